Source: an optimization exercise on an open RTL-to-GDS flow (aim: small area and a short achievable clock period). Production flows keep margins and buffers that such runs may drop. At most, simulation tests tie the RTL to the original design; equivalence was not proved. Runs are listed by start time; runs that overlapped did not see each other's results, and the first one shown may already differ from the original design. Some runs may be left out. An edit can pass the tests and still lose a function that they never use. Only the layout flow was run in runs 2 to 6, 9 to 14 and 20 to 24; the RTL was not checked for function there. Power figures rest on the tool's default switching activity, not on a simulated workload.

## flow/design.v

```verilog
`default_nettype none
package spm_pkg;
    parameter int SAMPLE_WIDTH_DEFAULT = 16;
    parameter int FIFO_DEPTH_DEFAULT = 16;
    parameter int INTERVAL_WIDTH = 32;
    parameter int TIMER_WIDTH = 32;
    parameter int SAMPLE_MAX_WIDTH = 32;
    function automatic logic [SAMPLE_MAX_WIDTH-1:0] end_marker(input integer width);
        end_marker = 32'd1 << (width - 1);
    endfunction
    function automatic logic [SAMPLE_MAX_WIDTH-1:0] most_negative(input integer width);
        most_negative = end_marker(width) + 32'd1;
    endfunction
    function automatic logic [SAMPLE_MAX_WIDTH-1:0] most_positive(input integer width);
        most_positive = end_marker(width) - 32'd1;
    endfunction
endpackage
`default_nettype wire
`default_nettype none
`timescale 1ns/10ps
module spm_control (
    input  logic                            clk,
    input  logic                            reset,
    input  logic                            enable,
    input  logic                            start,
    input  logic                            stream_end,
    output logic                            collecting,
    output logic [spm_pkg::TIMER_WIDTH-1:0] timer,
    output logic                            busy,
    output logic                            done
);
    localparam logic STATE_IDLE    = 1'b0;
    localparam logic STATE_COLLECT = 1'b1;
    logic state;
    logic start_run;
    assign start_run = (state == STATE_IDLE) && start;
    assign collecting = (state == STATE_COLLECT);
    always_ff @(posedge clk or posedge reset) begin
        if (reset) begin
            state <= STATE_IDLE;
            busy  <= 1'b0;
            done  <= 1'b0;
        end else if (enable) begin
            case (state)
                STATE_IDLE: begin
                    if (start_run) begin
                        state <= STATE_COLLECT;
                        busy  <= 1'b1;
                        done  <= 1'b0;
                    end
                end
                STATE_COLLECT: begin
                    if (stream_end) begin
                        state <= STATE_IDLE;
                        busy  <= 1'b0;
                        done  <= 1'b1;
                    end
                end
                default: begin
                    state <= STATE_IDLE;
                end
            endcase
        end
    end
    always_ff @(posedge clk or posedge reset) begin
        if (reset) begin
            timer <= '0;
        end else if (enable) begin
            if (start_run) begin
                timer <= '0;
            end else if (busy) begin
                timer <= timer + spm_pkg::TIMER_WIDTH'(1);
            end
        end
    end
endmodule
`default_nettype wire
`default_nettype none
`timescale 1ns/10ps
module interval_extrema #(
    parameter int SAMPLE_WIDTH = spm_pkg::SAMPLE_WIDTH_DEFAULT
) (
    input  logic                               clk,
    input  logic                               reset,
    input  logic                               enable,
    input  logic                               collecting,
    input  logic [spm_pkg::INTERVAL_WIDTH-1:0] interval,
    input  logic signed [SAMPLE_WIDTH-1:0]     data_in,
    input  logic                               data_in_valid,
    output logic                               data_in_ready,
    input  logic                               min_full,
    input  logic                               max_full,
    output logic                               push,
    output logic signed [SAMPLE_WIDTH-1:0]     push_min,
    output logic signed [SAMPLE_WIDTH-1:0]     push_max,
    output logic                               stream_end
);
    localparam logic [spm_pkg::SAMPLE_MAX_WIDTH-1:0] MARKER_WIDE = spm_pkg::end_marker(SAMPLE_WIDTH);
    localparam logic [spm_pkg::SAMPLE_MAX_WIDTH-1:0] NEG_WIDE = spm_pkg::most_negative(SAMPLE_WIDTH);
    localparam logic [spm_pkg::SAMPLE_MAX_WIDTH-1:0] POS_WIDE = spm_pkg::most_positive(SAMPLE_WIDTH);
    localparam logic signed [SAMPLE_WIDTH-1:0] END_MARKER = MARKER_WIDE[SAMPLE_WIDTH-1:0];
    localparam logic signed [SAMPLE_WIDTH-1:0] SAMPLE_NEG = NEG_WIDE[SAMPLE_WIDTH-1:0];
    localparam logic signed [SAMPLE_WIDTH-1:0] SAMPLE_POS = POS_WIDE[SAMPLE_WIDTH-1:0];
    logic [spm_pkg::INTERVAL_WIDTH-1:0]     interval_q;
    logic [spm_pkg::INTERVAL_WIDTH-1:0]     count;
    logic [spm_pkg::INTERVAL_WIDTH-1:0]     count_next;
    logic signed [SAMPLE_WIDTH-1:0] run_min;
    logic signed [SAMPLE_WIDTH-1:0] run_max;
    logic signed [SAMPLE_WIDTH-1:0] cand_min;
    logic signed [SAMPLE_WIDTH-1:0] cand_max;
    logic accept;
    logic is_marker;
    logic last_sample;
    assign data_in_ready = enable && collecting && !min_full && !max_full;
    assign accept        = data_in_valid && data_in_ready;
    assign is_marker     = (data_in == END_MARKER);
    assign stream_end    = accept && is_marker;
    assign cand_min   = (data_in < run_min) ? data_in : run_min;
    assign cand_max   = (data_in > run_max) ? data_in : run_max;
    assign count_next = count + spm_pkg::INTERVAL_WIDTH'(1);
    assign last_sample = (count_next == interval_q);
    assign push = accept && (is_marker ? (count != '0) : last_sample);
    assign push_min = is_marker ? run_min : cand_min;
    assign push_max = is_marker ? run_max : cand_max;
    always_ff @(posedge clk or posedge reset) begin
        if (reset) begin
            interval_q <= '0;
            count      <= '0;
            run_min    <= SAMPLE_POS;
            run_max    <= SAMPLE_NEG;
        end else if (enable) begin
            if (!collecting) begin
                interval_q <= interval;
                count      <= '0;
                run_min    <= SAMPLE_POS;
                run_max    <= SAMPLE_NEG;
            end else if (accept) begin
                if (is_marker || last_sample) begin
                    count   <= '0;
                    run_min <= SAMPLE_POS;
                    run_max <= SAMPLE_NEG;
                end else begin
                    count   <= count_next;
                    run_min <= cand_min;
                    run_max <= cand_max;
                end
            end
        end
    end
endmodule
`default_nettype wire
`default_nettype none
`timescale 1ns/10ps
module extrema_fifo #(
    parameter int SAMPLE_WIDTH = spm_pkg::SAMPLE_WIDTH_DEFAULT,
    parameter int FIFO_DEPTH   = spm_pkg::FIFO_DEPTH_DEFAULT
) (
    input  logic                           clk,
    input  logic                           reset,
    input  logic                           wr_en,
    input  logic signed [SAMPLE_WIDTH-1:0] wr_data,
    output logic                           full,
    output logic signed [SAMPLE_WIDTH-1:0] rd_data,
    output logic                           rd_valid,
    input  logic                           rd_ready
);
    localparam int ADDR_WIDTH = $clog2(FIFO_DEPTH);
    generate
        if (FIFO_DEPTH < 2 || (FIFO_DEPTH & (FIFO_DEPTH - 1)) != 0) begin : g_bad_depth
            $error("extrema_fifo depth must be a power of two and at least 2");
        end
    endgenerate
    logic signed [SAMPLE_WIDTH-1:0] mem [FIFO_DEPTH];
    logic [ADDR_WIDTH-1:0] wr_ptr;
    logic [ADDR_WIDTH-1:0] rd_ptr;
    logic [ADDR_WIDTH:0]   count;
    logic                  rd_en;
    assign full     = (count == (ADDR_WIDTH + 1)'(FIFO_DEPTH));
    assign rd_valid = (count != '0);
    assign rd_data  = mem[rd_ptr];
    assign rd_en    = rd_valid && rd_ready;
    always_ff @(posedge clk) begin
        if (wr_en) begin
            mem[wr_ptr] <= wr_data;
        end
    end
    always_ff @(posedge clk or posedge reset) begin
        if (reset) begin
            wr_ptr <= '0;
            rd_ptr <= '0;
            count  <= '0;
        end else begin
            if (wr_en) begin
                wr_ptr <= wr_ptr + ADDR_WIDTH'(1);
            end
            if (rd_en) begin
                rd_ptr <= rd_ptr + ADDR_WIDTH'(1);
            end
            case ({wr_en, rd_en})
                2'b10:   count <= count + (ADDR_WIDTH + 1)'(1);
                2'b01:   count <= count - (ADDR_WIDTH + 1)'(1);
                default: count <= count;
            endcase
        end
    end
endmodule
`default_nettype wire
`default_nettype none
`timescale 1ns/10ps
module spm_top #(
    parameter int SAMPLE_WIDTH = spm_pkg::SAMPLE_WIDTH_DEFAULT,
    parameter int FIFO_DEPTH   = spm_pkg::FIFO_DEPTH_DEFAULT
) (
    input  logic                               clk,
    input  logic                               reset,
    input  logic                               enable,
    input  logic                               start,
    input  logic [spm_pkg::INTERVAL_WIDTH-1:0] interval,
    input  logic signed [SAMPLE_WIDTH-1:0]     data_in,
    input  logic                               data_in_valid,
    output logic                               data_in_ready,
    output logic signed [SAMPLE_WIDTH-1:0]     min_out,
    output logic signed [SAMPLE_WIDTH-1:0]     max_out,
    output logic                               min_out_valid,
    output logic                               max_out_valid,
    input  logic                               min_out_ready,
    input  logic                               max_out_ready,
    output logic [spm_pkg::TIMER_WIDTH-1:0]    timer,
    output logic                               busy,
    output logic                               done
);
    logic                           collecting;
    logic                           stream_end;
    logic                           push;
    logic signed [SAMPLE_WIDTH-1:0] push_min;
    logic signed [SAMPLE_WIDTH-1:0] push_max;
    logic                           min_full;
    logic                           max_full;
    spm_control i_spm_control (
        .clk        (clk),
        .reset      (reset),
        .enable     (enable),
        .start      (start),
        .stream_end (stream_end),
        .collecting (collecting),
        .timer      (timer),
        .busy       (busy),
        .done       (done)
    );
    interval_extrema #(
        .SAMPLE_WIDTH (SAMPLE_WIDTH)
    ) i_interval_extrema (
        .clk           (clk),
        .reset         (reset),
        .enable        (enable),
        .collecting    (collecting),
        .interval      (interval),
        .data_in       (data_in),
        .data_in_valid (data_in_valid),
        .data_in_ready (data_in_ready),
        .min_full      (min_full),
        .max_full      (max_full),
        .push          (push),
        .push_min      (push_min),
        .push_max      (push_max),
        .stream_end    (stream_end)
    );
    extrema_fifo #(
        .SAMPLE_WIDTH (SAMPLE_WIDTH),
        .FIFO_DEPTH   (FIFO_DEPTH)
    ) min_fifo (
        .clk      (clk),
        .reset    (reset),
        .wr_en    (push),
        .wr_data  (push_min),
        .full     (min_full),
        .rd_data  (min_out),
        .rd_valid (min_out_valid),
        .rd_ready (min_out_ready)
    );
    extrema_fifo #(
        .SAMPLE_WIDTH (SAMPLE_WIDTH),
        .FIFO_DEPTH   (FIFO_DEPTH)
    ) max_fifo (
        .clk      (clk),
        .reset    (reset),
        .wr_en    (push),
        .wr_data  (push_max),
        .full     (max_full),
        .rd_data  (max_out),
        .rd_valid (max_out_valid),
        .rd_ready (max_out_ready)
    );
endmodule
`default_nettype wire
```

## flow/run.sh

```bash
#!/bin/bash
# synth_recipe.tcl (not shown) runs the flow's synth.tcl, then flattens the netlist and writes it again
# the make line also repeats each setting of config.mk as NAME=value (left out here)
make -C /OpenROAD-flow-scripts/flow DESIGN_CONFIG=/design/flow/config.mk WORK_HOME=/design/flow/orfs CLKGATE_MAP_FILE= SYNTH_SCRIPT=/design/flow/synth_recipe.tcl finish
```

## flow/config.mk

```make
export PLATFORM = sky130hd
export DESIGN_NAME = spm_top
export DESIGN_NICKNAME = spm_top
export VERILOG_FILES = /design/flow/design.v
export SDC_FILE = /design/flow/constraint.sdc
export NUM_CORES = 4
export LEC_CHECK = 0
export CAP_MARGIN = 20
export CORE_MARGIN = 2
export CORE_UTILIZATION = 40
export SLEW_MARGIN = 20
```

## flow/constraint.sdc

```tcl
create_clock -name core_clock -period 4.5 [get_ports {clk}]
set_input_delay 0.9000 -clock core_clock [delete_from_list [all_inputs] [get_ports {clk}]]
set_output_delay 0.9000 -clock core_clock [all_outputs]
set_load 0.01 [all_outputs]
```

==> results of run 1 <==
-- through the flow --
step           utilization, %  TNS (ns)  total power [uW]  worst slack, ns
2_1_floorplan               -   -112.86             12300           -0.500
3_3_place_gp             45.8   -0.0785             14800          -0.0264
3_5_place_dp             45.8    -0.343             15000           -0.104
4_1_cts                  49.2         0             21100            0.105
5_1_grt                  49.3         0             21800           0.0199
6_report                 49.3         0             20900            0.188
-- cells by family (layout without fill, tap and decap cells) --
| group | count (synthesis) | in the layout | share of synthesized area [%] |
|---|---|---|---|
| AO/OA/AOI/OAI | 176 | 176 | 4.50 |
| XOR/XNOR | 88 | 88 | 2.65 |
| adder cells (fa/ha/maj) | 54 | 54 | 2.38 |
| buffers and inverters | 169 | 462 | 2.42 |
| flip-flops | 669 | 669 | 66.5 |
| multiplexers | 213 | 213 | 14.4 |
| AND/OR/NAND/NOR | 377 | 377 | 7.16 |
-- flip-flops by register name, summed over array words and instances (netlist names), 5 cells and up --
name and flops:
min_fifo.count 5, min_fifo.mem 256, i_spm_control.timer 32, max_fifo.mem 256
max_fifo.count 5, i_interval_extrema.interval_q 32, i_interval_extrema.count 32, i_interval_extrema.run_min 16
i_interval_extrema.run_max 16
-- how the worst max path moves through the flow --
stage	slack, ns	endpoint	cells after the start	startpoint
detailed placement	-0.10	max_fifo.count[4]	19	data_in[15]
global route	0.02	max_fifo.count[4]	18	i_interval_extrema.count[2]
finish	0.19	min_out[3]	4	min_fifo.rd_ptr[0]
CTS	0.10	min_out[3]	4	min_fifo.rd_ptr[0]
global placement	-0.03	min_fifo.count[4]	19	data_in[15]
floorplan	-0.50	min_fifo.mem[0][0]	11	i_interval_extrema.count[1]
-- power by group through the flow --
stage,combinational (uW),clock [uW],sequential (uW)
global route,6870,6520,8450
finish,6360,6130,8390
CTS,6470,6270,8400
floorplan,4080,0,8210
global placement,6330,0,8510
detailed placement,6450,0,8520
-- repair_timing --
| item | 4_1_cts | 5_1_grt |
|---|---|---|
| setup endpoints to repair | 0 | 4 |
| endpoints found under the hold margin | 0 | 0 |
| setup buffers | 0 | 4 |
| hold buffers | 0 | 0 |
-- final cells by class --
cell class	count	share of cell area, %
Clock inverter	38	1.36
Clock buffer	94	5.59
Timing Repair Buffer	261	8.29
Tap cell	950	3.36
Sequential cell	669	54.7
Inverter	69	0.743
Multi-Input combinational cell	908	26.0
-- routing by layer --
metal  share of wire [%]  routed length (um)  global-route usage (%)
met1                  44               31400                    27.1
met2                  49               34400                    31.2
met3                 5.2                3700                    2.68
met4                 1.7                1230                    5.08
met5               0.023                  16                       0
-- placed cells by master, fill, tap and decap left out, types with 15 or more instances in the layout --
| master | synthesis | layout |
|---|---|---|
| buf_12 | 0 | 53 |
| clkbuf_16 | 0 | 75 |
| xor2_1 | 43 | 43 |
| xnor2_1 | 45 | 45 |
| nor2_1 | 56 | 47 |
| edfxtp_1 | 512 | 512 |
| inv_1 | 68 | 67 |
| o21ai_0 | 32 | 32 |
| a21o_1 | 16 | 16 |
| buf_4 | 3 | 85 |
| or3_1 | 29 | 29 |
| clkbuf_1 | 53 | 16 |
| mux4_2 | 160 | 160 |
| clkdlybuf4s50_1 | 0 | 123 |
| a21oi_1 | 28 | 27 |
| dfrtp_1 | 140 | 136 |
| a22o_1 | 28 | 28 |
| dfstp_2 | 17 | 17 |
| nand4_1 | 30 | 30 |
| mux2_2 | 49 | 49 |
| and2_1 | 16 | 15 |
| nor4_1 | 34 | 18 |
| nand2_1 | 69 | 69 |
| ha_1 | 52 | 52 |
| nor4_2 | 1 | 17 |
| nand3_1 | 67 | 67 |
-- worst max-delay path, delay by kind of cell (launching register included) --
family | cells | cell delay (ns)
buffers and inverters | 2 | 0.87
muxes | 2 | 1.03
DFF | 1 | 0.87
==> run_results.csv, run 1 <==
group,metric,value,unit
power,p_leak,0.0126,uW
synth,yosysWarnings,3,
power,switching_power,6010,uW
timing,finalClockSkew,0.0202,ns
worst_setup_path,path_class,"register to primary output",
die,floorplan.initialDensity,40.5,%
synth,syn_area_per_cell,16.7,um2
clock_tree,path_clk_slew,0.06,ns
worst_setup_path,capturing_element_type_of_the_critical_path,"primary output",
final_layout,fin_area,0.0354,mm2
power,p_comb_share,30.5,%
global_route,grt_first_pass_wirelength,107000,um
route,dr.pass1.iters,4,
synth,synth_instances,1746,
clock_tree,postCtsResizedCells,0,
route,route.detailed.vias_per_inst,5.58,
power,power_density,590,mW/mm2
clock_tree,clock_insertion_delay_worst_skew,0.61,ns
route,drtAntennaViolNets,0,
power,peak_supply_drop,0.280,mV
min_path,hold-path-endpoint,"max_fifo.rd_ptr[3]",
final_layout,regArea,0.0193,mm2
clock_tree,clockBufferDepth,3,
clock_tree,clock_sinks,669,
synth,synth_enable_flop_cells,512,
final_layout,post_route_cells_drive_above_1_share,25.9,%
synth,async_flop_share,23.5,%
final_layout,fillCellCount,5883,
min_path,hold_path.class,"register to register",
timing,rsz0062_at_grt,"false",
global_route,initial_antenna_violation_count,2,
worst_setup_path,timing.reg2reg.setup_slack,0.28,ns
worst_setup_path,critPathSlowestCell,"dfrtp_4",
placed_design,dp_hpwl,43300,um
die,die_h,274,um
placed_design,place.gp.congestion,0.857,
synth,synth.largest_area_cell,"edfxtp_1",
die,die_area,0.0749,mm2
worst_setup_path,crit-reg2reg-launch,"i_interval_extrema.count[2]",
die,core,0.0717,mm2
placed_design,numPortBuffers,123,
timing,final-hold-violation-count,0,
worst_setup_path,arrival,3.41,ns
timing,whs,0.482,ns
route,routedWlPerCell,23.7,um
power,power_report.internal_total,14900,uW
global_route,grt_max_degree,76,
clock_tree,cts-htree-levels,3,
min_path,whs_path_depth,1,
timing,setup-violations-final,0,
synth,synth_top_area_share,52.9,%
timing,worst_slew_margin_rel,44.1,%
outcome,status,"finished clean",
route,first_iter_violations,1484,
synth,ys_top_cells_by_count,"edfxtp_1, mux4_2, dfrtp_1",
worst_setup_path,critical_path.startpoint_type,"register",
die,num_ports,124,
clock_tree,number_of_buffers_inserted_during_clock_tree_synthesis,73,
worst_setup_path,worstRegToRegCells,17,
synth,synth.net_count,1855,
clock_tree,cts_tree,"built",
placed_design,place_area,0.0329,mm2
final_layout,multi_input_gate_area_in_the_final_layout,0.00918,mm2
final_layout,area_growth_syn_to_layout,21.6,%
worst_setup_path,worst_path_most_repeated_cell,"mux4_2",
synth,dominant_cells_by_area_after_synthesis,"edfxtp_1, mux4_2, dfrtp_1, ha_1, mux2_2",
worst_setup_path,cpPeakStageDelay,0.87,ns
job,maxCapViolCount,0,
timing,final-max-slew-violation-count,0,
final_layout,final_net_count,2091,
route,via_count,16700,
synth,synth_sequential_area_ratio,66.5,%
worst_setup_path,terminus_of_the_critical_flop_to_flop_path,"min_fifo.count[4]",
power,switching_power_as_a_share_of_total_power,28.8,%
synth,synth_flop_cell,"edfxtp_1",
final_layout,stdcell_count,2989,
global_route,first_global_vias,17200,
placed_design,dp.cells,2853,
final_layout,antennaDiodeCount,0,
worst_setup_path,critPathRequiredTime,3.60,ns
min_path,min-delay-start,"max_fifo.rd_ptr[3]",
synth,post_synth_instance_area,0.0291,mm2
synth,synthMostInstantiatedCell,"edfxtp_1",
timing,post-route-min-period,4.31,ns
synth,ys_ff_latch,669,
route,drt_wl_total,70700,um
synth,synth_cell_types,82,
die,die_x,274,um
global_route,global_route.overflow_total,0,
clock_tree,cts_root_buffer,"clkbuf_16",
power,seqPwrFrac,40.2,%
route,remaining_drc_errors,0,
global_route,grt_use_total,19.2,%
die,rows,98,
worst_setup_path,crit_fanout,33,
power,p_clk_share,29.4,%
timing,max_freq,232,MHz
timing,tightestPinTransition,0.839,ns
timing,fin_crit_sh,95.8,%
worst_setup_path,crit_chain,"buf_4 > mux4_2 > mux4_2 > clkdlybuf4s50_1",
==> run 2, diff against run 1 <==
==> flow/design.v (replaced) <==
`default_nettype none
package spm_pkg;
    parameter int SAMPLE_WIDTH_DEFAULT = 16;
    parameter int FIFO_DEPTH_DEFAULT = 16;
    parameter int INTERVAL_WIDTH = 32;
    parameter int TIMER_WIDTH = 32;
    parameter int SAMPLE_MAX_WIDTH = 32;
    function automatic logic [SAMPLE_MAX_WIDTH-1:0] end_marker(input integer width);
        end_marker = 32'd1 << (width - 1);
    endfunction
    function automatic logic [SAMPLE_MAX_WIDTH-1:0] most_negative(input integer width);
        most_negative = end_marker(width) + 32'd1;
    endfunction
    function automatic logic [SAMPLE_MAX_WIDTH-1:0] most_positive(input integer width);
        most_positive = end_marker(width) - 32'd1;
    endfunction
endpackage
`default_nettype wire
`default_nettype none
`timescale 1ns/10ps
module spm_top #(
    parameter int SAMPLE_WIDTH = spm_pkg::SAMPLE_WIDTH_DEFAULT,
    parameter int FIFO_DEPTH   = spm_pkg::FIFO_DEPTH_DEFAULT
) (
    input  logic                               clk,
    input  logic                               reset,
    input  logic                               enable,
    input  logic                               start,
    input  logic [spm_pkg::INTERVAL_WIDTH-1:0] interval,
    input  logic signed [SAMPLE_WIDTH-1:0]     data_in,
    input  logic                               data_in_valid,
    output logic                               data_in_ready,
    output logic signed [SAMPLE_WIDTH-1:0]     min_out,
    output logic signed [SAMPLE_WIDTH-1:0]     max_out,
    output logic                               min_out_valid,
    output logic                               max_out_valid,
    input  logic                               min_out_ready,
    input  logic                               max_out_ready,
    output logic [spm_pkg::TIMER_WIDTH-1:0]    timer,
    output logic                               busy,
    output logic                               done
);
    localparam int AW = $clog2(FIFO_DEPTH);
    localparam int IW = spm_pkg::INTERVAL_WIDTH;
    localparam int TW = spm_pkg::TIMER_WIDTH;
    localparam logic [SAMPLE_WIDTH-1:0] END_MARKER = {1'b1, {(SAMPLE_WIDTH-1){1'b0}}};
    logic signed [SAMPLE_WIDTH-1:0] mn [FIFO_DEPTH];
    logic signed [SAMPLE_WIDTH-1:0] mx [FIFO_DEPTH];
    logic [AW:0]   cnt_mn, cnt_mx;
    logic [AW-1:0] idx_mn, idx_mx;
    logic [IW-1:0] iq;       
    logic          n1;       
    logic [IW-1:0] rem;      
    logic          have;     
    logic ready_int, accept, marker, smp, last, shift, push, pop_mn, pop_mx;
    logic wr0_mn, wr0_mx, start_run;
    assign ready_int     = busy && !cnt_mn[AW] && !cnt_mx[AW];
    assign data_in_ready = enable && ready_int;
    assign accept        = data_in_valid && data_in_ready;
    assign marker        = (data_in == END_MARKER);
    assign smp           = accept && !marker;
    assign last          = have ? (rem == IW'(1)) : n1;
    assign shift         = smp && !have;
    assign push          = accept && (marker ? have : last);
    assign wr0_mn        = smp && (!have || (data_in < mn[0]));
    assign wr0_mx        = smp && (!have || (data_in > mx[0]));
    assign start_run     = enable && !busy && start;
    assign min_out_valid = (cnt_mn != '0);
    assign max_out_valid = (cnt_mx != '0);
    assign pop_mn        = min_out_valid && min_out_ready;
    assign pop_mx        = max_out_valid && max_out_ready;
    assign min_out       = mn[idx_mn];
    assign max_out       = mx[idx_mx];
    always_ff @(posedge clk) begin
        if (shift) begin
            for (int i = 1; i < FIFO_DEPTH; i++) begin
                mn[i] <= mn[i-1];
                mx[i] <= mx[i-1];
            end
        end
        if (wr0_mn) mn[0] <= data_in;
        if (wr0_mx) mx[0] <= data_in;
    end
    always_ff @(posedge clk) begin
        if (enable && !busy) begin
            iq <= interval;
            n1 <= (interval == IW'(1));
        end
        if (smp && !last) begin
            rem <= (have ? rem : iq) - IW'(1);
        end
    end
    always_ff @(posedge clk or posedge reset) begin
        if (reset) begin
            cnt_mn <= '0;
            cnt_mx <= '0;
            idx_mn <= '1;
            idx_mx <= '1;
            have   <= 1'b0;
        end else begin
            case ({push, pop_mn})
                2'b10:   cnt_mn <= cnt_mn + 1'b1;
                2'b01:   cnt_mn <= cnt_mn - 1'b1;
                default: ;
            endcase
            case ({push, pop_mx})
                2'b10:   cnt_mx <= cnt_mx + 1'b1;
                2'b01:   cnt_mx <= cnt_mx - 1'b1;
                default: ;
            endcase
            case ({shift, pop_mn})
                2'b10:   idx_mn <= idx_mn + 1'b1;
                2'b01:   idx_mn <= idx_mn - 1'b1;
                default: ;
            endcase
            case ({shift, pop_mx})
                2'b10:   idx_mx <= idx_mx + 1'b1;
                2'b01:   idx_mx <= idx_mx - 1'b1;
                default: ;
            endcase
            if (accept) have <= smp && !last;
        end
    end
    always_ff @(posedge clk or posedge reset) begin
        if (reset) begin
            busy  <= 1'b0;
            done  <= 1'b0;
            timer <= '0;
        end else if (enable) begin
            if (start_run) begin
                busy  <= 1'b1;
                done  <= 1'b0;
                timer <= '0;
            end else if (busy) begin
                timer <= timer + 1'b1;
                if (accept && marker) begin
                    busy <= 1'b0;
                    done <= 1'b1;
                end
            end
        end
    end
endmodule
`default_nettype wire
==> run 2 against run 1 <==
  * Hold slack lost 0.055 ns
  * Flip-flop and latch count down 39
  * Final area decreased by 12%
  * Clock power fell by about 10%
  * Sequential share of layout area is 5.1 points higher
  * Final cell count shrank 3.9%
  * Fmax shrank 0.87%
  * Total power decreased by 6.7%
  * Global-route usage down 0.81 points
  * Core utilization shrank 1.7 points
  * Clock skew increased by 0.0076 ns
  * Highest routed layer unchanged
==> run_results.csv, run 2 <==
group,metric,value,unit
outcome,status,"finished clean",
clock_tree,cts.hold.buffers_added,0,
worst_setup_path,crit_fanout,20,
power,p_leak,0.0105,uW
worst_setup_path,cpPeakStageDelay,0.87,ns
synth,synth_instances,1801,
global_route,grtUsageMet2,27.6,%
power,peak_supply_drop,0.308,mV
synth,ys_ff_latch,630,
global_route,global_route.overflow_total,0,
route,via_count,16300,
global_route,grt_first_pass_wirelength,96600,um
die,rows,94,
clock_tree,cts_root_buffer,"clkbuf_16",
route,routedWlPerCell,21.8,um
worst_setup_path,critical_path.startpoint_type,"register",
route,drtAntennaViolNets,0,
final_layout,most-common-layout-cells,"edfxtp_1, clkdlybuf4s50_1, nor2_1, a21oi_1, nand2_1",
synth,synth_sequential_area_ratio,70.5,%
worst_setup_path,critical_path.startpoint,"idx_mn[3]",
clock_tree,path_clk_slew,0.06,ns
synth,post_synth_instance_area,0.0265,mm2
power,power_density,624,mW/mm2
final_layout,fillCellCount,5662,
die,core,0.0656,mm2
global_route,grt_use_total,18.4,%
timing,rsz0062_at_grt,"false",
timing,max_freq,230,MHz
clock_tree,clock_insertion_delay_worst_skew,0.60,ns
synth,synth_cell_types,70,
timing,final-max-slew-violation-count,0,
global_route,gr-usage-met1,26.6,%
final_layout,utilization,47.6,%
die,die_x,261,um
timing,whs,0.427,ns
global_route,globalRouteMet3Util,3.95,%
worst_setup_path,arrival,3.45,ns
synth,yosysWarnings,3,
clock_tree,cts_tree,"built",
final_layout,multi_input_gate_area_in_the_final_layout,0.00726,mm2
timing,final-hold-violation-count,0,
route,remaining_drc_errors,0,
worst_setup_path,terminus_of_the_critical_flop_to_flop_path,"cnt_mx[4]",
synth,dominant_cells_by_area_after_synthesis,"edfxtp_1, dfrtp_1, ha_1, mux2i_1, a21oi_1",
final_layout,largestRegisters,"mn: 256 flops, mx: 256 flops",
global_route,grt_max_degree,134,
worst_setup_path,timing.reg2reg.setup_slack,0.91,ns
timing,post-route-min-period,4.35,ns
min_path,hold_path.class,"register to register",
timing,fin_crit_sh,96.7,%
worst_setup_path,worstSetupEndpoint,"min_out[6]",
route,dr.pass1.iters,6,
timing,worst_slew_margin_rel,26.1,%
die,num_ports,124,
placed_design,numPortBuffers,123,
worst_setup_path,critPathRequiredTime,3.60,ns
synth,synth.largest_area_cell,"edfxtp_1",
die,floorplan.initialDensity,40.3,%
timing,finalClockSkew,0.0278,ns
worst_setup_path,path_delay_family,"simple AND/OR/NAND/NOR gates",
synth,synth_enable_flop_cells,577,
clock_tree,cts-htree-levels,3,
global_route,initial_antenna_violation_count,8,
clock_tree,clockBufferDepth,3,
final_layout,post_route_cells_drive_above_1_share,11.7,%
worst_setup_path,worstRegToRegCells,15,
route,drt_wl_total,62500,um
worst_setup_path,crit-reg2reg-launch,"rem[19]",
placed_design,place.gp.congestion,0.838,
clock_tree,number_of_buffers_inserted_during_clock_tree_synthesis,68,
worst_setup_path,capturing_element_type_of_the_critical_path,"primary output",
die,die_area,0.0682,mm2
global_route,first_global_vias,16100,
global_route,busiest_layer,"met2",
die,die_h,261,um
job,maxCapViolCount,0,
final_layout,final_net_count,2070,
synth,synthMostInstantiatedCell,"edfxtp_1",
worst_setup_path,path_class,"register to primary output",
synth,synth_top_area_share,65.5,%
final_layout,regArea,0.0187,mm2
final_layout,most_common_cell_after_layout_fill_and_taps_aside,"edfxtp_1",
synth,syn_area_per_cell,14.7,um2
worst_setup_path,cp.depth,6,
worst_setup_path,crit_chain,"buf_4 > nor2_1 > a22o_1 > a22oi_1 > a41oi_1 > clkdlybuf4s50_1",
clock_tree,clock_sinks,630,
placed_design,dp_hpwl,40400,um
synth,synth.net_count,1911,
final_layout,area_growth_syn_to_layout,17.9,%
route,route.detailed.vias_per_inst,5.66,
worst_setup_path,critical_path_buf_inv_count,2,
worst_setup_path,critPathSlowestCell,"nor2_1",
synth,async_flop_share,8.41,%
timing,setup-violations-final,0,
timing,tightestPinTransition,1.11,ns
synth,ys_top_cells_by_count,"edfxtp_1, nor2_1, a21oi_1, nand2_1, o21ai_0",
route,first_iter_violations,1897,
synth,synth_flop_cell,"edfxtp_1",
==> run 2: changes by cell type after synthesis, sizes merged, moves of 25 or more <==
cell | before | now
o21ai | 33 | 68
dfrtp | 140 | 45
a21oi | 30 | 88
mux2i | 4 | 56
a22oi | 5 | 50
edfxtp | 512 | 577
nor3 | 14 | 39
a222oi | 0 | 31
mux4 | 160 | 6
a221oi | 1 | 30
nor2 | 56 | 103
==> run 2: metrics by stage <==
step | instance area (um2) | std cells | setup TNS, ns | total power (uW) | setup WS (ns)
after floorplan | 26500 | 1801 | -2221.09 | 11400 | -4.63
after global routing | 31200 | 2871 | 0 | 20400 | 0.0139
final | 31200 | 2873 | 0 | 19500 | 0.150
after detailed placement | 29000 | 2748 | 0 | 14000 | 0.386
after CTS | 31100 | 2865 | 0 | 19600 | 0.0171
after global placement | 29000 | 2748 | 0 | 13900 | 0.431
==> run 2: worst min path at each step <==
stage | from | endpoint | slack, ns | cells past startpoint
6_report | mx[7][12] | mx[8][12] | 0.43 | 0
2_1_floorplan | mx[2][7] | mx[3][7] | 0.42 | 0
3_5_place_dp | mx[2][7] | mx[3][7] | 0.43 | 0
5_1_grt | mx[7][12] | mx[8][12] | 0.43 | 0
3_3_place_gp | mx[12][15] | mx[13][15] | 0.42 | 0
4_1_cts | mx[7][12] | mx[8][12] | 0.42 | 0
==> run 2: kinds of logic (layout without fill, tap and decap cells) <==
| group | after synthesis | after routing | share of synthesized area (%) |
|---|---|---|---|
| fa+ha+maj | 55 | 55 | 2.66 |
| flops | 630 | 630 | 70.5 |
| other cells | 0 | 2 | 0 |
| mux | 94 | 94 | 4.02 |
| compound gates | 401 | 401 | 10.7 |
| simple gates | 398 | 398 | 7.51 |
| buf+inv | 155 | 361 | 2.34 |
| xor+xnor | 68 | 68 | 2.25 |
==> run 2: area by class of cell <==
type	count	area share, %
sequential	630	59.8
multi-input combinational	1016	23.3
timing repair buffer	188	5.84
clock buffer	81	5.71
tap	864	3.46
clock inverter	36	1.20
inverter	56	0.698
antenna	2	0.0160
==> run 2: repair_timing <==
| action | CTS | global route |
|---|---|---|
| setup buffers | 0 | 6 |
| gates resized for setup | 2 | 7 |
| endpoints found under the setup margin | 6 | 20 |
==> run 2: metal layers <==
metal | up-vias | part of all wire (%)
met3 | 99 | 7.6
met4 | 12 | 2.3
met5 | - | 0.12
li1 | 7405 | -
met2 | 610 | 45
met1 | 8124 | 45
==> run 2: where the power goes <==
| group | total (uW) | leakage [uW] | internal [uW] | switching [uW] |
|---|---|---|---|---|
| combinational | 6550 | 0.00354 | 2760 | 3790 |
| sequential | 7410 | 0.00590 | 7040 | 369 |
| clock | 5510 | 0.00106 | 3270 | 2230 |
| total | 19500 | 0.0105 | 13100 | 6390 |
==> run 3, diff against run 2 <==
--- a/flow/config.mk
+++ b/flow/config.mk
@@ -5,7 +5,9 @@
 export SDC_FILE = /design/flow/constraint.sdc
 export NUM_CORES = 4
 export LEC_CHECK = 0
+export ABC_CLOCK_PERIOD_IN_PS = 2500
 export CAP_MARGIN = 20
 export CORE_MARGIN = 2
-export CORE_UTILIZATION = 40
+export CORE_UTILIZATION = 60
+export SETUP_SLACK_MARGIN = 2.0
 export SLEW_MARGIN = 20
==> run 3 against run 2 <==
  * Still clean
  * Total power up 19%
  * Critical path depth up 4
  * First-iteration DRC count up 30%
  * Final area up 12%
  * Final cell count down 1.9%
  * Global-route usage up 12 points
  * Register-to-register slack better by 0.33 ns
  * Count of clock-buffer cells in the layout up 3
  * Die area down 33%
  * Sequential power up 0.8%
==> run_results.csv, run 3 <==
group,metric,value,unit
synth,synthMostInstantiatedCell,"edfxtp_1",
final_layout,final_net_count,2294,
outcome,status,"finished clean",
clock_tree,cts-htree-levels,3,
power,power_density,661,mW/mm2
synth,synth_cell_types,70,
timing,worst_slew_margin_rel,30.8,%
synth,yosysWarnings,3,
route,first_iter_violations,2461,
die,num_ports,124,
synth,ys_ff_latch,630,
die,die_h,214,um
timing,fin_crit_sh,83.8,%
synth,async_flop_share,8.41,%
placed_design,place_area,0.0291,mm2
synth,post_synth_instance_area,0.0265,mm2
worst_setup_path,critPathRequiredTime,3.60,ns
synth,synth.net_count,1911,
route,route.detailed.vias_per_inst,6.47,
global_route,first_global_vias,18000,
timing,rsz0062_at_grt,"true",
synth,ys_top_cells_by_count,"edfxtp_1, nor2_1, a21oi_1, nand2_1, o21ai_0",
die,die_x,214,um
timing,post-route-min-period,3.77,ns
global_route,grt_max_degree,107,
synth,syn_area_per_cell,14.7,um2
min_path,hold_path.class,"register to register",
power,p_leak,0.0125,uW
final_layout,largestRegisters,"mn: 256 flops, mx: 256 flops",
die,die_area,0.0458,mm2
clock_tree,number_of_buffers_inserted_during_clock_tree_synthesis,66,
final_layout,stdcell_count,2818,
worst_setup_path,path_class,"register to primary output",
worst_setup_path,critical_path.startpoint_type,"register",
die,core,0.0433,mm2
timing,final-hold-violation-count,0,
synth,synth_instances,1801,
synth,dominant_cells_by_area_after_synthesis,"edfxtp_1, dfrtp_1, ha_1, mux2i_1, a21oi_1",
global_route,grt_use_total,30.5,%
synth,synth_sequential_area_ratio,70.5,%
final_layout,post_route_cells_drive_above_1_share,33.7,%
final_layout,area_growth_syn_to_layout,32.4,%
final_layout,fin_area,0.0350,mm2
route,dr.pass1.iters,6,
route,drt_wl_total,73200,um
clock_tree,cts_root_buffer,"clkbuf_16",
route,drtAntennaViolNets,0,
clock_tree,clockBufferDepth,3,
route,routedWlPerCell,26.0,um
final_layout,fillCellCount,2282,
die,rows,76,
timing,tightestPinTransition,1.04,ns
synth,synth_enable_flop_cells,577,
placed_design,place.gp.congestion,0.844,
clock_tree,cts_tree,"built",
placed_design,dp_hpwl,38800,um
power,post-layout-total-power,23200,uW
clock_tree,path_clk_slew,0.07,ns
power,peak_supply_drop,0.448,mV
global_route,grt_first_pass_wirelength,107000,um
synth,synth_flop_cell,"edfxtp_1",
route,via_count,18200,
synth,synth.largest_area_cell,"edfxtp_1",
placed_design,dp.cells,2460,
timing,finalClockSkew,0.0255,ns
clock_tree,clock_sinks,630,
clock_tree,cts.hold.buffers_added,0,
timing,final.setup.tns,0,ns
worst_setup_path,capturing_element_type_of_the_critical_path,"primary output",
die,floorplan.initialDensity,61.2,%
worst_setup_path,arrival,2.87,ns
job,maxCapViolCount,0,
timing,max_freq,265,MHz
clock_tree,clock_insertion_delay_worst_skew,0.60,ns
worst_setup_path,crit_fanout,8,
placed_design,numPortBuffers,123,
route,remaining_drc_errors,0,
timing,final-max-slew-violation-count,0,
final_layout,most_common_cell_after_layout_fill_and_taps_aside,"edfxtp_1",
global_route,initial_antenna_violation_count,6,
global_route,global_route.overflow_total,0,
final_layout,most-common-layout-cells,"edfxtp_1, buf_4, nor2_1, nand2_1, clkbuf_16",
timing,setup-violations-final,0,
synth,synth_top_area_share,65.5,%
==> run 3: cell counts after synthesis <==
Identical to the previous run, type by type.
==> run 3: path summary, 6_finish.rpt <==
kind	endpoint	startpoint	slack [ns]	depth (start not counted)
max	max_out[14]	idx_mx[0]	0.73	10
max reg2reg	cnt_mn[4]	rem[19]	1.24	15
min	mx[7][2]	mx[6][2]	0.44	0
min in group asynchronous	cnt_mx[1]	reset	0.77	2
min reg2reg	mx[7][2]	mx[6][2]	0.44	0
max in group asynchronous	timer[10]	reset	3.24	2
==> run 3: timing repair <==
item                                    CTS  global route
gates resized for setup                 401           183
cloned                                   12             8
pin swaps                               131           108
setup buffers                           169            52
endpoints found under the setup margin  630           360
==> run 3: area by class of cell <==
cell class                 count  area (um2)  share of cell area, %
sequential                   630       18700                   53.3
antenna                        1        2.50                0.00714
timing repair buffer         411        4230                   12.1
inverter                      56         234                  0.668
multi-input combinational   1019        8960                   25.6
clock inverter                32         333                  0.950
clock buffer                  84        1870                   5.32
tap                          585         732                   2.09
==> run 3: critical path, cell delays in order (launching register included) <==
cell and delay (ns):
dfstp_2 0.58, buf_6 0.14, ha_4 0.27, buf_6 0.13, nor2b_4 0.27, buf_4 0.16, a32oi_1 0.05, nand3_1 0.12
o21ai_1 0.12, a31oi_2 0.23, buf_2 0.18
==> run 3: metal layers <==
| metal | vias up | GRT usage (%) | wire [um] |
|---|---|---|---|
| li1 | 7884 | - | - |
| met1 | 9162 | 43.6 | 29600 |
| met2 | 1012 | 46.6 | 34300 |
| met3 | 171 | 6.98 | 7000 |
| met4 | 6 | 10.5 | 2320 |
| met5 | - | 0 | 37 |
==> run 3: kinds of logic after synthesis <==
group,count (synthesis),share of synthesized area [%]
flip-flops,630,70.5
AO/OA/AOI/OAI,401,10.7
AND/OR/NAND/NOR,398,7.51
buffers and inverters,155,2.34
multiplexers,94,4.02
XOR/XNOR,68,2.25
adder cells (fa/ha/maj),55,2.66
==> run 3: where the power goes <==
part / internal, uW / total (uW) / switching (uW)
clock: 3330 / 5620 / 2290
combinational: 4790 / 10100 / 5290
sequential: 7050 / 7470 / 417
==> run 3: stage by stage <==
step	setup slack [ns]	hold slack [ns]	util (%)
global route	0.654	0.450	81.0
floorplan	-4.63	0.417	-
global placement	0.457	0.424	67.3
detailed placement	0.411	0.425	67.3
finish	0.728	0.439	81.0
CTS	0.816	0.440	78.3
==> run 4, diff against run 3 <==
==> flow/config.mk (replaced) <==
export PLATFORM = sky130hd
export DESIGN_NAME = spm_top
export DESIGN_NICKNAME = spm_top
export VERILOG_FILES = /design/flow/design.v
export SDC_FILE = /design/flow/constraint.sdc
export NUM_CORES = 4
export LEC_CHECK = 0
export CAP_MARGIN = 20
export CORE_MARGIN = 2
export CORE_UTILIZATION = 60
export CTS_BUF_LIST = sky130_fd_sc_hd__clkbuf_4 sky130_fd_sc_hd__clkbuf_8
export CTS_CLUSTER_SIZE = 30
export SETUP_SLACK_MARGIN = 1.8
export SLEW_MARGIN = 20
==> run 4 against run 3 <==
  * Still clean on timing, DRC and antenna
  * Synthesized cell count stayed put
  * Sequential power hardly changed
  * Setup slack worse by 0.044 ns
  * Area after synthesis stayed put
  * Clock skew is 0.00060 ns higher
  * Die area stayed put
  * Sequential share of layout area is 1.2 points higher
  * Core utilization is 1.7 points lower
  * Critical path type unchanged
==> run_results.csv, run 4 <==
group,metric,value,unit
outcome,status,"finished clean",
final_layout,most-common-layout-cells,"edfxtp_1, buf_4, clkbuf_8, nor2_1, nand2_1",
synth,synth_sequential_area_ratio,70.5,%
clock_tree,cts_root_buffer,"clkbuf_8",
die,floorplan.initialDensity,61.2,%
placed_design,place.gp.congestion,0.813,
clock_tree,cts-htree-levels,3,
synth,dominant_cells_by_area_after_synthesis,"edfxtp_1, dfrtp_1, ha_1, mux2i_1, a21oi_1",
power,peak_supply_drop,0.361,mV
synth,ys_top_cells_by_count,"edfxtp_1, nor2_1, a21oi_1, nand2_1, o21ai_0",
route,routedWlPerCell,25.2,um
final_layout,utilization,79.2,%
worst_setup_path,critPathSlowestCell,"dfstp_2",
worst_setup_path,capturing_element_type_of_the_critical_path,"primary output",
worst_setup_path,path_delay_family,"compound AO/OA/AOI/OAI gates",
timing,whs,0.436,ns
final_layout,largestRegisters,"mn: 256 flops, mx: 256 flops",
route,remaining_drc_errors,0,
timing,setup-violations-final,0,
worst_setup_path,critical_path_buf_inv_count,4,
synth,synth_top_area_share,65.5,%
global_route,grt_use_total,30.2,%
worst_setup_path,cpPeakStageDelay,0.58,ns
power,p_leak,0.0121,uW
clock_tree,clockBufferDepth,3,
synth,synthMostInstantiatedCell,"edfxtp_1",
min_path,hold_path.class,"register to register",
synth,synth.net_count,1911,
worst_setup_path,critPathRequiredTime,3.60,ns
die,die_area,0.0458,mm2
global_route,global_route.overflow_total,0,
synth,yosysWarnings,3,
route,first_iter_violations,2334,
placed_design,place_area,0.0288,mm2
worst_setup_path,crit_fanout,6,
placed_design,dp_hpwl,38300,um
synth,synth_cell_types,70,
timing,finalClockSkew,0.0261,ns
global_route,grt_first_pass_wirelength,107000,um
worst_setup_path,crit_chain,"inv_4 > ha_4 > buf_12 > buf_16 > a222oi_1 > a21oi_1 > a221oi_2 > a21oi_2 > buf_4",
clock_tree,clock_insertion_delay_worst_skew,0.71,ns
synth,post_synth_instance_area,0.0265,mm2
route,drtAntennaViolNets,0,
synth,synth.largest_area_cell,"edfxtp_1",
timing,post-route-min-period,3.82,ns
global_route,initial_antenna_violation_count,6,
synth,synth_flop_cell,"edfxtp_1",
clock_tree,cts_tree,"built",
job,maxCapViolCount,0,
timing,worst_slew_margin_rel,36.5,%
global_route,first_global_vias,18000,
synth,synth_instances,1801,
timing,final-max-slew-violation-count,0,
final_layout,post_route_cells_drive_above_1_share,31.8,%
timing,max_freq,262,MHz
clock_tree,cts.hold.buffers_added,0,
synth,syn_area_per_cell,14.7,um2
timing,rsz0062_at_grt,"true",
timing,tightestPinTransition,0.951,ns
route,dr.pass1.iters,6,
power,post-layout-total-power,22700,uW
final_layout,regArea,0.0187,mm2
worst_setup_path,path_class,"register to primary output",
final_layout,area_growth_syn_to_layout,29.5,%
final_layout,final_net_count,2295,
synth,async_flop_share,8.41,%
final_layout,fillCellCount,2429,
clock_tree,number_of_buffers_inserted_during_clock_tree_synthesis,101,
clock_tree,clock_sinks,630,
synth,synth_enable_flop_cells,577,
final_layout,fin_area,0.0343,mm2
placed_design,numPortBuffers,123,
route,drt_wl_total,71800,um
global_route,grt_max_degree,118,
die,die_h,214,um
route,route.detailed.vias_per_inst,6.40,
timing,final.setup.tns,0,ns
timing,fin_crit_sh,84.8,%
final_layout,most_common_cell_after_layout_fill_and_taps_aside,"edfxtp_1",
die,core,0.0433,mm2
final_layout,multi_input_gate_area_in_the_final_layout,0.00849,mm2
route,via_count,18300,
timing,final-hold-violation-count,0,
die,num_ports,124,
synth,ys_ff_latch,630,
clock_tree,path_clk_slew,0.07,ns
die,die_x,214,um
worst_setup_path,arrival,2.92,ns
worst_setup_path,critical_path.startpoint_type,"register",
die,rows,76,
power,power_density,661,mW/mm2
[run 4: cell counts after synthesis]
Identical to the previous run, type by type.
[run 4: routing by layer]
layer  track usage, %  share of wire, %  vias up
met4             9.84               2.6       10
li1                 -                 -     7908
met1             43.6                40     9177
met5                0             0.095        -
met3             7.84                11      156
met2             45.4                46     1017
[run 4: area by class of cell]
cell class,count,share of cell area [%]
Antenna cell,2,0.0146
Clock buffer,139,4.96
Clock inverter,46,1.00
Inverter,56,0.675
Multi-Input combinational cell,1018,24.8
Sequential cell,630,54.5
Tap cell,585,2.14
Timing Repair Buffer,378,12.0
[run 4: final timing paths]
| kind | start | end | slack, ns | cells after the start |
|---|---|---|---|---|
| setup / recovery | idx_mn[0] | min_out[14] | 0.68 | 9 |
| hold / removal | mx[2][2] | mx[3][2] | 0.44 | 0 |
| setup reg to reg | rem[11] | cnt_mn[4] | 1.39 | 14 |
| hold reg to reg | mx[2][2] | mx[3][2] | 0.44 | 0 |
| max in group asynchronous | reset | timer[18] | 3.10 | 3 |
| min in group asynchronous | reset | timer[0] | 0.57 | 2 |
[run 4: timing repair]
item | CTS | global route
pin swaps | 112 | 88
setup buffers | 134 | 51
resized for setup | 355 | 136
setup endpoints to repair | 565 | 84
gates cloned | 16 | 6
[run 4: through the flow]
step                instances  worst slack (ns)
global route             2852             0.556
global placement         2460             0.520
detailed placement       2460             0.481
CTS                      2795             0.674
finish                   2854             0.684
floorplan                1801             -4.63
[run 4: logic make-up (layout without fill, tap and decap cells)]
kind of cell	count (synthesis)	count (layout)	share of synthesized area (%)
flops	630	630	70.5
compound gates	401	402	10.7
simple gates	398	399	7.51
buf+inv	155	619	2.34
mux	94	94	4.02
xor+xnor	68	68	2.25
fa+ha+maj	55	55	2.66
other cells	0	2	0
[run 4: report_power, final]
part | switching [uW] | total [uW] | internal [uW] | leakage, uW
clock network | 2300 | 5030 | 2740 | 0.00109
logic | 5280 | 10200 | 4880 | 0.00513
registers | 411 | 7470 | 7060 | 0.00589
==> run 5, diff against run 4 <==
--- a/flow/design.v
+++ b/flow/design.v
@@ -47,30 +47,41 @@
     logic signed [SAMPLE_WIDTH-1:0] mn [FIFO_DEPTH];
     logic signed [SAMPLE_WIDTH-1:0] mx [FIFO_DEPTH];
     logic [AW:0]   cnt_mn, cnt_mx;
-    logic [AW-1:0] idx_mn, idx_mx;
+    logic [AW-1:0] occ_mn, occ_mx;
     logic [IW-1:0] iq;       
     logic          n1;       
     logic [IW-1:0] rem;      
+    logic [IW-1:0] base;     
     logic          have;     
-    logic ready_int, accept, marker, smp, last, shift, push, pop_mn, pop_mx;
-    logic wr0_mn, wr0_mx, start_run;
+    logic          last;     
+    logic ready_int, accept, marker, smp, shift, push, pop_mn, pop_mx;
+    logic wr0_mn, wr0_mx, start_run, head_mn, head_mx;
+    logic signed [SAMPLE_WIDTH-1:0] push_mn, push_mx, rd_mn, rd_mx;
     assign ready_int     = busy && !cnt_mn[AW] && !cnt_mx[AW];
     assign data_in_ready = enable && ready_int;
     assign accept        = data_in_valid && data_in_ready;
     assign marker        = (data_in == END_MARKER);
     assign smp           = accept && !marker;
-    assign last          = have ? (rem == IW'(1)) : n1;
     assign shift         = smp && !have;
     assign push          = accept && (marker ? have : last);
     assign wr0_mn        = smp && (!have || (data_in < mn[0]));
     assign wr0_mx        = smp && (!have || (data_in > mx[0]));
     assign start_run     = enable && !busy && start;
-    assign min_out_valid = (cnt_mn != '0);
-    assign max_out_valid = (cnt_mx != '0);
+    assign base          = have ? rem : iq;
     assign pop_mn        = min_out_valid && min_out_ready;
     assign pop_mx        = max_out_valid && max_out_ready;
-    assign min_out       = mn[idx_mn];
-    assign max_out       = mx[idx_mx];
+    assign head_mn       = push && (cnt_mn == '0 || (cnt_mn == (AW+1)'(1) && pop_mn));
+    assign head_mx       = push && (cnt_mx == '0 || (cnt_mx == (AW+1)'(1) && pop_mx));
+    assign push_mn       = wr0_mn ? data_in : mn[0];
+    assign push_mx       = wr0_mx ? data_in : mx[0];
+    always_comb begin
+        rd_mn = '0;
+        rd_mx = '0;
+        for (int i = 0; i < FIFO_DEPTH; i++) begin
+            rd_mn = rd_mn | (mn[i] & {SAMPLE_WIDTH{occ_mn == AW'(i + 2)}});
+            rd_mx = rd_mx | (mx[i] & {SAMPLE_WIDTH{occ_mx == AW'(i + 2)}});
+        end
+    end
     always_ff @(posedge clk) begin
         if (shift) begin
             for (int i = 1; i < FIFO_DEPTH; i++) begin
@@ -80,42 +91,51 @@
         end
         if (wr0_mn) mn[0] <= data_in;
         if (wr0_mx) mx[0] <= data_in;
+        if (head_mn)     min_out <= push_mn;
+        else if (pop_mn) min_out <= rd_mn;
+        if (head_mx)     max_out <= push_mx;
+        else if (pop_mx) max_out <= rd_mx;
     end
     always_ff @(posedge clk) begin
         if (enable && !busy) begin
-            iq <= interval;
-            n1 <= (interval == IW'(1));
+            iq   <= interval;
+            n1   <= (interval == IW'(1));
+            last <= (interval == IW'(1));
+        end else if (accept) begin
+            last <= (smp && !last) ? (base == IW'(2)) : n1;
         end
         if (smp && !last) begin
-            rem <= (have ? rem : iq) - IW'(1);
+            rem <= base - IW'(1);
         end
     end
     always_ff @(posedge clk or posedge reset) begin
         if (reset) begin
-            cnt_mn <= '0;
-            cnt_mx <= '0;
-            idx_mn <= '1;
-            idx_mx <= '1;
-            have   <= 1'b0;
+            cnt_mn        <= '0;
+            cnt_mx        <= '0;
+            occ_mn        <= '0;
+            occ_mx        <= '0;
+            min_out_valid <= 1'b0;
+            max_out_valid <= 1'b0;
+            have          <= 1'b0;
         end else begin
             case ({push, pop_mn})
-                2'b10:   cnt_mn <= cnt_mn + 1'b1;
-                2'b01:   cnt_mn <= cnt_mn - 1'b1;
+                2'b10:   begin cnt_mn <= cnt_mn + 1'b1; min_out_valid <= 1'b1; end
+                2'b01:   begin cnt_mn <= cnt_mn - 1'b1; min_out_valid <= (cnt_mn != (AW+1)'(1)); end
                 default: ;
             endcase
             case ({push, pop_mx})
-                2'b10:   cnt_mx <= cnt_mx + 1'b1;
-                2'b01:   cnt_mx <= cnt_mx - 1'b1;
+                2'b10:   begin cnt_mx <= cnt_mx + 1'b1; max_out_valid <= 1'b1; end
+                2'b01:   begin cnt_mx <= cnt_mx - 1'b1; max_out_valid <= (cnt_mx != (AW+1)'(1)); end
                 default: ;
             endcase
             case ({shift, pop_mn})
-                2'b10:   idx_mn <= idx_mn + 1'b1;
-                2'b01:   idx_mn <= idx_mn - 1'b1;
+                2'b10:   occ_mn <= occ_mn + 1'b1;
+                2'b01:   occ_mn <= occ_mn - 1'b1;
                 default: ;
             endcase
             case ({shift, pop_mx})
-                2'b10:   idx_mx <= idx_mx + 1'b1;
-                2'b01:   idx_mx <= idx_mx - 1'b1;
+                2'b10:   occ_mx <= occ_mx + 1'b1;
+                2'b01:   occ_mx <= occ_mx - 1'b1;
                 default: ;
             endcase
             if (accept) have <= smp && !last;
==> flow/config.mk (replaced) <==
export PLATFORM = sky130hd
export DESIGN_NAME = spm_top
export DESIGN_NICKNAME = spm_top
export VERILOG_FILES = /design/flow/design.v
export SDC_FILE = /design/flow/constraint.sdc
export NUM_CORES = 4
export LEC_CHECK = 0
export ABC_CLOCK_PERIOD_IN_PS = 2500
export CAP_MARGIN = 20
export CORE_MARGIN = 2
export CORE_UTILIZATION = 60
export SETUP_SLACK_MARGIN = 2.0
export SLEW_MARGIN = 20
==> run 5 against run 4 <==
  * First-iteration DRC count down 2.7%
  * Count of clock-buffer cells in the layout down 42
  * Global-route usage shrank 1.4 points
  * Non-clock buffer count shrank 58
  * Sequential share of layout area rose by 0.75 points
  * Final area is 2.8% higher
  * Sequential power rose by 18%
  * Critical path depth is the same
  * Die area rose by 4.7%
  * Hold slack worse by 0.0018 ns
  * Clock power grew 11%
  * Clock skew shrank 0.0070 ns
  * Critical path type is now input port to register
  * Largest cell class unchanged
  * Highest routed layer is now met4
==> run_results.csv, run 5 <==
group,metric,value,unit
outcome,status,"finished clean",
synth,ys_top_cells_by_count,"edfxtp_1, nand2_1, nor2_1",
route,dr.pass1.iters,8,
power,p_clk_share,24.9,%
clock_tree,clockBufferDepth,3,
final_layout,stdcell_count,2843,
timing,setup-violations-final,0,
worst_setup_path,worstSetupEndpoint,"min_out[4]",
final_layout,fin_area,0.0352,mm2
worst_setup_path,critical_path.startpoint_type,"input port",
timing,worst_slew_margin_rel,39.0,%
synth,synth_instances,1902,
timing,finalClockSkew,0.0192,ns
die,rows,78,
power,seqPwrFrac,39.1,%
synth,synth_top_area_share,62.6,%
final_layout,area_growth_syn_to_layout,27.0,%
route,routedWlPerCell,25.3,um
route,drtAntennaViolNets,0,
clock_tree,cts.hold.buffers_added,0,
synth,synth_enable_flop_cells,578,
die,num_ports,124,
placed_design,pre_cts_ws,0.214,ns
final_layout,largestRegisters,"mn: 256 flops, mx: 256 flops",
worst_setup_path,critical_path.startpoint,"data_in[1]",
global_route,grt_use_total,28.8,%
synth,syn_area_per_cell,14.6,um2
die,die_area,0.0480,mm2
synth,synthMostInstantiatedCell,"edfxtp_1",
worst_setup_path,capturing_element_type_of_the_critical_path,"register",
timing,post-route-min-period,2.96,ns
min_path,whs_path_depth,0,
power,p_comb_share,36.0,%
clock_tree,cts_root_buffer,"clkbuf_16",
placed_design,dp.cells,2565,
clock_tree,path_clk_slew,0.06,ns
job,maxCapViolCount,0,
clock_tree,number_of_buffers_inserted_during_clock_tree_synthesis,69,
timing,max_freq,338,MHz
min_path,hold_path.class,"register to register",
global_route,grt_first_pass_wirelength,105000,um
power,power_report.internal_total,14800,uW
worst_setup_path,path_class,"input port to register",
timing,setup_slack,1.54,ns
die,die_x,219,um
clock_tree,clock_insertion_delay_worst_skew,0.61,ns
timing,tightestPinTransition,0.914,ns
power,post-layout-total-power,22500,uW
synth,post_synth_instance_area,0.0277,mm2
timing,fin_crit_sh,65.8,%
route,via_count,18500,
placed_design,place_area,0.0302,mm2
synth,yosysWarnings,3,
final_layout,most_common_cell_after_layout_fill_and_taps_aside,"edfxtp_1",
timing,whs,0.434,ns
worst_setup_path,crit-reg2reg-launch,"mn[0][12]",
worst_setup_path,timing.reg2reg.setup_slack,1.55,ns
global_route,global_route.overflow_total,0,
synth,synth.net_count,2011,
route,route.detailed.vias_per_inst,6.52,
global_route,first_global_vias,18200,
synth,synth_cell_types,76,
worst_setup_path,terminus_of_the_critical_flop_to_flop_path,"min_out[4]",
power,power_density,639,mW/mm2
placed_design,place.gp.congestion,0.833,
route,drt_wl_total,71900,um
timing,final-max-slew-violation-count,0,
clock_tree,clock_sinks,665,
timing,final-hold-violation-count,0,
timing,rsz0062_at_grt,"true",
clock_tree,cts_tree,"built",
worst_setup_path,arrival,3.30,ns
placed_design,dp_hpwl,40200,um
die,core,0.0455,mm2
worst_setup_path,worstRegToRegCells,10,
worst_setup_path,crit_fanout,6,
power,p_leak,0.0124,uW
synth,synth.largest_area_cell,"edfxtp_1",
die,die_h,219,um
synth,async_flop_share,8.27,%
final_layout,post_route_cells_drive_above_1_share,27.2,%
synth,ys_ff_latch,665,
final_layout,most-common-layout-cells,"edfxtp_1, buf_4, nand2_1, clkdlybuf4s50_1, nor2_1",
power,switching_power_as_a_share_of_total_power,34.2,%
route,first_iter_violations,2272,
power,peak_supply_drop,0.418,mV
synth,synth_sequential_area_ratio,69.8,%
placed_design,numPortBuffers,123,
die,floorplan.initialDensity,61.0,%
route,remaining_drc_errors,0,
final_layout,antennaDiodeCount,0,
synth,dominant_cells_by_area_after_synthesis,"edfxtp_1, dfrtp_1, ha_1, dfxtp_1, mux2_2",
global_route,grt_max_degree,60,
final_layout,final_net_count,2295,
clock_tree,cts-htree-levels,3,
synth,synth_flop_cell,"edfxtp_1",
worst_setup_path,critPathRequiredTime,4.85,ns
power,switching_power,7690,uW
global_route,initial_antenna_violation_count,0,
## run 5: cell count changes in the layout (fill, tap and decap cells not counted), sizes merged, moves of 13 or more
| cell | change |
|---|---|
| o211ai | +15 |
| xor2 | +13 |
| dfxtp | +32 |
| nand2 | +16 |
| nand3 | +24 |
| nor2 | -15 |
| a211oi | +13 |
| a21oi | -15 |
| mux2i | -16 |
| clkbuf | -48 |
| clkinv | -16 |
| buf | -65 |
| mux2 | +28 |
## run 5: power groups by stage
stage | Sequential (uW) | Combinational (uW) | Clock [uW]
finish | 8810 | 8110 | 5590
global route | 8870 | 8620 | 5920
CTS | 8760 | 7310 | 5660
detailed placement | 8870 | 6220 | 0
global placement | 8850 | 6100 | 0
floorplan | 8530 | 4340 | 0
## run 5: per-layer routing
metal  vias up  GRT usage, %  routed length, um
met5         -             0                  0
met3       145          5.25               6100
met2       948          44.3              34100
met1      9344          42.0              29700
li1       8098             -                  -
met4         0          9.59               1960
## run 5: cell type report
type | count | area [um2]
clock inverter | 31 | 246
sequential | 665 | 19500
fill | 2694 | 10200
timing repair inverter | 1 | 5.00
tap | 600 | 751
multi-input combinational | 1070 | 9340
clock buffer | 97 | 1960
timing repair buffer | 320 | 3230
inverter | 59 | 240
## run 5: critical path, stage by stage
cell and delay [ns]:
buf_12 0.11, ha_4 0.22, a2111o_1 0.36, a311o_1 0.35, o311a_1 0.34, nor3_4 0.25
buf_6 0.19, mux2_4 0.31, mux2_4 0.27
## run 5: worst min-delay path by stage
stage | from | slack, ns | to
after floorplan | mx[11][13] | 0.42 | mx[12][13]
after global placement | mx[7][13] | 0.42 | mx[8][13]
after detailed placement | mx[11][11] | 0.43 | mx[12][11]
after CTS | mn[13][0] | 0.44 | mn[14][0]
after global routing | mn[5][13] | 0.44 | mn[6][13]
final | mx[4][7] | 0.43 | mx[5][7]
## run 5: stage by stage
| step | TNS [ns] | utilization (%) |
|---|---|---|
| floorplan | -2409.61 | - |
| global placement | 0 | 66.4 |
| detailed placement | 0 | 66.4 |
| CTS | 0 | 75.2 |
| global route | 0 | 77.5 |
| finish | 0 | 77.5 |
## run 5: cell families (layout without fill, tap and decap cells)
group           count (synthesis)  in the layout  synth area share (%)
compound gates                429            429                  11.3
xor+xnor                       75             75                  2.37
fa+ha+maj                      54             54                  2.44
buf+inv                       170            508                  2.40
flops                         665            665                  69.8
mux                           107            107                  4.45
simple gates                  402            405                  7.18
## run 5: repair_timing
item | CTS | global route
cloned | 4 | 4
setup endpoints to repair | 709 | 306
setup buffers | 90 | 52
resized for setup | 329 | 134
pin swaps | 64 | 68
==> run 6, diff against run 5 <==
--- a/flow/config.mk
+++ b/flow/config.mk
@@ -5,9 +5,10 @@
 export SDC_FILE = /design/flow/constraint.sdc
 export NUM_CORES = 4
 export LEC_CHECK = 0
-export ABC_CLOCK_PERIOD_IN_PS = 2500
 export CAP_MARGIN = 20
 export CORE_MARGIN = 2
 export CORE_UTILIZATION = 60
+export CTS_BUF_LIST = sky130_fd_sc_hd__clkbuf_4 sky130_fd_sc_hd__clkbuf_8
+export CTS_CLUSTER_SIZE = 30
 export SETUP_SLACK_MARGIN = 2.0
 export SLEW_MARGIN = 20
==> run 6 against run 5 <==
  * Largest power group unchanged
  * Critical path depth rose by 3
  * Die area stayed put
  * Final cell count up 2.0%
  * Critical endpoint is now max_out[6]
==> run_results.csv, run 6 <==
group,metric,value,unit
final_layout,fin_area,0.0348,mm2
worst_setup_path,path_class,"input port to register",
worst_setup_path,crit_chain,"buf_8 > buf_6 > ha_4 > nand4_1 > nor4_4 > a21boi_4 > a311oi_4 > buf_4 > a211oi_4 > buf_12 > o211ai_1 > a31oi_4",
placed_design,pre_cts_ws,0.214,ns
power,p_leak,0.0123,uW
global_route,grt_max_degree,97,
final_layout,most-common-layout-cells,"edfxtp_1, buf_4, clkbuf_8, nand2_1, nor2_1",
route,remaining_drc_errors,0,
worst_setup_path,capturing_element_type_of_the_critical_path,"register",
synth,synthMostInstantiatedCell,"edfxtp_1",
global_route,first_global_vias,18400,
clock_tree,number_of_buffers_inserted_during_clock_tree_synthesis,104,
final_layout,area_growth_syn_to_layout,25.4,%
placed_design,numPortBuffers,123,
clock_tree,cts_tree,"built",
final_layout,fillCellCount,2752,
worst_setup_path,critical_path.startpoint_type,"input port",
outcome,status,"finished clean",
route,route.detailed.vias_per_inst,6.47,
global_route,initial_antenna_violation_count,2,
synth,synth_flop_cell,"edfxtp_1",
timing,worst_slew_margin_rel,37.0,%
timing,final.setup.tns,0,ns
clock_tree,cts.hold.buffers_added,0,
clock_tree,cts_root_buffer,"clkbuf_8",
clock_tree,clock_sinks,665,
route,dr.pass1.iters,8,
route,routedWlPerCell,24.8,um
worst_setup_path,arrival,3.43,ns
final_layout,most_common_cell_after_layout_fill_and_taps_aside,"edfxtp_1",
final_layout,regArea,0.0195,mm2
synth,post_synth_instance_area,0.0277,mm2
placed_design,place_area,0.0302,mm2
job,maxCapViolCount,0,
timing,final-max-slew-violation-count,0,
synth,syn_area_per_cell,14.6,um2
timing,tightestPinTransition,0.944,ns
clock_tree,path_clk_slew,0.07,ns
clock_tree,clockBufferDepth,3,
global_route,global_route.overflow_total,0,
timing,fin_crit_sh,64.5,%
final_layout,final_net_count,2327,
timing,rsz0062_at_grt,"true",
worst_setup_path,critPathSlowestCell,"nor4_4",
timing,final-hold-violation-count,0,
worst_setup_path,critPathRequiredTime,5.03,ns
timing,max_freq,344,MHz
route,drt_wl_total,71900,um
clock_tree,cts-htree-levels,3,
synth,synth_instances,1902,
power,power_density,629,mW/mm2
route,drtAntennaViolNets,0,
worst_setup_path,cpPeakStageDelay,0.38,ns
final_layout,post_route_cells_drive_above_1_share,29.0,%
die,core,0.0455,mm2
synth,dominant_cells_by_area_after_synthesis,"edfxtp_1, dfrtp_1, ha_1, dfxtp_1, mux2_2",
synth,ys_top_cells_by_count,"edfxtp_1, nand2_1, nor2_1",
min_path,hold_path.class,"register to register",
placed_design,dp_hpwl,40200,um
final_layout,antennaDiodeCount,0,
power,p_clk_share,23.3,%
die,die_x,219,um
die,rows,78,
power,switching_power,7640,uW
die,floorplan.initialDensity,61.0,%
synth,synth.largest_area_cell,"edfxtp_1",
power,peak_supply_drop,0.418,mV
global_route,grt_use_total,29.0,%
synth,synth_cell_types,76,
synth,ys_ff_latch,665,
global_route,grt_first_pass_wirelength,106000,um
synth,synth_top_area_share,62.6,%
synth,synth_enable_flop_cells,578,
timing,setup_slack,1.60,ns
final_layout,largestRegisters,"mn: 256 flops, mx: 256 flops",
power,power_report.internal_total,14300,uW
die,die_h,219,um
worst_setup_path,crit_fanout,8,
power,p_comb_share,36.8,%
synth,synth_sequential_area_ratio,69.8,%
power,switching_power_as_a_share_of_total_power,34.9,%
timing,setup-violations-final,0,
die,num_ports,124,
placed_design,place.gp.congestion,0.833,
final_layout,multi_input_gate_area_in_the_final_layout,0.00919,mm2
route,first_iter_violations,2150,
power,seqPwrFrac,39.9,%
timing,post-route-min-period,2.90,ns
synth,yosysWarnings,3,
worst_setup_path,timing.reg2reg.setup_slack,1.64,ns
synth,async_flop_share,8.27,%
timing,finalClockSkew,0.0266,ns
die,die_area,0.0480,mm2
synth,synth.net_count,2011,
clock_tree,clock_insertion_delay_worst_skew,0.70,ns
route,via_count,18800,
-- run 6: cell count changes in the layout (fill, tap and decap cells not counted), moves of 20 or more --
cell             delta
clkbuf_8          +102
clkbuf_4           +25
clkinv_1           +20
clkdlybuf4s50_1    -39
dlygate4sd2_1      +51
clkbuf_16          -68
-- run 6: path summary, 6_finish.rpt --
kind | from | to | cells past startpoint
max | data_in[7] | max_out[6] | 12
min | mn[9][12] | mn[10][12] | 0
max reg2reg | mx[0][7] | max_out[6] | 11
min reg2reg | mn[9][12] | mn[10][12] | 0
max in group asynchronous | reset | timer[19] | 3
min in group asynchronous | reset | cnt_mn[0] | 2
-- run 6: metrics by stage --
step | instances | util, % | hold WS, ns | power (uW)
after floorplan | 1902 | - | 0.418 | 12900
after global placement | 2565 | 66.4 | 0.423 | 14900
after detailed placement | 2565 | 66.4 | 0.427 | 15100
after CTS | 2847 | 74.1 | 0.432 | 21100
after global routing | 2900 | 76.5 | 0.436 | 22800
final | 2900 | 76.5 | 0.436 | 21900
-- run 6: what timing repair did --
action | CTS | global route
pin swaps | 39 | 56
setup buffers | 92 | 45
cloned | 2 | 8
gates resized for setup | 362 | 122
setup endpoints to repair | 722 | 566
-- run 6: cells by family (layout without fill, tap and decap cells) --
| logic type | count (synthesis) | count (layout) | share of synthesized area, % |
|---|---|---|---|
| compound gates | 429 | 429 | 11.3 |
| xor+xnor | 75 | 75 | 2.37 |
| flops | 665 | 665 | 69.8 |
| fa+ha+maj | 54 | 54 | 2.44 |
| buf+inv | 170 | 565 | 2.40 |
| simple gates | 402 | 405 | 7.18 |
| mux | 107 | 107 | 4.45 |
-- run 6: layout make-up --
cell class	instances	share of cell area, %
Sequential cell	665	56.0
Multi-Input combinational cell	1070	26.4
Timing Repair Buffer	317	8.83
Clock buffer	134	4.83
Tap cell	600	2.16
Clock inverter	54	1.06
Inverter	59	0.676
Timing Repair inverter	1	0.0144
-- run 6: worst max-delay path: cells and delay by family --
kind / cells / cell delay (ns)
compound gates: 5 / 1.15
fa+ha+maj: 1 / 0.27
buf+inv: 4 / 0.58
simple gates: 2 / 0.53
-- run 6: layer usage --
| layer | routed length (um) | part of all wire, % | track usage [%] | vias up |
|---|---|---|---|---|
| met5 | 13 | 0.018 | 0 | - |
| met2 | 33900 | 47 | 44.4 | 951 |
| met3 | 6330 | 8.8 | 6.68 | 151 |
| met1 | 29500 | 41 | 40.8 | 9454 |
| met4 | 2180 | 3.0 | 11.1 | 4 |
| li1 | - | - | - | 8190 |
-- run 6: power by group through the flow --
| stage | Clock (uW) | Sequential [uW] | Combinational, uW |
|---|---|---|---|
| final | 5100 | 8730 | 8070 |
| after global routing | 5440 | 8800 | 8600 |
| after CTS | 5180 | 8710 | 7260 |
| after detailed placement | 0 | 8870 | 6220 |
| after global placement | 0 | 8850 | 6100 |
| after floorplan | 0 | 8530 | 4340 |
==> run 7, diff against run 6 <==
--- a/flow/design.v
+++ b/flow/design.v
@@ -44,6 +44,12 @@
     localparam int IW = spm_pkg::INTERVAL_WIDTH;
     localparam int TW = spm_pkg::TIMER_WIDTH;
     localparam logic [SAMPLE_WIDTH-1:0] END_MARKER = {1'b1, {(SAMPLE_WIDTH-1){1'b0}}};
+    function automatic logic [31:0] inc32(input logic [31:0] x);
+        for (int i = 0; i < 32; i++) inc32[i] = x[i] ^ ((x & ((32'd1 << i) - 32'd1)) == ((32'd1 << i) - 32'd1));
+    endfunction
+    function automatic logic [31:0] dec32(input logic [31:0] x);
+        for (int i = 0; i < 32; i++) dec32[i] = x[i] ^ ((x & ((32'd1 << i) - 32'd1)) == 32'd0);
+    endfunction
     logic signed [SAMPLE_WIDTH-1:0] mn [FIFO_DEPTH];
     logic signed [SAMPLE_WIDTH-1:0] mx [FIFO_DEPTH];
     logic [AW:0]   cnt_mn, cnt_mx;
@@ -57,6 +63,9 @@
     logic ready_int, accept, marker, smp, shift, push, pop_mn, pop_mx;
     logic wr0_mn, wr0_mx, start_run, head_mn, head_mx;
     logic signed [SAMPLE_WIDTH-1:0] push_mn, push_mx, rd_mn, rd_mx;
+    logic lt_mn, gt_mx;
+    spm_lt #(.W(SAMPLE_WIDTH)) i_lt_mn (.a(data_in), .b(mn[0]),   .lt(lt_mn));
+    spm_lt #(.W(SAMPLE_WIDTH)) i_gt_mx (.a(mx[0]),   .b(data_in), .lt(gt_mx));
     assign ready_int     = busy && !cnt_mn[AW] && !cnt_mx[AW];
     assign data_in_ready = enable && ready_int;
     assign accept        = data_in_valid && data_in_ready;
@@ -64,8 +73,8 @@
     assign smp           = accept && !marker;
     assign shift         = smp && !have;
     assign push          = accept && (marker ? have : last);
-    assign wr0_mn        = smp && (!have || (data_in < mn[0]));
-    assign wr0_mx        = smp && (!have || (data_in > mx[0]));
+    assign wr0_mn        = smp && (!have || lt_mn);
+    assign wr0_mx        = smp && (!have || gt_mx);
     assign start_run     = enable && !busy && start;
     assign base          = have ? rem : iq;
     assign pop_mn        = min_out_valid && min_out_ready;
@@ -105,7 +114,7 @@
             last <= (smp && !last) ? (base == IW'(2)) : n1;
         end
         if (smp && !last) begin
-            rem <= base - IW'(1);
+            rem <= dec32(base);
         end
     end
     always_ff @(posedge clk or posedge reset) begin
@@ -152,7 +161,7 @@
                 done  <= 1'b0;
                 timer <= '0;
             end else if (busy) begin
-                timer <= timer + 1'b1;
+                timer <= inc32(timer);
                 if (accept && marker) begin
                     busy <= 1'b0;
                     done <= 1'b1;
@@ -162,3 +171,35 @@
     end
 endmodule
 `default_nettype wire
+`default_nettype none
+module spm_lt #(
+    parameter int W = 16
+) (
+    input  logic [W-1:0] a,
+    input  logic [W-1:0] b,
+    output logic         lt
+);
+    localparam int L = $clog2(W);
+    localparam int P = 1 << L;
+    logic [P-1:0] g [L+1];
+    logic [P-1:0] e [L+1];
+    always_comb begin
+        g[0] = '0;
+        e[0] = '1;
+        for (int i = 0; i < W; i++) begin
+            if (i == W - 1) g[0][i] = a[i] & ~b[i];
+            else            g[0][i] = ~a[i] & b[i];
+            e[0][i] = ~(a[i] ^ b[i]);
+        end
+        for (int l = 1; l <= L; l++) begin
+            g[l] = '0;
+            e[l] = '0;
+            for (int i = 0; i < (P >> l); i++) begin
+                g[l][i] = g[l-1][2*i+1] | (e[l-1][2*i+1] & g[l-1][2*i]);
+                e[l][i] = e[l-1][2*i+1] & e[l-1][2*i];
+            end
+        end
+        lt = g[L][0];
+    end
+endmodule
+`default_nettype wire
==> run 7 against run 6 <==
  * Combinational power down 3.2%
  * Clock skew down 0.00080 ns
  * Routed wire length shrank 2.7%
  * Global-route usage decreased by 0.43 points
  * Fmax up 13%
  * Sequential share of layout area grew 1.2 points
  * Area after synthesis about the same
  * Synthesized cell count shrank 2.4%
  * Critical path depth shrank 3
  * Clock power is 0.8% lower
  * Largest cell class unchanged
==> run_results.csv, run 7 <==
group,metric,value,unit
timing,setup-violations-final,0,
synth,synth_sequential_area_ratio,69.9,%
placed_design,numPortBuffers,123,
final_layout,most_common_cell_after_layout_fill_and_taps_aside,"edfxtp_1",
final_layout,antennaDiodeCount,0,
synth,synth.largest_area_cell,"edfxtp_1",
timing,post-route-min-period,2.57,ns
power,p_leak,0.0122,uW
synth,synth_compound_area_share,10.3,%
placed_design,pre_cts_ws,0.407,ns
worst_setup_path,arrival,3.01,ns
timing,worst_slew_margin_rel,32.6,%
synth,synth_xor_xnor_area_share,2.02,%
power,post-layout-total-power,21800,uW
timing,fin_crit_sh,57.2,%
placed_design,place.gp.congestion,0.826,
final_layout,most-common-layout-cells,"edfxtp_1, nand2_1, clkbuf_8, buf_4, nor2_1",
worst_setup_path,critical_path.startpoint_type,"input port",
synth,synth.net_count,1973,
final_layout,area_growth_syn_to_layout,22.5,%
outcome,status,"finished clean",
route,drt_wl_total,70000,um
route,remaining_drc_errors,0,
synth,ys_ff_latch,665,
global_route,grt_first_pass_wirelength,103000,um
global_route,grt_max_degree,65,
synth,syn_area_per_cell,14.9,um2
global_route,global_route.overflow_total,0,
placed_design,dp.cells,2517,
synth,synth_cell_types,70,
synth,dominant_cells_by_area_after_synthesis,"edfxtp_1, dfrtp_1, ha_1, mux2_2, mux2i_1",
die,die_area,0.0479,mm2
global_route,grt_use_total,28.6,%
route,drtAntennaViolNets,0,
worst_setup_path,capturing_element_type_of_the_critical_path,"register",
synth,async_flop_share,8.27,%
clock_tree,number_of_buffers_inserted_during_clock_tree_synthesis,105,
power,peak_supply_drop,0.389,mV
synth,synth_mux_area_share,5.80,%
timing,final.setup.tns,0,ns
synth,combinational_family_with_the_most_area_after_synthesis,"compound AO/OA/AOI/OAI gates",
worst_setup_path,path_class,"input port to register",
die,die_h,219,um
synth,synth-simple-area-share,6.90,%
synth,yosys.area_share.adder,2.75,%
global_route,first_global_vias,17600,
synth,synth_flop_cell,"edfxtp_1",
final_layout,fillCellCount,2888,
job,maxCapViolCount,0,
synth,yosysWarnings,8,
min_path,hold_path.class,"register to register",
final_layout,final_net_count,2250,
timing,rsz0062_at_grt,"true",
die,rows,78,
timing,tightestPinTransition,1.01,ns
die,core,0.0455,mm2
die,floorplan.initialDensity,61.0,%
clock_tree,cts_root_buffer,"clkbuf_8",
global_route,initial_antenna_violation_count,4,
worst_setup_path,timing.reg2reg.setup_slack,1.99,ns
clock_tree,clock_sinks,665,
route,routedWlPerCell,24.9,um
synth,synth_instances,1857,
final_layout,post_route_cells_drive_above_1_share,25.2,%
final_layout,stdcell_count,2815,
synth,synthMostInstantiatedCell,"edfxtp_1",
timing,setup_slack,1.93,ns
clock_tree,clockBufferDepth,3,
route,route.detailed.vias_per_inst,6.38,
clock_tree,cts_tree,"built",
die,num_ports,124,
clock_tree,clock_insertion_delay_worst_skew,0.71,ns
die,die_x,219,um
timing,finalClockSkew,0.0258,ns
power,power_density,643,mW/mm2
route,via_count,17900,
synth,post_synth_instance_area,0.0277,mm2
placed_design,dp_hpwl,39000,um
route,dr.pass1.iters,9,
route,first_iter_violations,2096,
worst_setup_path,crit_fanout,8,
synth,synth_top_area_share,62.6,%
timing,final-max-slew-violation-count,0,
clock_tree,path_clk_slew,0.06,ns
synth,ys_top_cells_by_count,"edfxtp_1, nand2_1, nor2_1",
final_layout,largestRegisters,"mn: 256 flops, mx: 256 flops",
timing,max_freq,389,MHz
worst_setup_path,critPathRequiredTime,4.94,ns
synth,synth_enable_flop_cells,578,
clock_tree,cts-htree-levels,3,
timing,final-hold-violation-count,0,
run 7: per-layer routing:
layer,share of wire (%),up-vias,GRT usage [%]
li1,-,7896,-
met1,43,9061,42.7
met2,46,884,42.7
met3,9.0,100,6.20
met4,1.8,6,8.00
met5,0.049,-,0
run 7: logic make-up (layout without fill, tap and decap cells):
logic type | Yosys count | in the layout
AOI/OAI and AO/OA | 388 | 388
and+or+nand+nor | 381 | 382
buffers and inverters | 160 | 517
xor gates and xnor gates | 64 | 64
muxes | 138 | 138
adders and majority gates | 61 | 61
DFF | 665 | 665
run 7: final timing paths:
check / startpoint / endpoint / cells after the start
min in group asynchronous: reset / cnt_mn[1] / 2
setup reg to reg: cnt_mx[4] / min_out[14] / 8
hold / removal: mx[7][6] / mx[8][6] / 0
max in group asynchronous: reset / timer[26] / 3
hold reg to reg: mx[7][6] / mx[8][6] / 0
setup / recovery: data_in[8] / min_out[14] / 9
run 7: through the flow:
stage | area, um2 | util (%) | hold slack [ns]
after floorplan | 28000 | - | 0.408
after global placement | 30000 | 66.0 | 0.424
after detailed placement | 30000 | 66.0 | 0.429
after CTS | 33200 | 72.9 | 0.439
after global routing | 34000 | 74.7 | 0.438
final | 34000 | 74.7 | 0.434
run 7: what timing repair did:
item                                   in CTS  in global routing
setup buffers                              65                 31
setup endpoints to repair                 708                369
gates cloned                                9                  5
pin swaps                                  17                 41
gates resized for setup                   238                119
endpoints found under the hold margin       0                  0
hold buffers                                0                  0
run 7: worst max-delay path: stages:
cell             delay [ns]
clkdlybuf4s15_2        0.30
nor4_4                 0.06
buf_4                  0.14
nand4_1                0.23
nand3_2                0.28
a31oi_4                0.33
buf_12                 0.19
mux2_4                 0.31
mux2_2                 0.27
run 7: area by class of cell:
cell class	count	area [um2]	share of cell area, %
sequential	665	19400	57.2
clock inverter	30	138	0.405
timing repair buffer	273	2940	8.67
clock buffer	158	1920	5.65
inverter	56	230	0.678
multi-input combinational	1033	8560	25.2
tap	600	751	2.21
run 7: power by group:
part / switching (uW) / leakage, uW / total (uW) / internal, uW
clock: 2360 / 0.00110 / 5060 / 2710
sequential: 909 / 0.00624 / 8970 / 8060
combinational: 4230 / 0.00485 / 7810 / 3580
==> run 8, diff against run 7 <==
==> flow/flow/run.sh (new file) <==
#!/bin/bash
# Standard layout, with two changes: the clock tree is built without dummy
# loads, and the port buffers are the smallest plain buffer (timing repair
# sizes them up where a path needs it).
set -euo pipefail
export CTS_ARGS="-sink_clustering_enable -repair_clock_nets -sink_clustering_size 30 -buf_list {sky130_fd_sc_hd__clkbuf_4 sky130_fd_sc_hd__clkbuf_8} -dont_use_dummy_load"
export BUFFER_PORTS_ARGS="-buffer_cell sky130_fd_sc_hd__buf_1"
bash standard.sh synth > synth.log 2>&1
bash standard.sh finish > layout.log 2>&1
==> flow/standard.sh (new file) <==
#!/bin/bash
# synth_recipe.tcl (not shown) runs the flow's synth.tcl, then flattens the netlist and writes it again
# the make line also repeats each setting of config.mk as NAME=value (left out here)
make -C /OpenROAD-flow-scripts/flow DESIGN_CONFIG=/design/flow/config.mk WORK_HOME=/design/flow/orfs CLKGATE_MAP_FILE= SYNTH_SCRIPT=/design/flow/synth_recipe.tcl "${@:-finish}"
removed: flow/run.sh
==> run 8 against run 7 <==
  * Still clean
  * Via count fell by 4.6%
  * Core utilization fell by 4.2 points
  * Die area unchanged
  * Non-clock buffer count down 30
  * Global-route usage fell by 1.4 points
  * Register-to-register slack about the same
  * Final cell count decreased by 4.0%
  * Fmax up 3.0%
  * Routed wire length shrank 6.8%
  * First-iteration DRC count down 16%
  * Sequential share of layout area grew 3.4 points
  * Critical endpoint is now max_out[15]
  * Largest power group unchanged
  * Highest routed layer unchanged
==> run_results.csv, run 8 <==
group,metric,value,unit
clock_tree,path_clk_slew,0.06,ns
synth,synth_sequential_area_ratio,69.9,%
synth,synth_cell_types,70,
power,p_comb_share,35.3,%
timing,final-hold-violation-count,0,
global_route,grt_max_degree,108,
clock_tree,cts-htree-levels,3,
final_layout,utilization,70.5,%
die,die_x,219,um
synth,post_synth_instance_area,0.0277,mm2
timing,fin_crit_sh,55.5,%
route,routedWlPerCell,24.1,um
power,seqPwrFrac,44.1,%
global_route,initial_antenna_violation_count,3,
final_layout,final_net_count,2219,
route,drt_wl_total,65200,um
final_layout,fin_area,0.0321,mm2
timing,finalClockSkew,0.0567,ns
route,drtAntennaViolNets,0,
clock_tree,cts_root_buffer,"clkbuf_8",
synth,ys_ff_latch,665,
timing,worst_slew_margin_rel,36.0,%
timing,final.setup.tns,0,ns
synth,syn_area_per_cell,14.9,um2
global_route,grt_use_total,27.2,%
synth,synth.net_count,1973,
clock_tree,clock_sinks,665,
die,num_ports,124,
power,p_leak,0.0111,uW
timing,rsz0062_at_grt,"true",
die,rows,78,
worst_setup_path,path_class,"register to register",
final_layout,largestRegisters,"mn: 256 flops, mx: 256 flops",
synth,synth_instances,1857,
timing,tightestPinTransition,0.956,ns
worst_setup_path,crit_fanout,5,
global_route,global_route.overflow_total,0,
clock_tree,clockBufferDepth,3,
synth,yosysWarnings,8,
power,p_clk_share,20.5,%
timing,setup-violations-final,0,
synth,dominant_cells_by_area_after_synthesis,"edfxtp_1, dfrtp_1, ha_1, mux2_2, mux2i_1",
die,die_area,0.0479,mm2
route,route.detailed.vias_per_inst,6.33,
route,first_iter_violations,1761,
final_layout,fillCellCount,3120,
timing,post-route-min-period,2.50,ns
worst_setup_path,arrival,2.92,ns
worst_setup_path,crit-reg2reg-launch,"mx[0][2]",
global_route,first_global_vias,17000,
clock_tree,number_of_buffers_inserted_during_clock_tree_synthesis,105,
placed_design,numPortBuffers,123,
synth,async_flop_share,8.27,%
timing,whs,0.389,ns
worst_setup_path,worstRegToRegCells,10,
synth,synth_enable_flop_cells,578,
final_layout,post_route_cells_drive_above_1_share,21.1,%
worst_setup_path,capturing_element_type_of_the_critical_path,"register",
power,power_report.internal_total,13300,uW
die,floorplan.initialDensity,61.0,%
synth,synthMostInstantiatedCell,"edfxtp_1",
power,peak_supply_drop,0.329,mV
worst_setup_path,critical_path.startpoint_type,"register",
die,die_h,219,um
final_layout,area_growth_syn_to_layout,15.6,%
synth,synth_top_area_share,62.6,%
synth,ys_top_cells_by_count,"edfxtp_1, nand2_1, nor2_1",
final_layout,most-common-layout-cells,"edfxtp_1, nand2_1, buf_1, clkbuf_8, buf_4",
outcome,status,"finished clean",
route,remaining_drc_errors,0,
route,via_count,17100,
clock_tree,cts_tree,"built",
route,dr.pass1.iters,6,
placed_design,place_area,0.0293,mm2
job,maxCapViolCount,0,
placed_design,dp_hpwl,39400,um
power,switching_power_as_a_share_of_total_power,34.5,%
die,core,0.0455,mm2
timing,max_freq,400,MHz
min_path,hold_path.class,"input port to asynchronous set/reset pin",
power,switching_power,7020,uW
worst_setup_path,critPathRequiredTime,4.92,ns
worst_setup_path,timing.reg2reg.setup_slack,2.00,ns
synth,synth_flop_cell,"edfxtp_1",
placed_design,place.gp.congestion,0.795,
power,power_density,634,mW/mm2
timing,final-max-slew-violation-count,0,
synth,synth.largest_area_cell,"edfxtp_1",
clock_tree,clock_insertion_delay_worst_skew,0.70,ns
worst_setup_path,terminus_of_the_critical_flop_to_flop_path,"max_out[15]",
final_layout,most_common_cell_after_layout_fill_and_taps_aside,"edfxtp_1",
global_route,grt_first_pass_wirelength,98900,um
## run 8: changes by cell type in the layout (fill, tap and decap cells not counted), moves of 12 or more
cell             change
buf_4               -15
buf_1              +108
buf_16              -12
dlygate4sd2_1       -67
clkdlybuf4s50_1     -37
clkbuf_4            -42
clkbuf_8            -12
clkinv_1            -17
## run 8: logic make-up (layout without fill, tap and decap cells)
family | Yosys count | in the layout | synth area share [%]
flops | 665 | 665 | 69.9
compound gates | 388 | 388 | 10.3
simple gates | 381 | 381 | 6.90
buf+inv | 160 | 404 | 2.34
mux | 138 | 138 | 5.80
xor+xnor | 64 | 64 | 2.02
fa+ha+maj | 61 | 61 | 2.75
other cells | 0 | 1 | 0
## run 8: per-layer routing
layer | track usage [%] | vias up | routed length [um]
li1 | - | 7728 | -
met1 | 40.4 | 8527 | 28900
met2 | 39.6 | 740 | 29300
met3 | 6.76 | 114 | 5460
met4 | 8.81 | 4 | 1540
met5 | 0 | - | 26
## run 8: final cells by class
cell class	count	area, um2	area share [%]
Multi-Input combinational cell	1032	8410	26.2
Tap cell	600	751	2.34
Timing Repair Buffer	243	1810	5.65
Inverter	56	226	0.706
Antenna cell	1	2.50	0.00780
Sequential cell	665	19400	60.5
Clock buffer	105	1450	4.51
## run 8: how the worst max path moves through the flow
stage	slack, ns	startpoint	to
floorplan	-4.66	data_in[14]	mn[10][0]
global placement	0.87	data_in[2]	min_out[13]
detailed placement	0.84	data_in[2]	max_out[10]
CTS	1.92	have	rem[21]
global route	1.90	have	rem[26]
finish	2.00	mx[0][2]	max_out[15]
## run 8: power by group through the flow
stage,clock (uW),sequential [uW],combinational [uW]
after floorplan,0,8790,4310
after global placement,0,9070,5860
after detailed placement,0,9080,5960
after CTS,4260,8950,6740
after global routing,4500,9060,7740
final,4170,8970,7180
## run 8: critical path: stages, from the launching register on
cell       delay, ns
dfxtp_2         0.33
inv_2           0.05
ha_4            0.27
buf_6           0.08
a211oi_2        0.05
a2111oi_2       0.36
o211ai_1        0.17
a31oi_4         0.22
buf_12          0.16
mux2_4          0.30
mux2_4          0.25
## run 8: timing repair
item                                    in CTS  in global routing
endpoints found under the setup margin     597                 94
resized for setup                           86                 87
pin swaps                                   16                 27
gates cloned                                 2                  2
setup buffers                               49                 20
hold buffers                                 0                  0
## run 8: per-stage QoR
stage / setup slack [ns] / total power (uW) / instances
6_report: 2.00 / 20300 / 2702
5_1_grt: 1.90 / 21300 / 2702
4_1_cts: 1.92 / 19900 / 2679
3_5_place_dp: 0.839 / 15000 / 2523
3_3_place_gp: 0.865 / 14900 / 2523
2_1_floorplan: -4.66 / 13100 / 1857
==> run 9, diff against run 8 <==
--- a/flow/design.v
+++ b/flow/design.v
@@ -50,8 +50,9 @@
     function automatic logic [31:0] dec32(input logic [31:0] x);
         for (int i = 0; i < 32; i++) dec32[i] = x[i] ^ ((x & ((32'd1 << i) - 32'd1)) == 32'd0);
     endfunction
-    logic signed [SAMPLE_WIDTH-1:0] mn [FIFO_DEPTH];
-    logic signed [SAMPLE_WIDTH-1:0] mx [FIFO_DEPTH];
+    localparam int SLOTS = FIFO_DEPTH - 1;
+    logic signed [SAMPLE_WIDTH-1:0] mn [SLOTS];
+    logic signed [SAMPLE_WIDTH-1:0] mx [SLOTS];
     logic [AW:0]   cnt_mn, cnt_mx;
     logic [AW-1:0] occ_mn, occ_mx;
     logic [IW-1:0] iq;       
@@ -86,14 +87,14 @@
     always_comb begin
         rd_mn = '0;
         rd_mx = '0;
-        for (int i = 0; i < FIFO_DEPTH; i++) begin
+        for (int i = 0; i < SLOTS; i++) begin
             rd_mn = rd_mn | (mn[i] & {SAMPLE_WIDTH{occ_mn == AW'(i + 2)}});
             rd_mx = rd_mx | (mx[i] & {SAMPLE_WIDTH{occ_mx == AW'(i + 2)}});
         end
     end
     always_ff @(posedge clk) begin
         if (shift) begin
-            for (int i = 1; i < FIFO_DEPTH; i++) begin
+            for (int i = 1; i < SLOTS; i++) begin
                 mn[i] <= mn[i-1];
                 mx[i] <= mx[i-1];
             end
==> run 9 against run 8 <==
  * Combinational power shrank 14%
  * Register-to-register slack lost 0.23 ns
  * Global-route usage grew 3.1 points
  * Total power shrank 8.5%
  * Critical path type unchanged
  * Synthesized cell count shrank 5.0%
  * Largest cell class unchanged
  * Hold slack gained 0.015 ns
  * Still clean
  * Count of clock-buffer cells in the layout shrank 6
==> run_results.csv, run 9 <==
group,metric,value,unit
worst_setup_path,cpPeakStageDelay,0.43,ns
route,routedWlPerCell,25.9,um
route,drtAntennaViolNets,0,
worst_setup_path,worst_path_most_repeated_cell,"ha_1",
clock_tree,number_of_buffers_inserted_during_clock_tree_synthesis,99,
route,route.detailed.vias_per_inst,6.53,
route,m1WireLength,29300,um
worst_setup_path,path_class,"register to register",
clock_tree,clock_sinks,633,
die,core,0.0431,mm2
worst_setup_path,worstRegToRegCells,11,
synth,synthMostInstantiatedCell,"edfxtp_1",
synth,synth_flop_cell,"edfxtp_1",
route,remaining_drc_errors,0,
job,maxCapViolCount,0,
clock_tree,cts_root_buffer,"clkbuf_8",
synth,synth_enable_flop_cells,546,
final_layout,multi_input_gate_area_in_the_final_layout,0.00811,mm2
timing,setup-violations-final,0,
final_layout,area_growth_syn_to_layout,18.0,%
power,peak_supply_drop,0.326,mV
final_layout,fillCellCount,2873,
timing,max_freq,367,MHz
worst_setup_path,crit_chain,"nor4bb_1 > buf_4 > nand2_4 > or3_4 > ha_1 > ha_1 > a21o_1 > a21oi_2 > xnor2_1 > nor2_1 > xor2_1",
worst_setup_path,arrival,3.29,ns
synth,synth_sequential_area_ratio,70.3,%
global_route,grt_max_degree,84,
route,top_signal_layer_used,"met5",
route,wire_length_on_met3,7080,um
final_layout,post_route_cells_drive_above_1_share,21.3,%
synth,synth_cell_types,78,
synth,synth.net_count,1879,
power,post-layout-total-power,18600,uW
global_route,global_route.overflow_total,0,
worst_setup_path,capturing_element_type_of_the_critical_path,"register",
worst_setup_path,crit_fanout,4,
timing,final-hold-violation-count,0,
synth,synth.largest_area_cell,"edfxtp_1",
timing,post-route-min-period,2.72,ns
die,die_h,213,um
global_route,grt_use_total,30.2,%
timing,rsz0062_at_grt,"true",
timing,finalClockSkew,0.0447,ns
global_route,grt_first_pass_wirelength,101000,um
synth,synth_instances,1765,
synth,dominant_cells_by_area_after_synthesis,"edfxtp_1, dfrtp_1, a22oi_1, mux2i_1, ha_1",
route,drt_wl_total,68600,um
die,floorplan.initialDensity,60.8,%
route,wl_met2,30600,um
timing,worst_slew_margin_rel,41.3,%
global_route,first_global_vias,16800,
timing,final-max-slew-violation-count,0,
die,num_ports,124,
clock_tree,clockBufferDepth,3,
clock_tree,clock_insertion_delay_worst_skew,0.70,ns
clock_tree,cts_tree,"built",
final_layout,final_net_count,2177,
synth,synth_top_area_share,62.6,%
die,die_area,0.0453,mm2
synth,ys_top_cells_by_count,"edfxtp_1, a22oi_1, nor2_1",
worst_setup_path,critPathSlowestCell,"dfrtp_1",
clock_tree,cts-htree-levels,3,
global_route,initial_antenna_violation_count,2,
clock_tree,path_clk_slew,0.06,ns
worst_setup_path,critPathRequiredTime,5.07,ns
final_layout,regArea,0.0185,mm2
placed_design,dp_hpwl,43900,um
timing,tightestPinTransition,0.879,ns
die,die_x,213,um
timing,fin_crit_sh,60.5,%
die,rows,76,
synth,yosysWarnings,8,
route,first_iter_violations,2376,
synth,ys_ff_latch,633,
min_path,hold_path.class,"input port to asynchronous set/reset pin",
synth,post_synth_instance_area,0.0262,mm2
route,dr.pass1.iters,5,
synth,async_flop_share,8.69,%
worst_setup_path,critical_path.startpoint_type,"register",
placed_design,numPortBuffers,123,
outcome,status,"finished clean",
final_layout,largestRegisters,"mn: 240 flops, mx: 240 flops",
route,via_count,17300,
placed_design,place.gp.congestion,0.885,
final_layout,most_common_cell_after_layout_fill_and_taps_aside,"edfxtp_1",
synth,syn_area_per_cell,14.8,um2
power,power_density,602,mW/mm2
power,p_leak,0.0108,uW
final_layout,most-common-layout-cells,"edfxtp_1, a22oi_1, buf_1, clkbuf_8, buf_4",
final_layout,utilization,71.7,%
-- run 9: changes by cell type after synthesis, moves of 15 or more --
cell,delta
a222oi_1,-19
nand4_1,+22
mux2_2,-36
o21ai_0,-21
a22oi_1,+47
nand2_1,-57
buf_2,-15
nor3_1,+26
a21oi_1,-19
edfxtp_1,-32
buf_1,-20
-- run 9: report_power, final --
part / internal, uW / switching (uW) / total (uW)
registers: 7680 / 802 / 8480
logic: 2520 / 3650 / 6170
clock network: 1930 / 2010 / 3940
total: 12100 / 6460 / 18600
-- run 9: kinds of logic after synthesis --
| logic type | after synthesis | synth area share, % |
|---|---|---|
| xor+xnor | 65 | 2.17 |
| fa+ha+maj | 59 | 2.88 |
| compound gates | 348 | 9.84 |
| mux | 100 | 3.95 |
| buf+inv | 137 | 2.05 |
| flops | 633 | 70.3 |
| simple gates | 423 | 8.79 |
-- run 9: through the flow --
step           cells  hold WS, ns  setup TNS [ns]  cell area [um2]  setup WS [ns]
2_1_floorplan   1765        0.417        -1881.51            26600          -4.20
3_3_place_gp    2452        0.425               0            28000          0.934
3_5_place_dp    2452        0.432               0            28000          0.872
4_1_cts         2611        0.385               0            30300           1.80
5_1_grt         2647        0.394               0            30900           1.67
6_report        2647        0.404               0            30900           1.78
-- run 9: path summary, 6_finish.rpt --
check                           startpoint            end  slack [ns]
worst min register to register    mx[3][2]       mx[4][2]        0.42
worst max register to register   cnt_mx[4]      occ_mx[3]        1.78
worst max-delay path             cnt_mx[4]      occ_mx[3]        1.78
min in group core_clock           mx[3][2]       mx[4][2]        0.42
max in group asynchronous            reset           have        3.52
worst min-delay path                 reset  min_out_valid        0.40
-- run 9: metal layers --
layer	up-vias	GRT usage [%]
li1	7539	-
met1	8660	45.5
met2	962	44.0
met3	121	6.88
met4	2	9.55
met5	-	0
-- run 9: cell type report --
type,count,share of cell area [%]
tap,585,2.37
clock buffer,99,4.41
sequential,633,59.7
antenna,1,0.00810
inverter,62,0.765
timing repair buffer,271,6.51
multi-input combinational,996,26.2
-- run 9: timing repair --
action	CTS	global route
gates resized for setup	100	84
setup buffers	59	33
endpoints found under the hold margin	0	0
pin swaps	31	23
gates cloned	1	2
hold buffers	0	0
setup endpoints to repair	594	93
-- run 9: worst max-delay path, delay by kind of cell (launching register included) --
family	cells	cell delay (ns)
AO/OA/AOI/OAI	2	0.37
XOR/XNOR	2	0.27
adder cells (fa/ha/maj)	2	0.53
buffers and inverters	1	0.20
flip-flops	1	0.43
AND/OR/NAND/NOR	4	0.83
==> run 10, diff against run 9 <==
==> flow/flow/run.sh (replaced) <==
#!/bin/bash
# Standard layout, with two changes: the clock tree is built without dummy
# loads, and the port buffers are the smallest plain buffer (timing repair
# sizes them up where a path needs it).
set -euo pipefail
export CTS_ARGS="-sink_clustering_enable -repair_clock_nets -sink_clustering_size 16 -sink_clustering_max_diameter 60 -buf_list {sky130_fd_sc_hd__clkbuf_8 sky130_fd_sc_hd__clkbuf_16} -dont_use_dummy_load"
export BUFFER_PORTS_ARGS="-buffer_cell sky130_fd_sc_hd__buf_1"
bash standard.sh synth > synth.log 2>&1
bash standard.sh finish > layout.log 2>&1
==> run 10 against run 9 <==
  * Critical path depth shrank 1
  * Count of clock-buffer cells in the layout down 51
  * Core utilization down 0.68 points
==> run_results.csv, run 10 <==
group,metric,value,unit
synth,synth_cell_types,78,
power,p_leak,0.0105,uW
global_route,global_route.overflow_total,0,
worst_setup_path,worstSetupEndpoint,"rem[24]",
final_layout,most_common_cell_after_layout_fill_and_taps_aside,"edfxtp_1",
worst_setup_path,path_class,"register to register",
synth,async_flop_share,8.69,%
synth,syn_area_per_cell,14.8,um2
final_layout,final_net_count,2110,
route,dr.pass1.iters,6,
die,core,0.0431,mm2
power,peak_supply_drop,0.335,mV
synth,synth.net_count,1879,
timing,finalClockSkew,0.0342,ns
die,num_ports,124,
die,die_area,0.0453,mm2
route,via_count,17000,
synth,synth_enable_flop_cells,546,
worst_setup_path,critical_path.startpoint,"have",
worst_setup_path,arrival,3.01,ns
timing,whs,0.429,ns
timing,post-route-min-period,2.68,ns
placed_design,pre_cts_ws,0.872,ns
route,route.detailed.vias_per_inst,6.60,
clock_tree,path_clk_slew,0.07,ns
synth,synth_sequential_area_ratio,70.3,%
final_layout,fillCellCount,2891,
clock_tree,cts_tree,"built",
worst_setup_path,crit_fanout,5,
timing,final-max-slew-violation-count,0,
global_route,first_global_vias,16300,
route,routedWlPerCell,26.2,um
final_layout,largestRegisters,"mn: 240 flops, mx: 240 flops",
synth,ys_top_cells_by_count,"edfxtp_1, a22oi_1, nor2_1",
timing,fin_crit_sh,59.6,%
die,floorplan.initialDensity,60.8,%
clock_tree,clock_sinks,633,
timing,final.setup.tns,0,ns
timing,rsz0062_at_grt,"true",
clock_tree,cts.hold.buffers_added,0,
min_path,hold_path.class,"register to register",
timing,setup_slack,1.82,ns
synth,yosysWarnings,8,
clock_tree,clockBufferDepth,3,
placed_design,dp_hpwl,43900,um
die,die_x,213,um
power,power_density,600,mW/mm2
global_route,grt_max_degree,84,
placed_design,place.gp.congestion,0.885,
synth,synth.largest_area_cell,"edfxtp_1",
global_route,grt_first_pass_wirelength,99300,um
synth,ys_ff_latch,633,
synth,synth_top_area_share,62.6,%
synth,dominant_cells_by_area_after_synthesis,"edfxtp_1, dfrtp_1, a22oi_1, mux2i_1, ha_1",
synth,synthMostInstantiatedCell,"edfxtp_1",
synth,synth_instances,1765,
route,drtAntennaViolNets,0,
job,maxCapViolCount,0,
timing,worst_slew_margin_rel,42.3,%
timing,max_freq,373,MHz
route,remaining_drc_errors,0,
placed_design,numPortBuffers,123,
die,rows,76,
worst_setup_path,timing.reg2reg.setup_slack,1.82,ns
synth,post_synth_instance_area,0.0262,mm2
timing,setup-violations-final,0,
clock_tree,clock_insertion_delay_worst_skew,0.60,ns
outcome,status,"finished clean",
clock_tree,cts-htree-levels,2,
timing,final-hold-violation-count,0,
power,post-layout-total-power,18400,uW
global_route,grt_use_total,29.7,%
route,first_iter_violations,2235,
timing,tightestPinTransition,0.863,ns
worst_setup_path,crit-reg2reg-launch,"have",
final_layout,most-common-layout-cells,"edfxtp_1, a22oi_1, buf_1, buf_4, mux2i_1",
worst_setup_path,critical_path.startpoint_type,"register",
final_layout,post_route_cells_drive_above_1_share,19.1,%
clock_tree,cts_root_buffer,"clkbuf_16",
worst_setup_path,worstRegToRegCells,10,
synth,synth_flop_cell,"edfxtp_1",
die,die_h,213,um
clock_tree,number_of_buffers_inserted_during_clock_tree_synthesis,48,
final_layout,area_growth_syn_to_layout,16.9,%
worst_setup_path,critPathRequiredTime,4.82,ns
global_route,initial_antenna_violation_count,2,
route,drt_wl_total,67600,um
worst_setup_path,terminus_of_the_critical_flop_to_flop_path,"rem[24]",
worst_setup_path,capturing_element_type_of_the_critical_path,"register",
==> run 10: cell type report <==
type | instances | area, um2 | area share (%)
antenna | 1 | 2.50 | 0.00817
sequential | 633 | 18400 | 60.3
multi-input combinational | 995 | 8150 | 26.6
clock buffer | 48 | 1200 | 3.92
inverter | 62 | 236 | 0.773
timing repair buffer | 256 | 1840 | 6.01
tap | 585 | 732 | 2.39
==> run 10: worst min path at each step <==
stage / to / cells after the start / start
2_1_floorplan: mx[7][10] / 0 / mx[6][10]
3_3_place_gp: mx[5][1] / 0 / mx[4][1]
3_5_place_dp: mx[4][2] / 0 / mx[3][2]
4_1_cts: mn[2][6] / 0 / mn[1][6]
5_1_grt: mn[3][9] / 0 / mn[2][9]
6_report: mn[2][6] / 0 / mn[1][6]
==> run 10: metrics by stage <==
| step | std cells | cell area, um2 | util [%] |
|---|---|---|---|
| 3_5_place_dp | 2452 | 28000 | 64.9 |
| 4_1_cts | 2559 | 30100 | 69.9 |
| 3_3_place_gp | 2452 | 28000 | 64.9 |
| 2_1_floorplan | 1765 | 26600 | - |
| 6_report | 2580 | 30600 | 71.1 |
| 5_1_grt | 2580 | 30600 | 71.1 |
==> run 10: what timing repair did <==
item                                    4_1_cts  5_1_grt
setup buffers                                58       19
gates resized for setup                     107       85
pin swaps                                    33       30
endpoints found under the setup margin      604       72
gates cloned                                  1        1
==> run 10: power breakdown <==
group          internal [uW]  switching, uW
Combinational           2470           3610
Sequential              7670            831
Clock                   1880           1900
==> run 10: layer usage <==
layer / track usage, % / vias to the layer above / part of all wire [%]
li1: - / 7405 / -
met1: 44.8 / 8597 / 43
met2: 43.1 / 890 / 44
met3: 6.27 / 122 / 10
met4: 10.4 / 2 / 3.0
met5: 0 / - / 0.015
==> run 10: cell families (layout without fill, tap and decap cells) <==
family	count (synthesis)	count (layout)	share of synthesized area (%)
AOI/OAI and AO/OA	348	348	9.84
xor gates and xnor gates	65	65	2.17
adders and majority gates	59	59	2.88
buffers and inverters	137	366	2.05
DFF	633	633	70.3
muxes	100	100	3.95
other	0	1	0
and+or+nand+nor	423	423	8.79
==> run 10: critical path, stage by stage (launching register included) <==
cell and delay [ns]:
dfrtp_4 0.49, buf_12 0.15, mux2i_4 0.16, ha_2 0.20, or4b_4 0.51, o2bb2a_4 0.24, nand4_4 0.10, buf_4 0.18
nor3_2 0.16, xnor2_1 0.14, mux2i_1 0.09
==> run 11, diff against run 10 <==
--- a/flow/design.v
+++ b/flow/design.v
@@ -53,8 +53,15 @@
     localparam int SLOTS = FIFO_DEPTH - 1;
     logic signed [SAMPLE_WIDTH-1:0] mn [SLOTS];
     logic signed [SAMPLE_WIDTH-1:0] mx [SLOTS];
+    localparam int JW = FIFO_DEPTH / 2;
     logic [AW:0]   cnt_mn, cnt_mx;
-    logic [AW-1:0] occ_mn, occ_mx;
+    logic [JW-1:0] occ_mn, occ_mx;
+    function automatic logic jstate(input logic [JW-1:0] j, input int k);
+        if (k == 0)       jstate = !j[JW-1] && !j[0];
+        else if (k < JW)  jstate = j[k-1] && !j[k];
+        else if (k == JW) jstate = j[JW-1] && j[0];
+        else              jstate = !j[k-JW-1] && j[k-JW];
+    endfunction
     logic [IW-1:0] iq;       
     logic          n1;       
     logic [IW-1:0] rem;      
@@ -88,8 +95,8 @@
         rd_mn = '0;
         rd_mx = '0;
         for (int i = 0; i < SLOTS; i++) begin
-            rd_mn = rd_mn | (mn[i] & {SAMPLE_WIDTH{occ_mn == AW'(i + 2)}});
-            rd_mx = rd_mx | (mx[i] & {SAMPLE_WIDTH{occ_mx == AW'(i + 2)}});
+            rd_mn = rd_mn | (mn[i] & {SAMPLE_WIDTH{jstate(occ_mn, (i + 2) % FIFO_DEPTH)}});
+            rd_mx = rd_mx | (mx[i] & {SAMPLE_WIDTH{jstate(occ_mx, (i + 2) % FIFO_DEPTH)}});
         end
     end
     always_ff @(posedge clk) begin
@@ -129,23 +136,23 @@
             have          <= 1'b0;
         end else begin
             case ({push, pop_mn})
-                2'b10:   begin cnt_mn <= cnt_mn + 1'b1; min_out_valid <= 1'b1; end
-                2'b01:   begin cnt_mn <= cnt_mn - 1'b1; min_out_valid <= (cnt_mn != (AW+1)'(1)); end
+                2'b10:   begin cnt_mn <= inc32(32'(cnt_mn)); min_out_valid <= 1'b1; end
+                2'b01:   begin cnt_mn <= dec32(32'(cnt_mn)); min_out_valid <= (cnt_mn != (AW+1)'(1)); end
                 default: ;
             endcase
             case ({push, pop_mx})
-                2'b10:   begin cnt_mx <= cnt_mx + 1'b1; max_out_valid <= 1'b1; end
-                2'b01:   begin cnt_mx <= cnt_mx - 1'b1; max_out_valid <= (cnt_mx != (AW+1)'(1)); end
+                2'b10:   begin cnt_mx <= inc32(32'(cnt_mx)); max_out_valid <= 1'b1; end
+                2'b01:   begin cnt_mx <= dec32(32'(cnt_mx)); max_out_valid <= (cnt_mx != (AW+1)'(1)); end
                 default: ;
             endcase
             case ({shift, pop_mn})
-                2'b10:   occ_mn <= occ_mn + 1'b1;
-                2'b01:   occ_mn <= occ_mn - 1'b1;
+                2'b10:   occ_mn <= {occ_mn[JW-2:0], !occ_mn[JW-1]};
+                2'b01:   occ_mn <= {!occ_mn[0], occ_mn[JW-1:1]};
                 default: ;
             endcase
             case ({shift, pop_mx})
-                2'b10:   occ_mx <= occ_mx + 1'b1;
-                2'b01:   occ_mx <= occ_mx - 1'b1;
+                2'b10:   occ_mx <= {occ_mx[JW-2:0], !occ_mx[JW-1]};
+                2'b01:   occ_mx <= {!occ_mx[0], occ_mx[JW-1:1]};
                 default: ;
             endcase
             if (accept) have <= smp && !last;
==> flow/flow/run.sh (replaced) <==
#!/bin/bash
# Standard layout, with two changes: the clock tree is built without dummy
# loads, and the port buffers are the smallest plain buffer (timing repair
# sizes them up where a path needs it).
set -euo pipefail
export CTS_ARGS="-sink_clustering_enable -repair_clock_nets -sink_clustering_size 30 -buf_list {sky130_fd_sc_hd__clkbuf_4 sky130_fd_sc_hd__clkbuf_8} -dont_use_dummy_load"
export BUFFER_PORTS_ARGS="-buffer_cell sky130_fd_sc_hd__buf_1"
bash standard.sh synth > synth.log 2>&1
bash standard.sh finish > layout.log 2>&1
==> run 11 against run 10 <==
  * Still clean on timing, DRC and antenna
  * Non-clock buffer count up 17
  * Final area is 2.1% higher
  * Total power up 0.91%
  * Routed wire length increased by 6.8%
  * Critical endpoint is now cnt_mx[4]
  * Largest cell class unchanged
  * Largest power group unchanged
  * Highest routed layer is now met4
==> run_results.csv, run 11 <==
group,metric,value,unit
outcome,status,"finished clean",
synth,post_synth_instance_area,0.0262,mm2
power,post-layout-total-power,18500,uW
synth,synth_flop_cell,"edfxtp_1",
synth,syn_area_per_cell,14.5,um2
synth,synth_enable_flop_cells,546,
clock_tree,cts.hold.buffers_added,0,
global_route,grt_max_degree,81,
synth,ys_ff_latch,641,
die,die_area,0.0454,mm2
route,via_count,17900,
placed_design,dp.cells,2526,
route,first_iter_violations,2172,
timing,setup-violations-final,0,
worst_setup_path,path_class,"input port to register",
worst_setup_path,critical_path.startpoint,"data_in[1]",
timing,final.setup.tns,0,ns
timing,post-route-min-period,2.71,ns
global_route,initial_antenna_violation_count,1,
synth,yosysWarnings,8,
placed_design,place.gp.congestion,0.948,
die,die_h,213,um
worst_setup_path,critical_path.startpoint_type,"input port",
synth,synth-simple-area-share,7.99,%
timing,finalClockSkew,0.0651,ns
final_layout,area_growth_syn_to_layout,19.1,%
clock_tree,cts-htree-levels,3,
clock_tree,clockBufferDepth,3,
final_layout,most-common-layout-cells,"edfxtp_1, a22oi_1, buf_1, buf_4, clkbuf_8",
timing,final-hold-violation-count,0,
synth,synth_mux_area_share,2.12,%
global_route,global_route.overflow_total,0,
clock_tree,path_clk_slew,0.06,ns
synth,ys_top_cells_by_count,"edfxtp_1, a22oi_1, nand2_1",
route,drt_wl_total,72200,um
timing,rsz0062_at_grt,"true",
synth,synth_top_area_share,62.5,%
route,drtAntennaViolNets,0,
placed_design,numPortBuffers,123,
min_path,hold_path.class,"input port to asynchronous set/reset pin",
power,power_density,593,mW/mm2
global_route,grt_use_total,32.0,%
timing,tightestPinTransition,0.916,ns
synth,synth_sequential_area_ratio,70.9,%
worst_setup_path,critPathRequiredTime,5.08,ns
global_route,first_global_vias,17400,
worst_setup_path,capturing_element_type_of_the_critical_path,"register",
final_layout,stdcell_count,2695,
final_layout,post_route_cells_drive_above_1_share,21.0,%
timing,fin_crit_sh,60.1,%
route,dr.pass1.iters,7,
synth,synth.net_count,1914,
final_layout,largestRegisters,"mn: 240 flops, mx: 240 flops",
die,die_x,213,um
synth,synth_xor_xnor_area_share,2.00,%
clock_tree,number_of_buffers_inserted_during_clock_tree_synthesis,103,
synth,synth.largest_area_cell,"edfxtp_1",
synth,synth_cell_types,69,
final_layout,final_net_count,2211,
route,routedWlPerCell,26.8,um
synth,yosys.area_share.adder,2.15,%
die,num_ports,124,
clock_tree,cts_root_buffer,"clkbuf_8",
synth,synth_instances,1814,
synth,synth_compound_area_share,12.5,%
route,route.detailed.vias_per_inst,6.65,
clock_tree,clock_insertion_delay_worst_skew,0.71,ns
die,rows,76,
synth,async_flop_share,9.83,%
timing,final-max-slew-violation-count,0,
power,p_leak,0.0108,uW
power,peak_supply_drop,0.284,mV
die,core,0.0431,mm2
synth,combinational_family_with_the_most_area_after_synthesis,"compound AO/OA/AOI/OAI gates",
placed_design,dp_hpwl,45500,um
die,floorplan.initialDensity,60.9,%
timing,worst_slew_margin_rel,38.7,%
placed_design,place_area,0.0279,mm2
global_route,grt_first_pass_wirelength,106000,um
synth,dominant_cells_by_area_after_synthesis,"edfxtp_1, dfrtp_1, a22oi_1, dfxtp_1, ha_1",
timing,max_freq,370,MHz
route,remaining_drc_errors,0,
clock_tree,clock_sinks,641,
worst_setup_path,crit-reg2reg-launch,"occ_mx[7]",
synth,synthMostInstantiatedCell,"edfxtp_1",
worst_setup_path,crit_fanout,4,
job,maxCapViolCount,0,
worst_setup_path,arrival,3.28,ns
final_layout,most_common_cell_after_layout_fill_and_taps_aside,"edfxtp_1",
clock_tree,cts_tree,"built",
final_layout,fin_area,0.0312,mm2
==> run 11: cell count changes in the layout (fill, tap and decap cells not counted), sizes merged, moves of 13 or more <==
cell | before | now
a22oi | 109 | 155
and3 | 21 | 4
nand2 | 67 | 94
nand4 | 34 | 21
clkbuf | 57 | 108
buf | 246 | 267
mux2i | 74 | 50
o21ai | 43 | 81
mux2 | 26 | 5
nor3b | 5 | 19
==> run 11: metrics by stage <==
stage	util [%]	setup slack, ns	hold WS (ns)
after CTS	70.8	1.84	0.295
final	72.5	1.79	0.318
after global placement	64.9	0.603	0.428
after detailed placement	64.9	0.506	0.434
after global routing	72.5	1.77	0.350
after floorplan	-	-4.18	0.422
==> run 11: what timing repair did <==
item / CTS / global route
gates cloned: 7 / 2
resized for setup: 175 / 125
endpoints found under the setup margin: 598 / 349
pin swaps: 24 / 25
setup buffers: 30 / 26
==> run 11: layer usage <==
layer,part of all wire (%),vias up,global-route usage [%],wire length (um)
li1,-,7719,-,-
met4,3.6,0,12.1,2630
met2,45,1064,47.9,32600
met5,0,-,0,0
met3,10,174,7.35,7420
met1,41,8961,45.9,29600
==> run 11: kinds of logic (layout without fill, tap and decap cells) <==
| group | count (synthesis) | in the layout |
|---|---|---|
| XOR/XNOR | 60 | 60 |
| multiplexers | 55 | 55 |
| buffers and inverters | 156 | 449 |
| AO/OA/AOI/OAI | 446 | 446 |
| AND/OR/NAND/NOR | 411 | 413 |
| adder cells (fa/ha/maj) | 45 | 45 |
| flip-flops | 641 | 641 |
| other | 0 | 1 |
==> run 11: worst paths after layout <==
kind | slack, ns | cells after the start | end
setup / recovery | 1.79 | 11 | cnt_mx[4]
hold / removal | 0.32 | 2 | occ_mn[5]
setup reg to reg | 1.95 | 7 | max_out[0]
hold reg to reg | 0.41 | 0 | mn[12][15]
max in group asynchronous | 3.22 | 3 | busy
min in group core_clock | 0.41 | 0 | mn[12][15]
==> run 11: area by class of cell <==
| cell class | instances | area (um2) |
|---|---|---|
| Sequential cell | 641 | 18700 |
| Fill cell | 2898 | 11800 |
| Multi-Input combinational cell | 1019 | 7970 |
| Timing Repair Buffer | 273 | 2170 |
| Clock buffer | 103 | 1420 |
| Tap cell | 585 | 732 |
| Inverter | 73 | 297 |
| Antenna cell | 1 | 2.50 |
==> run 11: power breakdown <==
part	switching, uW	internal [uW]
logic	3560	2210
registers	990	7700
clock network	2050	2010
==> run 11: worst max-delay path: stages <==
cell	delay [ns]
buf_4	0.14
buf_6	0.13
nor4b_4	0.27
and4_4	0.29
mux2i_2	0.24
or2_4	0.18
ha_4	0.13
or4b_4	0.46
mux2_4	0.30
nor2_4	0.08
xor2_1	0.15
==> run 12, diff against run 11 <==
--- a/flow/design.v
+++ b/flow/design.v
@@ -54,13 +54,14 @@
     logic signed [SAMPLE_WIDTH-1:0] mn [SLOTS];
     logic signed [SAMPLE_WIDTH-1:0] mx [SLOTS];
     localparam int JW = FIFO_DEPTH / 2;
-    logic [AW:0]   cnt_mn, cnt_mx;
+    localparam int CW = FIFO_DEPTH / 2 + 1;
+    logic [CW-1:0] cnt_mn, cnt_mx;
     logic [JW-1:0] occ_mn, occ_mx;
-    function automatic logic jstate(input logic [JW-1:0] j, input int k);
-        if (k == 0)       jstate = !j[JW-1] && !j[0];
-        else if (k < JW)  jstate = j[k-1] && !j[k];
-        else if (k == JW) jstate = j[JW-1] && j[0];
-        else              jstate = !j[k-JW-1] && j[k-JW];
+    function automatic logic jstate(input logic [31:0] j, input int w, input int k);
+        if (k == 0)      jstate = !j[w-1] && !j[0];
+        else if (k < w)  jstate = j[k-1] && !j[k];
+        else if (k == w) jstate = j[w-1] && j[0];
+        else             jstate = !j[k-w-1] && j[k-w];
     endfunction
     logic [IW-1:0] iq;       
     logic          n1;       
@@ -74,7 +75,10 @@
     logic lt_mn, gt_mx;
     spm_lt #(.W(SAMPLE_WIDTH)) i_lt_mn (.a(data_in), .b(mn[0]),   .lt(lt_mn));
     spm_lt #(.W(SAMPLE_WIDTH)) i_gt_mx (.a(mx[0]),   .b(data_in), .lt(gt_mx));
-    assign ready_int     = busy && !cnt_mn[AW] && !cnt_mx[AW];
+    logic ready_next;
+    assign ready_next    = (start_run || (busy && !(accept && marker)))
+                        && !((jstate(32'(cnt_mn), CW, FIFO_DEPTH) || (jstate(32'(cnt_mn), CW, FIFO_DEPTH - 1) && push)) && !pop_mn)
+                        && !((jstate(32'(cnt_mx), CW, FIFO_DEPTH) || (jstate(32'(cnt_mx), CW, FIFO_DEPTH - 1) && push)) && !pop_mx);
     assign data_in_ready = enable && ready_int;
     assign accept        = data_in_valid && data_in_ready;
     assign marker        = (data_in == END_MARKER);
@@ -87,16 +91,16 @@
     assign base          = have ? rem : iq;
     assign pop_mn        = min_out_valid && min_out_ready;
     assign pop_mx        = max_out_valid && max_out_ready;
-    assign head_mn       = push && (cnt_mn == '0 || (cnt_mn == (AW+1)'(1) && pop_mn));
-    assign head_mx       = push && (cnt_mx == '0 || (cnt_mx == (AW+1)'(1) && pop_mx));
+    assign head_mn       = push && (!min_out_valid || (jstate(32'(cnt_mn), CW, 1) && pop_mn));
+    assign head_mx       = push && (!max_out_valid || (jstate(32'(cnt_mx), CW, 1) && pop_mx));
     assign push_mn       = wr0_mn ? data_in : mn[0];
     assign push_mx       = wr0_mx ? data_in : mx[0];
     always_comb begin
         rd_mn = '0;
         rd_mx = '0;
         for (int i = 0; i < SLOTS; i++) begin
-            rd_mn = rd_mn | (mn[i] & {SAMPLE_WIDTH{jstate(occ_mn, (i + 2) % FIFO_DEPTH)}});
-            rd_mx = rd_mx | (mx[i] & {SAMPLE_WIDTH{jstate(occ_mx, (i + 2) % FIFO_DEPTH)}});
+            rd_mn = rd_mn | (mn[i] & {SAMPLE_WIDTH{jstate(32'(occ_mn), JW, (i + 2) % FIFO_DEPTH)}});
+            rd_mx = rd_mx | (mx[i] & {SAMPLE_WIDTH{jstate(32'(occ_mx), JW, (i + 2) % FIFO_DEPTH)}});
         end
     end
     always_ff @(posedge clk) begin
@@ -134,15 +138,17 @@
             min_out_valid <= 1'b0;
             max_out_valid <= 1'b0;
             have          <= 1'b0;
+            ready_int     <= 1'b0;
         end else begin
+            ready_int <= ready_next;
             case ({push, pop_mn})
-                2'b10:   begin cnt_mn <= inc32(32'(cnt_mn)); min_out_valid <= 1'b1; end
-                2'b01:   begin cnt_mn <= dec32(32'(cnt_mn)); min_out_valid <= (cnt_mn != (AW+1)'(1)); end
+                2'b10:   begin cnt_mn <= {cnt_mn[CW-2:0], !cnt_mn[CW-1]}; min_out_valid <= 1'b1; end
+                2'b01:   begin cnt_mn <= {!cnt_mn[0], cnt_mn[CW-1:1]}; min_out_valid <= !jstate(32'(cnt_mn), CW, 1); end
                 default: ;
             endcase
             case ({push, pop_mx})
-                2'b10:   begin cnt_mx <= inc32(32'(cnt_mx)); max_out_valid <= 1'b1; end
-                2'b01:   begin cnt_mx <= dec32(32'(cnt_mx)); max_out_valid <= (cnt_mx != (AW+1)'(1)); end
+                2'b10:   begin cnt_mx <= {cnt_mx[CW-2:0], !cnt_mx[CW-1]}; max_out_valid <= 1'b1; end
+                2'b01:   begin cnt_mx <= {!cnt_mx[0], cnt_mx[CW-1:1]}; max_out_valid <= !jstate(32'(cnt_mx), CW, 1); end
                 default: ;
             endcase
             case ({shift, pop_mn})
==> flow/flow/run.sh (replaced) <==
#!/bin/bash
# Standard layout, with two changes: the clock tree is built without dummy
# loads, and the port buffers are the smallest plain buffer (timing repair
# sizes them up where a path needs it).
set -euo pipefail
export CTS_ARGS="-sink_clustering_enable -repair_clock_nets -sink_clustering_size 16 -sink_clustering_max_diameter 60 -buf_list {sky130_fd_sc_hd__clkbuf_8 sky130_fd_sc_hd__clkbuf_16} -sink_clustering_buffer sky130_fd_sc_hd__clkbuf_8 -root_buf sky130_fd_sc_hd__clkbuf_16 -dont_use_dummy_load"
export BUFFER_PORTS_ARGS="-buffer_cell sky130_fd_sc_hd__buf_1"
bash standard.sh synth > synth.log 2>&1
bash standard.sh finish > layout.log 2>&1
==> run 12 against run 11 <==
  * Non-clock buffer count fell by 46
  * Final cell count fell by 4.7%
  * Largest power group unchanged
  * Sequential power rose by 3.5%
  * Setup slack improved by 0.038 ns
  * Count of clock-buffer cells in the layout fell by 55
  * Critical endpoint is now min_out[0]
  * Final area fell by 3.1%
  * Critical path depth fell by 1
  * Area after synthesis rose by 1.2%
==> run_results.csv, run 12 <==
group,metric,value,unit
synth,synth_enable_flop_cells,546,
timing,final-max-slew-violation-count,0,
final_layout,multi_input_gate_area_in_the_final_layout,0.00782,mm2
route,remaining_drc_errors,0,
final_layout,area_growth_syn_to_layout,14.0,%
route,dr.pass1.iters,6,
route,routedWlPerCell,26.8,um
power,peak_supply_drop,0.298,mV
synth,syn_area_per_cell,14.9,um2
die,rows,77,
final_layout,most_common_cell_after_layout_fill_and_taps_aside,"edfxtp_1",
synth,yosysWarnings,8,
global_route,grt_first_pass_wirelength,101000,um
final_layout,antennaDiodeCount,0,
final_layout,most-common-layout-cells,"edfxtp_1, a22oi_1, buf_1, nand2_1, nor2_1",
route,via_count,17000,
worst_setup_path,path_class,"input port to register",
worst_setup_path,capturing_element_type_of_the_critical_path,"register",
clock_tree,clock_insertion_delay_worst_skew,0.58,ns
route,drt_wl_total,68700,um
clock_tree,clock_sinks,650,
synth,synth.net_count,1883,
worst_setup_path,crit_fanout,6,
route,route.detailed.vias_per_inst,6.62,
placed_design,dp.cells,2469,
power,power_density,596,mW/mm2
synth,synth_sequential_area_ratio,71.0,%
die,die_area,0.0459,mm2
final_layout,final_net_count,2078,
synth,synth-simple-area-share,6.40,%
clock_tree,cts_tree,"built",
global_route,initial_antenna_violation_count,0,
route,first_iter_violations,2284,
synth,yosys.area_share.adder,2.12,%
timing,max_freq,375,MHz
global_route,grt_use_total,29.2,%
clock_tree,cts.hold.buffers_added,0,
final_layout,regArea,0.0189,mm2
timing,post-route-min-period,2.67,ns
synth,synth_mux_area_share,4.60,%
synth,synth_instances,1783,
worst_setup_path,critical_path.startpoint_type,"input port",
die,floorplan.initialDensity,60.4,%
die,num_ports,124,
timing,setup_slack,1.83,ns
clock_tree,cts-htree-levels,2,
clock_tree,path_clk_slew,0.10,ns
die,core,0.0439,mm2
global_route,global_route.overflow_total,0,
synth,synth.largest_area_cell,"edfxtp_1",
final_layout,largestRegisters,"mn: 240 flops, mx: 240 flops",
synth,ys_top_cells_by_count,"edfxtp_1, a22oi_1, nand2_1",
synth,post_synth_instance_area,0.0265,mm2
synth,ys_ff_latch,650,
synth,synth_cell_types,74,
synth,synth_flop_cell,"edfxtp_1",
synth,synth_top_area_share,61.8,%
clock_tree,clockBufferDepth,3,
timing,rsz0062_at_grt,"true",
synth,dominant_cells_by_area_after_synthesis,"edfxtp_1, dfrtp_1, a22oi_1, mux2i_1, dfxtp_1",
placed_design,dp_hpwl,43700,um
timing,tightestPinTransition,0.960,ns
synth,synth_xor_xnor_area_share,1.78,%
synth,synthMostInstantiatedCell,"edfxtp_1",
clock_tree,cts_root_buffer,"clkbuf_16",
synth,combinational_family_with_the_most_area_after_synthesis,"compound AO/OA/AOI/OAI gates",
worst_setup_path,critPathRequiredTime,4.84,ns
placed_design,place.gp.congestion,0.852,
route,drtAntennaViolNets,0,
timing,finalClockSkew,0.0394,ns
synth,synth_compound_area_share,11.8,%
job,maxCapViolCount,0,
clock_tree,number_of_buffers_inserted_during_clock_tree_synthesis,48,
power,p_leak,0.0104,uW
final_layout,stdcell_count,2568,
global_route,grt_max_degree,80,
min_path,hold_path.class,"input port to asynchronous set/reset pin",
outcome,status,"finished clean",
placed_design,numPortBuffers,123,
timing,worst_slew_margin_rel,35.8,%
final_layout,fillCellCount,3035,
synth,async_flop_share,11.1,%
timing,setup-violations-final,0,
timing,fin_crit_sh,59.3,%
die,die_x,214,um
timing,final-hold-violation-count,0,
die,die_h,214,um
worst_setup_path,arrival,3.01,ns
final_layout,post_route_cells_drive_above_1_share,17.7,%
placed_design,pre_cts_ws,0.888,ns
global_route,first_global_vias,16400,
[run 12: changes by cell type after synthesis, sizes merged, moves of 16 or more]
cell / previous run / this run
mux2: 5 / 41
mux2i: 50 / 76
o22ai: 4 / 29
nor3: 50 / 27
nor4: 32 / 14
a21oi: 38 / 22
[run 12: repair_timing]
item / 4_1_cts / 5_1_grt
gates resized for setup: 148 / 69
setup endpoints to repair: 572 / 394
setup buffers: 26 / 15
pin swaps: 11 / 16
cloned: 3 / 6
[run 12: routing by layer]
| metal | up-vias | GRT usage [%] | wire, um |
|---|---|---|---|
| met2 | 924 | 42.7 | 30600 |
| met5 | - | 0 | 0 |
| met4 | 0 | 9.17 | 1810 |
| met3 | 104 | 5.73 | 7320 |
| li1 | 7394 | - | - |
| met1 | 8569 | 44.7 | 29100 |
[run 12: through the flow]
| stage | setup TNS [ns] | utilization [%] | power (uW) | hold WS [ns] | instance area [um2] |
|---|---|---|---|---|---|
| global route | 0 | 68.9 | 18800 | 0.278 | 30300 |
| floorplan | -1899.60 | - | 12300 | 0.422 | 27000 |
| CTS | 0 | 67.6 | 17700 | 0.438 | 29700 |
| global placement | 0 | 64.2 | 14300 | 0.429 | 28200 |
| finish | 0 | 68.9 | 18000 | 0.267 | 30300 |
| detailed placement | 0 | 64.2 | 14400 | 0.435 | 28200 |
[run 12: cells by family (layout without fill, tap and decap cells)]
logic type                 after synthesis  in the layout
buffers and inverters                  157            348
muxes                                  117            117
DFF                                    650            650
adders and majority gates               45             45
AOI/OAI and AO/OA                      423            424
and+or+nand+nor                        337            338
xor gates and xnor gates                54             54
[run 12: area by class of cell]
class / count / share of cell area, %
flip-flops and latches: 650 / 62.4
multi-input cells: 978 / 25.8
repair buffers: 227 / 5.85
well taps: 592 / 2.45
clock buffers: 48 / 2.37
inverters: 73 / 1.05
[run 12: critical path, stage by stage]
cell	delay, ns
buf_8	0.11
inv_1	0.05
ha_1	0.28
and4_4	0.24
o21ai_2	0.07
a2bb2oi_4	0.18
a211oi_4	0.38
buf_6	0.20
mux2_4	0.32
mux2_4	0.26
[run 12: power by group]
| part | switching [uW] | internal, uW | total, uW |
|---|---|---|---|
| registers | 1040 | 7950 | 8990 |
| clock network | 1810 | 1070 | 2870 |
| logic | 3650 | 2540 | 6190 |
| total | 6490 | 11600 | 18000 |
[run 12: final timing paths]
check,startpoint,to,slack [ns],cells after the start
setup / recovery,data_in[8],min_out[0],1.83,10
max in group asynchronous,reset,occ_mn[2],3.27,4
hold reg to reg,mn[5][9],mn[6][9],0.44,0
setup reg to reg,mn[0][6],min_out[0],1.88,8
min in group core_clock,mn[5][9],mn[6][9],0.44,0
hold / removal,reset,timer[21],0.27,2
==> run 13, diff against run 12 <==
--- a/flow/design.v
+++ b/flow/design.v
@@ -54,14 +54,13 @@
     logic signed [SAMPLE_WIDTH-1:0] mn [SLOTS];
     logic signed [SAMPLE_WIDTH-1:0] mx [SLOTS];
     localparam int JW = FIFO_DEPTH / 2;
-    localparam int CW = FIFO_DEPTH / 2 + 1;
-    logic [CW-1:0] cnt_mn, cnt_mx;
+    logic [AW:0]   cnt_mn, cnt_mx;
     logic [JW-1:0] occ_mn, occ_mx;
-    function automatic logic jstate(input logic [31:0] j, input int w, input int k);
-        if (k == 0)      jstate = !j[w-1] && !j[0];
-        else if (k < w)  jstate = j[k-1] && !j[k];
-        else if (k == w) jstate = j[w-1] && j[0];
-        else             jstate = !j[k-w-1] && j[k-w];
+    function automatic logic jstate(input logic [JW-1:0] j, input int k);
+        if (k == 0)       jstate = !j[JW-1] && !j[0];
+        else if (k < JW)  jstate = j[k-1] && !j[k];
+        else if (k == JW) jstate = j[JW-1] && j[0];
+        else              jstate = !j[k-JW-1] && j[k-JW];
     endfunction
     logic [IW-1:0] iq;       
     logic          n1;       
@@ -77,8 +76,8 @@
     spm_lt #(.W(SAMPLE_WIDTH)) i_gt_mx (.a(mx[0]),   .b(data_in), .lt(gt_mx));
     logic ready_next;
     assign ready_next    = (start_run || (busy && !(accept && marker)))
-                        && !((jstate(32'(cnt_mn), CW, FIFO_DEPTH) || (jstate(32'(cnt_mn), CW, FIFO_DEPTH - 1) && push)) && !pop_mn)
-                        && !((jstate(32'(cnt_mx), CW, FIFO_DEPTH) || (jstate(32'(cnt_mx), CW, FIFO_DEPTH - 1) && push)) && !pop_mx);
+                        && !((cnt_mn[AW] || (cnt_mn == (AW+1)'(FIFO_DEPTH - 1) && push)) && !pop_mn)
+                        && !((cnt_mx[AW] || (cnt_mx == (AW+1)'(FIFO_DEPTH - 1) && push)) && !pop_mx);
     assign data_in_ready = enable && ready_int;
     assign accept        = data_in_valid && data_in_ready;
     assign marker        = (data_in == END_MARKER);
@@ -91,16 +90,16 @@
     assign base          = have ? rem : iq;
     assign pop_mn        = min_out_valid && min_out_ready;
     assign pop_mx        = max_out_valid && max_out_ready;
-    assign head_mn       = push && (!min_out_valid || (jstate(32'(cnt_mn), CW, 1) && pop_mn));
-    assign head_mx       = push && (!max_out_valid || (jstate(32'(cnt_mx), CW, 1) && pop_mx));
+    assign head_mn       = push && (cnt_mn == '0 || (cnt_mn == (AW+1)'(1) && pop_mn));
+    assign head_mx       = push && (cnt_mx == '0 || (cnt_mx == (AW+1)'(1) && pop_mx));
     assign push_mn       = wr0_mn ? data_in : mn[0];
     assign push_mx       = wr0_mx ? data_in : mx[0];
     always_comb begin
         rd_mn = '0;
         rd_mx = '0;
         for (int i = 0; i < SLOTS; i++) begin
-            rd_mn = rd_mn | (mn[i] & {SAMPLE_WIDTH{jstate(32'(occ_mn), JW, (i + 2) % FIFO_DEPTH)}});
-            rd_mx = rd_mx | (mx[i] & {SAMPLE_WIDTH{jstate(32'(occ_mx), JW, (i + 2) % FIFO_DEPTH)}});
+            rd_mn = rd_mn | (mn[i] & {SAMPLE_WIDTH{jstate(occ_mn, (i + 2) % FIFO_DEPTH)}});
+            rd_mx = rd_mx | (mx[i] & {SAMPLE_WIDTH{jstate(occ_mx, (i + 2) % FIFO_DEPTH)}});
         end
     end
     always_ff @(posedge clk) begin
@@ -142,13 +141,13 @@
         end else begin
             ready_int <= ready_next;
             case ({push, pop_mn})
-                2'b10:   begin cnt_mn <= {cnt_mn[CW-2:0], !cnt_mn[CW-1]}; min_out_valid <= 1'b1; end
-                2'b01:   begin cnt_mn <= {!cnt_mn[0], cnt_mn[CW-1:1]}; min_out_valid <= !jstate(32'(cnt_mn), CW, 1); end
+                2'b10:   begin cnt_mn <= inc32(32'(cnt_mn)); min_out_valid <= 1'b1; end
+                2'b01:   begin cnt_mn <= dec32(32'(cnt_mn)); min_out_valid <= (cnt_mn != (AW+1)'(1)); end
                 default: ;
             endcase
             case ({push, pop_mx})
-                2'b10:   begin cnt_mx <= {cnt_mx[CW-2:0], !cnt_mx[CW-1]}; max_out_valid <= 1'b1; end
-                2'b01:   begin cnt_mx <= {!cnt_mx[0], cnt_mx[CW-1:1]}; max_out_valid <= !jstate(32'(cnt_mx), CW, 1); end
+                2'b10:   begin cnt_mx <= inc32(32'(cnt_mx)); max_out_valid <= 1'b1; end
+                2'b01:   begin cnt_mx <= dec32(32'(cnt_mx)); max_out_valid <= (cnt_mx != (AW+1)'(1)); end
                 default: ;
             endcase
             case ({shift, pop_mn})
==> run 13 against run 12 <==
  * Combinational power about the same
  * Routed wire length up 6.1%
  * Final area up 1.7%
  * Synthesized cell count up 7.5%
==> run_results.csv, run 13 <==
group,metric,value,unit
timing,rsz0062_at_grt,"true",
global_route,grt_first_pass_wirelength,106000,um
power,peak_supply_drop,0.293,mV
worst_setup_path,critical_path.startpoint_type,"register",
job,maxCapViolCount,0,
timing,final.setup.tns,0,ns
timing,final-hold-violation-count,0,
synth,synth_flop_cell,"edfxtp_1",
placed_design,place.gp.congestion,0.926,
synth,synth_sequential_area_ratio,69.3,%
synth,yosysWarnings,8,
timing,fin_crit_sh,56.3,%
route,drt_wl_total,73000,um
synth,syn_area_per_cell,14.0,um2
synth,async_flop_share,9.97,%
clock_tree,cts.hold.buffers_added,0,
clock_tree,cts_tree,"built",
route,first_iter_violations,2362,
route,via_count,18000,
die,num_ports,124,
die,rows,77,
final_layout,final_net_count,2224,
placed_design,numPortBuffers,123,
synth,synth_instances,1916,
min_path,min-delay-start,"mn[9][13]",
placed_design,pre_cts_ws,0.751,ns
synth,synth_enable_flop_cells,546,
placed_design,dp.cells,2603,
route,dr.pass1.iters,6,
worst_setup_path,timing.reg2reg.setup_slack,1.97,ns
final_layout,area_growth_syn_to_layout,14.4,%
final_layout,most_common_cell_after_layout_fill_and_taps_aside,"edfxtp_1",
synth,synth_top_area_share,60.9,%
final_layout,stdcell_count,2716,
die,die_area,0.0466,mm2
clock_tree,path_clk_slew,0.10,ns
global_route,grt_use_total,30.6,%
timing,tightestPinTransition,0.990,ns
global_route,grt_max_degree,132,
synth,ys_top_cells_by_count,"edfxtp_1, a22oi_1, o21ai_0",
power,p_leak,0.0105,uW
global_route,initial_antenna_violation_count,5,
timing,final-max-slew-violation-count,0,
die,floorplan.initialDensity,60.8,%
timing,setup_slack,1.97,ns
synth,synth.net_count,2016,
global_route,global_route.overflow_total,0,
min_path,hold_path.class,"register to register",
worst_setup_path,capturing_element_type_of_the_critical_path,"register",
worst_setup_path,critPathRequiredTime,4.88,ns
worst_setup_path,crit_fanout,12,
die,die_h,216,um
worst_setup_path,path_class,"register to register",
synth,post_synth_instance_area,0.0269,mm2
route,route.detailed.vias_per_inst,6.64,
power,power_density,582,mW/mm2
clock_tree,cts_root_buffer,"clkbuf_16",
timing,post-route-min-period,2.53,ns
synth,dominant_cells_by_area_after_synthesis,"edfxtp_1, dfrtp_1, a22oi_1, dfxtp_1, mux2i_1",
clock_tree,cts-htree-levels,2,
final_layout,most-common-layout-cells,"edfxtp_1, a22oi_1, buf_1, buf_4, o21ai_0",
timing,finalClockSkew,0.0700,ns
clock_tree,clock_sinks,642,
global_route,first_global_vias,17100,
outcome,status,"finished clean",
worst_setup_path,crit-reg2reg-launch,"cnt_mn[1]",
clock_tree,clockBufferDepth,3,
clock_tree,number_of_buffers_inserted_during_clock_tree_synthesis,48,
route,routedWlPerCell,26.9,um
timing,max_freq,395,MHz
worst_setup_path,critical_path.startpoint,"cnt_mn[1]",
die,core,0.0442,mm2
synth,synthMostInstantiatedCell,"edfxtp_1",
final_layout,post_route_cells_drive_above_1_share,18.0,%
final_layout,largestRegisters,"mn: 240 flops, mx: 240 flops",
worst_setup_path,arrival,2.91,ns
synth,synth.largest_area_cell,"edfxtp_1",
clock_tree,clock_insertion_delay_worst_skew,0.60,ns
placed_design,dp_hpwl,48300,um
timing,setup-violations-final,0,
route,drtAntennaViolNets,0,
die,die_x,216,um
synth,ys_ff_latch,642,
synth,synth_cell_types,72,
timing,worst_slew_margin_rel,33.8,%
route,remaining_drc_errors,0,
## run 13: cell types whose count changed in the layout (fill, tap and decap cells not counted), sizes merged, moves of 18 or more
cell / before / now
a221oi: 17 / 36
a21oi: 23 / 46
nand2b: 2 / 20
mux2: 41 / 9
nor2b: 12 / 67
o21ai: 71 / 105
nor3: 27 / 45
buf: 222 / 243
a22oi: 161 / 111
## run 13: layout make-up
class / instances / area (um2)
fill: 3096 / 13400
multi-input combinational: 1101 / 8550
tap: 592 / 741
inverter: 84 / 347
sequential: 642 / 18700
clock buffer: 48 / 717
timing repair buffer: 247 / 1730
antenna: 2 / 5.00
## run 13: layer usage
metal	global-route usage [%]	vias up	share of wire, %
li1	-	7861	-
met1	44.9	8991	41
met2	45.5	1017	45
met3	7.13	146	11
met4	10.4	10	3.0
met5	0	-	0.12
## run 13: kinds of logic (layout without fill, tap and decap cells)
family          count (synthesis)  count (layout)  synth area share (%)
other cells                     0               2                     0
mux                            72              72                  2.73
buf+inv                       176             379                  2.52
simple gates                  454             457                  9.01
compound gates                471             471                  12.6
xor+xnor                       56              56                  1.82
flops                         642             642                  69.3
fa+ha+maj                      45              45                  2.09
## run 13: power by group
group          leakage [uW]  internal, uW  switching (uW)
registers           0.00604          7800            1070
clock network      0.000371          1070            1810
logic               0.00410          2450            3720
## run 13: final timing paths
path | endpoint | cells past startpoint
max | min_out[2] | 6
min | mn[10][13] | 0
max reg2reg | min_out[2] | 6
min reg2reg | mn[10][13] | 0
max in group asynchronous | occ_mn[3] | 3
min in group asynchronous | timer[28] | 2
## run 13: worst max-delay path, cell delays in order, from the launching register on
cell      delay (ns)
dfrtp_2         0.42
or4_4           0.58
buf_12          0.16
or4_4           0.63
a31oi_1         0.30
a21oi_4         0.08
a211oi_2        0.21
## run 13: stage by stage
| step | hold slack [ns] | instance area, um2 | util [%] | total power [uW] |
|---|---|---|---|---|
| floorplan | 0.418 | 27500 | - | 12200 |
| global placement | 0.420 | 28700 | 64.9 | 14200 |
| detailed placement | 0.426 | 28700 | 65.0 | 14300 |
| CTS | 0.406 | 30100 | 68.2 | 17400 |
| global route | 0.426 | 30800 | 69.6 | 18700 |
| finish | 0.399 | 30800 | 69.6 | 17900 |
## run 13: repair_timing
item	4_1_cts	5_1_grt
setup endpoints to repair	600	159
endpoints found under the hold margin	0	0
pin swaps	13	25
gates resized for setup	104	94
setup buffers	33	24
cloned	3	3
==> run 14, diff against run 13 <==
--- a/flow/config.mk
+++ b/flow/config.mk
@@ -10,5 +10,5 @@
 export CORE_UTILIZATION = 60
 export CTS_BUF_LIST = sky130_fd_sc_hd__clkbuf_4 sky130_fd_sc_hd__clkbuf_8
 export CTS_CLUSTER_SIZE = 30
-export SETUP_SLACK_MARGIN = 2.0
+export SETUP_SLACK_MARGIN = 2.3
 export SLEW_MARGIN = 20
==> run 14 against run 13 <==
  * Still clean
  * Final area up 6.2%
  * Clock skew decreased by 0.033 ns
  * Flip-flop and latch count did not move
  * Sequential share of layout area down 3.5 points
  * Routed wire length rose by 2.1%
  * Register-to-register slack better by 0.04 ns
  * Global-route usage grew 0.53 points
  * First-iteration DRC count down 13%
  * Count of clock-buffer cells in the layout grew 1
  * Combinational power grew 11%
  * Synthesized cell count unchanged
  * Total power grew 4.2%
  * Critical endpoint is now max_out[15]
  * Highest routed layer is now met4
==> run_results.csv, run 14 <==
group,metric,value,unit
timing,final-hold-violation-count,0,
clock_tree,cts.hold.buffers_added,0,
synth,synth_flop_cell,"edfxtp_1",
synth,synth_cell_types,72,
outcome,status,"finished clean",
final_layout,largestRegisters,"mn: 240 flops, mx: 240 flops",
route,drtAntennaViolNets,0,
synth,dominant_cells_by_area_after_synthesis,"edfxtp_1, dfrtp_1, a22oi_1, dfxtp_1, mux2i_1",
placed_design,place_area,0.0288,mm2
clock_tree,clockBufferDepth,3,
worst_setup_path,critical_path_buf_inv_count,3,
final_layout,final_net_count,2299,
timing,final-max-slew-violation-count,0,
global_route,first_global_vias,17800,
route,first_iter_violations,2050,
final_layout,fillCellCount,2819,
clock_tree,number_of_buffers_inserted_during_clock_tree_synthesis,49,
worst_setup_path,worstRegToRegCells,6,
synth,synth_top_area_share,60.9,%
final_layout,antennaDiodeCount,0,
global_route,grt_first_pass_wirelength,109000,um
clock_tree,cts_root_buffer,"clkbuf_16",
worst_setup_path,path_delay_family,"compound AO/OA/AOI/OAI gates",
die,rows,77,
worst_setup_path,critical_path.startpoint_type,"input port",
synth,syn_area_per_cell,14.0,um2
die,die_x,216,um
final_layout,area_growth_syn_to_layout,21.4,%
synth,yosysWarnings,8,
final_layout,post_route_cells_drive_above_1_share,25.3,%
clock_tree,path_clk_slew,0.09,ns
min_path,whs_path_depth,0,
worst_setup_path,terminus_of_the_critical_flop_to_flop_path,"min_out[15]",
route,remaining_drc_errors,0,
placed_design,numPortBuffers,123,
placed_design,dp_hpwl,45800,um
route,route.detailed.vias_per_inst,6.63,
die,core,0.0442,mm2
synth,post_synth_instance_area,0.0269,mm2
synth,async_flop_share,9.97,%
timing,worst_slew_margin_rel,40.9,%
synth,synth_sequential_area_ratio,69.3,%
worst_setup_path,critPathSlowestCell,"a211oi_2",
worst_setup_path,cpPeakStageDelay,0.30,ns
global_route,global_route.overflow_total,0,
timing,tightestPinTransition,0.885,ns
timing,fin_crit_sh,56.4,%
worst_setup_path,crit-reg2reg-launch,"cnt_mn[1]",
timing,setup-violations-final,0,
power,peak_supply_drop,0.291,mV
worst_setup_path,capturing_element_type_of_the_critical_path,"register",
worst_setup_path,critPathRequiredTime,4.82,ns
min_path,hold_path.class,"register to register",
route,via_count,18500,
power,power_density,571,mW/mm2
final_layout,most-common-layout-cells,"edfxtp_1, buf_4, a22oi_1, buf_1, nand2_1",
worst_setup_path,arrival,2.86,ns
route,drt_wl_total,74500,um
die,die_area,0.0466,mm2
power,post-layout-total-power,18700,uW
final_layout,fin_area,0.0327,mm2
synth,synth_instances,1916,
die,num_ports,124,
final_layout,most_common_cell_after_layout_fill_and_taps_aside,"edfxtp_1",
timing,max_freq,394,MHz
clock_tree,clock_sinks,642,
worst_setup_path,timing.reg2reg.setup_slack,2.01,ns
worst_setup_path,crit_fanout,6,
die,floorplan.initialDensity,60.8,%
timing,finalClockSkew,0.0374,ns
global_route,grt_max_degree,40,
placed_design,place.gp.congestion,0.872,
synth,ys_top_cells_by_count,"edfxtp_1, a22oi_1, o21ai_0",
worst_setup_path,crit_chain,"buf_12 > buf_6 > ha_4 > a21o_1 > a21o_1 > a211oi_2 > o22ai_4 > buf_12 > mux2_4 > mux2_4",
route,routedWlPerCell,26.7,um
synth,synth.largest_area_cell,"edfxtp_1",
clock_tree,cts-htree-levels,2,
route,dr.pass1.iters,6,
timing,rsz0062_at_grt,"true",
clock_tree,clock_insertion_delay_worst_skew,0.59,ns
die,die_h,216,um
min_path,min-delay-start,"mn[13][6]",
synth,synthMostInstantiatedCell,"edfxtp_1",
clock_tree,cts_tree,"built",
power,p_leak,0.0112,uW
global_route,grt_use_total,31.1,%
timing,post-route-min-period,2.54,ns
worst_setup_path,path_class,"input port to register",
global_route,initial_antenna_violation_count,0,
synth,synth_enable_flop_cells,546,
job,maxCapViolCount,0,
synth,synth.net_count,2016,
min_path,hold-path-endpoint,"mn[14][6]",
synth,ys_ff_latch,642,
-- run 14: timing repair --
| action | in CTS | in global routing |
|---|---|---|
| pin swaps | 53 | 53 |
| endpoints found under the setup margin | 649 | 523 |
| gates cloned | 14 | 9 |
| resized for setup | 251 | 145 |
| setup buffers | 71 | 51 |
-- run 14: where the power goes --
part	internal (uW)	switching, uW	leakage (uW)
clock	1090	1830	0.000378
sequential	7820	1130	0.00604
combinational	2920	3900	0.00482
total	11800	6860	0.0112
-- run 14: how the worst max path moves through the flow --
stage                      from     endpoint  slack [ns]  cells after the start
floorplan            data_in[2]    mn[10][0]       -4.27                      6
global placement    data_in[13]  min_out[10]        0.80                      9
detailed placement  data_in[13]  min_out[12]        0.78                      9
CTS                   cnt_mn[1]   min_out[9]        2.02                      6
global route         data_in[7]   min_out[9]        1.92                     10
finish              data_in[13]  max_out[15]        1.96                     10
-- run 14: per-layer routing --
layer / GRT usage, % / part of all wire, % / up-vias
li1: - / - / 8028
met1: 46.8 / 41 / 9299
met2: 47.2 / 46 / 1031
met3: 5.34 / 10 / 145
met4: 9.08 / 2.7 / 0
met5: 0 / 0 / -
-- run 14: layout make-up --
class	count	area, um2	area share (%)
Sequential cell	642	18700	57.2
Multi-Input combinational cell	1101	9220	28.2
Timing Repair Buffer	320	2900	8.88
Tap cell	592	741	2.27
Clock buffer	49	731	2.24
Inverter	84	375	1.15
Timing Repair inverter	1	7.51	0.0230
-- run 14: stage by stage --
stage / instances / hold WS (ns) / util [%] / TNS (ns) / setup WS (ns)
after CTS: 2729 / 0.426 / 71.0 / 0 / 2.02
final: 2789 / 0.429 / 73.9 / 0 / 1.96
after detailed placement: 2595 / 0.425 / 65.2 / 0 / 0.779
after global routing: 2789 / 0.440 / 73.9 / 0 / 1.92
after global placement: 2595 / 0.421 / 65.2 / 0 / 0.798
after floorplan: 1916 / 0.418 / - / -1913.29 / -4.27
-- run 14: cell families after synthesis --
logic type | count (synthesis) | synth area share [%]
flops | 642 | 69.3
compound gates | 471 | 12.6
simple gates | 454 | 9.01
buf+inv | 176 | 2.52
mux | 72 | 2.73
xor+xnor | 56 | 1.82
fa+ha+maj | 45 | 2.09
==> run 15, diff against run 14 <==
--- a/flow/design.v
+++ b/flow/design.v
@@ -45,10 +45,20 @@
     localparam int TW = spm_pkg::TIMER_WIDTH;
     localparam logic [SAMPLE_WIDTH-1:0] END_MARKER = {1'b1, {(SAMPLE_WIDTH-1){1'b0}}};
     function automatic logic [31:0] inc32(input logic [31:0] x);
-        for (int i = 0; i < 32; i++) inc32[i] = x[i] ^ ((x & ((32'd1 << i) - 32'd1)) == ((32'd1 << i) - 32'd1));
+        logic [7:0] grp;
+        logic [7:0] pre;
+        logic       c;
+        for (int k = 0; k < 8; k++) grp[k] = &x[4*k +: 4];
+        pre[0] = 1'b1;
+        for (int k = 1; k < 8; k++) pre[k] = pre[k-1] & grp[k-1];
+        for (int i = 0; i < 32; i++) begin
+            c = pre[i / 4];
+            for (int j = 4 * (i / 4); j < i; j++) c = c & x[j];
+            inc32[i] = x[i] ^ c;
+        end
     endfunction
     function automatic logic [31:0] dec32(input logic [31:0] x);
-        for (int i = 0; i < 32; i++) dec32[i] = x[i] ^ ((x & ((32'd1 << i) - 32'd1)) == 32'd0);
+        dec32 = ~inc32(~x);
     endfunction
     localparam int SLOTS = FIFO_DEPTH - 1;
     logic signed [SAMPLE_WIDTH-1:0] mn [SLOTS];
@@ -70,7 +80,7 @@
     logic          last;     
     logic ready_int, accept, marker, smp, shift, push, pop_mn, pop_mx;
     logic wr0_mn, wr0_mx, start_run, head_mn, head_mx;
-    logic signed [SAMPLE_WIDTH-1:0] push_mn, push_mx, rd_mn, rd_mx;
+    logic signed [SAMPLE_WIDTH-1:0] rd_mn, rd_mx;
     logic lt_mn, gt_mx;
     spm_lt #(.W(SAMPLE_WIDTH)) i_lt_mn (.a(data_in), .b(mn[0]),   .lt(lt_mn));
     spm_lt #(.W(SAMPLE_WIDTH)) i_gt_mx (.a(mx[0]),   .b(data_in), .lt(gt_mx));
@@ -92,8 +102,6 @@
     assign pop_mx        = max_out_valid && max_out_ready;
     assign head_mn       = push && (cnt_mn == '0 || (cnt_mn == (AW+1)'(1) && pop_mn));
     assign head_mx       = push && (cnt_mx == '0 || (cnt_mx == (AW+1)'(1) && pop_mx));
-    assign push_mn       = wr0_mn ? data_in : mn[0];
-    assign push_mx       = wr0_mx ? data_in : mx[0];
     always_comb begin
         rd_mn = '0;
         rd_mx = '0;
@@ -111,10 +119,8 @@
         end
         if (wr0_mn) mn[0] <= data_in;
         if (wr0_mx) mx[0] <= data_in;
-        if (head_mn)     min_out <= push_mn;
-        else if (pop_mn) min_out <= rd_mn;
-        if (head_mx)     max_out <= push_mx;
-        else if (pop_mx) max_out <= rd_mx;
+        if (head_mn || pop_mn) min_out <= (head_mn && wr0_mn) ? data_in : (head_mn ? mn[0] : rd_mn);
+        if (head_mx || pop_mx) max_out <= (head_mx && wr0_mx) ? data_in : (head_mx ? mx[0] : rd_mx);
     end
     always_ff @(posedge clk) begin
         if (enable && !busy) begin
@@ -194,25 +200,29 @@
 );
     localparam int L = $clog2(W);
     localparam int P = 1 << L;
+    logic [P-1:0] l [L+1];
     logic [P-1:0] g [L+1];
-    logic [P-1:0] e [L+1];
     always_comb begin
+        l[0] = '0;
         g[0] = '0;
-        e[0] = '1;
         for (int i = 0; i < W; i++) begin
-            if (i == W - 1) g[0][i] = a[i] & ~b[i];
-            else            g[0][i] = ~a[i] & b[i];
-            e[0][i] = ~(a[i] ^ b[i]);
-        end
-        for (int l = 1; l <= L; l++) begin
-            g[l] = '0;
-            e[l] = '0;
-            for (int i = 0; i < (P >> l); i++) begin
-                g[l][i] = g[l-1][2*i+1] | (e[l-1][2*i+1] & g[l-1][2*i]);
-                e[l][i] = e[l-1][2*i+1] & e[l-1][2*i];
-            end
-        end
-        lt = g[L][0];
+            if (i == W - 1) begin
+                l[0][i] = a[i] & ~b[i];
+                g[0][i] = ~a[i] & b[i];
+            end else begin
+                l[0][i] = ~a[i] & b[i];
+                g[0][i] = a[i] & ~b[i];
+            end
+        end
+        for (int v = 1; v <= L; v++) begin
+            l[v] = '0;
+            g[v] = '0;
+            for (int i = 0; i < (P >> v); i++) begin
+                l[v][i] = l[v-1][2*i+1] | (~g[v-1][2*i+1] & l[v-1][2*i]);
+                g[v][i] = g[v-1][2*i+1] | (~l[v-1][2*i+1] & g[v-1][2*i]);
+            end
+        end
+        lt = l[L][0];
     end
 endmodule
 `default_nettype wire
--- a/flow/config.mk
+++ b/flow/config.mk
@@ -10,5 +10,5 @@
 export CORE_UTILIZATION = 60
 export CTS_BUF_LIST = sky130_fd_sc_hd__clkbuf_4 sky130_fd_sc_hd__clkbuf_8
 export CTS_CLUSTER_SIZE = 30
-export SETUP_SLACK_MARGIN = 2.3
+export SETUP_SLACK_MARGIN = 2.0
 export SLEW_MARGIN = 20
==> run 15 against run 14 <==
  * Still clean on timing, DRC and antenna
  * Setup slack better by 0.044 ns
  * Core utilization is 5.2 points lower
  * Routed wire length is 9.5% lower
  * Total power is 11% lower
  * Area after synthesis is 2.9% lower
  * Hold slack better by 0.0019 ns
  * First-iteration DRC count is 12% higher
  * Critical path depth is 1 lower
  * Largest cell class unchanged
==> run_results.csv, run 15 <==
group,metric,value,unit
route,routedWlPerCell,27.6,um
route,dr.pass1.iters,6,
final_layout,post_route_cells_drive_above_1_share,15.3,%
die,die_area,0.0452,mm2
synth,synth_sequential_area_ratio,72.6,%
placed_design,pre_cts_ws,0.662,ns
timing,whs,0.431,ns
timing,final-hold-violation-count,0,
timing,fin_crit_sh,55.4,%
route,drtAntennaViolNets,0,
clock_tree,cts.hold.buffers_added,0,
die,die_h,213,um
timing,post-route-min-period,2.49,ns
synth,synth_cell_types,70,
clock_tree,path_clk_slew,0.11,ns
global_route,grt_first_pass_wirelength,98000,um
synth,async_flop_share,9.97,%
power,peak_supply_drop,0.257,mV
route,drt_wl_total,67400,um
job,maxCapViolCount,0,
synth,synth.net_count,1792,
global_route,grt_use_total,29.6,%
route,remaining_drc_errors,0,
synth,synth_top_area_share,66.4,%
die,die_x,213,um
worst_setup_path,path_class,"input port to register",
clock_tree,clockBufferDepth,3,
power,p_leak,0.0101,uW
placed_design,dp_hpwl,41200,um
route,first_iter_violations,2305,
die,rows,76,
power,p_clk_share,17.2,%
global_route,grt_max_degree,113,
die,core,0.0430,mm2
global_route,initial_antenna_violation_count,6,
final_layout,utilization,68.7,%
route,m1WireLength,28500,um
synth,synth_flop_cell,"edfxtp_1",
timing,worst_slew_margin_rel,34.4,%
clock_tree,cts_tree,"built",
synth,dominant_cells_by_area_after_synthesis,"edfxtp_1, dfrtp_1, a22oi_1, mux2i_1, ha_1",
route,wire_length_on_met3,7770,um
timing,rsz0062_at_grt,"true",
synth,yosysWarnings,8,
timing,tightestPinTransition,0.982,ns
global_route,global_route.overflow_total,0,
route,wl_met2,29400,um
final_layout,largestRegisters,"mn: 240 flops, mx: 240 flops",
timing,finalClockSkew,0.0464,ns
route,top_signal_layer_used,"met5",
power,power_density,565,mW/mm2
worst_setup_path,critPathRequiredTime,4.81,ns
power,switching_power_as_a_share_of_total_power,35.8,%
synth,synthMostInstantiatedCell,"edfxtp_1",
clock_tree,number_of_buffers_inserted_during_clock_tree_synthesis,49,
worst_setup_path,capturing_element_type_of_the_critical_path,"register",
clock_tree,clock_sinks,642,
power,seqPwrFrac,49.7,%
die,num_ports,124,
worst_setup_path,critical_path.startpoint_type,"input port",
synth,post_synth_instance_area,0.0261,mm2
timing,final-max-slew-violation-count,0,
clock_tree,cts-htree-levels,2,
synth,synth.largest_area_cell,"edfxtp_1",
placed_design,place.gp.congestion,0.840,
clock_tree,cts_root_buffer,"clkbuf_16",
die,floorplan.initialDensity,60.8,%
clock_tree,clock_insertion_delay_worst_skew,0.58,ns
power,power_report.internal_total,10700,uW
route,route.detailed.vias_per_inst,6.71,
placed_design,numPortBuffers,123,
global_route,first_global_vias,15800,
final_layout,area_growth_syn_to_layout,13.1,%
timing,setup_slack,2.01,ns
min_path,hold_path.class,"register to register",
final_layout,most_common_cell_after_layout_fill_and_taps_aside,"edfxtp_1",
synth,syn_area_per_cell,15.6,um2
final_layout,most-common-layout-cells,"edfxtp_1, a22oi_1, buf_1, mux2i_1, buf_4",
power,switching_power,5970,uW
outcome,status,"finished clean",
timing,setup-violations-final,0,
synth,synth_instances,1674,
final_layout,fillCellCount,2967,
power,p_comb_share,33.1,%
final_layout,final_net_count,1978,
worst_setup_path,crit_fanout,8,
synth,ys_top_cells_by_count,"edfxtp_1, a22oi_1, mux2i_1",
worst_setup_path,arrival,2.80,ns
synth,ys_ff_latch,642,
synth,synth_enable_flop_cells,578,
timing,max_freq,401,MHz
route,via_count,16400,
[run 15: logic make-up after synthesis]
group,count (synthesis),share of synthesized area (%)
and+or+nand+nor,273,5.33
buffers and inverters,151,2.41
AOI/OAI and AO/OA,429,12.2
adders and majority gates,72,3.39
DFF,642,72.6
muxes,93,3.58
xor gates and xnor gates,14,0.469
[run 15: repair_timing]
action	4_1_cts	5_1_grt
resized for setup	83	87
endpoints found under the setup margin	590	450
cloned	6	7
pin swaps	14	23
setup buffers	14	15
[run 15: power by group through the flow]
stage | sequential (uW) | clock, uW | combinational, uW
after global placement | 8430 | 0 | 4620
after detailed placement | 8440 | 0 | 4710
final | 8290 | 2870 | 5530
after floorplan | 8310 | 0 | 3130
after CTS | 8280 | 2930 | 5150
after global routing | 8360 | 3110 | 5920
[run 15: critical path, stage by stage]
cell       delay, ns
clkbuf_2        0.16
buf_4           0.22
maj3_2          0.32
o211ai_2        0.21
nor4_2          0.10
a211oi_4        0.35
clkbuf_16       0.25
mux2i_1         0.20
a21oi_1         0.08
[run 15: routing by layer]
metal	up-vias	track usage (%)
li1	7060	-
met1	8272	44.5
met2	933	42.6
met3	122	8.30
met4	10	8.66
met5	-	0
[run 15: final cells by class]
cell class	count	area, um2	area share [%]
Clock buffer	49	731	2.47
Timing Repair Buffer	212	1590	5.37
Antenna cell	1	2.50	0.00847
Sequential cell	642	19000	64.2
Multi-Input combinational cell	882	7210	24.4
Tap cell	585	732	2.48
Inverter	73	313	1.06
[run 15: through the flow]
| stage | power (uW) | setup TNS, ns | std cells | instance area (um2) |
|---|---|---|---|---|
| 3_5_place_dp | 13200 | 0 | 2352 | 27500 |
| 3_3_place_gp | 13100 | 0 | 2352 | 27500 |
| 4_1_cts | 16400 | 0 | 2421 | 28900 |
| 6_report | 16700 | 0 | 2444 | 29500 |
| 2_1_floorplan | 11400 | -1910.47 | 1674 | 26400 |
| 5_1_grt | 17400 | 0 | 2444 | 29500 |
[run 15: path summary, 6_finish.rpt]
path,from,to,slack (ns),cells after the start
setup reg to reg,have,rem[23],2.04,11
hold reg to reg,mx[12][0],mx[13][0],0.43,0
max in group asynchronous,reset,occ_mx[0],3.13,3
hold / removal,mx[12][0],mx[13][0],0.43,0
setup / recovery,data_in[13],min_out[10],2.01,9
min in group asynchronous,reset,timer[23],0.45,2
==> run 16, diff against run 15 <==
--- a/flow/config.mk
+++ b/flow/config.mk
@@ -7,8 +7,7 @@
 export LEC_CHECK = 0
 export CAP_MARGIN = 20
 export CORE_MARGIN = 2
-export CORE_UTILIZATION = 60
-export CTS_BUF_LIST = sky130_fd_sc_hd__clkbuf_4 sky130_fd_sc_hd__clkbuf_8
-export CTS_CLUSTER_SIZE = 30
+export CORE_UTILIZATION = 70
 export SETUP_SLACK_MARGIN = 2.0
 export SLEW_MARGIN = 20
+export TNS_END_PERCENT = 20
==> run 16 against run 15 <==
  * Count of clock-buffer cells in the layout shrank 2
  * Synthesized cell count is the same
  * Total power shrank 0.57%
  * Global-route usage grew 3.5 points
  * Sequential share of layout area grew 1.0 points
  * Highest routed layer unchanged
  * Largest cell class unchanged
  * Critical endpoint is now min_out[8]
  * Final cell count shrank 4.9%
  * Critical path type unchanged
  * First-iteration DRC count grew 0.35%
  * Combinational power shrank 2%
  * Sequential power grew 1%
  * Setup slack lost 0.12 ns
  * Routed wire length shrank 4.2%
  * Fmax shrank 4.4%
==> run_results.csv, run 16 <==
group,metric,value,unit
outcome,status,"finished clean",
final_layout,utilization,79.3,%
route,routedWlPerCell,27.8,um
die,floorplan.initialDensity,71.2,%
final_layout,largestRegisters,"mn: 240 flops, mx: 240 flops",
synth,synth.net_count,1792,
timing,max_freq,383,MHz
global_route,global_route.overflow_total,0,
synth,synth_cell_types,70,
synth,synth_instances,1674,
worst_setup_path,crit_fanout,13,
placed_design,numPortBuffers,123,
worst_setup_path,worst_path_most_repeated_cell,"nor4_4",
clock_tree,clockBufferDepth,3,
worst_setup_path,critPathSlowestCell,"nor4_4",
synth,synth.largest_area_cell,"edfxtp_1",
route,drt_wl_total,64600,um
worst_setup_path,path_class,"input port to register",
final_layout,area_growth_syn_to_layout,11.4,%
clock_tree,path_clk_slew,0.10,ns
timing,post-route-min-period,2.61,ns
placed_design,place.gp.congestion,0.876,
route,via_count,16500,
synth,ys_top_cells_by_count,"edfxtp_1, a22oi_1, mux2i_1",
power,p_comb_share,32.6,%
worst_setup_path,capturing_element_type_of_the_critical_path,"register",
final_layout,most_common_cell_after_layout_fill_and_taps_aside,"edfxtp_1",
worst_setup_path,arrival,2.93,ns
synth,dominant_cells_by_area_after_synthesis,"edfxtp_1, dfrtp_1, a22oi_1, mux2i_1, ha_1",
placed_design,pre_cts_ws,0.798,ns
global_route,grt_use_total,33.1,%
worst_setup_path,critical_path.startpoint_type,"input port",
timing,worst_slew_margin_rel,32.7,%
power,p_clk_share,16.9,%
die,die_x,197,um
timing,setup_slack,1.89,ns
timing,rsz0062_at_grt,"true",
synth,syn_area_per_cell,15.6,um2
final_layout,post_route_cells_drive_above_1_share,14.0,%
synth,synth_top_area_share,66.4,%
worst_setup_path,critical_path_buf_inv_count,2,
route,remaining_drc_errors,0,
timing,finalClockSkew,0.0389,ns
timing,setup-violations-final,0,
synth,post_synth_instance_area,0.0261,mm2
synth,synth_enable_flop_cells,578,
die,die_area,0.0389,mm2
die,core,0.0367,mm2
final_layout,fin_area,0.0291,mm2
timing,final-max-slew-violation-count,0,
clock_tree,cts_tree,"built",
worst_setup_path,path_delay_family,"simple AND/OR/NAND/NOR gates",
global_route,first_global_vias,15900,
clock_tree,clock_sinks,642,
die,rows,70,
worst_setup_path,cpPeakStageDelay,0.37,ns
synth,async_flop_share,9.97,%
final_layout,most-common-layout-cells,"edfxtp_1, a22oi_1, buf_1, mux2i_1, buf_4",
placed_design,place_area,0.0274,mm2
worst_setup_path,crit_chain,"buf_2 > nor4_4 > nand4_1 > mux2i_1 > nor2_2 > and3_4 > buf_12 > nor4_4 > a21oi_1",
route,dr.pass1.iters,6,
synth,synth_flop_cell,"edfxtp_1",
synth,synthMostInstantiatedCell,"edfxtp_1",
job,maxCapViolCount,0,
clock_tree,number_of_buffers_inserted_during_clock_tree_synthesis,47,
route,drtAntennaViolNets,0,
clock_tree,cts-htree-levels,2,
synth,synth_sequential_area_ratio,72.6,%
clock_tree,cts_root_buffer,"clkbuf_16",
power,p_leak,0.00992,uW
power,seqPwrFrac,50.5,%
die,num_ports,124,
timing,tightestPinTransition,1.01,ns
final_layout,final_net_count,1975,
worst_setup_path,critPathRequiredTime,4.82,ns
power,power_report.internal_total,10700,uW
route,first_iter_violations,2313,
min_path,hold_path.class,"register to register",
clock_tree,cts.hold.buffers_added,0,
timing,final-hold-violation-count,0,
global_route,grt_first_pass_wirelength,95200,um
power,post-layout-total-power,16600,uW
placed_design,dp_hpwl,41100,um
die,die_h,197,um
clock_tree,clock_insertion_delay_worst_skew,0.57,ns
global_route,grt_max_degree,113,
synth,yosysWarnings,8,
synth,ys_ff_latch,642,
timing,fin_crit_sh,58.0,%
power,switching_power_as_a_share_of_total_power,35.7,%
power,peak_supply_drop,0.378,mV
power,switching_power,5920,uW
power,power_density,570,mW/mm2
global_route,initial_antenna_violation_count,3,
route,route.detailed.vias_per_inst,7.10,
-- run 16: cell counts after synthesis --
Identical to the previous run, type by type.
-- run 16: kinds of logic after synthesis --
logic type / count (synthesis) / share of synthesized area [%]
buffers and inverters: 151 / 2.41
AND/OR/NAND/NOR: 273 / 5.33
adder cells (fa/ha/maj): 72 / 3.39
flip-flops: 642 / 72.6
AO/OA/AOI/OAI: 429 / 12.2
XOR/XNOR: 14 / 0.469
multiplexers: 93 / 3.58
-- run 16: final cells by class --
class	count	area (um2)
Inverter	73	302
Antenna cell	2	5.00
Timing Repair inverter	1	5.00
Multi-Input combinational cell	882	7120
Fill cell	2059	7600
Sequential cell	642	19000
Clock buffer	47	703
Timing Repair Buffer	210	1400
Tap cell	468	586
-- run 16: path summary, 6_finish.rpt --
check	startpoint	endpoint	slack [ns]	depth (start not counted)
max	data_in[4]	min_out[8]	1.89	9
min	mx[1][3]	mx[2][3]	0.43	0
max reg2reg	have	rem[31]	2.02	11
min reg2reg	mx[1][3]	mx[2][3]	0.43	0
max in group asynchronous	reset	have	3.12	3
min in group asynchronous	reset	timer[9]	0.50	2
-- run 16: routing by layer --
layer,global-route usage (%),wire [um],vias up
li1,-,-,7056
met2,49.5,29000,1115
met5,0,13,-
met3,7.38,7820,143
met1,49.3,25800,8200
met4,11.0,1970,2
-- run 16: timing repair --
action                     4_1_cts  5_1_grt
setup buffers                    9       20
resized for setup               85       56
setup endpoints to repair      563      194
pin swaps                        8       18
cloned                           1        4
-- run 16: power by group through the flow --
stage | Clock [uW] | Sequential, uW | Combinational, uW
after global placement | 0 | 8480 | 4380
final | 2800 | 8380 | 5410
after detailed placement | 0 | 8510 | 4510
after global routing | 3020 | 8440 | 5750
after CTS | 2840 | 8350 | 5010
after floorplan | 0 | 8310 | 3020
-- run 16: per-stage QoR --
step	setup TNS, ns	cells	hold WS [ns]
floorplan	-1910.54	1674	0.425
global placement	0	2242	0.428
detailed placement	0	2242	0.434
CTS	0	2299	0.430
global route	0	2323	0.442
finish	0	2325	0.427
==> run 17, diff against run 16 <==
--- a/flow/config.mk
+++ b/flow/config.mk
@@ -7,7 +7,6 @@
 export LEC_CHECK = 0
 export CAP_MARGIN = 20
 export CORE_MARGIN = 2
-export CORE_UTILIZATION = 70
-export SETUP_SLACK_MARGIN = 2.0
+export CORE_UTILIZATION = 55
+export SETUP_SLACK_MARGIN = 2.15
 export SLEW_MARGIN = 20
-export TNS_END_PERCENT = 20
==> run 17 against run 16 <==
  * Still clean
  * Sequential power fell by 0.7%
  * Final area rose by 6.6%
  * Via count rose by 0.78%
  * Sequential share of layout area fell by 4.0 points
  * Total power rose by 4.8%
  * Largest power group unchanged
==> run_results.csv, run 17 <==
group,metric,value,unit
die,die_area,0.0493,mm2
timing,final-hold-violation-count,0,
clock_tree,clockBufferDepth,3,
final_layout,area_growth_syn_to_layout,18.7,%
worst_setup_path,critical_path_buf_inv_count,4,
synth,synth_enable_flop_cells,578,
placed_design,numPortBuffers,123,
final_layout,antennaDiodeCount,0,
timing,tightestPinTransition,1.12,ns
timing,final-max-slew-violation-count,0,
worst_setup_path,critical_path.startpoint_type,"input port",
placed_design,dp_hpwl,42700,um
worst_setup_path,critPathRequiredTime,4.84,ns
die,core,0.0468,mm2
timing,setup-violations-final,0,
clock_tree,cts.hold.buffers_added,0,
route,dr.pass1.iters,6,
die,floorplan.initialDensity,55.9,%
synth,synth_flop_cell,"edfxtp_1",
worst_setup_path,crit_fanout,8,
worst_setup_path,arrival,2.93,ns
timing,post-route-min-period,2.59,ns
route,drtAntennaViolNets,0,
global_route,grt_first_pass_wirelength,102000,um
route,first_iter_violations,2105,
timing,finalClockSkew,0.0622,ns
worst_setup_path,crit_chain,"buf_8 > buf_6 > nor4_4 > nand4_1 > mux2i_1 > nor2_2 > and3_4 > buf_12 > buf_16 > nor4_4 > a21oi_2",
worst_setup_path,cp.depth,11,
final_layout,stdcell_count,2554,
route,wire_length_on_met3,6710,um
worst_setup_path,critPathSlowestCell,"nor4_4",
clock_tree,cts_root_buffer,"clkbuf_16",
synth,yosysWarnings,8,
synth,async_flop_share,9.97,%
synth,ys_top_cells_by_count,"edfxtp_1, a22oi_1, mux2i_1",
outcome,status,"finished clean",
timing,fin_crit_sh,57.6,%
synth,ys_ff_latch,642,
route,via_count,16600,
synth,synth_instances,1674,
global_route,grt_use_total,27.8,%
route,remaining_drc_errors,0,
clock_tree,path_clk_slew,0.10,ns
die,die_x,222,um
power,post-layout-total-power,17400,uW
clock_tree,clock_insertion_delay_worst_skew,0.59,ns
global_route,first_global_vias,16200,
die,rows,79,
worst_setup_path,worstRegToRegCells,8,
route,m1WireLength,30400,um
die,num_ports,124,
timing,setup_slack,1.91,ns
global_route,grt_max_degree,84,
final_layout,post_route_cells_drive_above_1_share,21.7,%
synth,synth_top_area_share,66.4,%
synth,post_synth_instance_area,0.0261,mm2
final_layout,utilization,66.3,%
route,route.detailed.vias_per_inst,6.52,
final_layout,final_net_count,2067,
global_route,global_route.overflow_total,0,
placed_design,dp.cells,2392,
worst_setup_path,worstSetupEndpoint,"min_out[7]",
clock_tree,cts_tree,"built",
synth,synthMostInstantiatedCell,"edfxtp_1",
clock_tree,number_of_buffers_inserted_during_clock_tree_synthesis,49,
final_layout,fin_area,0.0310,mm2
job,maxCapViolCount,0,
clock_tree,clock_sinks,642,
synth,synth_cell_types,70,
synth,dominant_cells_by_area_after_synthesis,"edfxtp_1, dfrtp_1, a22oi_1, mux2i_1, ha_1",
final_layout,most-common-layout-cells,"edfxtp_1, a22oi_1, buf_4, buf_1, mux2i_1",
timing,max_freq,386,MHz
final_layout,most_common_cell_after_layout_fill_and_taps_aside,"edfxtp_1",
worst_setup_path,path_class,"input port to register",
worst_setup_path,critical_path.startpoint,"data_in[7]",
placed_design,place_area,0.0279,mm2
worst_setup_path,worst_path_most_repeated_cell,"nor4_4",
global_route,initial_antenna_violation_count,4,
worst_setup_path,timing.reg2reg.setup_slack,2.01,ns
placed_design,pre_cts_ws,0.724,ns
min_path,min-delay-start,"mx[12][10]",
power,peak_supply_drop,0.369,mV
die,die_h,222,um
min_path,hold_path.class,"register to register",
power,p_leak,0.0107,uW
clock_tree,cts-htree-levels,2,
timing,worst_slew_margin_rel,25.3,%
final_layout,largestRegisters,"mn: 240 flops, mx: 240 flops",
worst_setup_path,cpPeakStageDelay,0.33,ns
route,top_signal_layer_used,"met5",
power,power_density,561,mW/mm2
route,drt_wl_total,69800,um
route,wl_met2,30800,um
worst_setup_path,crit-reg2reg-launch,"mn[0][0]",
worst_setup_path,capturing_element_type_of_the_critical_path,"register",
placed_design,place.gp.congestion,0.850,
synth,syn_area_per_cell,15.6,um2
worst_setup_path,path_delay_family,"simple AND/OR/NAND/NOR gates",
worst_setup_path,terminus_of_the_critical_flop_to_flop_path,"min_out[5]",
route,routedWlPerCell,27.3,um
timing,rsz0062_at_grt,"true",
synth,synth.largest_area_cell,"edfxtp_1",
synth,synth_sequential_area_ratio,72.6,%
synth,synth.net_count,1792,
run 17: kinds of logic (layout without fill, tap and decap cells):
kind of cell,Yosys count,count (layout),share of synthesized area [%]
DFF,642,642,72.6
AOI/OAI and AO/OA,429,429,12.2
and+or+nand+nor,273,275,5.33
buffers and inverters,151,422,2.41
muxes,93,93,3.58
adders and majority gates,72,72,3.39
xor gates and xnor gates,14,14,0.469
run 17: area by class of cell:
| class | instances | area [um2] |
|---|---|---|
| clock buffers | 49 | 731 |
| fillers | 3310 | 15700 |
| inverters | 73 | 307 |
| multi-input cells | 883 | 7600 |
| flip-flops and latches | 642 | 19000 |
| well taps | 607 | 759 |
| repair buffers | 299 | 2640 |
| repair inverters | 1 | 7.51 |
run 17: per-layer routing:
layer  GRT usage (%)  vias to the layer above
met5               0                        -
met4            8.70                        8
met3            6.00                      124
met2            40.5                      823
met1            42.1                     8438
li1                -                     7252
run 17: power by group:
group          internal, uW  leakage (uW)  switching [uW]
sequential             7650       0.00609             668
combinational          2440       0.00420            3730
clock                  1080      0.000378            1810
run 17: per-stage QoR:
stage          setup TNS [ns]  hold slack, ns
4_1_cts                     0           0.428
2_1_floorplan        -1904.78           0.425
3_5_place_dp                0           0.433
3_3_place_gp                0           0.430
6_report                    0           0.425
5_1_grt                     0           0.442
run 17: worst min-delay path by stage:
stage | end | slack (ns) | cells after the start
final | mx[13][10] | 0.43 | 0
after global routing | mx[13][10] | 0.44 | 0
after CTS | mx[13][10] | 0.43 | 0
after detailed placement | mn[11][4] | 0.43 | 0
after global placement | mx[11][5] | 0.43 | 0
after floorplan | mn[12][12] | 0.43 | 0
run 17: what timing repair did:
item	CTS	global route
setup buffers	48	45
setup endpoints to repair	607	556
cloned	11	9
pin swaps	36	43
gates resized for setup	142	133
==> run 18, diff against run 17 <==
--- a/flow/config.mk
+++ b/flow/config.mk
@@ -7,6 +7,7 @@
 export LEC_CHECK = 0
 export CAP_MARGIN = 20
 export CORE_MARGIN = 2
-export CORE_UTILIZATION = 55
-export SETUP_SLACK_MARGIN = 2.15
+export CORE_UTILIZATION = 60
+export SETUP_SLACK_MARGIN = 1.9
 export SLEW_MARGIN = 20
+export TNS_END_PERCENT = 50
==> run 18 against run 17 <==
  * Total power fell by 5.8%
  * Combinational power fell by about 20%
  * Critical path depth fell by 5
  * Global-route usage rose by 0.92 points
  * Final area fell by 6.8%
  * Die area fell by 8.2%
  * First-iteration DRC count fell by 8.2%
  * Via count fell by 3.3%
  * Critical path type is now register to register
==> run_results.csv, run 18 <==
group,metric,value,unit
die,core,0.0430,mm2
synth,yosysWarnings,8,
power,peak_supply_drop,0.256,mV
global_route,grt_use_total,28.7,%
die,die_h,213,um
synth,synth_instances,1674,
synth,synth_enable_flop_cells,578,
synth,synthMostInstantiatedCell,"edfxtp_1",
die,floorplan.initialDensity,60.8,%
final_layout,stdcell_count,2418,
clock_tree,cts_tree,"built",
clock_tree,clock_sinks,642,
min_path,hold-path-endpoint,"mx[8][1]",
power,power_density,567,mW/mm2
final_layout,final_net_count,1952,
worst_setup_path,worstRegToRegCells,6,
synth,synth.largest_area_cell,"edfxtp_1",
die,rows,76,
final_layout,area_growth_syn_to_layout,10.7,%
min_path,min-delay-start,"mx[7][1]",
route,drtAntennaViolNets,0,
worst_setup_path,crit_fanout,20,
global_route,first_global_vias,15700,
synth,combinational_family_with_the_most_area_after_synthesis,"compound AO/OA/AOI/OAI gates",
clock_tree,cts-htree-levels,2,
route,remaining_drc_errors,0,
worst_setup_path,critPathSlowestCell,"dfrtp_2",
power,switching_power_as_a_share_of_total_power,35.6,%
die,num_ports,124,
power,p_leak,0.00980,uW
global_route,grt_max_degree,172,
timing,final-hold-violation-count,0,
timing,setup-violations-final,0,
min_path,hold_path.class,"register to register",
global_route,initial_antenna_violation_count,4,
clock_tree,clockBufferDepth,3,
placed_design,dp_hpwl,41100,um
global_route,grt_first_pass_wirelength,96100,um
synth,synth_mux_area_share,3.58,%
timing,tightestPinTransition,1.04,ns
clock_tree,path_clk_slew,0.10,ns
route,via_count,16100,
timing,final.setup.tns,0,ns
synth,synth-simple-area-share,5.33,%
worst_setup_path,arrival,3.06,ns
final_layout,fillCellCount,3081,
clock_tree,cts.hold.buffers_added,0,
min_path,whs_path_depth,0,
power,seqPwrFrac,52.3,%
final_layout,most-common-layout-cells,"edfxtp_1, a22oi_1, buf_1, mux2i_1, ha_1",
placed_design,numPortBuffers,123,
synth,synth_compound_area_share,12.2,%
route,drt_wl_total,65400,um
synth,synth_flop_cell,"edfxtp_1",
clock_tree,number_of_buffers_inserted_during_clock_tree_synthesis,48,
timing,finalClockSkew,0.0429,ns
timing,max_freq,379,MHz
route,routedWlPerCell,27.1,um
worst_setup_path,critical_path_buf_inv_count,1,
synth,synth_cell_types,70,
clock_tree,clock_insertion_delay_worst_skew,0.58,ns
final_layout,multi_input_gate_area_in_the_final_layout,0.00696,mm2
power,switching_power,5840,uW
final_layout,regArea,0.0190,mm2
job,maxCapViolCount,0,
outcome,status,"finished clean",
worst_setup_path,crit_chain,"clkinvlp_4 > nor2_2 > a22oi_1 > o21ai_0 > nor4_4 > a21oi_1",
power,p_comb_share,30.3,%
timing,post-route-min-period,2.64,ns
clock_tree,cts_root_buffer,"clkbuf_16",
placed_design,place.gp.congestion,0.860,
synth,synth_top_area_share,66.4,%
final_layout,post_route_cells_drive_above_1_share,12.4,%
timing,final-max-slew-violation-count,0,
global_route,global_route.overflow_total,0,
worst_setup_path,critical_path.startpoint_type,"register",
worst_setup_path,timing.reg2reg.setup_slack,1.86,ns
final_layout,most_common_cell_after_layout_fill_and_taps_aside,"edfxtp_1",
synth,syn_area_per_cell,15.6,um2
synth,async_flop_share,9.97,%
worst_setup_path,path_class,"register to register",
timing,fin_crit_sh,58.6,%
die,die_x,213,um
placed_design,pre_cts_ws,0.787,ns
synth,yosys.area_share.adder,3.39,%
worst_setup_path,terminus_of_the_critical_flop_to_flop_path,"min_out[2]",
timing,worst_slew_margin_rel,30.6,%
synth,synth_sequential_area_ratio,72.6,%
synth,dominant_cells_by_area_after_synthesis,"edfxtp_1, dfrtp_1, a22oi_1, mux2i_1, ha_1",
placed_design,dp.cells,2351,
final_layout,largestRegisters,"mn: 240 flops, mx: 240 flops",
route,dr.pass1.iters,9,
worst_setup_path,crit-reg2reg-launch,"occ_mn[1]",
die,die_area,0.0452,mm2
synth,synth.net_count,1792,
power,p_clk_share,17.4,%
synth,post_synth_instance_area,0.0261,mm2
synth,synth_xor_xnor_area_share,0.469,%
worst_setup_path,cpPeakStageDelay,0.82,ns
worst_setup_path,capturing_element_type_of_the_critical_path,"register",
power,power_report.internal_total,10500,uW
synth,ys_ff_latch,642,
route,route.detailed.vias_per_inst,6.66,
synth,ys_top_cells_by_count,"edfxtp_1, a22oi_1, mux2i_1",
timing,rsz0062_at_grt,"true",
worst_setup_path,critPathRequiredTime,4.92,ns
timing,setup_slack,1.86,ns
worst_setup_path,path_delay_family,"flip-flops",
timing,whs,0.432,ns
route,first_iter_violations,1933,
==> run 18: cell counts after synthesis <==
No cell type changed its count.
==> run 18: logic make-up (layout without fill, tap and decap cells) <==
logic type,Yosys count,count (layout)
AO/OA/AOI/OAI,429,429
XOR/XNOR,14,14
adder cells (fa/ha/maj),72,72
buffers and inverters,151,308
flip-flops,642,642
multiplexers,93,93
other,0,1
AND/OR/NAND/NOR,273,274
==> run 18: worst max path at each step <==
stage / startpoint / end / cells after the start
finish: occ_mn[1] / min_out[2] / 6
global route: occ_mn[5] / min_out[2] / 7
CTS: enable / mx[8][9] / 7
detailed placement: data_in[15] / min_out[1] / 9
global placement: data_in[15] / min_out[2] / 9
floorplan: data_in[3] / mn[10][0] / 4
==> run 18: power groups by stage <==
stage | Sequential [uW] | Clock (uW) | Combinational [uW]
final | 8570 | 2850 | 4960
after global routing | 8640 | 3100 | 5350
after CTS | 8540 | 2920 | 4730
after detailed placement | 8680 | 0 | 4320
after global placement | 8670 | 0 | 4240
after floorplan | 8310 | 0 | 3020
==> run 18: routing by layer <==
layer  vias to the layer above  track usage, %  routed length, um  part of all wire [%]
met5                         -               0                 39                 0.060
li1                       7005               -                  -                     -
met1                      8072            43.8              27600                    42
met3                       101            6.16               7180                    11
met4                         6            8.49               1730                   2.6
met2                       910            42.0              28900                    44
==> run 18: final cells by class <==
type	count	area share [%]
Antenna cell	1	0.00865
Clock buffer	48	2.48
Inverter	73	1.03
Multi-Input combinational cell	882	24.1
Sequential cell	642	65.6
Tap cell	585	2.53
Timing Repair Buffer	187	4.25
==> run 18: repair_timing <==
action,in CTS,in global routing
setup buffers,7,4
pin swaps,7,5
cloned,2,5
setup endpoints to repair,397,529
endpoints found under the hold margin,0,0
gates resized for setup,68,48
==> run 18: through the flow <==
step	cell area, um2	total power [uW]	utilization (%)
3_5_place_dp	27400	13000	63.8
5_1_grt	28900	17100	67.3
2_1_floorplan	26200	11300	-
4_1_cts	28600	16200	66.5
6_report	28900	16400	67.3
3_3_place_gp	27400	12900	63.8
==> run 19, diff against run 18 <==
--- a/flow/config.mk
+++ b/flow/config.mk
@@ -8,6 +8,6 @@
 export CAP_MARGIN = 20
 export CORE_MARGIN = 2
 export CORE_UTILIZATION = 60
-export SETUP_SLACK_MARGIN = 1.9
+export PLACE_DENSITY = 0.75
+export SETUP_SLACK_MARGIN = 2.0
 export SLEW_MARGIN = 20
-export TNS_END_PERCENT = 50
==> run 19 against run 18 <==
  * Non-clock buffer count up 54
  * Register-to-register slack better by 0.07 ns
  * Setup slack better by 0.034 ns
  * Fmax up 1.3%
  * Still clean on timing, DRC and antenna
  * Largest power group unchanged
==> run_results.csv, run 19 <==
group,metric,value,unit
outcome,status,"finished clean",
clock_tree,clock_insertion_delay_worst_skew,0.58,ns
synth,synthMostInstantiatedCell,"edfxtp_1",
synth,synth_enable_flop_cells,578,
route,via_count,16700,
worst_setup_path,crit_fanout,6,
placed_design,place.gp.congestion,0.895,
route,routedWlPerCell,26.9,um
clock_tree,cts-htree-levels,2,
final_layout,post_route_cells_drive_above_1_share,16.7,%
placed_design,dp_hpwl,41100,um
placed_design,numPortBuffers,123,
timing,finalClockSkew,0.0502,ns
synth,ys_top_cells_by_count,"edfxtp_1, a22oi_1, mux2i_1",
worst_setup_path,critical_path.startpoint_type,"input port",
route,route.detailed.vias_per_inst,6.74,
die,rows,76,
synth,synth.net_count,1792,
final_layout,antennaDiodeCount,0,
power,p_leak,0.0102,uW
die,floorplan.initialDensity,60.8,%
clock_tree,cts.hold.buffers_added,0,
synth,synth_top_area_share,66.4,%
synth,synth_flop_cell,"edfxtp_1",
power,post-layout-total-power,16700,uW
timing,whs,0.339,ns
worst_setup_path,arrival,2.92,ns
route,drt_wl_total,66500,um
die,die_area,0.0452,mm2
synth,post_synth_instance_area,0.0261,mm2
synth,syn_area_per_cell,15.6,um2
route,dr.pass1.iters,6,
timing,fin_crit_sh,57.9,%
global_route,initial_antenna_violation_count,1,
final_layout,most-common-layout-cells,"edfxtp_1, a22oi_1, buf_1, buf_4, mux2i_1",
global_route,grt_use_total,29.1,%
synth,synth_sequential_area_ratio,72.6,%
worst_setup_path,path_class,"input port to register",
synth,synth_cell_types,70,
timing,final-max-slew-violation-count,0,
timing,tightestPinTransition,1.18,ns
worst_setup_path,capturing_element_type_of_the_critical_path,"register",
timing,setup-violations-final,0,
timing,rsz0062_at_grt,"true",
synth,async_flop_share,9.97,%
timing,post-route-min-period,2.60,ns
clock_tree,path_clk_slew,0.10,ns
timing,max_freq,384,MHz
route,first_iter_violations,2536,
synth,ys_ff_latch,642,
timing,worst_slew_margin_rel,20.9,%
min_path,hold_path.class,"input port to asynchronous set/reset pin",
global_route,first_global_vias,16000,
synth,dominant_cells_by_area_after_synthesis,"edfxtp_1, dfrtp_1, a22oi_1, mux2i_1, ha_1",
timing,final-hold-violation-count,0,
final_layout,largestRegisters,"mn: 240 flops, mx: 240 flops",
job,maxCapViolCount,0,
worst_setup_path,critPathRequiredTime,4.82,ns
final_layout,most_common_cell_after_layout_fill_and_taps_aside,"edfxtp_1",
synth,synth.largest_area_cell,"edfxtp_1",
clock_tree,number_of_buffers_inserted_during_clock_tree_synthesis,50,
global_route,global_route.overflow_total,0,
die,core,0.0430,mm2
placed_design,pre_cts_ws,0.905,ns
power,power_density,559,mW/mm2
final_layout,final_net_count,2009,
synth,synth_instances,1674,
die,num_ports,124,
synth,yosysWarnings,8,
clock_tree,cts_root_buffer,"clkbuf_16",
power,peak_supply_drop,0.286,mV
clock_tree,clock_sinks,642,
timing,final.setup.tns,0,ns
global_route,grt_max_degree,113,
timing,setup_slack,1.90,ns
die,die_x,213,um
die,die_h,213,um
clock_tree,clockBufferDepth,3,
route,drtAntennaViolNets,0,
global_route,grt_first_pass_wirelength,97200,um
final_layout,area_growth_syn_to_layout,14.0,%
route,remaining_drc_errors,0,
clock_tree,cts_tree,"built",
run 19: changes by cell type in the layout (fill, tap and decap cells not counted), moves of 7 or more:
cell and delta:
buf_6 +9, mux2i_2 +8, dfrtp_1 +9, dfrtp_2 -7, mux2i_1 -13, buf_4 +44
run 19: what timing repair did:
action	4_1_cts	5_1_grt
setup buffers	21	38
resized for setup	68	116
endpoints found under the setup margin	570	332
pin swaps	12	30
cloned	7	2
run 19: path summary, 6_finish.rpt:
| check | from | to | slack [ns] | depth (start not counted) |
|---|---|---|---|---|
| setup / recovery | data_in[3] | min_out[10] | 1.90 | 9 |
| hold / removal | reset | cnt_mn[4] | 0.34 | 2 |
| setup reg to reg | have | rem[31] | 1.93 | 11 |
| hold reg to reg | mn[13][10] | mn[14][10] | 0.40 | 0 |
| max in group asynchronous | reset | occ_mn[5] | 3.17 | 3 |
| min in group core_clock | mn[13][10] | mn[14][10] | 0.40 | 0 |
run 19: layer usage:
metal  wire length (um)  part of all wire [%]  track usage (%)
met5                 14                 0.021                0
met4               2120                   3.2             8.85
met3               8840                    13             7.41
met2              29400                    44             42.6
met1              26200                    39             43.4
run 19: metrics by stage:
| stage | instances | area, um2 | utilization [%] |
|---|---|---|---|
| final | 2474 | 29800 | 69.3 |
| after global routing | 2474 | 29800 | 69.3 |
| after CTS | 2433 | 29000 | 67.5 |
| after detailed placement | 2355 | 27600 | 64.2 |
| after global placement | 2355 | 27600 | 64.2 |
| after floorplan | 1674 | 26400 | - |
run 19: cell families (layout without fill, tap and decap cells):
group | Yosys count | after routing | synth area share (%)
buf+inv | 151 | 364 | 2.41
compound gates | 429 | 429 | 12.2
xor+xnor | 14 | 14 | 0.469
flops | 642 | 642 | 72.6
fa+ha+maj | 72 | 72 | 3.39
mux | 93 | 93 | 3.58
simple gates | 273 | 275 | 5.33
run 19: power breakdown:
part	switching [uW]	internal, uW	total [uW]	leakage [uW]
sequential	643	7650	8290	0.00610
clock	1800	1100	2900	0.000385
combinational	3460	2000	5470	0.00376
total	5910	10800	16700	0.0102
run 19: area by class of cell:
class,count,area (um2)
inverter,73,305
tap,585,732
sequential,642,19000
timing repair buffer,241,1820
multi-input combinational,883,7220
clock buffer,50,744
fill,2857,13200
run 19: critical path: stages:
cell     delay, ns
buf_12        0.11
nor4_4        0.45
nand4_1       0.28
mux2i_1       0.24
nor2_2        0.10
buf_4         0.15
and3_2        0.29
nor4_1        0.30
a21oi_1       0.09
==> run 20, diff against run 19 <==
--- a/flow/design.v
+++ b/flow/design.v
@@ -80,6 +80,8 @@
     logic          last;     
     logic ready_int, accept, marker, smp, shift, push, pop_mn, pop_mx;
     logic wr0_mn, wr0_mx, start_run, head_mn, head_mx;
+    logic signed [SAMPLE_WIDTH-1:0] hd_mn, hd_mx;
+    logic in0_mn, in0_mx;
     logic signed [SAMPLE_WIDTH-1:0] rd_mn, rd_mx;
     logic lt_mn, gt_mx;
     spm_lt #(.W(SAMPLE_WIDTH)) i_lt_mn (.a(data_in), .b(mn[0]),   .lt(lt_mn));
@@ -98,6 +100,8 @@
     assign wr0_mx        = smp && (!have || gt_mx);
     assign start_run     = enable && !busy && start;
     assign base          = have ? rem : iq;
+    assign min_out       = in0_mn ? mn[0] : hd_mn;
+    assign max_out       = in0_mx ? mx[0] : hd_mx;
     assign pop_mn        = min_out_valid && min_out_ready;
     assign pop_mx        = max_out_valid && max_out_ready;
     assign head_mn       = push && (cnt_mn == '0 || (cnt_mn == (AW+1)'(1) && pop_mn));
@@ -119,8 +123,8 @@
         end
         if (wr0_mn) mn[0] <= data_in;
         if (wr0_mx) mx[0] <= data_in;
-        if (head_mn || pop_mn) min_out <= (head_mn && wr0_mn) ? data_in : (head_mn ? mn[0] : rd_mn);
-        if (head_mx || pop_mx) max_out <= (head_mx && wr0_mx) ? data_in : (head_mx ? mx[0] : rd_mx);
+        if (!head_mn && (pop_mn || (in0_mn && shift))) hd_mn <= pop_mn ? rd_mn : mn[0];
+        if (!head_mx && (pop_mx || (in0_mx && shift))) hd_mx <= pop_mx ? rd_mx : mx[0];
     end
     always_ff @(posedge clk) begin
         if (enable && !busy) begin
@@ -144,7 +148,13 @@
             max_out_valid <= 1'b0;
             have          <= 1'b0;
             ready_int     <= 1'b0;
+            in0_mn        <= 1'b0;
+            in0_mx        <= 1'b0;
         end else begin
+            if (head_mn)                   in0_mn <= 1'b1;
+            else if (pop_mn || shift)      in0_mn <= 1'b0;
+            if (head_mx)                   in0_mx <= 1'b1;
+            else if (pop_mx || shift)      in0_mx <= 1'b0;
             ready_int <= ready_next;
             case ({push, pop_mn})
                 2'b10:   begin cnt_mn <= inc32(32'(cnt_mn)); min_out_valid <= 1'b1; end
--- a/flow/config.mk
+++ b/flow/config.mk
@@ -8,6 +8,7 @@
 export CAP_MARGIN = 20
 export CORE_MARGIN = 2
 export CORE_UTILIZATION = 60
-export PLACE_DENSITY = 0.75
+export CTS_BUF_LIST = sky130_fd_sc_hd__clkbuf_4 sky130_fd_sc_hd__clkbuf_8
+export CTS_CLUSTER_SIZE = 30
 export SETUP_SLACK_MARGIN = 2.0
 export SLEW_MARGIN = 20
==> run 20 against run 19 <==
  * Clock power is 2% lower
  * Non-clock buffer count is 30 lower
  * Fmax fell by 0.32%
  * Combinational power shrank 15%
  * Via count shrank 3.5%
  * Routed wire length increased by 1.7%
  * Register-to-register slack better by 0.08 ns
  * Sequential share of layout area is 1.5 points higher
  * Area after synthesis fell by 0.30%
  * Total power fell by 6.5%
  * Highest routed layer unchanged
==> run_results.csv, run 20 <==
group,metric,value,unit
job,maxCapViolCount,0,
die,die_h,212,um
final_layout,most_common_cell_after_layout_fill_and_taps_aside,"edfxtp_1",
timing,tightestPinTransition,1.08,ns
worst_setup_path,capturing_element_type_of_the_critical_path,"primary output",
synth,synth.largest_area_cell,"edfxtp_1",
worst_setup_path,arrival,1.71,ns
clock_tree,cts.hold.buffers_added,0,
power,p_leak,0.0102,uW
timing,worst_slew_margin_rel,27.2,%
die,num_ports,124,
clock_tree,clock_insertion_delay_worst_skew,0.57,ns
clock_tree,clockBufferDepth,3,
power,p_clk_share,18.3,%
global_route,first_global_vias,15700,
clock_tree,cts_tree,"built",
worst_setup_path,crit_chain,"buf_12 > mux2_4 > clkbuf_2",
worst_setup_path,cpPeakStageDelay,0.52,ns
power,power_report.internal_total,10200,uW
route,routedWlPerCell,27.8,um
synth,synth_flop_cell,"edfxtp_1",
global_route,initial_antenna_violation_count,5,
synth,syn_area_per_cell,15.6,um2
synth,synthMostInstantiatedCell,"edfxtp_1",
worst_setup_path,path_delay_family,"flip-flops",
final_layout,antennaDiodeCount,0,
final_layout,largestRegisters,"mn: 240 flops, mx: 240 flops",
timing,fin_crit_sh,58.0,%
worst_setup_path,critPathSlowestCell,"dfrtp_4",
power,switching_power_as_a_share_of_total_power,34.5,%
clock_tree,cts_root_buffer,"clkbuf_16",
worst_setup_path,crit_fanout,9,
global_route,grt_use_total,30.0,%
route,remaining_drc_errors,0,
final_layout,post_route_cells_drive_above_1_share,16.9,%
route,drtAntennaViolNets,0,
worst_setup_path,timing.reg2reg.setup_slack,2.01,ns
timing,max_freq,383,MHz
worst_setup_path,critPathRequiredTime,3.60,ns
timing,post-route-min-period,2.61,ns
placed_design,pre_cts_ws,0.460,ns
placed_design,place_area,0.0273,mm2
outcome,status,"finished clean",
synth,synth_cell_types,61,
final_layout,final_net_count,1969,
power,power_density,534,mW/mm2
final_layout,fin_area,0.0292,mm2
power,switching_power,5380,uW
route,dr.pass1.iters,6,
final_layout,most-common-layout-cells,"edfxtp_1, a22oi_1, buf_1, inv_1, buf_4",
die,floorplan.initialDensity,60.6,%
synth,yosysWarnings,8,
die,die_area,0.0451,mm2
final_layout,stdcell_count,2432,
die,rows,76,
global_route,grt_first_pass_wirelength,98600,um
synth,post_synth_instance_area,0.0260,mm2
placed_design,dp.cells,2334,
clock_tree,path_clk_slew,0.10,ns
worst_setup_path,path_class,"register to primary output",
min_path,hold_path.class,"input port to asynchronous set/reset pin",
synth,ys_ff_latch,644,
synth,synth_top_area_share,66.6,%
placed_design,place.gp.congestion,0.862,
global_route,grt_max_degree,117,
placed_design,dp_hpwl,42900,um
clock_tree,number_of_buffers_inserted_during_clock_tree_synthesis,48,
synth,async_flop_share,10.2,%
power,peak_supply_drop,0.257,mV
final_layout,multi_input_gate_area_in_the_final_layout,0.00688,mm2
worst_setup_path,critical_path_buf_inv_count,2,
synth,synth_enable_flop_cells,578,
timing,final-max-slew-violation-count,0,
final_layout,area_growth_syn_to_layout,12.1,%
clock_tree,cts-htree-levels,2,
synth,synth.net_count,1785,
final_layout,regArea,0.0190,mm2
synth,synth_sequential_area_ratio,73.0,%
clock_tree,clock_sinks,644,
timing,setup_slack,1.89,ns
route,route.detailed.vias_per_inst,6.62,
synth,dominant_cells_by_area_after_synthesis,"edfxtp_1, dfrtp_1, a22oi_1, ha_1, mux2i_1",
placed_design,numPortBuffers,123,
synth,ys_top_cells_by_count,"edfxtp_1, a22oi_1, nor2_1",
timing,rsz0062_at_grt,"true",
route,drt_wl_total,67700,um
synth,synth_instances,1665,
worst_setup_path,critical_path.startpoint_type,"register",
timing,finalClockSkew,0.0371,ns
route,first_iter_violations,1861,
global_route,global_route.overflow_total,0,
timing,setup-violations-final,0,
final_layout,fillCellCount,3028,
route,via_count,16100,
die,core,0.0430,mm2
power,p_comb_share,29.8,%
power,seqPwrFrac,51.9,%
timing,final-hold-violation-count,0,
timing,final.setup.tns,0,ns
timing,whs,0.407,ns
die,die_x,212,um
## run 20: cell types whose count changed after synthesis, moves of 11 or more
cell,delta
o21ai_1,+20
mux2i_1,-36
a21oi_1,-19
o21ai_0,-19
a22oi_1,+12
nor4_1,-11
a22o_1,+13
mux2_2,+31
## run 20: power groups by stage
stage	Combinational, uW	Sequential, uW	Clock (uW)
6_report	4650	8090	2850
5_1_grt	4980	8140	3110
4_1_cts	4430	8060	2920
3_5_place_dp	4100	8210	0
3_3_place_gp	4040	8190	0
2_1_floorplan	2840	7900	0
## run 20: path summary, 6_finish.rpt
path,from,to,cells after the start
setup reg to reg,occ_mn[4],hd_mn[2],6
hold reg to reg,mx[6][5],mx[7][5],0
min in group core_clock,mx[6][5],mx[7][5],0
setup / recovery,in0_mn,min_out[0],3
hold / removal,reset,timer[1],2
max in group asynchronous,reset,in0_mx,3
## run 20: through the flow
stage / power (uW) / utilization (%)
2_1_floorplan: 10700 / -
3_3_place_gp: 12200 / 63.6
3_5_place_dp: 12300 / 63.6
4_1_cts: 15400 / 67.0
5_1_grt: 16200 / 68.0
6_report: 15600 / 68.0
## run 20: final cells by class
type | instances | share of cell area [%]
clock buffers | 48 | 2.45
inverters | 84 | 1.12
multi-input cells | 860 | 23.6
flip-flops and latches | 644 | 65.1
well taps | 585 | 2.51
repair buffers | 211 | 5.20
## run 20: cells by family (layout without fill, tap and decap cells)
group | Yosys count | after routing | synth area share, %
AOI/OAI and AO/OA | 412 | 412 | 11.7
xor gates and xnor gates | 14 | 14 | 0.471
adders and majority gates | 84 | 84 | 3.91
buffers and inverters | 161 | 343 | 2.37
DFF | 644 | 644 | 73.0
muxes | 89 | 89 | 3.59
and+or+nand+nor | 261 | 261 | 4.94
## run 20: metal layers
layer	part of all wire, %	vias up	routed length, um	track usage [%]
met5	0.068	-	46	0
met4	3.0	8	2040	10.3
met3	10	116	6950	6.77
met2	45	836	30700	45.1
met1	41	8153	27900	43.7
li1	-	6979	-	-
## run 20: timing repair
action / CTS / global route
setup buffers: 25 / 19
cloned: 4 / 1
setup endpoints to repair: 473 / 523
resized for setup: 91 / 69
pin swaps: 5 / 15
==> run 21, diff against run 20 <==
--- a/flow/design.v
+++ b/flow/design.v
@@ -82,6 +82,7 @@
     logic wr0_mn, wr0_mx, start_run, head_mn, head_mx;
     logic signed [SAMPLE_WIDTH-1:0] hd_mn, hd_mx;
     logic in0_mn, in0_mx;
+    logic hdv_mn, hdv_mx;    
     logic signed [SAMPLE_WIDTH-1:0] rd_mn, rd_mx;
     logic lt_mn, gt_mx;
     spm_lt #(.W(SAMPLE_WIDTH)) i_lt_mn (.a(data_in), .b(mn[0]),   .lt(lt_mn));
@@ -100,8 +101,8 @@
     assign wr0_mx        = smp && (!have || gt_mx);
     assign start_run     = enable && !busy && start;
     assign base          = have ? rem : iq;
-    assign min_out       = in0_mn ? mn[0] : hd_mn;
-    assign max_out       = in0_mx ? mx[0] : hd_mx;
+    assign min_out       = (mn[0] & {SAMPLE_WIDTH{in0_mn}}) | (hd_mn & {SAMPLE_WIDTH{hdv_mn}});
+    assign max_out       = (mx[0] & {SAMPLE_WIDTH{in0_mx}}) | (hd_mx & {SAMPLE_WIDTH{hdv_mx}});
     assign pop_mn        = min_out_valid && min_out_ready;
     assign pop_mx        = max_out_valid && max_out_ready;
     assign head_mn       = push && (cnt_mn == '0 || (cnt_mn == (AW+1)'(1) && pop_mn));
@@ -150,11 +151,23 @@
             ready_int     <= 1'b0;
             in0_mn        <= 1'b0;
             in0_mx        <= 1'b0;
+            hdv_mn        <= 1'b1;
+            hdv_mx        <= 1'b1;
         end else begin
-            if (head_mn)                   in0_mn <= 1'b1;
-            else if (pop_mn || shift)      in0_mn <= 1'b0;
-            if (head_mx)                   in0_mx <= 1'b1;
-            else if (pop_mx || shift)      in0_mx <= 1'b0;
+            if (head_mn) begin
+                in0_mn <= 1'b1;
+                hdv_mn <= 1'b0;
+            end else if (pop_mn || shift) begin
+                in0_mn <= 1'b0;
+                hdv_mn <= 1'b1;
+            end
+            if (head_mx) begin
+                in0_mx <= 1'b1;
+                hdv_mx <= 1'b0;
+            end else if (pop_mx || shift) begin
+                in0_mx <= 1'b0;
+                hdv_mx <= 1'b1;
+            end
             ready_int <= ready_next;
             case ({push, pop_mn})
                 2'b10:   begin cnt_mn <= inc32(32'(cnt_mn)); min_out_valid <= 1'b1; end
==> run 21 against run 20 <==
  * Still clean
  * Sequential power is 0.6% lower
  * Clock skew is 0.0053 ns higher
  * Flip-flop and latch count is 2 higher
  * Total power is 0.59% lower
  * Hold slack better by 0.014 ns
  * Final area is 0.69% higher
  * Non-clock buffer count is 5 lower
  * First-iteration DRC count is 14% higher
  * Register-to-register slack hardly changed
==> run_results.csv, run 21 <==
group,metric,value,unit
synth,async_flop_share,10.5,%
route,drt_wl_total,64700,um
global_route,grt_first_pass_wirelength,95900,um
synth,synth_sequential_area_ratio,72.8,%
timing,rsz0062_at_grt,"true",
final_layout,final_net_count,1992,
synth,synth.largest_area_cell,"edfxtp_1",
synth,synth_xor_xnor_area_share,0.468,%
worst_setup_path,capturing_element_type_of_the_critical_path,"primary output",
global_route,first_global_vias,15600,
route,remaining_drc_errors,0,
min_path,hold_path.class,"input port to asynchronous set/reset pin",
die,die_h,213,um
synth,synth_mux_area_share,2.15,%
worst_setup_path,crit-reg2reg-launch,"mx[0][8]",
timing,tightestPinTransition,1.04,ns
synth,synthMostInstantiatedCell,"edfxtp_1",
worst_setup_path,critical_path.startpoint,"hdv_mn",
worst_setup_path,crit_chain,"buf_12 > a22o_1 > buf_2",
worst_setup_path,crit_fanout,7,
worst_setup_path,critPathRequiredTime,3.60,ns
timing,final.setup.tns,0,ns
worst_setup_path,arrival,1.70,ns
timing,worst_slew_margin_rel,30.5,%
synth,yosys.area_share.adder,3.85,%
synth,synth_cell_types,57,
synth,combinational_family_with_the_most_area_after_synthesis,"compound AO/OA/AOI/OAI gates",
global_route,grt_max_degree,113,
clock_tree,cts_root_buffer,"clkbuf_16",
timing,setup-violations-final,0,
worst_setup_path,timing.reg2reg.setup_slack,2.00,ns
placed_design,dp_hpwl,39600,um
power,power_density,527,mW/mm2
worst_setup_path,cpPeakStageDelay,0.67,ns
synth,dominant_cells_by_area_after_synthesis,"edfxtp_1, dfrtp_1, a22o_1, a22oi_1, ha_1",
synth,ys_top_cells_by_count,"edfxtp_1, a22oi_1, a22o_1",
final_layout,largestRegisters,"mn: 240 flops, mx: 240 flops",
final_layout,stdcell_count,2457,
final_layout,post_route_cells_drive_above_1_share,15.1,%
worst_setup_path,terminus_of_the_critical_flop_to_flop_path,"mx[0][7]",
synth,synth_flop_cell,"edfxtp_1",
final_layout,most-common-layout-cells,"edfxtp_1, a22oi_1, a22o_1, inv_1, buf_1",
placed_design,place.gp.congestion,0.838,
clock_tree,path_clk_slew,0.10,ns
synth,syn_area_per_cell,15.4,um2
route,drtAntennaViolNets,0,
worst_setup_path,critPathSlowestCell,"dfstp_4",
clock_tree,clock_insertion_delay_worst_skew,0.58,ns
global_route,initial_antenna_violation_count,4,
clock_tree,number_of_buffers_inserted_during_clock_tree_synthesis,48,
route,via_count,16000,
synth,synth_enable_flop_cells,578,
timing,finalClockSkew,0.0424,ns
synth,post_synth_instance_area,0.0262,mm2
route,routedWlPerCell,26.3,um
route,dr.pass1.iters,5,
timing,final-hold-violation-count,0,
synth,synth_instances,1699,
worst_setup_path,critical_path_buf_inv_count,2,
timing,final-max-slew-violation-count,0,
job,maxCapViolCount,0,
synth,ys_ff_latch,646,
placed_design,dp.cells,2355,
synth,synth_compound_area_share,12.6,%
final_layout,most_common_cell_after_layout_fill_and_taps_aside,"edfxtp_1",
die,rows,76,
worst_setup_path,path_class,"register to primary output",
outcome,status,"finished clean",
synth,synth.net_count,1819,
synth,synth-simple-area-share,5.35,%
die,die_area,0.0453,mm2
die,core,0.0431,mm2
clock_tree,cts-htree-levels,2,
placed_design,numPortBuffers,123,
route,route.detailed.vias_per_inst,6.53,
worst_setup_path,worstRegToRegCells,7,
timing,max_freq,384,MHz
clock_tree,clock_sinks,646,
final_layout,area_growth_syn_to_layout,12.3,%
worst_setup_path,worstSetupEndpoint,"min_out[11]",
die,die_x,213,um
route,first_iter_violations,2121,
synth,yosysWarnings,8,
die,num_ports,124,
worst_setup_path,path_delay_family,"flip-flops",
worst_setup_path,critical_path.startpoint_type,"register",
timing,post-route-min-period,2.60,ns
timing,fin_crit_sh,57.9,%
global_route,global_route.overflow_total,0,
global_route,grt_use_total,28.7,%
clock_tree,cts_tree,"built",
power,peak_supply_drop,0.284,mV
clock_tree,clockBufferDepth,3,
synth,synth_top_area_share,66.3,%
die,floorplan.initialDensity,60.8,%
power,p_leak,0.0105,uW
worst_setup_path,cp.depth,3,
-- run 21: cell type report --
type | count | area [um2]
fillers | 2987 | 13700
repair buffers | 206 | 1480
clock buffers | 48 | 717
inverters | 107 | 409
well taps | 585 | 732
multi-input cells | 863 | 6980
diodes | 2 | 5.00
flip-flops and latches | 646 | 19100
-- run 21: layer usage --
metal  track usage (%)  up-vias  share of wire [%]
met5                 0        -              0.063
met4              8.20        6                2.3
met3              5.79       96                 10
met2              42.2      859                 45
met1              44.0     8023                 42
li1                  -     7057                  -
-- run 21: cells by family (layout without fill, tap and decap cells) --
family	count (synthesis)	after routing
flops	646	646
compound gates	434	434
simple gates	275	275
buf+inv	190	361
fa+ha+maj	84	84
mux	56	56
xor+xnor	14	14
other cells	0	2
-- run 21: power breakdown --
part           internal, uW  switching [uW]
combinational          1810            2760
clock                  1070            1810
sequential             7300             747
-- run 21: stage by stage --
stage	setup slack, ns	hold WS [ns]	total power (uW)	cell area, um2	utilization [%]
floorplan	-5.37	0.425	10600	26300	-
global placement	0.904	0.429	12200	27400	63.6
detailed placement	0.845	0.433	12200	27400	63.6
CTS	1.86	0.419	15300	28900	67.2
global route	1.84	0.443	16100	29400	68.3
finish	1.90	0.421	15500	29400	68.3
-- run 21: how the worst min path moves through the flow --
stage	depth (start not counted)	slack (ns)	from	to
after global routing	0	0.44	mn[12][3]	mn[13][3]
after CTS	2	0.42	reset	timer[2]
after detailed placement	0	0.43	mx[2][7]	mx[3][7]
final	2	0.42	reset	timer[5]
after global placement	0	0.43	mn[2][6]	mn[3][6]
after floorplan	0	0.43	mn[9][3]	mn[10][3]
-- run 21: repair_timing --
item                                    in CTS  in global routing
endpoints found under the hold margin        0                  0
gates resized for setup                    100                 66
hold buffers                                 0                  0
pin swaps                                   31                 22
setup buffers                               30                 16
endpoints found under the setup margin     613                542
cloned                                       5                  1
==> run 22, diff against run 21 <==
--- a/flow/config.mk
+++ b/flow/config.mk
@@ -8,7 +8,5 @@
 export CAP_MARGIN = 20
 export CORE_MARGIN = 2
 export CORE_UTILIZATION = 60
-export CTS_BUF_LIST = sky130_fd_sc_hd__clkbuf_4 sky130_fd_sc_hd__clkbuf_8
-export CTS_CLUSTER_SIZE = 30
-export SETUP_SLACK_MARGIN = 2.0
+export SETUP_SLACK_MARGIN = 2.1
 export SLEW_MARGIN = 20
==> run 22 against run 21 <==
  * Still clean on timing, DRC and antenna
  * Sequential share of layout area fell by 1.1 points
  * Count of clock-buffer cells in the layout did not move
  * Combinational power rose by 6.8%
  * Sequential power barely moved
  * Critical path depth did not move
  * Final cell count rose by 1.1%
  * First-iteration DRC count fell by 2.4%
  * Final area rose by 1.8%
  * Critical path type unchanged
==> run_results.csv, run 22 <==
group,metric,value,unit
outcome,status,"finished clean",
worst_setup_path,crit_chain,"buf_12 > a22o_1 > buf_2",
global_route,grt_use_total,28.8,%
synth,dominant_cells_by_area_after_synthesis,"edfxtp_1, dfrtp_1, a22o_1, a22oi_1, ha_1",
synth,synth.net_count,1819,
final_layout,stdcell_count,2485,
power,power_density,526,mW/mm2
final_layout,area_growth_syn_to_layout,14.4,%
final_layout,most_common_cell_after_layout_fill_and_taps_aside,"edfxtp_1",
route,routedWlPerCell,26.5,um
final_layout,post_route_cells_drive_above_1_share,18.1,%
power,peak_supply_drop,0.300,mV
route,via_count,16300,
final_layout,antennaDiodeCount,0,
worst_setup_path,critical_path.startpoint_type,"register",
job,maxCapViolCount,0,
synth,synth_top_area_share,66.3,%
timing,worst_slew_margin_rel,33.8,%
final_layout,final_net_count,2022,
worst_setup_path,crit_fanout,9,
timing,fin_crit_sh,58.2,%
global_route,global_route.overflow_total,0,
timing,final.setup.tns,0,ns
timing,final-hold-violation-count,0,
final_layout,fillCellCount,2918,
min_path,whs_path_depth,0,
clock_tree,cts_tree,"built",
worst_setup_path,critPathRequiredTime,3.60,ns
clock_tree,clock_sinks,646,
final_layout,most-common-layout-cells,"edfxtp_1, a22oi_1, a22o_1, inv_1, buf_1",
timing,final-max-slew-violation-count,0,
synth,synth_cell_types,57,
worst_setup_path,timing.reg2reg.setup_slack,1.97,ns
timing,finalClockSkew,0.0353,ns
route,remaining_drc_errors,0,
die,floorplan.initialDensity,60.8,%
timing,tightestPinTransition,0.991,ns
placed_design,pre_cts_ws,0.341,ns
synth,synth_instances,1699,
route,first_iter_violations,2070,
synth,synthMostInstantiatedCell,"edfxtp_1",
synth,synth_flop_cell,"edfxtp_1",
die,die_h,213,um
power,p_clk_share,18.2,%
synth,syn_area_per_cell,15.4,um2
placed_design,dp.cells,2363,
clock_tree,cts.hold.buffers_added,0,
die,die_area,0.0453,mm2
clock_tree,number_of_buffers_inserted_during_clock_tree_synthesis,48,
placed_design,dp_hpwl,40200,um
power,switching_power,5430,uW
synth,ys_ff_latch,646,
die,rows,76,
die,num_ports,124,
min_path,min-delay-start,"mx[6][13]",
worst_setup_path,crit-reg2reg-launch,"mx[0][9]",
synth,synth_enable_flop_cells,578,
power,seqPwrFrac,50.9,%
worst_setup_path,path_class,"register to primary output",
route,dr.pass1.iters,8,
power,p_comb_share,31.0,%
clock_tree,cts-htree-levels,2,
route,route.detailed.vias_per_inst,6.56,
worst_setup_path,capturing_element_type_of_the_critical_path,"primary output",
clock_tree,path_clk_slew,0.11,ns
die,die_x,213,um
min_path,hold_path.class,"register to register",
synth,yosysWarnings,8,
global_route,grt_max_degree,159,
final_layout,largestRegisters,"mn: 240 flops, mx: 240 flops",
power,switching_power_as_a_share_of_total_power,34.5,%
synth,synth_sequential_area_ratio,72.8,%
global_route,grt_first_pass_wirelength,96300,um
route,drt_wl_total,65800,um
timing,max_freq,382,MHz
placed_design,place.gp.congestion,0.846,
power,power_report.internal_total,10300,uW
worst_setup_path,terminus_of_the_critical_flop_to_flop_path,"mx[0][7]",
synth,synth.largest_area_cell,"edfxtp_1",
worst_setup_path,worstRegToRegCells,6,
timing,whs,0.427,ns
power,p_leak,0.0107,uW
timing,setup_slack,1.88,ns
worst_setup_path,arrival,1.72,ns
global_route,initial_antenna_violation_count,0,
clock_tree,clockBufferDepth,3,
clock_tree,clock_insertion_delay_worst_skew,0.57,ns
synth,post_synth_instance_area,0.0262,mm2
clock_tree,cts_root_buffer,"clkbuf_16",
min_path,hold-path-endpoint,"mx[7][13]",
die,core,0.0431,mm2
synth,ys_top_cells_by_count,"edfxtp_1, a22oi_1, a22o_1",
synth,async_flop_share,10.5,%
timing,rsz0062_at_grt,"true",
placed_design,numPortBuffers,123,
power,post-layout-total-power,15700,uW
worst_setup_path,cpPeakStageDelay,0.66,ns
route,drtAntennaViolNets,0,
global_route,first_global_vias,15900,
timing,post-route-min-period,2.62,ns
timing,setup-violations-final,0,
worst_setup_path,critPathSlowestCell,"dfstp_4",
[run 22: changes by cell type in the layout (fill, tap and decap cells not counted), sizes merged]
cell    previous run  this run
bufbuf             3         1
buf              195       227
diode              2         0
[run 22: cell type report]
cell class	count	area [um2]	area share [%]
multi-input combinational	863	7160	23.9
timing repair buffer	236	1820	6.09
sequential	646	19100	63.8
inverter	107	409	1.37
clock buffer	48	717	2.39
tap	585	732	2.44
[run 22: cells by family (layout without fill, tap and decap cells)]
family          Yosys count  after routing  share of synthesized area (%)
flops                   646            646                           72.8
mux                      56             56                           2.15
simple gates            275            275                           5.35
xor+xnor                 14             14                          0.468
fa+ha+maj                84             84                           3.85
buf+inv                 190            391                           2.75
compound gates          434            434                           12.6
[run 22: worst max path at each step]
stage | from | endpoint | depth (start not counted) | slack, ns
global placement | data_in[12] | hd_mx[15] | 10 | 0.40
floorplan | data_in[15] | occ_mn[1] | 10 | -5.37
global route | hdv_mn | min_out[12] | 3 | 1.85
CTS | hdv_mx | max_out[10] | 3 | 1.87
detailed placement | data_in[12] | hd_mx[8] | 10 | 0.34
finish | hdv_mx | max_out[0] | 3 | 1.88
[run 22: layer usage]
layer	vias up	GRT usage, %	routed length (um)
met3	115	6.31	6880
met5	-	0	0
met4	0	8.44	1610
li1	7105	-	-
met2	853	42.8	29800
met1	8235	43.1	27600
[run 22: power by group through the flow]
stage,clock (uW),sequential (uW),combinational (uW)
6_report,2860,8010,4880
3_3_place_gp,0,8110,4070
4_1_cts,2920,7960,4490
2_1_floorplan,0,7750,2820
5_1_grt,3100,8070,5220
3_5_place_dp,0,8140,4140
[run 22: what timing repair did]
action	CTS	global route
pin swaps	21	51
setup buffers	44	24
endpoints found under the setup margin	655	514
gates resized for setup	119	145
gates cloned	1	5
[run 22: metrics by stage]
stage	cell area, um2	util, %
finish	29900	69.5
global route	29900	69.5
CTS	29000	67.4
detailed placement	27400	63.7
global placement	27400	63.7
floorplan	26300	-
[run 22: worst max-delay path, delay by kind of cell, from the launching register on]
family / cells / cell delay, ns
buffers and inverters: 2 / 0.30
flip-flops: 1 / 0.66
AO/OA/AOI/OAI: 1 / 0.18
==> run 23, diff against run 22 <==
--- a/flow/design.v
+++ b/flow/design.v
@@ -151,8 +151,8 @@
             ready_int     <= 1'b0;
             in0_mn        <= 1'b0;
             in0_mx        <= 1'b0;
-            hdv_mn        <= 1'b1;
-            hdv_mx        <= 1'b1;
+            hdv_mn        <= 1'b0;
+            hdv_mx        <= 1'b0;
         end else begin
             if (head_mn) begin
                 in0_mn <= 1'b1;
--- a/flow/config.mk
+++ b/flow/config.mk
@@ -8,5 +8,7 @@
 export CAP_MARGIN = 20
 export CORE_MARGIN = 2
 export CORE_UTILIZATION = 60
-export SETUP_SLACK_MARGIN = 2.1
+export CTS_BUF_LIST = sky130_fd_sc_hd__clkbuf_4 sky130_fd_sc_hd__clkbuf_8
+export CTS_CLUSTER_SIZE = 30
+export SETUP_SLACK_MARGIN = 2.0
 export SLEW_MARGIN = 20
==> run 23 against run 22 <==
  * Still clean on timing, DRC and antenna
  * Clock power about the same
  * Total power down 0.85%
  * Area after synthesis about the same
  * Setup slack better by 0.060 ns
  * Clock skew rose by 0.0033 ns
  * Sequential power rose by 0.5%
  * Critical endpoint is now min_out[8]
  * Largest power group unchanged
==> run_results.csv, run 23 <==
group,metric,value,unit
outcome,status,"finished clean",
synth,dominant_cells_by_area_after_synthesis,"edfxtp_1, dfrtp_1, a22o_1, a22oi_1, ha_1",
worst_setup_path,crit_fanout,18,
clock_tree,path_clk_slew,0.10,ns
final_layout,most_common_cell_after_layout_fill_and_taps_aside,"edfxtp_1",
synth,synth_enable_flop_cells,578,
die,die_x,213,um
synth,synthMostInstantiatedCell,"edfxtp_1",
synth,async_flop_share,10.5,%
worst_setup_path,capturing_element_type_of_the_critical_path,"primary output",
synth,synth_top_area_share,66.3,%
die,floorplan.initialDensity,60.8,%
synth,ys_top_cells_by_count,"edfxtp_1, a22oi_1, a22o_1",
route,via_count,16400,
synth,post_synth_instance_area,0.0262,mm2
worst_setup_path,path_class,"register to primary output",
timing,worst_slew_margin_rel,22.6,%
die,core,0.0431,mm2
synth,synth.net_count,1819,
route,first_iter_violations,2196,
route,dr.pass1.iters,7,
global_route,grt_max_degree,99,
synth,synth.largest_area_cell,"edfxtp_1",
timing,setup-violations-final,0,
placed_design,dp_hpwl,39900,um
final_layout,largestRegisters,"mn: 240 flops, mx: 240 flops",
synth,synth_flop_cell,"edfxtp_1",
timing,rsz0062_at_grt,"true",
worst_setup_path,critPathRequiredTime,3.60,ns
route,remaining_drc_errors,0,
global_route,initial_antenna_violation_count,1,
route,drt_wl_total,66100,um
die,die_area,0.0453,mm2
clock_tree,clockBufferDepth,3,
worst_setup_path,critical_path.startpoint_type,"register",
placed_design,place.gp.congestion,0.838,
worst_setup_path,critical_path.startpoint,"in0_mn",
synth,synth_cell_types,56,
global_route,global_route.overflow_total,0,
final_layout,area_growth_syn_to_layout,13.4,%
synth,synth_instances,1699,
timing,final-hold-violation-count,0,
placed_design,place_area,0.0274,mm2
global_route,grt_use_total,28.5,%
power,power_density,526,mW/mm2
placed_design,numPortBuffers,123,
final_layout,regArea,0.0191,mm2
final_layout,multi_input_gate_area_in_the_final_layout,0.00696,mm2
global_route,grt_first_pass_wirelength,94900,um
min_path,hold_path.class,"input port to asynchronous set/reset pin",
final_layout,fin_area,0.0297,mm2
worst_setup_path,crit-reg2reg-launch,"mn[0][8]",
timing,finalClockSkew,0.0387,ns
final_layout,most-common-layout-cells,"edfxtp_1, a22oi_1, buf_1, a22o_1, inv_1",
route,routedWlPerCell,26.6,um
job,maxCapViolCount,0,
clock_tree,clock_insertion_delay_worst_skew,0.58,ns
clock_tree,cts.hold.buffers_added,0,
synth,yosysWarnings,8,
final_layout,post_route_cells_drive_above_1_share,14.5,%
clock_tree,clock_sinks,646,
timing,tightestPinTransition,1.16,ns
die,num_ports,124,
timing,post-route-min-period,2.56,ns
synth,syn_area_per_cell,15.4,um2
route,route.detailed.vias_per_inst,6.60,
power,peak_supply_drop,0.275,mV
clock_tree,cts_tree,"built",
worst_setup_path,arrival,1.66,ns
synth,ys_ff_latch,646,
route,drtAntennaViolNets,0,
power,p_leak,0.0106,uW
timing,final-max-slew-violation-count,0,
global_route,first_global_vias,15400,
timing,fin_crit_sh,56.8,%
final_layout,final_net_count,2016,
clock_tree,cts-htree-levels,2,
die,rows,76,
synth,synth_sequential_area_ratio,72.8,%
timing,max_freq,391,MHz
clock_tree,number_of_buffers_inserted_during_clock_tree_synthesis,49,
die,die_h,213,um
clock_tree,cts_root_buffer,"clkbuf_16",
timing,whs,0.426,ns
final_layout,fillCellCount,2969,
run 23: changes by cell type in the layout (fill, tap and decap cells not counted), moves of 5 or more:
cell	delta
a21oi_2	-5
a22o_1	+9
a22o_4	-9
buf_1	+27
buf_16	+6
buf_2	-28
buf_6	-15
clkbuf_2	+5
ha_1	+8
run 23: kinds of logic after synthesis:
kind of cell             synth area share [%]
AO/OA/AOI/OAI                            12.6
AND/OR/NAND/NOR                          5.35
flip-flops                               72.8
buffers and inverters                    2.75
XOR/XNOR                                0.468
multiplexers                             2.15
adder cells (fa/ha/maj)                  3.85
run 23: final cells by class:
cell class / count / area share [%]
Sequential cell: 646 / 64.3
Multi-Input combinational cell: 864 / 23.5
Timing Repair Buffer: 228 / 5.93
Tap cell: 585 / 2.47
Clock buffer: 49 / 2.46
Inverter: 107 / 1.38
Antenna cell: 2 / 0.0169
run 23: metrics by stage:
stage	util [%]	worst slack [ns]	setup TNS, ns	std cells	power, uW
finish	68.9	1.94	0	2481	15600
global route	68.9	1.89	0	2479	16200
CTS	66.8	1.92	0	2438	15300
detailed placement	63.6	0.252	0	2355	12200
global placement	63.6	0.365	0	2355	12200
floorplan	-	-5.37	-2045.23	1699	10600
run 23: power by group:
part / total (uW) / switching [uW] / internal, uW
registers: 8050 / 751 / 7300
logic: 4680 / 2820 / 1860
clock network: 2890 / 1800 / 1090
total: 15600 / 5370 / 10200
run 23: repair_timing:
action                                  CTS  global route
endpoints found under the setup margin  624           546
gates cloned                              6             5
pin swaps                                 8            23
resized for setup                        58           109
setup buffers                            28            36
run 23: path summary, 6_finish.rpt:
path	endpoint	slack, ns	cells after the start
max	min_out[8]	1.94	2
min	timer[1]	0.43	2
max reg2reg	mn[0][5]	1.98	7
min reg2reg	mx[4][4]	0.43	0
max in group asynchronous	in0_mx	3.07	3
min in group core_clock	mx[4][4]	0.43	0
run 23: per-layer routing:
metal	vias up	part of all wire (%)	global-route usage, %
li1	7109	-	-
met1	8219	41	42.7
met2	946	45	42.5
met3	107	11	6.96
met4	0	2.4	6.44
met5	-	0	0
run 23: critical path, cell delays in order (launching register included):
cell     delay, ns
dfrtp_4       0.62
a22o_1        0.31
buf_1         0.15
==> run 24, diff against run 23 <==
--- a/flow/config.mk
+++ b/flow/config.mk
@@ -7,8 +7,6 @@
 export LEC_CHECK = 0
 export CAP_MARGIN = 20
 export CORE_MARGIN = 2
-export CORE_UTILIZATION = 60
-export CTS_BUF_LIST = sky130_fd_sc_hd__clkbuf_4 sky130_fd_sc_hd__clkbuf_8
-export CTS_CLUSTER_SIZE = 30
+export CORE_UTILIZATION = 65
 export SETUP_SLACK_MARGIN = 2.0
 export SLEW_MARGIN = 20
==> run 24 against run 23 <==
  * Register-to-register slack about the same
  * Clock skew grew 0.015 ns
  * Core utilization is 4.4 points higher
  * Count of clock-buffer cells in the layout fell by 2
  * Sequential power is 0.6% lower
  * Critical path depth increased by 11
  * Flip-flop and latch count unchanged
  * First-iteration DRC count down 8.9%
  * Via count fell by 0.69%
  * Still clean on timing, DRC and antenna
  * Fmax is 1.2% lower
  * Area after synthesis did not move
  * Clock power shrank 2%
==> run_results.csv, run 24 <==
group,metric,value,unit
timing,final-hold-violation-count,0,
worst_setup_path,worst_path_most_repeated_cell,"buf_4",
placed_design,dp.cells,2295,
final_layout,area_growth_syn_to_layout,11.2,%
route,drt_wl_total,63600,um
global_route,initial_antenna_violation_count,4,
clock_tree,clock_insertion_delay_worst_skew,0.58,ns
power,peak_supply_drop,0.317,mV
final_layout,final_net_count,1998,
route,dr.pass1.iters,6,
worst_setup_path,timing.reg2reg.setup_slack,1.99,ns
synth,synth_enable_flop_cells,578,
global_route,gr-usage-met1,45.8,%
synth,synth.net_count,1819,
power,post-layout-total-power,15400,uW
global_route,first_global_vias,15600,
worst_setup_path,worstRegToRegCells,7,
timing,finalClockSkew,0.0541,ns
synth,ys_ff_latch,646,
synth,yosysWarnings,8,
global_route,grt_max_degree,198,
route,first_iter_violations,2000,
global_route,grt_first_pass_wirelength,94400,um
timing,max_freq,386,MHz
worst_setup_path,crit_chain,"buf_2 > nor4b_4 > nand4_1 > buf_4 > nand3_4 > nor2_4 > buf_4 > clkinvlp_4 > buf_4 > ha_4 > buf_4 > mux2i_1 > a21oi_1",
route,drtAntennaViolNets,0,
synth,post_synth_instance_area,0.0262,mm2
worst_setup_path,terminus_of_the_critical_flop_to_flop_path,"mx[0][5]",
die,core,0.0397,mm2
timing,final-max-slew-violation-count,0,
global_route,busiest_layer,"met1",
clock_tree,number_of_buffers_inserted_during_clock_tree_synthesis,47,
synth,synth_flop_cell,"edfxtp_1",
clock_tree,path_clk_slew,0.10,ns
job,maxCapViolCount,0,
timing,post-route-min-period,2.59,ns
clock_tree,cts-htree-levels,2,
worst_setup_path,crit_fanout,5,
final_layout,most_common_cell_after_layout_fill_and_taps_aside,"edfxtp_1",
synth,synth_top_area_share,66.3,%
synth,synth_instances,1699,
final_layout,most-common-layout-cells,"edfxtp_1, a22oi_1, a22o_1, buf_1, inv_1",
clock_tree,cts_root_buffer,"clkbuf_16",
die,die_area,0.0419,mm2
synth,synth.largest_area_cell,"edfxtp_1",
placed_design,numPortBuffers,123,
clock_tree,cts_tree,"built",
worst_setup_path,critPathRequiredTime,4.93,ns
power,power_density,527,mW/mm2
timing,tightestPinTransition,1.02,ns
placed_design,dp_hpwl,39300,um
worst_setup_path,cpPeakStageDelay,0.37,ns
clock_tree,cts.hold.buffers_added,0,
placed_design,place.gp.congestion,0.833,
die,die_x,205,um
outcome,status,"finished clean",
worst_setup_path,capturing_element_type_of_the_critical_path,"register",
timing,rsz0062_at_grt,"true",
power,p_leak,0.0104,uW
global_route,grt_use_total,30.4,%
final_layout,stdcell_count,2405,
worst_setup_path,arrival,3.01,ns
die,floorplan.initialDensity,65.9,%
die,rows,73,
synth,syn_area_per_cell,15.4,um2
synth,synth_sequential_area_ratio,72.8,%
worst_setup_path,path_class,"input port to register",
worst_setup_path,crit-reg2reg-launch,"mx[0][8]",
global_route,globalRouteMet3Util,7.24,%
route,via_count,16300,
timing,fin_crit_sh,57.5,%
min_path,hold_path.class,"input port to asynchronous set/reset pin",
synth,dominant_cells_by_area_after_synthesis,"edfxtp_1, dfrtp_1, a22o_1, a22oi_1, ha_1",
final_layout,largestRegisters,"mn: 240 flops, mx: 240 flops",
global_route,global_route.overflow_total,0,
synth,synthMostInstantiatedCell,"edfxtp_1",
route,routedWlPerCell,26.4,um
synth,synth_cell_types,56,
route,route.detailed.vias_per_inst,6.76,
clock_tree,clockBufferDepth,3,
synth,async_flop_share,10.5,%
global_route,grtUsageMet2,44.4,%
synth,ys_top_cells_by_count,"edfxtp_1, a22oi_1, a22o_1",
final_layout,post_route_cells_drive_above_1_share,13.3,%
route,remaining_drc_errors,0,
die,die_h,205,um
clock_tree,clock_sinks,646,
timing,worst_slew_margin_rel,31.8,%
worst_setup_path,critPathSlowestCell,"nor4b_4",
worst_setup_path,critical_path.startpoint_type,"input port",
timing,setup-violations-final,0,
die,num_ports,124,
==> run 24: cell counts after synthesis <==
Identical to the previous run, type by type.
==> run 24: final cells by class <==
cell class,count,area [um2]
inverters,107,409
fillers,2546,10600
flip-flops and latches,646,19100
clock buffers,47,703
diodes,4,10.0
well taps,525,657
multi-input cells,864,6820
repair buffers,212,1430
==> run 24: metrics by stage <==
stage / util, % / worst slack (ns) / hold WS (ns) / area [um2] / TNS [ns]
finish: 73.3 / 1.91 / 0.410 / 29100 / 0
global route: 73.3 / 1.86 / 0.438 / 29100 / 0
CTS: 71.9 / 1.93 / 0.443 / 28600 / 0
detailed placement: 68.7 / 0.696 / 0.433 / 27300 / 0
global placement: 68.7 / 0.769 / 0.428 / 27300 / 0
floorplan: - / -5.37 / 0.425 / 26300 / -2045.23
==> run 24: per-layer routing <==
metal | vias to the layer above | wire length [um]
li1 | 7067 | -
met1 | 8169 | 25800
met2 | 925 | 29000
met3 | 105 | 6950
met4 | 2 | 1830
met5 | - | 9
==> run 24: logic make-up (layout without fill, tap and decap cells) <==
| logic type | after synthesis | in the layout | share of synthesized area (%) |
|---|---|---|---|
| DFF | 646 | 646 | 72.8 |
| AOI/OAI and AO/OA | 434 | 435 | 12.6 |
| and+or+nand+nor | 275 | 275 | 5.35 |
| buffers and inverters | 190 | 366 | 2.75 |
| adders and majority gates | 84 | 84 | 3.85 |
| muxes | 56 | 56 | 2.15 |
| xor gates and xnor gates | 14 | 14 | 0.468 |
| other | 0 | 4 | 0 |
==> run 24: power breakdown <==
group	switching (uW)	internal (uW)
clock	1770	1050
sequential	705	7300
combinational	2790	1740
total	5270	10100
==> run 24: repair_timing <==
action	4_1_cts	5_1_grt
setup buffers	19	33
endpoints found under the setup margin	582	368
gates cloned	4	2
resized for setup	63	68
pin swaps	13	21
==> run 24: how the worst max path moves through the flow <==
stage                 from    endpoint  slack, ns  cells after the start
3_5_place_dp   data_in[14]  mx[10][15]       0.70                      8
6_report        data_in[9]   occ_mn[6]       1.91                     13
5_1_grt        data_in[14]   occ_mn[6]       1.86                     14
4_1_cts             hdv_mn  min_out[7]       1.93                      3
3_3_place_gp   data_in[14]    mx[9][8]       0.77                      8
2_1_floorplan  data_in[15]   occ_mn[1]      -5.37                     10
==> run 24: critical path: cells and delay by family <==
| kind | cells | cell delay (ns) |
|---|---|---|
| buf+inv | 6 | 0.87 |
| simple gates | 4 | 0.80 |
| mux | 1 | 0.20 |
| fa+ha+maj | 1 | 0.15 |
| compound gates | 1 | 0.10 |

## afterwards: timing with drivers on the ports
The flow's constraints put no driver on any port. The routed layouts listed below were extracted and timed again, unchanged, in two steps. Step 1 assumes that a clkbuf_16 drives the clock port and a buf_2 every other input. Step 2 moves the port delays by t, midway between the first and last clock arrival at a register: inputs arrive t later, outputs are due t later. That takes back most of the time a late clock gives input paths. Slacks: ideal ports / drivers / drivers and shift; pairs: ideal ports / drivers.
| run | shift t [ns] | slack for setup (ns) | worst slew at a driven data input, ns | cell pins on the clock port's net |
|---|---|---|---|---|
| run 1 | 0.671 | 0.188 / 0.122 / -0.083 | 0.11 | 1 |
| run 2 | 0.647 | 0.150 / 0.089 / 0.200 | 0.10 | 1 |
| run 3 | 0.649 | 0.728 / 0.669 / 0.964 | 0.09 | 1 |
| run 4 | 0.747 | 0.684 / 0.627 / 0.873 | 0.09 | 1 |
| run 5 | 0.655 | 1.541 / 1.533 / 0.878 | 0.12 | 1 |
| run 6 | 0.734 | 1.597 / 1.606 / 0.872 | 0.11 | 1 |
| run 7 | 0.752 | 1.927 / 1.897 / 1.146 | 0.11 | 1 |
| run 8 | 0.724 | 2.002 / 1.925 / 1.201 | 0.14 | 1 |
| run 9 | 0.729 | 1.777 / 1.749 / 1.157 | 0.12 | 1 |
| run 10 | 0.643 | 1.818 / 1.818 / 1.268 | 0.10 | 1 |
| run 11 | 0.732 | 1.794 / 1.831 / 1.099 | 0.06 | 1 |
| run 12 | 0.615 | 1.832 / 1.805 / 1.190 | 0.11 | 1 |
| run 13 | 0.623 | 1.965 / 1.965 / 1.400 | 0.09 | 1 |
| run 14 | 0.627 | 1.964 / 1.974 / 1.346 | 0.09 | 1 |
| run 15 | 0.613 | 2.007 / 2.035 / 1.424 | 0.11 | 1 |
| run 16 | 0.605 | 1.892 / 1.926 / 1.321 | 0.09 | 1 |
| run 17 | 0.615 | 1.909 / 1.919 / 1.304 | 0.09 | 1 |
| run 18 | 0.619 | 1.862 / 1.862 / 1.327 | 0.07 | 1 |
| run 19 | 0.612 | 1.896 / 1.889 / 1.277 | 0.11 | 1 |
| run 20 | 0.615 | 1.888 / 1.828 / 1.412 | 0.07 | 1 |
| run 21 | 0.619 | 1.895 / 1.835 / 1.344 | 0.11 | 1 |
| run 22 | 0.619 | 1.882 / 1.821 / 1.392 | 0.09 | 1 |
| run 23 | 0.620 | 1.943 / 1.883 / 1.346 | 0.09 | 1 |
| run 24 | 0.606 | 1.912 / 1.898 / 1.303 | 0.10 | 1 |
Met with ideal ports but missed after step 2: setup timing in run 1. For run 8, which loses most, drivers alone change the setup slack by -0.077 ns; drivers and shift together by -0.801 ns.
